From an optimization exercise on the open Yosys and OpenROAD flow, aimed at small area, a short achievable clock period and few clock cycles per item; shortcuts taken in it are not production practice. RTL that was checked went through simulation tests only; none was proved equivalent to the original. Order is by start time. A run may have started before the one above it ended, and the first run may already hold edits. Not every run is shown, and edits may drop behaviour that the tests do not exercise. No functional check of the RTL was part of runs 4 to 10, 16 and 17. No activity file was given, so power comes from the tool's default toggle rates.

==> design.v <==
package pblru_pkg;
    localparam int BUFFER_SLOTS = 16;
    localparam int SLOT_W       = $clog2(BUFFER_SLOTS);
    localparam int SLOT_FIELD_W = 4;
    localparam int PAGE_W       = 16;
    localparam int STAMP_W      = 32;
    localparam int CMD_W        = 2;
    localparam int CFG_W        = 5;
    localparam int GROUP_SIZE   = 4;
    localparam int GROUPS       = (BUFFER_SLOTS + GROUP_SIZE - 1) / GROUP_SIZE;
    localparam int APB_ADDR_W   = 3;
    localparam int APB_DATA_W   = 32;
    localparam logic [APB_ADDR_W-1:0] ADDR_SLOTS_IN_USE = 3'd0;
    localparam logic [CFG_W-1:0]      SLOTS_IN_USE_RST  = 5'd16;
    localparam logic [CMD_W-1:0] OP_ACCESS = 2'd0;
    localparam logic [CMD_W-1:0] OP_CREATE = 2'd1;
    localparam logic [CMD_W-1:0] OP_DROP   = 2'd2;
    localparam logic [CMD_W-1:0] OP_FLUSH  = 2'd3;
    typedef enum logic [1:0] {
        ST_IDLE,
        ST_EVAL,
        ST_RESOLVE,
        ST_FLUSH
    } pblru_state_t;
    typedef struct packed {
        logic load;
        logic eval;
        logic commit;
        logic flush_step;
    } pblru_ctl_t;
    typedef struct packed {
        logic out_free;
        logic is_flush;
        logic flush_more;
    } pblru_sts_t;
    typedef struct packed {
        logic               v;
        logic [STAMP_W-1:0] stamp;
        logic [PAGE_W-1:0]  page;
        logic [SLOT_W-1:0]  idx;
    } pblru_cand_t;
endpackage
import pblru_pkg::*;
module pblru_ctrl
(
    input  logic       clk,
    input  logic       rst_n,
    input  logic       in_valid,
    output logic       in_ready,
    input  pblru_pkg::pblru_sts_t sts,
    output pblru_pkg::pblru_ctl_t ctl
);
    pblru_pkg::pblru_state_t state_reg;
    pblru_pkg::pblru_state_t state_next;
    always_ff @(posedge clk or negedge rst_n) begin
        if (!rst_n) begin
            state_reg <= ST_IDLE;
        end
        else begin
            state_reg <= state_next;
        end
    end
    always_comb begin
        state_next = state_reg;
        ctl        = '0;
        in_ready   = 1'b0;
        case (state_reg)
            ST_IDLE: begin
                in_ready = 1'b1;
                if (in_valid) begin
                    ctl.load   = 1'b1;
                    state_next = ST_EVAL;
                end
            end
            ST_EVAL: begin
                ctl.eval   = 1'b1;
                state_next = sts.is_flush ? ST_FLUSH : ST_RESOLVE;
            end
            ST_RESOLVE: begin
                if (sts.out_free) begin
                    ctl.commit = 1'b1;
                    state_next = ST_IDLE;
                end
            end
            ST_FLUSH: begin
                if (sts.out_free) begin
                    ctl.flush_step = 1'b1;
                    if (!sts.flush_more) begin
                        state_next = ST_IDLE;
                    end
                end
            end
            default: begin
                state_next = ST_IDLE;
            end
        endcase
    end
endmodule
import pblru_pkg::*;
module pblru_dp
(
    input  logic                    clk,
    input  logic                    rst_n,
    input  logic                    ctl_load,
    input  logic                    ctl_eval,
    input  logic                    ctl_commit,
    input  logic                    ctl_flush_step,
    output logic                    sts_out_free,
    output logic                    sts_is_flush,
    output logic                    sts_flush_more,
    input  logic [BUFFER_SLOTS-1:0] active_mask,
    input  logic [CMD_W-1:0]        in_cmd,
    input  logic [PAGE_W-1:0]       in_page_id,
    output logic                    out_valid,
    input  logic                    out_ready,
    output logic                    out_hit,
    output logic [SLOT_FIELD_W-1:0] out_slot,
    output logic [PAGE_W-1:0]       out_page_number,
    output logic                    out_writeback_valid,
    output logic [PAGE_W-1:0]       out_writeback_page,
    output logic                    out_last
);
    function automatic [SLOT_W-1:0] lowest_set(input [BUFFER_SLOTS-1:0] bits_in);
        integer i;
        begin
            lowest_set = '0;
            for (i = BUFFER_SLOTS - 1; i >= 0; i = i - 1) begin
                if (bits_in[i]) begin
                    lowest_set = i[SLOT_W-1:0];
                end
            end
        end
    endfunction
    logic [BUFFER_SLOTS-1:0] slot_valid_reg, slot_valid_next;
    logic [BUFFER_SLOTS-1:0][PAGE_W-1:0] slot_page_reg;
    logic [BUFFER_SLOTS-1:0][PAGE_W-1:0] slot_page_next;
    logic [BUFFER_SLOTS-1:0][STAMP_W-1:0] slot_stamp_reg;
    logic [BUFFER_SLOTS-1:0][STAMP_W-1:0] slot_stamp_next;
    logic [STAMP_W-1:0]      use_clock_reg, use_clock_next;
    logic [PAGE_W-1:0]       next_new_page_reg, next_new_page_next;
    logic [CMD_W-1:0]        item_cmd_reg, item_cmd_next;
    logic [PAGE_W-1:0]       item_page_reg, item_page_next;
    logic [BUFFER_SLOTS-1:0] match_mask_reg, match_mask_next;
    logic [BUFFER_SLOTS-1:0] empty_mask_reg, empty_mask_next;
    logic [GROUPS-1:0]       grp_v_reg, grp_v_next;
    logic [GROUPS-1:0][STAMP_W-1:0] grp_stamp_reg;
    logic [GROUPS-1:0][STAMP_W-1:0] grp_stamp_next;
    logic [GROUPS-1:0][PAGE_W-1:0] grp_page_reg;
    logic [GROUPS-1:0][PAGE_W-1:0] grp_page_next;
    logic [GROUPS-1:0][SLOT_W-1:0] grp_idx_reg;
    logic [GROUPS-1:0][SLOT_W-1:0] grp_idx_next;
    logic [BUFFER_SLOTS-1:0] flush_mask_reg, flush_mask_next;
    logic                    out_valid_reg, out_valid_next;
    logic                    out_hit_reg, out_hit_next;
    logic [SLOT_FIELD_W-1:0] out_slot_reg, out_slot_next;
    logic [PAGE_W-1:0]       out_page_reg, out_page_next;
    logic                    out_wbv_reg, out_wbv_next;
    logic [PAGE_W-1:0]       out_wbp_reg, out_wbp_next;
    logic                    out_last_reg, out_last_next;
    logic [BUFFER_SLOTS-1:0] match_comb;
    logic [BUFFER_SLOTS-1:0] flush_rest;
    logic [SLOT_W-1:0]       flush_idx;
    logic [SLOT_W-1:0]       hit_slot;
    logic [SLOT_W-1:0]       victim;
    logic [PAGE_W-1:0]       new_page;
    logic                    out_free;
    logic                    lru_v;
    logic [STAMP_W-1:0]      lru_stamp;
    logic [PAGE_W-1:0]       lru_page;
    logic [SLOT_W-1:0]       lru_idx;
    assign out_free = !out_valid_reg || out_ready;
    assign flush_idx  = lowest_set(flush_mask_reg);
    assign flush_rest = flush_mask_reg & ~(BUFFER_SLOTS'(1) << flush_idx);
    assign hit_slot   = lowest_set(match_mask_reg);
    assign sts_out_free   = out_free;
    assign sts_is_flush   = (item_cmd_reg == OP_FLUSH);
    assign sts_flush_more = |flush_rest;
    always_comb begin
        for (int i = 0; i < BUFFER_SLOTS; i++) begin
            match_comb[i] = slot_valid_reg[i] && active_mask[i]
                            && (slot_page_reg[i] == item_page_reg);
        end
        for (int g = 0; g < GROUPS; g++) begin
            grp_v_next[g]     = 1'b0;
            grp_stamp_next[g] = '0;
            grp_page_next[g]  = '0;
            grp_idx_next[g]   = '0;
            for (int k = 0; k < GROUP_SIZE; k++) begin
                if (slot_valid_reg[g*GROUP_SIZE+k] && active_mask[g*GROUP_SIZE+k]
                    && (!grp_v_next[g] || (slot_stamp_reg[g*GROUP_SIZE+k] < grp_stamp_next[g]))) begin
                    grp_v_next[g]     = 1'b1;
                    grp_stamp_next[g] = slot_stamp_reg[g*GROUP_SIZE+k];
                    grp_page_next[g]  = slot_page_reg[g*GROUP_SIZE+k];
                    grp_idx_next[g]   = SLOT_W'(g*GROUP_SIZE+k);
                end
            end
            if (!ctl_eval) begin
                grp_v_next[g]     = grp_v_reg[g];
                grp_stamp_next[g] = grp_stamp_reg[g];
                grp_page_next[g]  = grp_page_reg[g];
                grp_idx_next[g]   = grp_idx_reg[g];
            end
        end
    end
    always_comb begin
        lru_v     = 1'b0;
        lru_stamp = '0;
        lru_page  = '0;
        lru_idx   = '0;
        for (int g = 0; g < GROUPS; g++) begin
            if (grp_v_reg[g] && (!lru_v || (grp_stamp_reg[g] < lru_stamp))) begin
                lru_v     = 1'b1;
                lru_stamp = grp_stamp_reg[g];
                lru_page  = grp_page_reg[g];
                lru_idx   = grp_idx_reg[g];
            end
        end
    end
    assign victim   = (|empty_mask_reg) ? lowest_set(empty_mask_reg) : lru_idx;
    assign new_page = (item_cmd_reg == OP_CREATE) ? next_new_page_reg : item_page_reg;
    always_comb begin
        slot_valid_next    = slot_valid_reg;
        slot_page_next     = slot_page_reg;
        slot_stamp_next    = slot_stamp_reg;
        use_clock_next     = use_clock_reg;
        next_new_page_next = next_new_page_reg;
        item_cmd_next      = ctl_load ? in_cmd : item_cmd_reg;
        item_page_next     = ctl_load ? in_page_id : item_page_reg;
        match_mask_next    = ctl_eval ? match_comb : match_mask_reg;
        empty_mask_next    = ctl_eval ? (~slot_valid_reg & active_mask) : empty_mask_reg;
        flush_mask_next    = flush_mask_reg;
        out_valid_next     = out_valid_reg && !out_ready;
        out_hit_next       = out_hit_reg;
        out_slot_next      = out_slot_reg;
        out_page_next      = out_page_reg;
        out_wbv_next       = out_wbv_reg;
        out_wbp_next       = out_wbp_reg;
        out_last_next      = out_last_reg;
        if (ctl_eval && (item_cmd_reg == OP_FLUSH)) begin
            flush_mask_next = slot_valid_reg & active_mask;
        end
        if (ctl_commit) begin
            out_valid_next = 1'b1;
            out_last_next  = 1'b1;
            case (item_cmd_reg)
                OP_DROP: begin
                    slot_valid_next = slot_valid_reg & ~match_mask_reg;
                    out_hit_next    = |match_mask_reg;
                    out_slot_next   = (|match_mask_reg) ? SLOT_FIELD_W'(hit_slot) : '0;
                    out_page_next   = item_page_reg;
                    out_wbv_next    = 1'b0;
                    out_wbp_next    = '0;
                end
                default: begin
                    if (use_clock_reg != '1) begin
                        use_clock_next = use_clock_reg + STAMP_W'(1);
                    end
                    if ((item_cmd_reg == OP_ACCESS) && (|match_mask_reg)) begin
                        slot_stamp_next[hit_slot] = use_clock_reg;
                        out_hit_next  = 1'b1;
                        out_slot_next = SLOT_FIELD_W'(hit_slot);
                        out_page_next = item_page_reg;
                        out_wbv_next  = 1'b0;
                        out_wbp_next  = '0;
                    end
                    else begin
                        if (item_cmd_reg == OP_CREATE) begin
                            next_new_page_next = next_new_page_reg + PAGE_W'(1);
                        end
                        slot_valid_next[victim] = 1'b1;
                        slot_page_next[victim]  = new_page;
                        slot_stamp_next[victim] = use_clock_reg;
                        out_hit_next  = 1'b0;
                        out_slot_next = SLOT_FIELD_W'(victim);
                        out_page_next = new_page;
                        out_wbv_next  = ~(|empty_mask_reg);
                        out_wbp_next  = (|empty_mask_reg) ? '0 : lru_page;
                    end
                end
            endcase
        end
        if (ctl_flush_step) begin
            out_valid_next = 1'b1;
            out_hit_next   = 1'b0;
            if (|flush_mask_reg) begin
                slot_valid_next[flush_idx] = 1'b0;
                flush_mask_next            = flush_rest;
                out_slot_next              = SLOT_FIELD_W'(flush_idx);
                out_page_next              = slot_page_reg[flush_idx];
                out_wbv_next               = 1'b1;
                out_wbp_next               = slot_page_reg[flush_idx];
                out_last_next              = ~(|flush_rest);
            end
            else begin
                out_slot_next = '0;
                out_page_next = '0;
                out_wbv_next  = 1'b0;
                out_wbp_next  = '0;
                out_last_next = 1'b1;
            end
        end
    end
    always_ff @(posedge clk or negedge rst_n) begin
        if (!rst_n) begin
            slot_valid_reg    <= '0;
            use_clock_reg     <= '0;
            next_new_page_reg <= '0;
            flush_mask_reg    <= '0;
            out_valid_reg     <= 1'b0;
        end
        else begin
            slot_valid_reg    <= slot_valid_next;
            use_clock_reg     <= use_clock_next;
            next_new_page_reg <= next_new_page_next;
            flush_mask_reg    <= flush_mask_next;
            out_valid_reg     <= out_valid_next;
        end
    end
    always_ff @(posedge clk) begin
        slot_page_reg  <= slot_page_next;
        slot_stamp_reg <= slot_stamp_next;
        item_cmd_reg   <= item_cmd_next;
        item_page_reg  <= item_page_next;
        match_mask_reg <= match_mask_next;
        empty_mask_reg <= empty_mask_next;
        grp_v_reg      <= grp_v_next;
        grp_stamp_reg  <= grp_stamp_next;
        grp_page_reg   <= grp_page_next;
        grp_idx_reg    <= grp_idx_next;
        out_hit_reg    <= out_hit_next;
        out_slot_reg   <= out_slot_next;
        out_page_reg   <= out_page_next;
        out_wbv_reg    <= out_wbv_next;
        out_wbp_reg    <= out_wbp_next;
        out_last_reg   <= out_last_next;
    end
    assign out_valid           = out_valid_reg;
    assign out_hit             = out_hit_reg;
    assign out_slot            = out_slot_reg;
    assign out_page_number     = out_page_reg;
    assign out_writeback_valid = out_wbv_reg;
    assign out_writeback_page  = out_wbp_reg;
    assign out_last            = out_last_reg;
endmodule
import pblru_pkg::*;
module page_buffer_lru_replacement
(
    input  logic                  clk,
    input  logic                  rst_n,
    input  logic                  psel,
    input  logic                  penable,
    input  logic                  pwrite,
    input  logic [APB_ADDR_W-1:0] paddr,
    input  logic [APB_DATA_W-1:0] pwdata,
    output logic [APB_DATA_W-1:0] prdata,
    output logic                  pready,
    input  logic                  in_valid,
    output logic                  in_ready,
    input  logic [CMD_W-1:0]      in_cmd,
    input  logic [PAGE_W-1:0]     in_page_id,
    output logic                  out_valid,
    input  logic                  out_ready,
    output logic                  out_hit,
    output logic [SLOT_FIELD_W-1:0] out_slot,
    output logic [PAGE_W-1:0]     out_page_number,
    output logic                  out_writeback_valid,
    output logic [PAGE_W-1:0]     out_writeback_page,
    output logic                  out_last
);
    logic [CFG_W-1:0]        slots_in_use_reg, slots_in_use_next;
    logic [BUFFER_SLOTS-1:0] active_mask;
    logic                    cfg_write;
    pblru_pkg::pblru_ctl_t              ctl;
    pblru_pkg::pblru_sts_t              sts;
    assign pready    = 1'b1;
    assign cfg_write = psel && penable && pwrite && pready && (paddr == ADDR_SLOTS_IN_USE);
    assign prdata    = (paddr == ADDR_SLOTS_IN_USE) ? APB_DATA_W'(slots_in_use_reg) : '0;
    assign slots_in_use_next = cfg_write ? pwdata[CFG_W-1:0] : slots_in_use_reg;
    always_ff @(posedge clk or negedge rst_n) begin
        if (!rst_n) begin
            slots_in_use_reg <= SLOTS_IN_USE_RST;
        end
        else begin
            slots_in_use_reg <= slots_in_use_next;
        end
    end
    always_comb begin
        for (int i = 0; i < BUFFER_SLOTS; i++) begin
            active_mask[i] = (i == 0) || (i < int'(slots_in_use_reg));
        end
    end
    pblru_ctrl u_ctrl (
        .clk      (clk),
        .rst_n    (rst_n),
        .in_valid (in_valid),
        .in_ready (in_ready),
        .sts      (sts),
        .ctl      (ctl)
    );
    pblru_dp u_dp (
        .clk         (clk),
        .rst_n       (rst_n),
        .ctl_load       (ctl.load),
        .ctl_eval       (ctl.eval),
        .ctl_commit     (ctl.commit),
        .ctl_flush_step (ctl.flush_step),
        .sts_out_free   (sts.out_free),
        .sts_is_flush   (sts.is_flush),
        .sts_flush_more (sts.flush_more),
        .active_mask (active_mask),
        .in_cmd      (in_cmd),
        .in_page_id  (in_page_id),
        .out_valid           (out_valid),
        .out_ready           (out_ready),
        .out_hit             (out_hit),
        .out_slot            (out_slot),
        .out_page_number     (out_page_number),
        .out_writeback_valid (out_writeback_valid),
        .out_writeback_page  (out_writeback_page),
        .out_last            (out_last)
    );
endmodule
==> run.sh <==
#!/bin/bash
# synth_recipe.tcl (not shown) runs the flow's synth.tcl, then flattens the netlist and writes it again
# the make line also repeats each setting of config.mk as NAME=value (left out here)
make -C /OpenROAD-flow-scripts/flow DESIGN_CONFIG=/design/flow/config.mk WORK_HOME=/design/flow/orfs CLKGATE_MAP_FILE= SYNTH_SCRIPT=/design/flow/synth_recipe.tcl finish
==> config.mk <==
export PLATFORM = sky130hd
export DESIGN_NAME = page_buffer_lru_replacement
export DESIGN_NICKNAME = page_buffer_lru_replacement
export VERILOG_FILES = /design/flow/design.v
export SDC_FILE = /design/flow/constraint.sdc
export NUM_CORES = 4
export LEC_CHECK = 0
export CAP_MARGIN = 20
export CORE_MARGIN = 2
export CORE_UTILIZATION = 40
export PLACE_DENSITY = 0.6
export SLEW_MARGIN = 20
==> constraint.sdc <==
create_clock -name core_clock -period 11.0 [get_ports {clk}]
set_input_delay 2.2000 -clock core_clock [delete_from_list [all_inputs] [get_ports {clk}]]
set_output_delay 2.2000 -clock core_clock [all_outputs]
set_load 0.01 [all_outputs]
==> run notes, run 1 <==
* Final WL at 224 mm
* Layout overhead on the synthesized area at 12.0%
* Count of input and output buffers at 78
* Max stage delay on crit path at 0.62 ns
* Cell variety after synth at 105
* Final max-slew violation count at 0
* Leakage power total at 31.9 nW
* Routed via count at 51600
* Number of global-route vias before repair at 49700
* Overall Power at 23.6 mW
* Core ar. at 183000 sq um
* Library cell with the largest summed area after synthesis: sky130_fd_sc_hd__edfxtp_1
* Cell Area, Synth at 73800 sq um
* Placed Instances at 8750
* Status: no timing/DRC/antenna violations
* Mean instance size in the synthesized netlist at 11.5 sq um
* Max Cap Violations at 0
* Relative max-transition margin at 25.3%
* Number of top-level pins at 134
* Layout filler cell count at 16800
* Portion of total power attributed to the clock network at 19.4%
* Residual overflow from global routing at 0
* Cell-internal power at 13.7 mW
* Core utilization of the finished layout at 45.1%
* Global-route wire length before repair at 327 mm
* Final number of setup-violating endpoints at 0
* Antenna viol nets, final at 0
* Number of antenna violations at the first check in global routing at 24
* Sum of negative setup slack at 0 ns
* Clock transition time at the flip-flop clock pins of the worst setup and hold paths at 0.06 ns
* Routed wirelength normalized by instance count at 24.9 um
* Share of the synthesized area in the top cell type at 43.3%
* Crit path arrival time at 11.17 ns
* FP Rows at 157
* Fraction of synthesis flops using an asynchronous set or reset pin at 7.64%
* Synth top area cells: sky130_fd_sc_hd__edfxtp_1 43%, sky130_fd_sc_hd__mux2_2 12%, sky130_fd_sc_hd__ha_1 8.1%, sky130_fd_sc_hd__mux2i_1 5.8%, sky130_fd_sc_hd__xor2_1 3.1%
* Element type at the critical path start: register
* Die outline width at 433 um
* Most frequent cells after synthesis: 1063 x sky130_fd_sc_hd__edfxtp_1, 782 x sky130_fd_sc_hd__mux2_2, 543 x sky130_fd_sc_hd__nand2_1, 478 x sky130_fd_sc_hd__ha_1, 430 x sky130_fd_sc_hd__mux2i_1
* Post-synthesis sequential element count at 1152
* Sw power at 9.89 mW
* Most numerous cell in the Yosys netlist: sky130_fd_sc_hd__edfxtp_1
* Pin count of the biggest net entering global routing at 82
* Post-detail-place hpwl at 158 mm
* Clock Tree Buf Depth at 3
* CTS Hold Buffers Added at 0
* Comb pwr share at 48.3%
* Clock latency on the worst-skew pair at 0.80 ns
* Count of yosys warnings during synthesis at 3
* Maximum fanout count along the critical path at 41
* Min-Delay Path Class: reg -> reg
* H-Tree Level Count at 4
* Worst hold path stage count at 1
* Power density of the placed cells at 286 nW/um^2
* Global routing usage summed across all routing layers at 23.4%
* Die footprint at 188000 sq um
* Sw Ratio at 41.9%
* Slew at the pin with the worst max-slew slack at 1.12 ns
* Worst VDD drop at 0.000267 V
* Final worst path period share at 96.8%
* Largest clock skew in the final design at 0.0318 ns
* Kind of end point of the critical path: register
* Sequential cell fraction of total power at 32.3%
* Initial cell density of the core at 40.3%
* Final net count at 6975
* Share of the yosys chip area belonging to registers at 46.3%
* Maximum clock frequency at 93.9 MHz
* Clock period minus final worst setup slack at 10.65 ns
* DRC Markers at 0
* Data required time at the worst endpoint at 11.52 ns
* Number of instances in the synthesized netlist at 6425
* Critical path start-end classification: reg -> reg
* Worst Reg2Reg Path Length in Cells at 38
* TritonCTS Buffers at 135
* CTS tree: built
* Vert. Die Dim at 433 um
* Number of synthesized flops with an enable pin at 1063
* Count of placed standard cells in the final layout, fillers left out at 9015
* Total iterations of the first detailed-routing run at 6
* Final weighted congestion in routability-driven placement at 0.927
* Detailed router's first-iteration violation count at 4674
* Proportion of layout cells with a drive suffix above 1 at 20.3%
* Average via count per standard cell at 5.72
* Library cell contributing the largest single delay on the critical path: sky130_fd_sc_hd__or4_1
* Clock tree root driver cell: sky130_fd_sc_hd__clkbuf_16
* Clock Sink Count at 1152
* Largest register FFs at 512
* Dominant register cell in the synthesized netlist: sky130_fd_sc_hd__edfxtp_1
* Final-report hold violation count at 0
==> stage by stage <==
step                      worst slack [ns]  area (sq um)  hold WS (ns)
after global placement               0.200         77900         0.443
after floorplan                      -5.74         74000         0.438
after detailed placement            0.0258         77900         0.454
after CTS                           0.0540         82300         0.468
after global routing               -0.0594         82600         0.477
final                                0.352         82600         0.471
==> kinds of logic after synthesis <==
| kind of cell | count (synthesis) | synth area share [%] |
|---|---|---|
| xor+xnor | 305 | 3.63 |
| other cells | 2 | 0.0102 |
| buf+inv | 752 | 4.20 |
| flops | 1152 | 46.3 |
| simple gates | 1377 | 8.97 |
| compound gates | 1024 | 8.97 |
| mux | 1335 | 19.8 |
| fa+ha+maj | 478 | 8.11 |
==> power by group through the flow <==
| stage | Combinational, mW | Clock, mW | Sequential (mW) |
|---|---|---|---|
| floorplan | 7.62 | 0 | 7.63 |
| global placement | 10.9 | 0 | 7.66 |
| detailed placement | 11.1 | 0 | 7.70 |
| CTS | 11.2 | 4.67 | 7.62 |
| global route | 12.3 | 4.82 | 7.76 |
| finish | 11.4 | 4.59 | 7.63 |
==> cell usage in the layout (no fill, tap or decap), types with 92 or more instances in the layout <==
cell,Yosys,layout
sky130_fd_sc_hd__o21ai_0,336,334
sky130_fd_sc_hd__ha_1,478,477
sky130_fd_sc_hd__buf_4,48,158
sky130_fd_sc_hd__nand4_1,111,111
sky130_fd_sc_hd__nand3_1,109,103
sky130_fd_sc_hd__a21o_1,147,147
sky130_fd_sc_hd__xor2_1,257,257
sky130_fd_sc_hd__mux2_1,92,92
sky130_fd_sc_hd__mux2i_1,430,430
sky130_fd_sc_hd__nand2_1,543,535
sky130_fd_sc_hd__edfxtp_1,1063,1063
sky130_fd_sc_hd__a21oi_1,236,230
sky130_fd_sc_hd__inv_1,335,334
sky130_fd_sc_hd__clkbuf_16,0,143
sky130_fd_sc_hd__nor2_1,246,241
sky130_fd_sc_hd__mux2_2,782,781
==> layer usage <==
metal	track usage (%)	wire, um	part of all wire, %
met3	3.02	13100	5.8
met1	30.9	95500	43
met2	39.2	108000	48
met5	0	0	0
met4	8.23	7950	3.5
==> area by class of cell <==
cell class	instances	area (sq um)	share of cell area, %
Multi-Input combinational cell	4551	37200	45.1
Sequential cell	1152	34100	41.3
Timing Repair Buffer	261	2460	2.98
Tap cell	2464	3080	3.73
Clock inverter	69	668	0.809
Clock buffer	178	3760	4.55
Antenna cell	4	10.0	0.0121
Inverter	336	1260	1.53
==> timing repair <==
| action | 4_1_cts | 5_1_grt |
|---|---|---|
| cloned | 0 | 4 |
| gates resized for setup | 1 | 19 |
| setup buffers | 0 | 9 |
| endpoints found under the setup margin | 1 | 827 |
| pin swaps | 0 | 5 |
==> path summary, 6_finish.rpt <==
kind,start,to,slack [ns]
min in group asynchronous,rst_n,u_dp.use_clock_reg[27],1.35
max reg2reg,u_dp.grp_v_reg[0],u_dp.slot_stamp_reg[188],0.35
min reg2reg,u_dp.next_new_page_reg[15],u_dp.next_new_page_reg[15],0.47
min,u_dp.next_new_page_reg[15],u_dp.next_new_page_reg[15],0.47
max in group asynchronous,rst_n,u_dp.slot_valid_reg[0],8.33
max,u_dp.grp_v_reg[0],u_dp.slot_stamp_reg[188],0.35
==> critical path: cells and delay by family, from the launching register on <==
kind | cells | cell delay (ns)
AOI/OAI and AO/OA | 18 | 4.42
adders and majority gates | 4 | 1.41
buffers and inverters | 6 | 1.21
DFF | 1 | 0.46
muxes | 1 | 0.38
and+or+nand+nor | 9 | 2.37
Testbench counts, summed over its fixed seeds: cycles 63,930, items 20,000.
==> run 2, diff against run 1 <==
==> design.v (replaced) <==
package pblru_pkg;
    localparam int BUFFER_SLOTS = 16;
    localparam int SLOT_W       = $clog2(BUFFER_SLOTS);
    localparam int SLOT_FIELD_W = 4;
    localparam int PAGE_W       = 16;
    localparam int CMD_W        = 2;
    localparam int CFG_W        = 5;
    localparam int APB_ADDR_W   = 3;
    localparam int APB_DATA_W   = 32;
    localparam logic [APB_ADDR_W-1:0] ADDR_SLOTS_IN_USE = 3'd0;
    localparam logic [CFG_W-1:0]      SLOTS_IN_USE_RST  = 5'd16;
    localparam logic [CMD_W-1:0] OP_ACCESS = 2'd0;
    localparam logic [CMD_W-1:0] OP_CREATE = 2'd1;
    localparam logic [CMD_W-1:0] OP_DROP   = 2'd2;
    localparam logic [CMD_W-1:0] OP_FLUSH  = 2'd3;
endpackage
import pblru_pkg::*;
module pblru_ctrl
(
    input  logic              clk,
    input  logic              rst_n,
    input  logic              in_valid,
    output logic              in_ready,
    input  logic [CMD_W-1:0]  in_cmd,
    input  logic [PAGE_W-1:0] in_page_id,
    input  logic              done,        
    output logic              cmd_valid,
    output logic [CMD_W-1:0]  cmd_op,
    output logic [PAGE_W-1:0] cmd_page
);
    logic              skid_valid_reg;
    logic [CMD_W-1:0]  skid_op_reg;
    logic [PAGE_W-1:0] skid_page_reg;
    logic              main_valid_reg;
    logic [CMD_W-1:0]  main_op_reg;
    logic [PAGE_W-1:0] main_page_reg;
    logic              accept;
    logic              main_free;
    assign in_ready  = !skid_valid_reg;
    assign accept    = in_valid && !skid_valid_reg;
    assign main_free = !main_valid_reg || done;
    always_ff @(posedge clk or negedge rst_n) begin
        if (!rst_n) begin
            skid_valid_reg <= 1'b0;
            main_valid_reg <= 1'b0;
        end
        else begin
            if (main_free) begin
                main_valid_reg <= skid_valid_reg || accept;
                skid_valid_reg <= 1'b0;
            end
            else if (accept) begin
                skid_valid_reg <= 1'b1;
            end
        end
    end
    always_ff @(posedge clk) begin
        if (main_free) begin
            main_op_reg   <= skid_valid_reg ? skid_op_reg   : in_cmd;
            main_page_reg <= skid_valid_reg ? skid_page_reg : in_page_id;
        end
        if (!skid_valid_reg) begin
            skid_op_reg   <= in_cmd;
            skid_page_reg <= in_page_id;
        end
    end
    assign cmd_valid = main_valid_reg;
    assign cmd_op    = main_op_reg;
    assign cmd_page  = main_page_reg;
endmodule
import pblru_pkg::*;
module pblru_dp
(
    input  logic                    clk,
    input  logic                    rst_n,
    input  logic [BUFFER_SLOTS-1:0] active_mask,
    input  logic                    cmd_valid,
    input  logic [CMD_W-1:0]        cmd_op,
    input  logic [PAGE_W-1:0]       cmd_page,
    output logic                    done,
    output logic                    out_valid,
    input  logic                    out_ready,
    output logic                    out_hit,
    output logic [SLOT_FIELD_W-1:0] out_slot,
    output logic [PAGE_W-1:0]       out_page_number,
    output logic                    out_writeback_valid,
    output logic [PAGE_W-1:0]       out_writeback_page,
    output logic                    out_last
);
    localparam int N = BUFFER_SLOTS;
    function automatic [N-1:0] lowest_1h(input [N-1:0] b);
        lowest_1h = b & ~(b - N'(1));
    endfunction
    function automatic [SLOT_W-1:0] enc(input [N-1:0] oh);
        integer i;
        begin
            enc = '0;
            for (i = 0; i < N; i = i + 1) begin
                if (oh[i]) enc = enc | i[SLOT_W-1:0];
            end
        end
    endfunction
    logic [N-1:0]             slot_valid_reg;
    logic [N-1:0][PAGE_W-1:0] slot_page_reg;
    logic [N-1:0][N-1:0]      newer_reg;       
    logic [PAGE_W-1:0]        next_new_page_reg;
    logic                    out_valid_reg;
    logic                    out_hit_reg;
    logic [SLOT_FIELD_W-1:0] out_slot_reg;
    logic [PAGE_W-1:0]       out_page_reg;
    logic                    out_wbv_reg;
    logic [PAGE_W-1:0]       out_wbp_reg;
    logic                    out_last_reg;
    logic          exec;
    logic          is_access, is_create, is_drop, is_flush;
    logic [N-1:0]  occ, match, hit_1h, empty, empty_1h, lru_1h, victim_1h;
    logic [N-1:0]  use_1h, wb_sel, slot_sel, flush_rest;
    logic          hit, has_empty, place, do_use;
    logic [PAGE_W-1:0] new_page, sel_page;
    logic [N-1:0][N-1:0] older;                
    assign is_access = (cmd_op == OP_ACCESS);
    assign is_create = (cmd_op == OP_CREATE);
    assign is_drop   = (cmd_op == OP_DROP);
    assign is_flush  = (cmd_op == OP_FLUSH);
    assign exec = cmd_valid && (!out_valid_reg || out_ready);
    always_comb begin
        for (int i = 0; i < N; i++) begin
            for (int j = 0; j < N; j++) begin
                if (i < j)      older[i][j] = !newer_reg[i][j];
                else if (i > j) older[i][j] = newer_reg[j][i];
                else            older[i][j] = 1'b1;
            end
        end
    end
    always_comb begin
        occ   = slot_valid_reg & active_mask;
        empty = ~slot_valid_reg & active_mask;
        for (int i = 0; i < N; i++) begin
            match[i]  = occ[i] && (slot_page_reg[i] == cmd_page);
            lru_1h[i] = occ[i];
            for (int j = 0; j < N; j++) begin
                if (j != i) lru_1h[i] = lru_1h[i] && (!occ[j] || older[i][j]);
            end
        end
    end
    assign hit       = |match;
    assign hit_1h    = lowest_1h(match);
    assign has_empty = |empty;
    assign empty_1h  = lowest_1h(empty);
    assign victim_1h = has_empty ? empty_1h : lru_1h;
    assign place     = is_create || (is_access && !hit);
    assign do_use    = is_create || is_access;
    assign use_1h    = (is_access && hit) ? hit_1h : victim_1h;
    assign new_page  = is_create ? next_new_page_reg : cmd_page;
    assign flush_rest = occ & ~lowest_1h(occ);
    assign done       = exec && (!is_flush || (flush_rest == '0));
    assign wb_sel   = is_flush ? lowest_1h(occ)
                               : ((place && !has_empty) ? lru_1h : '0);
    assign slot_sel = is_flush ? lowest_1h(occ)
                               : ((is_drop || (is_access && hit)) ? hit_1h : victim_1h);
    always_comb begin
        sel_page = '0;
        for (int i = 0; i < N; i++) begin
            sel_page = sel_page | (slot_page_reg[i] & {PAGE_W{wb_sel[i]}});
        end
    end
    always_ff @(posedge clk or negedge rst_n) begin
        if (!rst_n) begin
            slot_valid_reg    <= '0;
            next_new_page_reg <= '0;
            out_valid_reg     <= 1'b0;
        end
        else begin
            if (exec) begin
                if (is_flush)   slot_valid_reg <= flush_rest | (slot_valid_reg & ~active_mask);
                else if (is_drop) slot_valid_reg <= slot_valid_reg & ~match;
                else if (place) slot_valid_reg <= slot_valid_reg | victim_1h;
                if (is_create) next_new_page_reg <= next_new_page_reg + PAGE_W'(1);
            end
            out_valid_reg <= exec || (out_valid_reg && !out_ready);
        end
    end
    always_ff @(posedge clk) begin
        for (int i = 0; i < N; i++) begin
            if (exec && place && victim_1h[i]) slot_page_reg[i] <= new_page;
            for (int j = i + 1; j < N; j++) begin
                if (exec && do_use) begin
                    if (use_1h[i])      newer_reg[i][j] <= 1'b1;
                    else if (use_1h[j]) newer_reg[i][j] <= 1'b0;
                end
            end
        end
        if (exec) begin
            out_hit_reg  <= !is_flush && !place && hit;
            out_slot_reg <= enc(slot_sel);
            out_page_reg <= is_flush ? sel_page : new_page;
            out_wbv_reg  <= is_flush ? (occ != '0) : (place && !has_empty);
            out_wbp_reg  <= sel_page;
            out_last_reg <= !is_flush || (flush_rest == '0);
        end
    end
    assign out_valid           = out_valid_reg;
    assign out_hit             = out_hit_reg;
    assign out_slot            = out_slot_reg;
    assign out_page_number     = out_page_reg;
    assign out_writeback_valid = out_wbv_reg;
    assign out_writeback_page  = out_wbp_reg;
    assign out_last            = out_last_reg;
endmodule
import pblru_pkg::*;
module page_buffer_lru_replacement
(
    input  logic                  clk,
    input  logic                  rst_n,
    input  logic                  psel,
    input  logic                  penable,
    input  logic                  pwrite,
    input  logic [APB_ADDR_W-1:0] paddr,
    input  logic [APB_DATA_W-1:0] pwdata,
    output logic [APB_DATA_W-1:0] prdata,
    output logic                  pready,
    input  logic                  in_valid,
    output logic                  in_ready,
    input  logic [CMD_W-1:0]      in_cmd,
    input  logic [PAGE_W-1:0]     in_page_id,
    output logic                  out_valid,
    input  logic                  out_ready,
    output logic                  out_hit,
    output logic [SLOT_FIELD_W-1:0] out_slot,
    output logic [PAGE_W-1:0]     out_page_number,
    output logic                  out_writeback_valid,
    output logic [PAGE_W-1:0]     out_writeback_page,
    output logic                  out_last
);
    logic [CFG_W-1:0]        slots_in_use_reg;
    logic [BUFFER_SLOTS-1:0] active_mask;
    logic                    cfg_write;
    logic                    done;
    logic                    cmd_valid;
    logic [CMD_W-1:0]        cmd_op;
    logic [PAGE_W-1:0]       cmd_page;
    assign pready    = 1'b1;
    assign cfg_write = psel && penable && pwrite && (paddr == ADDR_SLOTS_IN_USE);
    assign prdata    = (paddr == ADDR_SLOTS_IN_USE) ? APB_DATA_W'(slots_in_use_reg) : '0;
    always_ff @(posedge clk or negedge rst_n) begin
        if (!rst_n) begin
            slots_in_use_reg <= SLOTS_IN_USE_RST;
        end
        else if (cfg_write) begin
            slots_in_use_reg <= pwdata[CFG_W-1:0];
        end
    end
    always_comb begin
        for (int i = 0; i < BUFFER_SLOTS; i++) begin
            active_mask[i] = (i == 0) || (i < int'(slots_in_use_reg));
        end
    end
    pblru_ctrl u_ctrl (
        .clk        (clk),
        .rst_n      (rst_n),
        .in_valid   (in_valid),
        .in_ready   (in_ready),
        .in_cmd     (in_cmd),
        .in_page_id (in_page_id),
        .done       (done),
        .cmd_valid  (cmd_valid),
        .cmd_op     (cmd_op),
        .cmd_page   (cmd_page)
    );
    pblru_dp u_dp (
        .clk                 (clk),
        .rst_n               (rst_n),
        .active_mask         (active_mask),
        .cmd_valid           (cmd_valid),
        .cmd_op              (cmd_op),
        .cmd_page            (cmd_page),
        .done                (done),
        .out_valid           (out_valid),
        .out_ready           (out_ready),
        .out_hit             (out_hit),
        .out_slot            (out_slot),
        .out_page_number     (out_page_number),
        .out_writeback_valid (out_writeback_valid),
        .out_writeback_page  (out_writeback_page),
        .out_last            (out_last)
    );
endmodule
==> run notes, run 2 <==
* RSZ-0062 raised after global routing: no
* Post-cts resize count at 0
* Core ar. at 68800 sq um
* Count of placed standard cells in the final layout, fillers left out at 3664
* Mean instance size in the synthesized netlist at 10.6 sq um
* Worst Slack Setup Final at 5.05 ns
* Library cell with the largest summed area after synthesis: sky130_fd_sc_hd__edfxtp_1
* Leakage power total at 10.5 nW
* Post-detail-place hpwl at 103 mm
* Total cell area at the placement stage at 29900 sq um
* Power density of the placed cells at 258 nW/um^2
* Placed Instances at 3557
* Post-synthesis sequential element count at 491
* Cell Area, Synth at 27900 sq um
* Count of input and output buffers at 78
* Fraction of synthesis flops using an asynchronous set or reset pin at 8.15%
* Sw Ratio at 43.1%
* Average via count per standard cell at 6.93
* Clock latency on the worst-skew pair at 0.67 ns
* Residual overflow from global routing at 0
* Kind of end point of the critical path: output port
* Portion of total power attributed to the clock network at 24.0%
* Multiplexer share of the synthesized area at 1.32%
* Most frequent standard cell in the layout excluding fill and tap cells: sky130_fd_sc_hd__edfxtp_1
* Antenna viol nets, final at 0
* CTS Hold Buffers Added at 0
* Cell-internal power at 4.67 mW
* R2R Path Start: slots_in_use_reg[4]
* Proportion of layout cells with a drive suffix above 1 at 10.8%
* Number of instances in the synthesized netlist at 2633
* Final-report hold violation count at 0
* Xor and xnor area share after synthesis at 8.50%
* Sw power at 3.54 mW
* Sequential cell fraction of total power at 34.0%
* Data required time at the worst endpoint at 8.80 ns
* Element type at the critical path start: primary input
* Number of top-level pins at 134
* DRC Markers at 0
* Final max-slew violation count at 0
* Clock transition time at the flip-flop clock pins of the worst setup and hold paths at 0.05 ns
* Critical path startpoint: paddr[1]
* Share of the synthesized area in the top cell type at 46.6%
* Status: no timing/DRC/antenna violations
* Largest register FFs at 256
* Clock Tree Buf Depth at 3
* Global-route wire length before repair at 191 mm
* Global routing usage summed across all routing layers at 38.3%
* Routed via count at 25400
* Main combinational cell family by area after synthesis: compound AO/OA/AOI/OAI gates
* Crit path arrival time at 3.75 ns
* Pre-CTS worst setup slack at 5.06 ns
* Most frequent cells after synthesis: 433 x sky130_fd_sc_hd__edfxtp_1, 231 x sky130_fd_sc_hd__a21oi_1, 197 x sky130_fd_sc_hd__nand2_1, 170 x sky130_fd_sc_hd__xnor2_1, 141 x sky130_fd_sc_hd__nor2_1
* FP Rows at 96
* Final worst path period share at 54.1%
* Maximum fanout count along the critical path at 6
* TritonCTS Buffers at 56
* Slew at the pin with the worst max-slew slack at 1.16 ns
* Overall Power at 8.21 mW
* Share of the yosys chip area belonging to registers at 51.4%
* Final WL at 140 mm
* Synth top area cells: sky130_fd_sc_hd__edfxtp_1 47%, sky130_fd_sc_hd__xnor2_1 5.3%, sky130_fd_sc_hd__a21oi_1 4.1%, sky130_fd_sc_hd__dfrtp_1 3.5%, sky130_fd_sc_hd__xor2_1 3.2%
* Routed wirelength normalized by instance count at 38.3 um
* Count of yosys warnings during synthesis at 3
* Clock period minus final worst setup slack at 5.95 ns
* Max Cap Violations at 0
* H-Tree Level Count at 2
* Post-CTS Setup Bufs at 0
* Hold Slack at 0.471 ns
* Min-Delay Path Class: reg -> reg
* Compound-gate portion of the synthesized area at 20.1%
* Comb pwr share at 42.1%
* Maximum clock frequency at 168 MHz
* Number of global-route vias before repair at 23500
* Clock tree root driver cell: sky130_fd_sc_hd__clkbuf_16
* Final cell area excluding filler cells at 31800 sq um
* Detailed router's first-iteration violation count at 4881
* Vert. Die Dim at 268 um
* Layout overhead on the synthesized area at 13.9%
* Final weighted congestion in routability-driven placement at 1.03
* Setup slack of the worst register-to-register path at 5.10 ns
* Most numerous cell in the Yosys netlist: sky130_fd_sc_hd__edfxtp_1
* Layout filler cell count at 6375
* Clock Sink Count at 491
* Worst min-delay path startpoint: u_ctrl.skid_page_reg[14]
* Critical path start-end classification: in -> out
* Sum of negative setup slack at 0 ns
* CTS tree: built
* Dominant register cell in the synthesized netlist: sky130_fd_sc_hd__edfxtp_1
* Adder and majority gate portion of the synthesized area at 0.0448%
* Relative max-transition margin at 22.2%
* Die footprint at 72000 sq um
* Largest clock skew in the final design at 0.0411 ns
* Core utilization of the finished layout at 46.2%
* Fraction of the mapped netlist area in simple logic gates at 13.9%
* Initial cell density of the core at 40.6%
* Worst VDD drop at 0.000162 V
* Number of synthesized flops with an enable pin at 433
* Final number of setup-violating endpoints at 0
* Pin count of the biggest net entering global routing at 87
* Final net count at 2746
* Most used cells in the layout excluding fill and tap cells: 433 x sky130_fd_sc_hd__edfxtp_1, 230 x sky130_fd_sc_hd__a21oi_1, 197 x sky130_fd_sc_hd__nand2_1
* Total iterations of the first detailed-routing run at 8
* Cell variety after synth at 95
* Number of antenna violations at the first check in global routing at 5
* Die outline width at 268 um
-- run 2: changes by cell type after synthesis, moves of 273 or more --
cell / delta
sky130_fd_sc_hd__ha_1: -477
sky130_fd_sc_hd__inv_1: -273
sky130_fd_sc_hd__mux2_2: -752
sky130_fd_sc_hd__edfxtp_1: -630
sky130_fd_sc_hd__nand2_1: -346
sky130_fd_sc_hd__mux2i_1: -427
-- run 2: metal layers --
metal  share of wire (%)  GRT usage [%]
met1                  41           54.9
met2                  40           53.2
met5              0.0093              0
met4                 4.0           13.0
met3                  15           13.6
-- run 2: cell type report --
class	instances	area [sq um]	area share (%)
antenna	1	2.50	0.00786
inverter	62	233	0.731
sequential	491	14400	45.1
clock inverter	23	248	0.779
clock buffer	82	1680	5.27
tap	931	1160	3.66
multi-input combinational	1879	12500	39.2
timing repair buffer	195	1660	5.21
-- run 2: cell families after synthesis --
| kind of cell | count (synthesis) |
|---|---|
| buffers and inverters | 289 |
| AOI/OAI and AO/OA | 793 |
| and+or+nand+nor | 753 |
| muxes | 33 |
| adders and majority gates | 1 |
| DFF | 491 |
| xor gates and xnor gates | 271 |
| other | 2 |
-- run 2: worst paths after layout --
| check | endpoint | cells after the start |
|---|---|---|
| min in group asynchronous | u_dp.slot_valid_reg[15] | 2 |
| max in group asynchronous | u_dp.slot_valid_reg[12] | 2 |
| worst max-delay path | prdata[1] | 4 |
| worst max register to register | u_dp.newer_reg[86] | 11 |
| worst min register to register | u_ctrl.skid_page_reg[14] | 1 |
| worst min-delay path | u_ctrl.skid_page_reg[14] | 1 |
-- run 2: worst max-delay path: stages --
cell,delay [ns]
sky130_fd_sc_hd__clkdlybuf4s50_1,0.40
sky130_fd_sc_hd__nor3_1,0.42
sky130_fd_sc_hd__and2_1,0.20
sky130_fd_sc_hd__clkdlybuf4s50_1,0.53
-- run 2: power by group through the flow --
stage                     clock network [mW]  registers [mW]  logic (mW)
after floorplan                            0            2.74        1.85
after global placement                     0            2.81        3.29
after detailed placement                   0            2.81        3.30
after CTS                               1.98            2.78        3.31
after global routing                    2.05            2.81        3.53
final                                   1.97            2.79        3.45
Testbench counts for the RTL of run 2, summed over its fixed seeds: cycles 23,938, items 20,000.
==> run 3, diff against run 2 <==
--- a/design.v
+++ b/design.v
@@ -26,7 +26,9 @@
     input  logic              done,        
     output logic              cmd_valid,
     output logic [CMD_W-1:0]  cmd_op,
-    output logic [PAGE_W-1:0] cmd_page
+    output logic [PAGE_W-1:0] cmd_page,
+    output logic              load,        
+    output logic [PAGE_W-1:0] load_page    
 );
     logic              skid_valid_reg;
     logic [CMD_W-1:0]  skid_op_reg;
@@ -57,13 +59,15 @@
     always_ff @(posedge clk) begin
         if (main_free) begin
             main_op_reg   <= skid_valid_reg ? skid_op_reg   : in_cmd;
-            main_page_reg <= skid_valid_reg ? skid_page_reg : in_page_id;
+            main_page_reg <= load_page;
         end
         if (!skid_valid_reg) begin
             skid_op_reg   <= in_cmd;
             skid_page_reg <= in_page_id;
         end
     end
+    assign load      = main_free;
+    assign load_page = skid_valid_reg ? skid_page_reg : in_page_id;
     assign cmd_valid = main_valid_reg;
     assign cmd_op    = main_op_reg;
     assign cmd_page  = main_page_reg;
@@ -77,6 +81,8 @@
     input  logic                    cmd_valid,
     input  logic [CMD_W-1:0]        cmd_op,
     input  logic [PAGE_W-1:0]       cmd_page,
+    input  logic                    load,
+    input  logic [PAGE_W-1:0]       load_page,
     output logic                    done,
     output logic                    out_valid,
     input  logic                    out_ready,
@@ -104,6 +110,9 @@
     logic [N-1:0][PAGE_W-1:0] slot_page_reg;
     logic [N-1:0][N-1:0]      newer_reg;       
     logic [PAGE_W-1:0]        next_new_page_reg;
+    logic [N-1:0]             page_eq_reg;
+    logic [N-1:0]             page_eq_next;
+    logic [N-1:0]             page_we;
     logic                    out_valid_reg;
     logic                    out_hit_reg;
     logic [SLOT_FIELD_W-1:0] out_slot_reg;
@@ -114,7 +123,7 @@
     logic          exec;
     logic          is_access, is_create, is_drop, is_flush;
     logic [N-1:0]  occ, match, hit_1h, empty, empty_1h, lru_1h, victim_1h;
-    logic [N-1:0]  use_1h, wb_sel, slot_sel, flush_rest;
+    logic [N-1:0]  use_1h, use_now, wb_sel, slot_sel, flush_rest;
     logic          hit, has_empty, place, do_use;
     logic [PAGE_W-1:0] new_page, sel_page;
     logic [N-1:0][N-1:0] older;                
@@ -136,7 +145,7 @@
         occ   = slot_valid_reg & active_mask;
         empty = ~slot_valid_reg & active_mask;
         for (int i = 0; i < N; i++) begin
-            match[i]  = occ[i] && (slot_page_reg[i] == cmd_page);
+            match[i]  = occ[i] && page_eq_reg[i];
             lru_1h[i] = occ[i];
             for (int j = 0; j < N; j++) begin
                 if (j != i) lru_1h[i] = lru_1h[i] && (!occ[j] || older[i][j]);
@@ -151,6 +160,7 @@
     assign place     = is_create || (is_access && !hit);
     assign do_use    = is_create || is_access;
     assign use_1h    = (is_access && hit) ? hit_1h : victim_1h;
+    assign use_now   = (exec && do_use) ? use_1h : '0;
     assign new_page  = is_create ? next_new_page_reg : cmd_page;
     assign flush_rest = occ & ~lowest_1h(occ);
     assign done       = exec && (!is_flush || (flush_rest == '0));
@@ -164,6 +174,13 @@
             sel_page = sel_page | (slot_page_reg[i] & {PAGE_W{wb_sel[i]}});
         end
     end
+    assign page_we = (exec && place) ? victim_1h : '0;
+    always_comb begin
+        for (int i = 0; i < N; i++) begin
+            page_eq_next[i] = (cmd_valid && place && victim_1h[i]) ? (new_page == load_page)
+                                         : (slot_page_reg[i] == load_page);
+        end
+    end
     always_ff @(posedge clk or negedge rst_n) begin
         if (!rst_n) begin
             slot_valid_reg    <= '0;
@@ -182,14 +199,12 @@
     end
     always_ff @(posedge clk) begin
         for (int i = 0; i < N; i++) begin
-            if (exec && place && victim_1h[i]) slot_page_reg[i] <= new_page;
+            if (page_we[i]) slot_page_reg[i] <= new_page;
             for (int j = i + 1; j < N; j++) begin
-                if (exec && do_use) begin
-                    if (use_1h[i])      newer_reg[i][j] <= 1'b1;
-                    else if (use_1h[j]) newer_reg[i][j] <= 1'b0;
-                end
-            end
-        end
+                newer_reg[i][j] <= use_now[i] || (newer_reg[i][j] && !use_now[j]);
+            end
+        end
+        if (load) page_eq_reg <= page_eq_next;
         if (exec) begin
             out_hit_reg  <= !is_flush && !place && hit;
             out_slot_reg <= enc(slot_sel);
@@ -239,6 +254,8 @@
     logic                    cmd_valid;
     logic [CMD_W-1:0]        cmd_op;
     logic [PAGE_W-1:0]       cmd_page;
+    logic                    load;
+    logic [PAGE_W-1:0]       load_page;
     assign pready    = 1'b1;
     assign cfg_write = psel && penable && pwrite && (paddr == ADDR_SLOTS_IN_USE);
     assign prdata    = (paddr == ADDR_SLOTS_IN_USE) ? APB_DATA_W'(slots_in_use_reg) : '0;
@@ -265,7 +282,9 @@
         .done       (done),
         .cmd_valid  (cmd_valid),
         .cmd_op     (cmd_op),
-        .cmd_page   (cmd_page)
+        .cmd_page   (cmd_page),
+        .load       (load),
+        .load_page  (load_page)
     );
     pblru_dp u_dp (
         .clk                 (clk),
@@ -274,6 +293,8 @@
         .cmd_valid           (cmd_valid),
         .cmd_op              (cmd_op),
         .cmd_page            (cmd_page),
+        .load                (load),
+        .load_page           (load_page),
         .done                (done),
         .out_valid           (out_valid),
         .out_ready           (out_ready),
==> run notes, run 3 <==
* Post-CTS Setup Bufs at 0
* Top cell by count, worst path: sky130_fd_sc_hd__clkdlybuf4s50_1
* Die footprint at 66800 sq um
* Clock transition time at the flip-flop clock pins of the worst setup and hold paths at 0.06 ns
* Library cell with the largest summed area after synthesis: sky130_fd_sc_hd__edfxtp_1
* Pre-CTS worst setup slack at 4.74 ns
* DR WL met3 at 11.2 mm
* Leakage power total at 11.1 nW
* Most frequent standard cell in the layout excluding fill and tap cells: sky130_fd_sc_hd__edfxtp_1
* Routed wirelength normalized by instance count at 32.7 um
* Final worst path period share at 54.1%
* RSZ-0062 raised after global routing: no
* Detailed router's first-iteration violation count at 3496
* Routed length on met1 at 43.6 mm
* Vert. Die Dim at 259 um
* CTS Hold Buffers Added at 0
* Residual overflow from global routing at 0
* Routed via count at 21800
* Share of the synthesized area in the top cell type at 38.1%
* Slew at the pin with the worst max-slew slack at 1.29 ns
* Clock latency on the worst-skew pair at 0.67 ns
* Antenna viol nets, final at 0
* Core ar. at 64200 sq um
* Synth top area cells: sky130_fd_sc_hd__edfxtp_1 38%, sky130_fd_sc_hd__dfxtp_1 11%, sky130_fd_sc_hd__xor2_1 8.2%, sky130_fd_sc_hd__nand2_1 4.5%, sky130_fd_sc_hd__dfrtp_1 3.8%
* Post-synthesis sequential element count at 507
* Crit path arrival time at 3.75 ns
* Count of yosys warnings during synthesis at 3
* Initial cell density of the core at 40.3%
* Share of the yosys chip area belonging to registers at 52.7%
* Number of global-route vias before repair at 20900
* TritonCTS Buffers at 58
* Count of input and output buffers at 78
* Final weighted congestion in routability-driven placement at 1.03
* Worst VDD drop at 0.000140 V
* Largest clock skew in the final design at 0.0617 ns
* Most frequent cells after synthesis: 329 x sky130_fd_sc_hd__edfxtp_1, 311 x sky130_fd_sc_hd__nand2_1, 243 x sky130_fd_sc_hd__xor2_1, 138 x sky130_fd_sc_hd__dfxtp_1, 103 x sky130_fd_sc_hd__nor2_1
* DRC Markers at 0
* Hold Slack at 0.461 ns
* Library cell contributing the largest single delay on the critical path: sky130_fd_sc_hd__clkdlybuf4s50_1
* Final cell area excluding filler cells at 29700 sq um
* Die outline width at 259 um
* Sum of negative setup slack at 0 ns
* Min-Delay Path Class: reg -> reg
* Final WL at 111 mm
* Number of antenna repair diodes at 0
* Largest register FFs at 256
* Relative max-transition margin at 13.8%
* Global routing usage summed across all routing layers at 32.5%
* FP Rows at 93
* Clock tree root driver cell: sky130_fd_sc_hd__clkbuf_16
* Number of antenna violations at the first check in global routing at 2
* Worst Slack Setup Final at 5.05 ns
* Layout overhead on the synthesized area at 14.8%
* Number of instances in the synthesized netlist at 2387
* Number of synthesized flops with an enable pin at 329
* Count of placed standard cells in the final layout, fillers left out at 3379
* Maximum fanout count along the critical path at 6
* Clock period minus final worst setup slack at 5.95 ns
* Clock Tree Buf Depth at 3
* CTS tree: built
* Data required time at the worst endpoint at 8.80 ns
* Most used cells in the layout excluding fill and tap cells: 329 x sky130_fd_sc_hd__edfxtp_1, 311 x sky130_fd_sc_hd__nand2_1, 243 x sky130_fd_sc_hd__xor2_1
* Critical path start-end classification: in -> out
* Pin count of the biggest net entering global routing at 50
* Global-route wire length before repair at 156 mm
* Met2 WL post-DR at 48.7 mm
* Final max-slew violation count at 0
* Dominant register cell in the synthesized netlist: sky130_fd_sc_hd__edfxtp_1
* Final number of setup-violating endpoints at 0
* Number of top-level pins at 134
* Average via count per standard cell at 6.44
* Power density of the placed cells at 266 nW/um^2
* Status: no timing/DRC/antenna violations
* Most numerous cell in the Yosys netlist: sky130_fd_sc_hd__edfxtp_1
* Compound-gate portion of the synthesized area at 17.2%
* Max Cap Violations at 0
* Fraction of synthesis flops using an asynchronous set or reset pin at 7.89%
* Total iterations of the first detailed-routing run at 9
* Maximum clock frequency at 168 MHz
* Highest layer used for signal routing: met5
* Main combinational cell family by area after synthesis: compound AO/OA/AOI/OAI gates
* Mean instance size in the synthesized netlist at 10.9 sq um
* Final net count at 2535
* Clock Sink Count at 507
* Max stage delay on crit path at 0.54 ns
* Cell variety after synth at 106
* Post-detail-place hpwl at 80.2 mm
* Cell Area, Synth at 25900 sq um
* CP Buf/Inv Count at 2
* Multiplexer share of the synthesized area at 2.08%
* H-Tree Level Count at 2
* List of cells traversed by the critical path: clkdlybuf4s50_1 -> nor3_1 -> and2_1 -> clkdlybuf4s50_1
* Xor and xnor area share after synthesis at 9.70%
* Kind of cell adding the most delay to the critical path: buffers and inverters
* Kind of end point of the critical path: output port
* Placed Instances at 3269
* Element type at the critical path start: primary input
* Post-cts resize count at 0
* Total cell area at the placement stage at 27800 sq um
* Adder and majority gate portion of the synthesized area at 0.0483%
* Fraction of the mapped netlist area in simple logic gates at 13.9%
* Final-report hold violation count at 0
* Proportion of layout cells with a drive suffix above 1 at 11.8%
## run 3: worst register-to-register path, cell delays in order (launching register included)
cell                        delay, ns
sky130_fd_sc_hd__dfstp_2         0.36
sky130_fd_sc_hd__buf_4           0.32
sky130_fd_sc_hd__a311oi_2        0.77
sky130_fd_sc_hd__nand2b_1        0.83
sky130_fd_sc_hd__o22a_1          0.29
sky130_fd_sc_hd__o2111ai_1       0.26
sky130_fd_sc_hd__nor4_1          0.84
sky130_fd_sc_hd__nor2_1          0.33
sky130_fd_sc_hd__o21ai_0         0.55
sky130_fd_sc_hd__nand2_1         0.62
sky130_fd_sc_hd__nand2_1         0.23
sky130_fd_sc_hd__nand2_1         0.08
## run 3: cell families (layout without fill, tap and decap cells)
kind of cell | count (synthesis) | after routing
and+or+nand+nor | 730 | 730
AOI/OAI and AO/OA | 576 | 576
DFF | 507 | 507
xor gates and xnor gates | 287 | 287
buffers and inverters | 232 | 343
muxes | 52 | 52
other | 2 | 28
adders and majority gates | 1 | 1
## run 3: per-layer routing
metal | global-route usage (%) | vias up
met4 | 17.2 | 2
met2 | 50.2 | 1527
met3 | 6.35 | 352
met5 | 0 | -
met1 | 43.2 | 10800
li1 | - | 9109
## run 3: cell type report
cell class,count,area [sq um]
fill,6009,34500
sequential,507,13600
multi-input combinational,1674,11400
clock buffer,65,1510
timing repair buffer,159,1380
tap,855,1070
clock inverter,45,434
inverter,74,278
## run 3: stage by stage
step	power [mW]	utilization, %
after floorplan	4.56	-
after global placement	5.84	43.2
after detailed placement	5.85	43.3
after CTS	7.84	46.3
after global routing	8.19	46.3
final	7.92	46.3
## run 3: power breakdown
group	switching (mW)	total (mW)	leakage, nW	internal, mW
Combinational	2.00	2.94	5.48	0.943
Clock	0.856	1.99	0.954	1.13
Sequential	0.402	2.99	4.68	2.59
Total	3.26	7.92	11.1	4.66
## run 3: path summary, 6_finish.rpt
check | end | startpoint | cells after the start | slack (ns)
max in group asynchronous | u_ctrl.skid_valid_reg | rst_n | 2 | 8.87
hold reg to reg | u_dp.newer_reg[122] | u_dp.newer_reg[122] | 2 | 0.46
setup reg to reg | u_dp.newer_reg[55] | slots_in_use_reg[4] | 11 | 5.38
setup / recovery | prdata[1] | paddr[1] | 4 | 5.05
hold / removal | u_dp.newer_reg[122] | u_dp.newer_reg[122] | 2 | 0.46
min in group asynchronous | u_dp.slot_valid_reg[3] | rst_n | 2 | 1.62
Testbench counts for the RTL of run 3, summed over its fixed seeds: cycles 23,938, items 20,000.
==> run 4, diff against run 3 <==
--- a/design.v
+++ b/design.v
@@ -249,6 +249,7 @@
 );
     logic [CFG_W-1:0]        slots_in_use_reg;
     logic [BUFFER_SLOTS-1:0] active_mask;
+    logic [BUFFER_SLOTS-2:0] active_hi_reg, active_hi_next;
     logic                    cfg_write;
     logic                    done;
     logic                    cmd_valid;
@@ -262,16 +263,19 @@
     always_ff @(posedge clk or negedge rst_n) begin
         if (!rst_n) begin
             slots_in_use_reg <= SLOTS_IN_USE_RST;
+            active_hi_reg    <= '1;
         end
         else if (cfg_write) begin
             slots_in_use_reg <= pwdata[CFG_W-1:0];
+            active_hi_reg    <= active_hi_next;
         end
     end
     always_comb begin
-        for (int i = 0; i < BUFFER_SLOTS; i++) begin
-            active_mask[i] = (i == 0) || (i < int'(slots_in_use_reg));
+        for (int i = 1; i < BUFFER_SLOTS; i++) begin
+            active_hi_next[i-1] = (i < int'(pwdata[CFG_W-1:0]));
         end
     end
+    assign active_mask = {active_hi_reg, 1'b1};
     pblru_ctrl u_ctrl (
         .clk        (clk),
         .rst_n      (rst_n),
--- a/config.mk
+++ b/config.mk
@@ -9,4 +9,5 @@
 export CORE_MARGIN = 2
 export CORE_UTILIZATION = 40
 export PLACE_DENSITY = 0.6
+export SETUP_SLACK_MARGIN = 5
 export SLEW_MARGIN = 20
==> run notes, run 4 <==
* Post-detail-place hpwl at 87.4 mm
* Average via count per standard cell at 6.37
* RSZ-0062 raised after global routing: no
* Top cell by count, worst path: sky130_fd_sc_hd__clkdlybuf4s50_1
* Sum of negative setup slack at 0 ns
* Number of antenna violations at the first check in global routing at 2
* Mean instance size in the synthesized netlist at 10.2 sq um
* Die footprint at 71100 sq um
* DRC Markers at 0
* Cell-internal power at 4.88 mW
* Sw Ratio at 40.8%
* Leakage power total at 11.6 nW
* Element type at the critical path start: primary input
* Most numerous cell in the Yosys netlist: sky130_fd_sc_hd__edfxtp_1
* Most frequent cells after synthesis: 329 x sky130_fd_sc_hd__edfxtp_1, 234 x sky130_fd_sc_hd__inv_1, 219 x sky130_fd_sc_hd__xnor2_1, 195 x sky130_fd_sc_hd__nor3_1, 147 x sky130_fd_sc_hd__nand2_1
* Largest clock skew in the final design at 0.0291 ns
* Largest register FFs at 256
* Number of synthesized flops with an enable pin at 329
* Most used cells in the layout excluding fill and tap cells: 329 x sky130_fd_sc_hd__edfxtp_1, 233 x sky130_fd_sc_hd__inv_1, 219 x sky130_fd_sc_hd__xnor2_1
* Power density of the placed cells at 262 nW/um^2
* Maximum fanout count along the critical path at 6
* Sequential cell fraction of total power at 37.2%
* Final number of setup-violating endpoints at 0
* Number of global-route vias before repair at 22800
* Clock period minus final worst setup slack at 5.91 ns
* Core ar. at 68500 sq um
* Crit path arrival time at 3.71 ns
* Fraction of synthesis flops using an asynchronous set or reset pin at 10.4%
* Core utilization of the finished layout at 45.9%
* Max stage delay on crit path at 0.54 ns
* Post-cts resize count at 0
* Portion of total power attributed to the clock network at 25.3%
* Antenna viol nets, final at 0
* Clock tree root driver cell: sky130_fd_sc_hd__clkbuf_16
* Number of instances in the synthesized netlist at 2696
* Cell variety after synth at 83
* Final worst path period share at 53.7%
* Share of the yosys chip area belonging to registers at 50.8%
* Post-CTS Setup Bufs at 0
* Clock latency on the worst-skew pair at 0.65 ns
* CTS Hold Buffers Added at 0
* List of cells traversed by the critical path: clkdlybuf4s50_1 -> nor3_1 -> and2_1 -> clkdlybuf4s50_1
* Synth top area cells: sky130_fd_sc_hd__edfxtp_1 36%, sky130_fd_sc_hd__dfxtp_1 10%, sky130_fd_sc_hd__xnor2_1 7.0%, sky130_fd_sc_hd__dfrtp_1 3.5%, sky130_fd_sc_hd__nor3_1 3.5%
* Library cell with the largest summed area after synthesis: sky130_fd_sc_hd__edfxtp_1
* Die outline width at 267 um
* Total iterations of the first detailed-routing run at 7
* Initial cell density of the core at 40.3%
* Max Cap Violations at 0
* FP Rows at 96
* Kind of end point of the critical path: output port
* Share of the synthesized area in the top cell type at 35.8%
* Number of top-level pins at 134
* Final max-slew violation count at 0
* Post-synthesis sequential element count at 521
* Pin count of the biggest net entering global routing at 183
* Routed wirelength normalized by instance count at 31.9 um
* Min-Delay Path Class: reg -> reg
* TritonCTS Buffers at 59
* Relative max-transition margin at 20.5%
* Layout overhead on the synthesized area at 13.9%
* Library cell contributing the largest single delay on the critical path: sky130_fd_sc_hd__clkdlybuf4s50_1
* Most frequent standard cell in the layout excluding fill and tap cells: sky130_fd_sc_hd__edfxtp_1
* Global-route wire length before repair at 165 mm
* Final WL at 117 mm
* Slew at the pin with the worst max-slew slack at 1.16 ns
* Data required time at the worst endpoint at 8.80 ns
* Clock transition time at the flip-flop clock pins of the worst setup and hold paths at 0.06 ns
* Clock Tree Buf Depth at 3
* Worst VDD drop at 0.000153 V
* Final-report hold violation count at 0
* Sw power at 3.37 mW
* Kind of cell adding the most delay to the critical path: buffers and inverters
* Clock Sink Count at 521
* Global routing usage summed across all routing layers at 32.3%
* Critical path start-end classification: in -> out
* Final weighted congestion in routability-driven placement at 1.01
* Count of yosys warnings during synthesis at 3
* Detailed router's first-iteration violation count at 3470
* Comb pwr share at 37.5%
* Dominant register cell in the synthesized netlist: sky130_fd_sc_hd__edfxtp_1
* Count of input and output buffers at 78
* H-Tree Level Count at 2
* CTS tree: built
* Final net count at 2807
* Proportion of layout cells with a drive suffix above 1 at 9.47%
* Routed via count at 23400
* Status: no timing/DRC/antenna violations
* Residual overflow from global routing at 0
* Maximum clock frequency at 169 MHz
* Cell Area, Synth at 27600 sq um
* CP Buf/Inv Count at 2
* Vert. Die Dim at 267 um
==> run 4: final cells by class <==
class                   count  area (sq um)
fillers                  6515         37000
clock inverters            36           389
well taps                 882          1100
clock buffers              76          1670
flip-flops and latches    521         14000
inverters                 235           885
diodes                      1          2.50
repair buffers            149          1320
multi-input cells        1780         12000
==> run 4: through the flow <==
step           std cells  cell area, sq um  setup WS [ns]  power, mW  hold WS [ns]
6_report            3680             31400           5.09       8.24         0.463
5_1_grt             3680             31400           5.02       8.49         0.477
4_1_cts             3679             31400           5.09       8.16         0.461
3_5_place_dp        3567             29400           5.08       6.07         0.446
3_3_place_gp        3567             29400           5.14       6.05         0.439
2_1_floorplan       2722             27700           6.08       4.80         0.426
==> run 4: cells by family (layout without fill, tap and decap cells) <==
| logic type | count (synthesis) | in the layout | synth area share, % |
|---|---|---|---|
| xor gates and xnor gates | 287 | 287 | 9.11 |
| muxes | 62 | 62 | 2.33 |
| buffers and inverters | 421 | 496 | 6.36 |
| AOI/OAI and AO/OA | 645 | 645 | 17.1 |
| DFF | 521 | 521 | 50.8 |
| adders and majority gates | 2 | 2 | 0.0816 |
| other | 2 | 29 | 0.0272 |
| and+or+nand+nor | 756 | 756 | 14.2 |
==> run 4: path summary, 6_finish.rpt <==
kind	startpoint	endpoint	slack (ns)	depth (start not counted)
worst max-delay path	paddr[1]	prdata[1]	5.09	4
worst min-delay path	u_dp.newer_reg[4]	u_dp.newer_reg[4]	0.46	1
worst max register to register	u_dp.slot_valid_reg[0]	u_dp.out_wbp_reg[14]	5.74	8
worst min register to register	u_dp.newer_reg[4]	u_dp.newer_reg[4]	0.46	1
max in group asynchronous	rst_n	u_dp.out_valid_reg	8.68	2
min in group asynchronous	rst_n	u_dp.slot_valid_reg[2]	1.72	2
==> run 4: per-layer routing <==
| layer | vias to the layer above | wire length, um | GRT usage [%] |
|---|---|---|---|
| li1 | 10100 | - | - |
| met1 | 11600 | 45800 | 41.3 |
| met2 | 1433 | 55000 | 53.2 |
| met3 | 317 | 9080 | 3.96 |
| met4 | 0 | 7430 | 18.1 |
| met5 | - | 0 | 0 |
==> run 4: power by group through the flow <==
stage	registers, mW	logic, mW	clock network (mW)
floorplan	2.94	1.86	0
global placement	3.08	2.97	0
detailed placement	3.08	2.99	0
CTS	3.05	3.00	2.11
global route	3.09	3.22	2.18
finish	3.07	3.09	2.09
==> run 5, diff against run 4 <==
--- a/design.v
+++ b/design.v
@@ -121,17 +121,18 @@
     logic [PAGE_W-1:0]       out_wbp_reg;
     logic                    out_last_reg;
     logic          exec;
+    logic          flushing_reg;                
     logic          is_access, is_create, is_drop, is_flush;
     logic [N-1:0]  occ, match, hit_1h, empty, empty_1h, lru_1h, victim_1h;
     logic [N-1:0]  use_1h, use_now, wb_sel, slot_sel, flush_rest;
     logic          hit, has_empty, place, do_use;
     logic [PAGE_W-1:0] new_page, sel_page;
     logic [N-1:0][N-1:0] older;                
-    assign is_access = (cmd_op == OP_ACCESS);
-    assign is_create = (cmd_op == OP_CREATE);
-    assign is_drop   = (cmd_op == OP_DROP);
-    assign is_flush  = (cmd_op == OP_FLUSH);
-    assign exec = cmd_valid && (!out_valid_reg || out_ready);
+    assign is_access = !flushing_reg && (cmd_op == OP_ACCESS);
+    assign is_create = !flushing_reg && (cmd_op == OP_CREATE);
+    assign is_drop   = !flushing_reg && (cmd_op == OP_DROP);
+    assign is_flush  = flushing_reg || (cmd_op == OP_FLUSH);
+    assign exec = (cmd_valid || flushing_reg) && (!out_valid_reg || out_ready);
     always_comb begin
         for (int i = 0; i < N; i++) begin
             for (int j = 0; j < N; j++) begin
@@ -163,7 +164,7 @@
     assign use_now   = (exec && do_use) ? use_1h : '0;
     assign new_page  = is_create ? next_new_page_reg : cmd_page;
     assign flush_rest = occ & ~lowest_1h(occ);
-    assign done       = exec && (!is_flush || (flush_rest == '0));
+    assign done       = cmd_valid && !flushing_reg && (!out_valid_reg || out_ready);
     assign wb_sel   = is_flush ? lowest_1h(occ)
                                : ((place && !has_empty) ? lru_1h : '0);
     assign slot_sel = is_flush ? lowest_1h(occ)
@@ -186,6 +187,7 @@
             slot_valid_reg    <= '0;
             next_new_page_reg <= '0;
             out_valid_reg     <= 1'b0;
+            flushing_reg      <= 1'b0;
         end
         else begin
             if (exec) begin
@@ -193,6 +195,7 @@
                 else if (is_drop) slot_valid_reg <= slot_valid_reg & ~match;
                 else if (place) slot_valid_reg <= slot_valid_reg | victim_1h;
                 if (is_create) next_new_page_reg <= next_new_page_reg + PAGE_W'(1);
+                flushing_reg <= is_flush && (flush_rest != '0);
             end
             out_valid_reg <= exec || (out_valid_reg && !out_ready);
         end
@@ -247,7 +250,8 @@
     output logic [PAGE_W-1:0]     out_writeback_page,
     output logic                  out_last
 );
-    logic [CFG_W-1:0]        slots_in_use_reg;
+    logic [CFG_W-1:0]        slots_in_use_reg, slots_in_use_next;
+    logic [CFG_W-1:0]        prdata_reg;
     logic [BUFFER_SLOTS-1:0] active_mask;
     logic [BUFFER_SLOTS-2:0] active_hi_reg, active_hi_next;
     logic                    cfg_write;
@@ -259,15 +263,20 @@
     logic [PAGE_W-1:0]       load_page;
     assign pready    = 1'b1;
     assign cfg_write = psel && penable && pwrite && (paddr == ADDR_SLOTS_IN_USE);
-    assign prdata    = (paddr == ADDR_SLOTS_IN_USE) ? APB_DATA_W'(slots_in_use_reg) : '0;
+    assign slots_in_use_next = cfg_write ? pwdata[CFG_W-1:0] : slots_in_use_reg;
+    assign prdata            = APB_DATA_W'(prdata_reg);
     always_ff @(posedge clk or negedge rst_n) begin
         if (!rst_n) begin
             slots_in_use_reg <= SLOTS_IN_USE_RST;
             active_hi_reg    <= '1;
+            prdata_reg       <= '0;
         end
-        else if (cfg_write) begin
-            slots_in_use_reg <= pwdata[CFG_W-1:0];
-            active_hi_reg    <= active_hi_next;
+        else begin
+            if (cfg_write) begin
+                slots_in_use_reg <= pwdata[CFG_W-1:0];
+                active_hi_reg    <= active_hi_next;
+            end
+            prdata_reg <= (paddr == ADDR_SLOTS_IN_USE) ? slots_in_use_next : '0;
         end
     end
     always_comb begin
==> flow/run.sh (new file) <==
#!/bin/bash
set -euo pipefail
MARGIN=$(cat "$(dirname "$0")/margin.txt")
bash standard.sh SETUP_SLACK_MARGIN="$MARGIN" finish > flow_make.log 2>&1
==> flow/margin.txt (new file) <==
7.5
==> standard.sh (new file) <==
#!/bin/bash
# synth_recipe.tcl (not shown) runs the flow's synth.tcl, then flattens the netlist and writes it again
# the make line also repeats each setting of config.mk as NAME=value (left out here)
make -C /OpenROAD-flow-scripts/flow DESIGN_CONFIG=/design/flow/config.mk WORK_HOME=/design/flow/orfs CLKGATE_MAP_FILE= SYNTH_SCRIPT=/design/flow/synth_recipe.tcl "${@:-finish}"
--- a/config.mk
+++ b/config.mk
@@ -9,5 +9,4 @@
 export CORE_MARGIN = 2
 export CORE_UTILIZATION = 40
 export PLACE_DENSITY = 0.6
-export SETUP_SLACK_MARGIN = 5
 export SLEW_MARGIN = 20
removed: run.sh
==> run notes, run 5 <==
* Mean instance size in the synthesized netlist at 10.8 sq um
* Worst min-delay path startpoint: u_dp.newer_reg[2]
* Routed via count at 24500
* Detailed router's first-iteration violation count at 4328
* Sw Ratio at 40.8%
* Overall Power at 9.49 mW
* Sw power at 3.87 mW
* Core ar. at 65700 sq um
* RSZ-0062 raised after global routing: yes
* Layout overhead on the synthesized area at 31.9%
* Number of antenna violations at the first check in global routing at 6
* List of cells traversed by the critical path: and2_4 -> o221ai_1 -> nor4_1 -> a41oi_1 -> nor3b_2 -> buf_4 -> a2111o_1 -> nor3_4 -> o2111ai_1
* Cell-internal power at 5.62 mW
* Share of the yosys chip area belonging to registers at 53.4%
* Worst Slack Setup Final at 7.39 ns
* End point of the worst hold path: u_dp.newer_reg[2]
* Clock latency on the worst-skew pair at 0.66 ns
* Dominant register cell in the synthesized netlist: sky130_fd_sc_hd__edfxtp_1
* Worst VDD drop at 0.000190 V
* Clock transition time at the flip-flop clock pins of the worst setup and hold paths at 0.06 ns
* CTS tree: built
* FP Rows at 94
* Number of global-route vias before repair at 23500
* Kind of end point of the critical path: register
* Portion of total power attributed to the clock network at 22.3%
* Maximum clock frequency at 277 MHz
* Antenna viol nets, final at 0
* Cell Area, Synth at 26600 sq um
* Min-Delay Path Class: reg -> reg
* Largest register FFs at 256
* Clock tree root driver cell: sky130_fd_sc_hd__clkbuf_16
* Count of input and output buffers at 78
* Final number of setup-violating endpoints at 0
* Pin count of the biggest net entering global routing at 62
* Endpoint of the lowest-slack register-to-register path: u_dp.out_slot_reg[2]
* Maximum fanout count along the critical path at 15
* Proportion of layout cells with a drive suffix above 1 at 25.9%
* Data required time at the worst endpoint at 11.43 ns
* DRC Markers at 0
* TritonCTS Buffers at 60
* Clock period minus final worst setup slack at 3.61 ns
* Max stage delay on crit path at 0.68 ns
* Leakage power total at 13.4 nW
* Die outline width at 262 um
* Share of the synthesized area in the top cell type at 37.2%
* Total iterations of the first detailed-routing run at 9
* Count of yosys warnings during synthesis at 3
* Slew at the pin with the worst max-slew slack at 1.12 ns
* Library cell contributing the largest single delay on the critical path: sky130_fd_sc_hd__dfstp_2
* Critical path start-end classification: reg -> reg
* Final net count at 2819
* Element type at the critical path start: register
* R2R Path Start: active_hi_reg[12]
* Sequential cell fraction of total power at 34.5%
* Final-report hold violation count at 0
* Worst hold path stage count at 1
* Sum of negative setup slack at 0 ns
* Cell variety after synth at 86
* Power density of the placed cells at 271 nW/um^2
* Pre-CTS worst setup slack at 5.69 ns
* Relative max-transition margin at 25.5%
* Hold Slack at 0.461 ns
* Initial cell density of the core at 40.4%
* Clock Tree Buf Depth at 3
* Post-synthesis sequential element count at 528
* Comb pwr share at 43.2%
* Most frequent cells after synthesis: 329 x sky130_fd_sc_hd__edfxtp_1, 287 x sky130_fd_sc_hd__nand2_1, 242 x sky130_fd_sc_hd__xor2_1, 138 x sky130_fd_sc_hd__dfxtp_1
* Number of instances in the synthesized netlist at 2456
* Global routing usage summed across all routing layers at 35.1%
* Vert. Die Dim at 262 um
* Global-route wire length before repair at 171 mm
* Max Cap Violations at 0
* Status: no timing/DRC/antenna violations
* Most numerous cell in the Yosys netlist: sky130_fd_sc_hd__edfxtp_1
* Fraction of synthesis flops using an asynchronous set or reset pin at 11.6%
* Final worst path period share at 32.9%
* Number of top-level pins at 134
* Final WL at 125 mm
* Number of synthesized flops with an enable pin at 329
* Core utilization of the finished layout at 53.3%
* Post-detail-place hpwl at 83.5 mm
* Final max-slew violation count at 0
* Die footprint at 68500 sq um
* Synth top area cells: sky130_fd_sc_hd__edfxtp_1 37%, sky130_fd_sc_hd__dfxtp_1 10%, sky130_fd_sc_hd__xor2_1 8.0%, sky130_fd_sc_hd__dfrtp_1 4.2%, sky130_fd_sc_hd__nand2_1 4.1%
* Worst Reg2Reg Path Length in Cells at 9
* Largest clock skew in the final design at 0.0427 ns
* Average via count per standard cell at 6.66
* Library cell with the largest summed area after synthesis: sky130_fd_sc_hd__edfxtp_1
* Clock Sink Count at 528
* Routed wirelength normalized by instance count at 33.9 um
* Most frequent standard cell in the layout excluding fill and tap cells: sky130_fd_sc_hd__edfxtp_1
* Final weighted congestion in routability-driven placement at 1.04
* Residual overflow from global routing at 0
* CTS Hold Buffers Added at 0
* H-Tree Level Count at 2
* Setup slack of the worst register-to-register path at 7.39 ns
* Most used cells in the layout excluding fill and tap cells: 329 x sky130_fd_sc_hd__edfxtp_1, 271 x sky130_fd_sc_hd__nand2_1, 201 x sky130_fd_sc_hd__buf_4
* Crit path arrival time at 4.05 ns
## run 5: cell types whose count changed after synthesis, sizes merged, moves of 40 or more
| cell | delta |
|---|---|
| xnor2 | -174 |
| a22oi | +52 |
| a21o | -40 |
| inv | -173 |
| a2111oi | -58 |
| xor2 | +174 |
| nor3 | -175 |
| nand2 | +139 |
## run 5: cell type report
class                           instances  area [sq um]
Inverter                               62           263
Multi-Input combinational cell       1720         13300
Antenna cell                            3          7.51
Clock buffer                           78          1670
Timing Repair inverter                  1          5.00
Fill cell                            5606         30700
Tap cell                              864          1080
Clock inverter                         33           400
Timing Repair Buffer                  385          4090
Sequential cell                       528         14200
## run 5: per-layer routing
| layer | track usage, % | share of wire (%) |
|---|---|---|
| met4 | 25.8 | 9.0 |
| met1 | 43.1 | 36 |
| met5 | 0 | 0.020 |
| met3 | 7.36 | 10 |
| met2 | 54.7 | 45 |
## run 5: logic make-up after synthesis
logic type / Yosys count / synth area share, %
flops: 528 / 53.4
simple gates: 706 / 13.3
fa+ha+maj: 3 / 0.122
mux: 56 / 2.16
buf+inv: 237 / 3.88
compound gates: 637 / 17.6
other cells: 2 / 0.0283
xor+xnor: 287 / 9.46
## run 5: worst max-delay path by stage
stage                         endpoint  cells past startpoint  slack (ns)               from
5_1_grt            u_dp.page_eq_reg[6]                     11        7.42      in_page_id[9]
3_3_place_gp      u_dp.page_eq_reg[15]                      8        5.79     in_page_id[11]
6_report          u_dp.out_slot_reg[2]                      9        7.39  active_hi_reg[12]
3_5_place_dp      u_dp.page_eq_reg[15]                      8        5.69     in_page_id[11]
4_1_cts           u_dp.page_eq_reg[12]                      9        7.45      in_page_id[1]
2_1_floorplan  u_dp.slot_page_reg[112]                      6        7.02          out_ready
## run 5: power groups by stage
stage	sequential (mW)	combinational [mW]	clock, mW
after global placement	3.26	3.00	0
after detailed placement	3.28	3.02	0
final	3.27	4.10	2.12
after CTS	3.25	3.64	2.13
after global routing	3.30	4.24	2.21
after floorplan	3.10	1.84	0
## run 5: worst max-delay path, delay by kind of cell (launching register included)
kind,cells,cell delay (ns)
flops,1,0.68
compound gates,4,0.80
simple gates,4,1.63
buf+inv,1,0.25
## run 5: repair_timing
item,in CTS,in global routing
gates resized for setup,426,158
setup buffers,151,64
setup endpoints to repair,505,218
cloned,10,5
endpoints found under the hold margin,0,0
pin swaps,48,59
## run 5: stage by stage
| stage | std cells | cell area, sq um |
|---|---|---|
| global route | 3671 | 35000 |
| global placement | 3329 | 28700 |
| finish | 3674 | 35000 |
| floorplan | 2482 | 27100 |
| CTS | 3602 | 33900 |
| detailed placement | 3330 | 28800 |
==> run 6, diff against run 5 <==
--- a/design.v
+++ b/design.v
@@ -25,7 +25,7 @@
     input  logic [PAGE_W-1:0] in_page_id,
     input  logic              done,        
     output logic              cmd_valid,
-    output logic [CMD_W-1:0]  cmd_op,
+    output logic [3:0]        cmd_is,      
     output logic [PAGE_W-1:0] cmd_page,
     output logic              load,        
     output logic [PAGE_W-1:0] load_page    
@@ -34,7 +34,8 @@
     logic [CMD_W-1:0]  skid_op_reg;
     logic [PAGE_W-1:0] skid_page_reg;
     logic              main_valid_reg;
-    logic [CMD_W-1:0]  main_op_reg;
+    logic [3:0]        main_is_reg;
+    logic [CMD_W-1:0]  load_op;
     logic [PAGE_W-1:0] main_page_reg;
     logic              accept;
     logic              main_free;
@@ -58,7 +59,7 @@
     end
     always_ff @(posedge clk) begin
         if (main_free) begin
-            main_op_reg   <= skid_valid_reg ? skid_op_reg   : in_cmd;
+            main_is_reg   <= 4'b0001 << load_op;
             main_page_reg <= load_page;
         end
         if (!skid_valid_reg) begin
@@ -69,7 +70,8 @@
     assign load      = main_free;
     assign load_page = skid_valid_reg ? skid_page_reg : in_page_id;
     assign cmd_valid = main_valid_reg;
-    assign cmd_op    = main_op_reg;
+    assign load_op   = skid_valid_reg ? skid_op_reg : in_cmd;
+    assign cmd_is    = main_is_reg;
     assign cmd_page  = main_page_reg;
 endmodule
 import pblru_pkg::*;
@@ -79,7 +81,7 @@
     input  logic                    rst_n,
     input  logic [BUFFER_SLOTS-1:0] active_mask,
     input  logic                    cmd_valid,
-    input  logic [CMD_W-1:0]        cmd_op,
+    input  logic [3:0]              cmd_is,
     input  logic [PAGE_W-1:0]       cmd_page,
     input  logic                    load,
     input  logic [PAGE_W-1:0]       load_page,
@@ -128,10 +130,10 @@
     logic          hit, has_empty, place, do_use;
     logic [PAGE_W-1:0] new_page, sel_page;
     logic [N-1:0][N-1:0] older;                
-    assign is_access = !flushing_reg && (cmd_op == OP_ACCESS);
-    assign is_create = !flushing_reg && (cmd_op == OP_CREATE);
-    assign is_drop   = !flushing_reg && (cmd_op == OP_DROP);
-    assign is_flush  = flushing_reg || (cmd_op == OP_FLUSH);
+    assign is_access = !flushing_reg && cmd_is[OP_ACCESS];
+    assign is_create = !flushing_reg && cmd_is[OP_CREATE];
+    assign is_drop   = !flushing_reg && cmd_is[OP_DROP];
+    assign is_flush  = flushing_reg || cmd_is[OP_FLUSH];
     assign exec = (cmd_valid || flushing_reg) && (!out_valid_reg || out_ready);
     always_comb begin
         for (int i = 0; i < N; i++) begin
@@ -257,7 +259,7 @@
     logic                    cfg_write;
     logic                    done;
     logic                    cmd_valid;
-    logic [CMD_W-1:0]        cmd_op;
+    logic [3:0]              cmd_is;
     logic [PAGE_W-1:0]       cmd_page;
     logic                    load;
     logic [PAGE_W-1:0]       load_page;
@@ -294,7 +296,7 @@
         .in_page_id (in_page_id),
         .done       (done),
         .cmd_valid  (cmd_valid),
-        .cmd_op     (cmd_op),
+        .cmd_is     (cmd_is),
         .cmd_page   (cmd_page),
         .load       (load),
         .load_page  (load_page)
@@ -304,7 +306,7 @@
         .rst_n               (rst_n),
         .active_mask         (active_mask),
         .cmd_valid           (cmd_valid),
-        .cmd_op              (cmd_op),
+        .cmd_is              (cmd_is),
         .cmd_page            (cmd_page),
         .load                (load),
         .load_page           (load_page),
==> flow/run.sh (replaced) <==
#!/bin/bash
# The standard layout (standard.sh), with a few extra ORFS settings read
# from flow/knobs.txt, one NAME=value per line: the resizer's setup repair
# aims for extra slack and the port buffers use a plain buffer cell. The
# clock, constraints and synthesis are the standard flow's own, unchanged.
set -euo pipefail
args=()
while IFS= read -r line; do
  [[ -n "$line" ]] && args+=("$line")
done < "$(dirname "$0")/knobs.txt"
bash standard.sh "${args[@]}" finish > flow_make.log 2>&1
==> flow/knobs.txt (new file) <==
SETUP_SLACK_MARGIN=7.0
BUFFER_PORTS_ARGS=-buffer_cell sky130_fd_sc_hd__buf_2
removed: flow/margin.txt
==> run notes, run 6 <==
* Layout overhead on the synthesized area at 14.4%
* RSZ-0062 raised after global routing: yes
* Worst min-delay path startpoint: u_dp.newer_reg[137]
* Worst Reg2Reg Path Length in Cells at 9
* Min-Delay Path Class: reg -> reg
* Library cell contributing the largest single delay on the critical path: sky130_fd_sc_hd__dfstp_2
* Largest register FFs at 256
* Max Cap Violations at 0
* Proportion of layout cells with a drive suffix above 1 at 15.4%
* Data required time at the worst endpoint at 11.34 ns
* CTS tree: built
* Layout filler cell count at 6317
* Highest layer used for signal routing: met5
* Clock transition time at the flip-flop clock pins of the worst setup and hold paths at 0.06 ns
* Final WL at 116 mm
* Global routing usage summed across all routing layers at 32.2%
* Number of instances in the synthesized netlist at 2508
* Count of yosys warnings during synthesis at 3
* Initial cell density of the core at 40.6%
* End point of the worst hold path: u_dp.newer_reg[137]
* Clock Tree Buf Depth at 3
* Die footprint at 70600 sq um
* Worst hold path stage count at 2
* Total iterations of the first detailed-routing run at 10
* Number of antenna violations at the first check in global routing at 1
* DR WL met3 at 9.90 mm
* Share of the yosys chip area belonging to registers at 52.0%
* Number of antenna repair diodes at 0
* Setup slack of the worst register-to-register path at 6.96 ns
* Synth top area cells: sky130_fd_sc_hd__edfxtp_1 36%, sky130_fd_sc_hd__dfxtp_1 10%, sky130_fd_sc_hd__xnor2_1 7.0%, sky130_fd_sc_hd__a22oi_1 4.7%, sky130_fd_sc_hd__dfrtp_1 4.1%
* Post-synthesis sequential element count at 530
* Routed length on met1 at 43.1 mm
* Global-route wire length before repair at 163 mm
* Final max-slew violation count at 0
* Final weighted congestion in routability-driven placement at 1.06
* List of cells traversed by the critical path: nand2_1 -> nor2_1 -> a2111o_1 -> nor4_4 -> buf_4 -> a21o_1 -> a221oi_1 -> o311ai_0 -> or4_1
* Residual overflow from global routing at 0
* Pre-CTS worst setup slack at 4.91 ns
* Most used cells in the layout excluding fill and tap cells: 331 x sky130_fd_sc_hd__edfxtp_1, 218 x sky130_fd_sc_hd__xnor2_1, 183 x sky130_fd_sc_hd__nand2_1
* FP Rows at 95
* DRC Markers at 0
* Final number of setup-violating endpoints at 0
* Cell Area, Synth at 27400 sq um
* Status: no timing/DRC/antenna violations
* Slew at the pin with the worst max-slew slack at 1.09 ns
* Share of the synthesized area in the top cell type at 36.3%
* Power density of the placed cells at 261 nW/um^2
* Count of input and output buffers at 78
* Final cell area excluding filler cells at 31300 sq um
* Post-detail-place hpwl at 84.9 mm
* Pin count of the biggest net entering global routing at 62
* Mean instance size in the synthesized netlist at 10.9 sq um
* Number of top-level pins at 134
* Total cell area at the placement stage at 28800 sq um
* Worst VDD drop at 0.000163 V
* Clock period minus final worst setup slack at 4.04 ns
* Maximum clock frequency at 247 MHz
* Vert. Die Dim at 266 um
* Cell variety after synth at 85
* Detailed router's first-iteration violation count at 3442
* Final-report hold violation count at 0
* H-Tree Level Count at 2
* Core ar. at 67500 sq um
* Leakage power total at 11.4 nW
* Worst Slack Setup Final at 6.96 ns
* Sum of negative setup slack at 0 ns
* Met2 WL post-DR at 53.8 mm
* Critical path start-end classification: reg -> reg
* Routed wirelength normalized by instance count at 33.3 um
* Number of synthesized flops with an enable pin at 331
* Fraction of synthesis flops using an asynchronous set or reset pin at 11.5%
* Antenna viol nets, final at 0
* Final worst path period share at 36.8%
* Number of global-route vias before repair at 22000
* Routed via count at 23000
* Library cell with the largest summed area after synthesis: sky130_fd_sc_hd__edfxtp_1
* Largest clock skew in the final design at 0.0525 ns
* Max stage delay on crit path at 0.69 ns
* Clock latency on the worst-skew pair at 0.65 ns
* Relative max-transition margin at 27.5%
* Endpoint of the lowest-slack register-to-register path: u_dp.out_slot_reg[0]
* Most frequent standard cell in the layout excluding fill and tap cells: sky130_fd_sc_hd__edfxtp_1
* Clock tree root driver cell: sky130_fd_sc_hd__clkbuf_16
* Clock Sink Count at 530
* TritonCTS Buffers at 59
* Core utilization of the finished layout at 46.4%
* Final net count at 2636
* Element type at the critical path start: register
* Kind of cell adding the most delay to the critical path: simple AND/OR/NAND/NOR gates
* Crit path arrival time at 4.39 ns
* CP Buf/Inv Count at 1
* Most frequent cells after synthesis: 331 x sky130_fd_sc_hd__edfxtp_1, 218 x sky130_fd_sc_hd__xnor2_1, 185 x sky130_fd_sc_hd__nand2_1, 172 x sky130_fd_sc_hd__a22oi_1, 138 x sky130_fd_sc_hd__dfxtp_1
* Die outline width at 266 um
* Dominant register cell in the synthesized netlist: sky130_fd_sc_hd__edfxtp_1
* R2R Path Start: active_hi_reg[5]
* Maximum fanout count along the critical path at 17
* Average via count per standard cell at 6.57
* Most numerous cell in the Yosys netlist: sky130_fd_sc_hd__edfxtp_1
* Kind of end point of the critical path: register
## run 6: worst min-delay path: cells and delay by family, from the launching register on
family / cells / cell delay (ns)
flip-flops: 1 / 0.33
AND/OR/NAND/NOR: 2 / 0.10
## run 6: cell type report
class                           count  area (sq um)  share of cell area, %
Clock inverter                     27           357                   1.14
Timing Repair inverter              2          10.0                 0.0320
Sequential cell                   530         14300                   45.5
Multi-Input combinational cell   1754         12500                   39.9
Tap cell                          873          1090                   3.49
Timing Repair Buffer              168          1210                   3.87
Inverter                           60           229                  0.731
Clock buffer                       84          1670                   5.33
## run 6: how the worst max path moves through the flow
| stage | depth (start not counted) | slack [ns] | startpoint | end |
|---|---|---|---|---|
| after floorplan | 7 | 6.68 | out_ready | u_dp.slot_page_reg[0] |
| after global placement | 10 | 5.03 | out_ready | u_dp.slot_valid_reg[4] |
| after detailed placement | 10 | 4.91 | out_ready | u_dp.slot_valid_reg[2] |
| after CTS | 10 | 6.99 | out_ready | u_dp.slot_valid_reg[1] |
| after global routing | 10 | 6.98 | out_ready | u_dp.slot_valid_reg[1] |
| final | 9 | 6.96 | active_hi_reg[5] | u_dp.out_slot_reg[0] |
## run 6: what timing repair did
| action | in CTS | in global routing |
|---|---|---|
| pin swaps | 5 | 2 |
| hold buffers | 0 | 0 |
| gates resized for setup | 20 | 16 |
| gates cloned | 3 | 0 |
| hold endpoints to repair | 0 | 0 |
| setup buffers | 18 | 2 |
| setup endpoints to repair | 386 | 72 |
## run 6: logic make-up after synthesis
group | synth area share [%]
simple gates | 13.7
flops | 52.0
other cells | 0.0274
mux | 2.40
xor+xnor | 9.18
buf+inv | 4.15
compound gates | 18.3
fa+ha+maj | 0.119
## run 6: metrics by stage
stage / hold slack (ns) / instances / power [mW]
2_1_floorplan: 0.435 / 2534 / 4.81
3_3_place_gp: 0.445 / 3363 / 5.93
3_5_place_dp: 0.454 / 3363 / 5.96
4_1_cts: 0.463 / 3495 / 8.08
5_1_grt: 0.483 / 3498 / 8.41
6_report: 0.468 / 3498 / 8.17
## run 6: power breakdown
part           internal, mW  total [mW]  switching (mW)
clock                  1.22        2.09           0.867
combinational         0.887        2.88            2.00
sequential             2.79        3.20           0.410
## run 6: routing by layer
metal  GRT usage, %  vias to the layer above
met5              0                        -
met4           21.5                        2
met3           5.20                      411
met2           52.0                     1517
met1           40.0                    11400
li1               -                     9620
==> run 7, diff against run 6 <==
--- a/design.v
+++ b/design.v
@@ -125,9 +125,9 @@
     logic          exec;
     logic          flushing_reg;                
     logic          is_access, is_create, is_drop, is_flush;
-    logic [N-1:0]  occ, match, hit_1h, empty, empty_1h, lru_1h, victim_1h;
-    logic [N-1:0]  use_1h, use_now, wb_sel, slot_sel, flush_rest;
-    logic          hit, has_empty, place, do_use;
+    logic [N-1:0]  occ, match, hit_1h, flush_1h, victim_1h;
+    logic [N-1:0]  use_1h, use_now, clr_now, wb_sel, slot_sel, flush_rest;
+    logic          hit, evict, place, do_use;
     logic [PAGE_W-1:0] new_page, sel_page;
     logic [N-1:0][N-1:0] older;                
     assign is_access = !flushing_reg && cmd_is[OP_ACCESS];
@@ -146,30 +146,31 @@
     end
     always_comb begin
         occ   = slot_valid_reg & active_mask;
-        empty = ~slot_valid_reg & active_mask;
         for (int i = 0; i < N; i++) begin
-            match[i]  = occ[i] && page_eq_reg[i];
-            lru_1h[i] = occ[i];
+            match[i]     = occ[i] && page_eq_reg[i];
+            victim_1h[i] = active_mask[i];
             for (int j = 0; j < N; j++) begin
-                if (j != i) lru_1h[i] = lru_1h[i] && (!occ[j] || older[i][j]);
+                if (j != i) victim_1h[i] = victim_1h[i] && (!active_mask[j] || older[i][j]);
             end
         end
     end
     assign hit       = |match;
     assign hit_1h    = lowest_1h(match);
-    assign has_empty = |empty;
-    assign empty_1h  = lowest_1h(empty);
-    assign victim_1h = has_empty ? empty_1h : lru_1h;
+    assign evict     = |(victim_1h & slot_valid_reg);
+    assign flush_1h  = lowest_1h(occ);
     assign place     = is_create || (is_access && !hit);
     assign do_use    = is_create || is_access;
     assign use_1h    = (is_access && hit) ? hit_1h : victim_1h;
     assign use_now   = (exec && do_use) ? use_1h : '0;
+    assign clr_now   = !exec   ? '0
+                     : is_flush ? flush_1h
+                     : is_drop  ? match : '0;
     assign new_page  = is_create ? next_new_page_reg : cmd_page;
-    assign flush_rest = occ & ~lowest_1h(occ);
+    assign flush_rest = occ & ~flush_1h;
     assign done       = cmd_valid && !flushing_reg && (!out_valid_reg || out_ready);
-    assign wb_sel   = is_flush ? lowest_1h(occ)
-                               : ((place && !has_empty) ? lru_1h : '0);
-    assign slot_sel = is_flush ? lowest_1h(occ)
+    assign wb_sel   = is_flush ? flush_1h
+                               : ((place && evict) ? victim_1h : '0);
+    assign slot_sel = is_flush ? flush_1h
                                : ((is_drop || (is_access && hit)) ? hit_1h : victim_1h);
     always_comb begin
         sel_page = '0;
@@ -190,6 +191,7 @@
             next_new_page_reg <= '0;
             out_valid_reg     <= 1'b0;
             flushing_reg      <= 1'b0;
+            newer_reg         <= '0;
         end
         else begin
             if (exec) begin
@@ -200,21 +202,25 @@
                 flushing_reg <= is_flush && (flush_rest != '0);
             end
             out_valid_reg <= exec || (out_valid_reg && !out_ready);
+            for (int i = 0; i < N; i++) begin
+                for (int j = i + 1; j < N; j++) begin
+                    newer_reg[i][j] <= use_now[i]
+                                       || (!use_now[j] && !clr_now[i]
+                                           && (clr_now[j] ? slot_valid_reg[i] : newer_reg[i][j]));
+                end
+            end
         end
     end
     always_ff @(posedge clk) begin
         for (int i = 0; i < N; i++) begin
             if (page_we[i]) slot_page_reg[i] <= new_page;
-            for (int j = i + 1; j < N; j++) begin
-                newer_reg[i][j] <= use_now[i] || (newer_reg[i][j] && !use_now[j]);
-            end
         end
         if (load) page_eq_reg <= page_eq_next;
         if (exec) begin
             out_hit_reg  <= !is_flush && !place && hit;
             out_slot_reg <= enc(slot_sel);
             out_page_reg <= is_flush ? sel_page : new_page;
-            out_wbv_reg  <= is_flush ? (occ != '0) : (place && !has_empty);
+            out_wbv_reg  <= is_flush ? (occ != '0) : (place && evict);
             out_wbp_reg  <= sel_page;
             out_last_reg <= !is_flush || (flush_rest == '0);
         end
==> run notes, run 7 <==
* Element type at the critical path start: primary input
* Mean instance size in the synthesized netlist at 11.0 sq um
* Antenna viol nets, final at 0
* Relative max-transition margin at 19.7%
* Count of yosys warnings during synthesis at 3
* Fraction of synthesis flops using an asynchronous set or reset pin at 34.2%
* Crit path arrival time at 4.38 ns
* Number of instances in the synthesized netlist at 2646
* Most frequent cells after synthesis: 331 x sky130_fd_sc_hd__edfxtp_1, 283 x sky130_fd_sc_hd__xnor2_1, 204 x sky130_fd_sc_hd__nand2_1, 178 x sky130_fd_sc_hd__mux2i_1, 165 x sky130_fd_sc_hd__dfrtp_1
* Average via count per standard cell at 6.64
* Cell Area, Synth at 29000 sq um
* Final net count at 2753
* Status: no timing/DRC/antenna violations
* Number of antenna violations at the first check in global routing at 2
* H-Tree Level Count at 2
* Residual overflow from global routing at 0
* Pin count of the biggest net entering global routing at 113
* Worst VDD drop at 0.000150 V
* Layout overhead on the synthesized area at 13.1%
* Count of placed standard cells in the final layout, fillers left out at 3694
* Maximum fanout count along the critical path at 21
* Library cell with the largest summed area after synthesis: sky130_fd_sc_hd__edfxtp_1
* Number of synthesized flops with an enable pin at 331
* Kind of cell adding the most delay to the critical path: simple AND/OR/NAND/NOR gates
* Proportion of layout cells with a drive suffix above 1 at 14.2%
* Final number of setup-violating endpoints at 0
* Count of input and output buffers at 78
* Data required time at the worst endpoint at 11.27 ns
* Min-Delay Path Class: reg -> reg
* Largest register FFs at 256
* Leakage power total at 12.1 nW
* TritonCTS Buffers at 60
* Final cell area excluding filler cells at 32800 sq um
* Most frequent standard cell in the layout excluding fill and tap cells: sky130_fd_sc_hd__edfxtp_1
* Largest clock skew in the final design at 0.0266 ns
* Routed wirelength normalized by instance count at 34.0 um
* Kind of end point of the critical path: register
* Clock Tree Buf Depth at 3
* Final-report hold violation count at 0
* Placed Instances at 3574
* Max Cap Violations at 0
* Total iterations of the first detailed-routing run at 7
* Overall Power at 8.41 mW
* Cell variety after synth at 90
* Global-route wire length before repair at 178 mm
* Synth top area cells: sky130_fd_sc_hd__edfxtp_1 34%, sky130_fd_sc_hd__dfrtp_1 14%, sky130_fd_sc_hd__xnor2_1 8.5%, sky130_fd_sc_hd__mux2i_1 6.1%, sky130_fd_sc_hd__a22oi_1 4.2%
* Slew at the pin with the worst max-slew slack at 1.20 ns
* Total cell area at the placement stage at 30600 sq um
* Number of antenna repair diodes at 0
* Top cell by count, worst path: sky130_fd_sc_hd__buf_4
* Post-detail-place hpwl at 89.4 mm
* FP Rows at 98
* CP Buf/Inv Count at 4
* Max stage delay on crit path at 0.83 ns
* Clock Sink Count at 530
* Final WL at 126 mm
* Number of top-level pins at 134
* Dominant register cell in the synthesized netlist: sky130_fd_sc_hd__edfxtp_1
* Number of global-route vias before repair at 24100
* List of cells traversed by the critical path: buf_2 -> nand2b_1 -> o21ai_2 -> buf_4 -> nor3_2 -> buf_6 -> o21ai_4 -> buf_4 -> nor2_2
* Clock tree root driver cell: sky130_fd_sc_hd__clkbuf_16
* Share of the yosys chip area belonging to registers at 51.2%
* Vert. Die Dim at 273 um
* Detailed router's first-iteration violation count at 4147
* Most used cells in the layout excluding fill and tap cells: 331 x sky130_fd_sc_hd__edfxtp_1, 283 x sky130_fd_sc_hd__xnor2_1, 204 x sky130_fd_sc_hd__nand2_1
* Maximum clock frequency at 243 MHz
* DRC Markers at 0
* Clock transition time at the flip-flop clock pins of the worst setup and hold paths at 0.06 ns
* Library cell contributing the largest single delay on the critical path: sky130_fd_sc_hd__nor2_2
* Die outline width at 273 um
* Final max-slew violation count at 0
* Global routing usage summed across all routing layers at 33.0%
* Critical path start-end classification: in -> reg
* Power density of the placed cells at 256 nW/um^2
* Most numerous cell in the Yosys netlist: sky130_fd_sc_hd__edfxtp_1
* Initial cell density of the core at 40.5%
* Die footprint at 74700 sq um
* Share of the synthesized area in the top cell type at 34.3%
* Routed via count at 24500
* Final weighted congestion in routability-driven placement at 0.996
* RSZ-0062 raised after global routing: yes
* Post-synthesis sequential element count at 530
* Sum of negative setup slack at 0 ns
* Clock period minus final worst setup slack at 4.11 ns
* Clock latency on the worst-skew pair at 0.67 ns
* CTS tree: built
* Final worst path period share at 37.4%
* Hold Slack at 0.481 ns
* Core ar. at 71600 sq um
-- run 7: changes by cell type after synthesis, moves of 25 or more --
cell	before	now
sky130_fd_sc_hd__a21o_1	81	5
sky130_fd_sc_hd__buf_2	21	46
sky130_fd_sc_hd__dfrtp_1	45	165
sky130_fd_sc_hd__dfxtp_1	138	18
sky130_fd_sc_hd__mux2i_1	60	178
sky130_fd_sc_hd__nand2b_1	16	47
sky130_fd_sc_hd__o21ai_0	79	51
sky130_fd_sc_hd__o31ai_1	10	118
sky130_fd_sc_hd__xnor2_1	218	283
sky130_fd_sc_hd__xor2_1	69	4
-- run 7: where the power goes --
group | leakage [nW] | total [mW] | internal, mW | switching, mW
Sequential | 5.57 | 3.22 | 2.71 | 0.510
Combinational | 5.51 | 3.07 | 1.01 | 2.06
Clock | 0.996 | 2.11 | 1.21 | 0.902
-- run 7: final timing paths --
path                                       startpoint                    endpoint  slack (ns)  depth (start not counted)
max reg2reg                    u_dp.slot_valid_reg[1]     u_dp.slot_page_reg[154]        7.03                          7
max                                         out_ready     u_dp.slot_page_reg[154]        6.89                          9
min                        u_dp.next_new_page_reg[15]  u_dp.next_new_page_reg[15]        0.48                          1
max in group asynchronous                       rst_n   u_dp.next_new_page_reg[0]        7.68                          2
min reg2reg                u_dp.next_new_page_reg[15]  u_dp.next_new_page_reg[15]        0.48                          1
min in group asynchronous                       rst_n         slots_in_use_reg[3]        1.67                          1
-- run 7: cell type report --
type,instances,area [sq um]
multi-input cells,1861,13400
fillers,6644,38800
clock inverters,40,414
well taps,950,1190
repair buffers,165,1090
inverters,74,278
clock buffers,74,1620
flip-flops and latches,530,14800
-- run 7: metrics by stage --
step                worst slack (ns)  utilization (%)
floorplan                       6.97                -
global placement                6.08             42.8
detailed placement              6.05             42.8
CTS                             6.91             45.7
global route                    6.80             45.8
finish                          6.89             45.8
-- run 7: cell families after synthesis --
group           count (synthesis)  synth area share, %
simple gates                  726                 13.0
compound gates                630                 16.2
flops                         530                 51.2
xor+xnor                      287                 8.66
buf+inv                       282                 4.41
mux                           185                 6.41
fa+ha+maj                       4                0.147
other cells                     2               0.0259
-- run 7: metal layers --
layer  part of all wire, %  GRT usage [%]  vias up
li1                      -              -    10100
met3                    10           5.50      426
met4                   6.3           17.1        2
met5                0.0040              0        -
met1                    38           43.0    12200
met2                    46           52.8     1784
-- run 7: repair_timing --
item | in CTS | in global routing
setup endpoints to repair | 234 | 115
resized for setup | 15 | 9
cloned | 0 | 1
pin swaps | 2 | 3
hold buffers | 0 | 0
setup buffers | 2 | 2
==> run 8, diff against run 7 <==
--- a/design.v
+++ b/design.v
@@ -30,6 +30,9 @@
     output logic              load,        
     output logic [PAGE_W-1:0] load_page    
 );
+    logic              in_valid_reg;
+    logic [CMD_W-1:0]  in_op_reg;
+    logic [PAGE_W-1:0] in_page_reg;
     logic              skid_valid_reg;
     logic [CMD_W-1:0]  skid_op_reg;
     logic [PAGE_W-1:0] skid_page_reg;
@@ -37,40 +40,49 @@
     logic [3:0]        main_is_reg;
     logic [CMD_W-1:0]  load_op;
     logic [PAGE_W-1:0] main_page_reg;
-    logic              accept;
     logic              main_free;
-    assign in_ready  = !skid_valid_reg;
-    assign accept    = in_valid && !skid_valid_reg;
+    assign in_ready  = !(in_valid_reg && skid_valid_reg);
     assign main_free = !main_valid_reg || done;
     always_ff @(posedge clk or negedge rst_n) begin
         if (!rst_n) begin
+            in_valid_reg   <= 1'b0;
             skid_valid_reg <= 1'b0;
             main_valid_reg <= 1'b0;
         end
         else begin
             if (main_free) begin
-                main_valid_reg <= skid_valid_reg || accept;
-                skid_valid_reg <= 1'b0;
+                main_valid_reg <= skid_valid_reg || in_valid_reg;
+                skid_valid_reg <= skid_valid_reg && in_valid_reg;
             end
-            else if (accept) begin
-                skid_valid_reg <= 1'b1;
+            else begin
+                skid_valid_reg <= skid_valid_reg || in_valid_reg;
+            end
+            if (in_ready) begin
+                in_valid_reg <= in_valid;
+            end
+            else if (main_free) begin
+                in_valid_reg <= 1'b0;
             end
         end
     end
     always_ff @(posedge clk) begin
+        if (in_ready) begin
+            in_op_reg   <= in_cmd;
+            in_page_reg <= in_page_id;
+        end
         if (main_free) begin
             main_is_reg   <= 4'b0001 << load_op;
             main_page_reg <= load_page;
         end
-        if (!skid_valid_reg) begin
-            skid_op_reg   <= in_cmd;
-            skid_page_reg <= in_page_id;
+        if (!skid_valid_reg || main_free) begin
+            skid_op_reg   <= in_op_reg;
+            skid_page_reg <= in_page_reg;
         end
     end
     assign load      = main_free;
-    assign load_page = skid_valid_reg ? skid_page_reg : in_page_id;
+    assign load_page = skid_valid_reg ? skid_page_reg : in_page_reg;
+    assign load_op   = skid_valid_reg ? skid_op_reg : in_op_reg;
     assign cmd_valid = main_valid_reg;
-    assign load_op   = skid_valid_reg ? skid_op_reg : in_cmd;
     assign cmd_is    = main_is_reg;
     assign cmd_page  = main_page_reg;
 endmodule
@@ -114,7 +126,10 @@
     logic [PAGE_W-1:0]        next_new_page_reg;
     logic [N-1:0]             page_eq_reg;
     logic [N-1:0]             page_eq_next;
-    logic [N-1:0]             page_we;
+    logic [N-1:0]             use_pend_reg;     
+    logic                     place_pend_reg;   
+    logic [PAGE_W-1:0]        page_pend_reg;
+    logic [N-1:0]             page_pend_1h;
     logic                    out_valid_reg;
     logic                    out_hit_reg;
     logic [SLOT_FIELD_W-1:0] out_slot_reg;
@@ -125,9 +140,9 @@
     logic          exec;
     logic          flushing_reg;                
     logic          is_access, is_create, is_drop, is_flush;
-    logic [N-1:0]  occ, match, hit_1h, flush_1h, victim_1h;
-    logic [N-1:0]  use_1h, use_now, clr_now, wb_sel, slot_sel, flush_rest;
-    logic          hit, evict, place, do_use;
+    logic [N-1:0]  occ, occ_old, wb_sel_tab, match, hit_1h, empty, empty_1h, lru_1h, victim_1h;
+    logic [N-1:0]  use_1h, use_now, wb_sel, slot_sel, flush_rest;
+    logic          hit, has_empty, place, do_use;
     logic [PAGE_W-1:0] new_page, sel_page;
     logic [N-1:0][N-1:0] older;                
     assign is_access = !flushing_reg && cmd_is[OP_ACCESS];
@@ -145,44 +160,47 @@
         end
     end
     always_comb begin
-        occ   = slot_valid_reg & active_mask;
+        occ     = slot_valid_reg & active_mask;
+        occ_old = occ & ~use_pend_reg;
+        empty   = ~slot_valid_reg & active_mask;
         for (int i = 0; i < N; i++) begin
-            match[i]     = occ[i] && page_eq_reg[i];
-            victim_1h[i] = active_mask[i];
+            match[i]  = occ[i] && page_eq_reg[i];
+            lru_1h[i] = occ_old[i];
             for (int j = 0; j < N; j++) begin
-                if (j != i) victim_1h[i] = victim_1h[i] && (!active_mask[j] || older[i][j]);
+                if (j != i) lru_1h[i] = lru_1h[i] && (!occ_old[j] || older[i][j]);
             end
+            if (occ_old == '0) lru_1h[i] = occ[i];
         end
     end
     assign hit       = |match;
     assign hit_1h    = lowest_1h(match);
-    assign evict     = |(victim_1h & slot_valid_reg);
-    assign flush_1h  = lowest_1h(occ);
+    assign has_empty = |empty;
+    assign empty_1h  = lowest_1h(empty);
+    assign victim_1h = has_empty ? empty_1h : lru_1h;
     assign place     = is_create || (is_access && !hit);
     assign do_use    = is_create || is_access;
     assign use_1h    = (is_access && hit) ? hit_1h : victim_1h;
     assign use_now   = (exec && do_use) ? use_1h : '0;
-    assign clr_now   = !exec   ? '0
-                     : is_flush ? flush_1h
-                     : is_drop  ? match : '0;
     assign new_page  = is_create ? next_new_page_reg : cmd_page;
-    assign flush_rest = occ & ~flush_1h;
+    assign flush_rest = occ & ~lowest_1h(occ);
     assign done       = cmd_valid && !flushing_reg && (!out_valid_reg || out_ready);
-    assign wb_sel   = is_flush ? flush_1h
-                               : ((place && evict) ? victim_1h : '0);
-    assign slot_sel = is_flush ? flush_1h
+    assign wb_sel   = is_flush ? lowest_1h(occ)
+                               : ((place && !has_empty) ? lru_1h : '0);
+    assign slot_sel = is_flush ? lowest_1h(occ)
                                : ((is_drop || (is_access && hit)) ? hit_1h : victim_1h);
+    assign page_pend_1h = place_pend_reg ? use_pend_reg : '0;
+    assign wb_sel_tab   = wb_sel & ~page_pend_1h;
     always_comb begin
-        sel_page = '0;
+        sel_page = page_pend_reg & {PAGE_W{|(wb_sel & page_pend_1h)}};
         for (int i = 0; i < N; i++) begin
-            sel_page = sel_page | (slot_page_reg[i] & {PAGE_W{wb_sel[i]}});
+            sel_page = sel_page | (slot_page_reg[i] & {PAGE_W{wb_sel_tab[i]}});
         end
     end
-    assign page_we = (exec && place) ? victim_1h : '0;
     always_comb begin
         for (int i = 0; i < N; i++) begin
             page_eq_next[i] = (cmd_valid && place && victim_1h[i]) ? (new_page == load_page)
-                                         : (slot_page_reg[i] == load_page);
+                            : page_pend_1h[i] ? (page_pend_reg == load_page)
+                            : (slot_page_reg[i] == load_page);
         end
     end
     always_ff @(posedge clk or negedge rst_n) begin
@@ -191,7 +209,8 @@
             next_new_page_reg <= '0;
             out_valid_reg     <= 1'b0;
             flushing_reg      <= 1'b0;
-            newer_reg         <= '0;
+            use_pend_reg      <= '0;
+            place_pend_reg    <= 1'b0;
         end
         else begin
             if (exec) begin
@@ -202,25 +221,24 @@
                 flushing_reg <= is_flush && (flush_rest != '0);
             end
             out_valid_reg <= exec || (out_valid_reg && !out_ready);
-            for (int i = 0; i < N; i++) begin
-                for (int j = i + 1; j < N; j++) begin
-                    newer_reg[i][j] <= use_now[i]
-                                       || (!use_now[j] && !clr_now[i]
-                                           && (clr_now[j] ? slot_valid_reg[i] : newer_reg[i][j]));
-                end
-            end
+            use_pend_reg   <= use_now;
+            place_pend_reg <= exec && place;
         end
     end
     always_ff @(posedge clk) begin
         for (int i = 0; i < N; i++) begin
-            if (page_we[i]) slot_page_reg[i] <= new_page;
+            if (page_pend_1h[i]) slot_page_reg[i] <= page_pend_reg;
+            for (int j = i + 1; j < N; j++) begin
+                newer_reg[i][j] <= use_pend_reg[i] || (newer_reg[i][j] && !use_pend_reg[j]);
+            end
         end
         if (load) page_eq_reg <= page_eq_next;
+        page_pend_reg <= new_page;
         if (exec) begin
             out_hit_reg  <= !is_flush && !place && hit;
             out_slot_reg <= enc(slot_sel);
             out_page_reg <= is_flush ? sel_page : new_page;
-            out_wbv_reg  <= is_flush ? (occ != '0) : (place && evict);
+            out_wbv_reg  <= is_flush ? (occ != '0) : (place && !has_empty);
             out_wbp_reg  <= sel_page;
             out_last_reg <= !is_flush || (flush_rest == '0);
         end
==> run notes, run 8 <==
* Vert. Die Dim at 273 um
* Final weighted congestion in routability-driven placement at 0.990
* Relative max-transition margin at 22.7%
* Clock latency on the worst-skew pair at 0.64 ns
* Number of global-route vias before repair at 22800
* Cell Area, Synth at 29000 sq um
* Final WL at 109 mm
* Xor and xnor area share after synthesis at 9.15%
* DRC Markers at 0
* Status: no timing/DRC/antenna violations
* Count of yosys warnings during synthesis at 3
* Total iterations of the first detailed-routing run at 6
* Largest clock skew in the final design at 0.0287 ns
* Pin count of the biggest net entering global routing at 87
* Number of antenna violations at the first check in global routing at 1
* Area taken by multi-input logic gates at 12800 sq um
* Share of the synthesized area in the top cell type at 38.0%
* Count of input and output buffers at 78
* Clock period minus final worst setup slack at 4.00 ns
* Most frequent cells after synthesis: 367 x sky130_fd_sc_hd__edfxtp_1, 203 x sky130_fd_sc_hd__nand2_1, 199 x sky130_fd_sc_hd__xnor2_1, 136 x sky130_fd_sc_hd__dfxtp_1, 128 x sky130_fd_sc_hd__nor2_1
* Clock Sink Count at 582
* Number of synthesized flops with an enable pin at 367
* Library cell with the largest summed area after synthesis: sky130_fd_sc_hd__edfxtp_1
* Detailed router's first-iteration violation count at 2902
* Fraction of the mapped netlist area in simple logic gates at 14.4%
* Pre-CTS worst setup slack at 5.81 ns
* Layout overhead on the synthesized area at 16.3%
* Proportion of layout cells with a drive suffix above 1 at 16.7%
* Post-detail-place hpwl at 77.4 mm
* H-Tree Level Count at 3
* Crit path arrival time at 4.48 ns
* RSZ-0062 raised after global routing: yes
* Die outline width at 273 um
* Dominant register cell in the synthesized netlist: sky130_fd_sc_hd__edfxtp_1
* Largest register FFs at 256
* Worst Slack Setup Final at 7.00 ns
* Cell variety after synth at 111
* FP Rows at 98
* Initial cell density of the core at 40.5%
* Fraction of synthesis flops using an asynchronous set or reset pin at 13.6%
* Multiplexer share of the synthesized area at 1.16%
* Compound-gate portion of the synthesized area at 16.3%
* Element type at the critical path start: register
* Slew at the pin with the worst max-slew slack at 1.15 ns
* Clock Tree Buf Depth at 3
* Hold Slack at 0.487 ns
* Final worst path period share at 36.3%
* Overall Power at 9.37 mW
* CTS Hold Buffers Added at 0
* Share of the yosys chip area belonging to registers at 54.3%
* Die footprint at 74700 sq um
* Clock transition time at the flip-flop clock pins of the worst setup and hold paths at 0.06 ns
* Layout filler cell count at 6618
* Final-report hold violation count at 0
* Sum of negative setup slack at 0 ns
* Final number of setup-violating endpoints at 0
* Mean instance size in the synthesized netlist at 11.0 sq um
* Register Area at 15800 sq um
* TritonCTS Buffers at 69
* Core utilization of the finished layout at 47.1%
* Power density of the placed cells at 278 nW/um^2
* Post-synthesis sequential element count at 582
* Routed via count at 23600
* Number of top-level pins at 134
* Maximum fanout count along the critical path at 16
* Antenna viol nets, final at 0
* Min-Delay Path Class: reg -> reg
* Adder and majority gate portion of the synthesized area at 0.112%
* Synth top area cells: sky130_fd_sc_hd__edfxtp_1 38%, sky130_fd_sc_hd__dfxtp_1 9.4%, sky130_fd_sc_hd__xnor2_1 6.0%, sky130_fd_sc_hd__dfrtp_1 5.4%, sky130_fd_sc_hd__xor2_1 3.1%
* Final max-slew violation count at 0
* Kind of end point of the critical path: register
* Worst VDD drop at 0.000210 V
* Data required time at the worst endpoint at 11.48 ns
* Main combinational cell family by area after synthesis: compound AO/OA/AOI/OAI gates
* Final net count at 2805
* Clock tree root driver cell: sky130_fd_sc_hd__clkbuf_16
* Number of instances in the synthesized netlist at 2642
* Max Cap Violations at 0
* Core ar. at 71600 sq um
* CTS tree: built
* Worst hold path stage count at 1
* Most numerous cell in the Yosys netlist: sky130_fd_sc_hd__edfxtp_1
* Most frequent standard cell in the layout excluding fill and tap cells: sky130_fd_sc_hd__edfxtp_1
* Worst Reg2Reg Path Length in Cells at 11
* Most used cells in the layout excluding fill and tap cells: 367 x sky130_fd_sc_hd__edfxtp_1, 200 x sky130_fd_sc_hd__nand2_1, 199 x sky130_fd_sc_hd__xnor2_1
* Average via count per standard cell at 6.29
* Global routing usage summed across all routing layers at 28.9%
* Residual overflow from global routing at 0
* Critical path start-end classification: reg -> reg
* Leakage power total at 12.6 nW
* Maximum clock frequency at 250 MHz
* Routed wirelength normalized by instance count at 29.2 um
* Global-route wire length before repair at 158 mm
==> run 8: kinds of logic (layout without fill, tap and decap cells) <==
| logic type | count (synthesis) | in the layout |
|---|---|---|
| and+or+nand+nor | 786 | 786 |
| AOI/OAI and AO/OA | 647 | 647 |
| DFF | 582 | 582 |
| xor gates and xnor gates | 303 | 303 |
| buffers and inverters | 287 | 418 |
| muxes | 32 | 32 |
| adders and majority gates | 3 | 3 |
| other | 2 | 29 |
==> run 8: worst paths after layout <==
| check | end | start | slack (ns) |
|---|---|---|---|
| min in group asynchronous | u_dp.next_new_page_reg[6] | rst_n | 1.43 |
| worst min-delay path | u_dp.newer_reg[1] | u_dp.newer_reg[1] | 0.49 |
| worst max-delay path | u_dp.out_page_reg[10] | u_dp.slot_valid_reg[9] | 7.00 |
| worst min register to register | u_dp.newer_reg[1] | u_dp.newer_reg[1] | 0.49 |
| max in group asynchronous | u_ctrl.skid_valid_reg | rst_n | 8.31 |
| worst max register to register | u_dp.out_page_reg[10] | u_dp.slot_valid_reg[9] | 7.00 |
==> run 8: final cells by class <==
type | instances | area share (%)
tap | 950 | 3.52
timing repair inverter | 1 | 0.0223
timing repair buffer | 188 | 3.78
antenna | 1 | 0.00742
clock buffer | 86 | 5.43
clock inverter | 40 | 1.24
inverter | 103 | 1.17
sequential | 582 | 46.8
multi-input combinational | 1799 | 38.0
==> run 8: stage by stage <==
| stage | cells | instance area [sq um] |
|---|---|---|
| 2_1_floorplan | 2668 | 29100 |
| 3_3_place_gp | 3567 | 30400 |
| 3_5_place_dp | 3567 | 30400 |
| 4_1_cts | 3729 | 33300 |
| 5_1_grt | 3750 | 33700 |
| 6_report | 3750 | 33700 |
==> run 8: what timing repair did <==
action	CTS	global route
pin swaps	9	11
setup endpoints to repair	62	36
gates resized for setup	96	49
setup buffers	35	18
cloned	1	1
hold endpoints to repair	0	0
==> run 8: where the power goes <==
part	internal [mW]	switching (mW)	leakage, nW
combinational	1.23	2.18	5.93
clock	1.34	0.971	1.10
sequential	3.05	0.604	5.55
total	5.62	3.76	12.6
==> run 8: worst max-delay path: stages (launching register included) <==
cell and delay [ns]:
sky130_fd_sc_hd__dfrtp_1 0.59, sky130_fd_sc_hd__nand2b_1 0.18, sky130_fd_sc_hd__nor2b_1 0.33, sky130_fd_sc_hd__nand4_1 0.43
sky130_fd_sc_hd__nor3_1 0.60, sky130_fd_sc_hd__o211ai_1 0.29, sky130_fd_sc_hd__a21o_1 0.24, sky130_fd_sc_hd__buf_4 0.21
sky130_fd_sc_hd__o21ai_1 0.40, sky130_fd_sc_hd__a2111oi_4 0.11, sky130_fd_sc_hd__and3_1 0.26, sky130_fd_sc_hd__a31oi_1 0.19
==> run 8: per-layer routing <==
layer | GRT usage (%) | vias up | share of wire, %
met3 | 4.67 | 359 | 8.3
met2 | 47.1 | 1469 | 47
met5 | 0 | - | 0
met1 | 36.5 | 11700 | 39
li1 | - | 10100 | -
met4 | 16.3 | 0 | 6.3
==> run 9, diff against run 8 <==
--- a/design.v
+++ b/design.v
@@ -128,7 +128,6 @@
     logic [N-1:0]             page_eq_next;
     logic [N-1:0]             use_pend_reg;     
     logic                     place_pend_reg;   
-    logic [PAGE_W-1:0]        page_pend_reg;
     logic [N-1:0]             page_pend_1h;
     logic                    out_valid_reg;
     logic                    out_hit_reg;
@@ -169,7 +168,7 @@
             for (int j = 0; j < N; j++) begin
                 if (j != i) lru_1h[i] = lru_1h[i] && (!occ_old[j] || older[i][j]);
             end
-            if (occ_old == '0) lru_1h[i] = occ[i];
+            if (i == 0) lru_1h[i] = lru_1h[i] || !active_mask[1];
         end
     end
     assign hit       = |match;
@@ -191,7 +190,7 @@
     assign page_pend_1h = place_pend_reg ? use_pend_reg : '0;
     assign wb_sel_tab   = wb_sel & ~page_pend_1h;
     always_comb begin
-        sel_page = page_pend_reg & {PAGE_W{|(wb_sel & page_pend_1h)}};
+        sel_page = out_page_reg & {PAGE_W{|(wb_sel & page_pend_1h)}};
         for (int i = 0; i < N; i++) begin
             sel_page = sel_page | (slot_page_reg[i] & {PAGE_W{wb_sel_tab[i]}});
         end
@@ -199,7 +198,7 @@
     always_comb begin
         for (int i = 0; i < N; i++) begin
             page_eq_next[i] = (cmd_valid && place && victim_1h[i]) ? (new_page == load_page)
-                            : page_pend_1h[i] ? (page_pend_reg == load_page)
+                            : page_pend_1h[i] ? (out_page_reg == load_page)
                             : (slot_page_reg[i] == load_page);
         end
     end
@@ -227,13 +226,12 @@
     end
     always_ff @(posedge clk) begin
         for (int i = 0; i < N; i++) begin
-            if (page_pend_1h[i]) slot_page_reg[i] <= page_pend_reg;
+            if (page_pend_1h[i]) slot_page_reg[i] <= out_page_reg;
             for (int j = i + 1; j < N; j++) begin
                 newer_reg[i][j] <= use_pend_reg[i] || (newer_reg[i][j] && !use_pend_reg[j]);
             end
         end
         if (load) page_eq_reg <= page_eq_next;
-        page_pend_reg <= new_page;
         if (exec) begin
             out_hit_reg  <= !is_flush && !place && hit;
             out_slot_reg <= enc(slot_sel);
==> run notes, run 9 <==
* Status: no timing/DRC/antenna violations
* Endpoint of the lowest-slack register-to-register path: u_dp.out_wbp_reg[15]
* Clock tree root driver cell: sky130_fd_sc_hd__clkbuf_16
* Share of the synthesized area in the top cell type at 36.7%
* Power density of the placed cells at 287 nW/um^2
* Average via count per standard cell at 6.66
* Most frequent cells after synthesis: 367 x sky130_fd_sc_hd__edfxtp_1, 182 x sky130_fd_sc_hd__xor2_1, 178 x sky130_fd_sc_hd__nand2_1, 150 x sky130_fd_sc_hd__clkbuf_1, 121 x sky130_fd_sc_hd__xnor2_1
* Routed wirelength normalized by instance count at 33.0 um
* Final-report hold violation count at 0
* Clock Tree Buf Depth at 3
* Crit path arrival time at 4.58 ns
* Most frequent standard cell in the layout excluding fill and tap cells: sky130_fd_sc_hd__edfxtp_1
* Final WL at 128 mm
* Fraction of synthesis flops using an asynchronous set or reset pin at 14.0%
* Antenna viol nets, final at 0
* Post-synthesis sequential element count at 566
* Die outline width at 278 um
* H-Tree Level Count at 3
* Worst min-delay path startpoint: u_dp.newer_reg[141]
* Number of antenna violations at the first check in global routing at 2
* Cell Area, Synth at 30100 sq um
* Pre-CTS worst setup slack at 5.84 ns
* Final number of setup-violating endpoints at 0
* Die footprint at 77300 sq um
* Clock Sink Count at 566
* Routed via count at 25900
* Setup slack of the worst register-to-register path at 6.88 ns
* R2R Path Start: u_dp.use_pend_reg[9]
* Largest clock skew in the final design at 0.0257 ns
* Layout filler cell count at 6986
* Worst Reg2Reg Path Length in Cells at 8
* Post-detail-place hpwl at 94.2 mm
* Residual overflow from global routing at 0
* Maximum fanout count along the critical path at 14
* Largest register FFs at 256
* TritonCTS Buffers at 68
* Clock period minus final worst setup slack at 4.12 ns
* Worst Slack Setup Final at 6.88 ns
* CTS tree: built
* Global-route wire length before repair at 183 mm
* Global routing usage summed across all routing layers at 32.6%
* Maximum clock frequency at 243 MHz
* Critical path start-end classification: reg -> reg
* Worst hold path stage count at 1
* Core ar. at 74400 sq um
* End point of the worst hold path: u_dp.newer_reg[141]
* Sum of negative setup slack at 0 ns
* Element type at the critical path start: register
* Kind of end point of the critical path: register
* Total iterations of the first detailed-routing run at 10
* DRC Markers at 0
* Relative max-transition margin at 23.5%
* Leakage power total at 12.7 nW
* Share of the yosys chip area belonging to registers at 51.3%
* Data required time at the worst endpoint at 11.46 ns
* Number of global-route vias before repair at 24700
* Layout overhead on the synthesized area at 14.5%
* Final net count at 2922
* Hold Slack at 0.479 ns
* Proportion of layout cells with a drive suffix above 1 at 14.9%
* Clock latency on the worst-skew pair at 0.63 ns
* Count of yosys warnings during synthesis at 3
* Synth top area cells: sky130_fd_sc_hd__edfxtp_1 37%, sky130_fd_sc_hd__dfxtp_1 8.0%, sky130_fd_sc_hd__xor2_1 5.3%, sky130_fd_sc_hd__dfrtp_1 5.2%, sky130_fd_sc_hd__xnor2_1 3.5%
* Min-Delay Path Class: reg -> reg
* Mean instance size in the synthesized netlist at 10.7 sq um
* Core utilization of the finished layout at 46.2%
* Total cell area at the placement stage at 31700 sq um
* Worst VDD drop at 0.000156 V
* FP Rows at 100
* Vert. Die Dim at 278 um
* Count of input and output buffers at 78
* Detailed router's first-iteration violation count at 4280
* Most numerous cell in the Yosys netlist: sky130_fd_sc_hd__edfxtp_1
* Number of top-level pins at 134
* Library cell with the largest summed area after synthesis: sky130_fd_sc_hd__edfxtp_1
* Slew at the pin with the worst max-slew slack at 1.14 ns
* Final cell area excluding filler cells at 34400 sq um
* Initial cell density of the core at 40.4%
* Number of synthesized flops with an enable pin at 367
* Final max-slew violation count at 0
* Most used cells in the layout excluding fill and tap cells: 367 x sky130_fd_sc_hd__edfxtp_1, 182 x sky130_fd_sc_hd__xor2_1, 177 x sky130_fd_sc_hd__nand2_1
* Final weighted congestion in routability-driven placement at 1.00
* Clock transition time at the flip-flop clock pins of the worst setup and hold paths at 0.06 ns
* Dominant register cell in the synthesized netlist: sky130_fd_sc_hd__edfxtp_1
* Number of instances in the synthesized netlist at 2800
* RSZ-0062 raised after global routing: no
* Final worst path period share at 37.4%
* Max Cap Violations at 0
* Pin count of the biggest net entering global routing at 66
* Cell variety after synth at 90
[run 9: cell count changes in the layout (fill, tap and decap cells not counted), sizes merged, moves of 31 or more]
cell,delta
a222oi,+31
nor3,+47
a22oi,+71
o21ai,-40
xor2,+78
nor4bb,+35
xnor2,-78
[run 9: layout make-up]
class                      instances  area [sq um]  area share [%]
inverter                         117           465            1.35
clock buffer                      89          1880            5.47
clock inverter                    36           295           0.858
antenna                            1          2.50         0.00727
tap                              969          1210            3.52
sequential                       566         15400            44.8
timing repair buffer             192          1330            3.87
multi-input combinational       1916         13800            40.1
[run 9: cell families (layout without fill, tap and decap cells)]
group / after synthesis / in the layout / synth area share, %
xor gates and xnor gates: 303 / 303 / 8.83
and+or+nand+nor: 818 / 818 / 15.2
AOI/OAI and AO/OA: 714 / 714 / 18.1
adders and majority gates: 4 / 4 / 0.142
muxes: 49 / 49 / 1.69
buffers and inverters: 344 / 434 / 4.73
other: 2 / 29 / 0.0250
DFF: 566 / 566 / 51.3
[run 9: worst max-delay path, cell delays in order, from the launching register on]
cell and delay [ns]:
sky130_fd_sc_hd__dfrtp_1 0.85, sky130_fd_sc_hd__and3b_2 0.38, sky130_fd_sc_hd__a22oi_1 0.36, sky130_fd_sc_hd__o2111ai_1 0.24, sky130_fd_sc_hd__nor4_4 0.70, sky130_fd_sc_hd__nand2_2 0.38
sky130_fd_sc_hd__o2111ai_1 0.50, sky130_fd_sc_hd__o21ai_0 0.32, sky130_fd_sc_hd__nand3_1 0.23
[run 9: per-layer routing]
metal  part of all wire (%)  global-route usage [%]  vias to the layer above
met2                     45                    51.3                     1761
li1                       -                       -                    10900
met5                 0.0070                       0                        -
met1                     40                    43.4                    12900
met4                    5.9                    16.1                        2
met3                    9.2                    5.48                      315
[run 9: report_power, final]
part | switching (mW) | total [mW] | leakage (nW) | internal, mW
Sequential | 0.571 | 3.58 | 5.43 | 3.01
Clock | 0.964 | 2.25 | 1.08 | 1.29
Combinational | 2.68 | 4.03 | 6.14 | 1.35
Total | 4.21 | 9.86 | 12.7 | 5.65
[run 9: how the worst max path moves through the flow]
| stage | from | to |
|---|---|---|
| 2_1_floorplan | out_ready | u_dp.slot_valid_reg[10] |
| 3_3_place_gp | u_dp.slot_valid_reg[1] | u_dp.out_wbp_reg[7] |
| 3_5_place_dp | u_dp.slot_valid_reg[1] | u_dp.out_wbp_reg[6] |
| 4_1_cts | active_hi_reg[5] | u_dp.out_wbp_reg[1] |
| 5_1_grt | u_dp.slot_valid_reg[7] | u_dp.out_slot_reg[1] |
| 6_report | u_dp.use_pend_reg[9] | u_dp.out_wbp_reg[15] |
[run 9: timing repair]
item,4_1_cts,5_1_grt
pin swaps,9,5
gates resized for setup,36,25
setup buffers,28,4
endpoints found under the hold margin,0,0
hold buffers,0,0
endpoints found under the setup margin,59,38
[run 9: stage by stage]
step / power [mW] / cells
6_report: 9.86 / 3886
3_3_place_gp: 7.35 / 3727
4_1_cts: 9.74 / 3881
5_1_grt: 10.2 / 3885
3_5_place_dp: 7.37 / 3728
2_1_floorplan: 5.66 / 2826
==> run 10, diff against run 9 <==
--- a/design.v
+++ b/design.v
@@ -126,9 +126,17 @@
     logic [PAGE_W-1:0]        next_new_page_reg;
     logic [N-1:0]             page_eq_reg;
     logic [N-1:0]             page_eq_next;
-    logic [N-1:0]             use_pend_reg;     
-    logic                     place_pend_reg;   
-    logic [N-1:0]             page_pend_1h;
+    logic                    r1_valid_reg;
+    logic                    r1_hit_reg;
+    logic [SLOT_W-1:0]       r1_slot_reg;
+    logic                    r1_wbv_reg;
+    logic                    r1_last_reg;
+    logic                    r1_flush_reg;
+    logic [PAGE_W-1:0]       r1_page_reg;      
+    logic [N-1:0]            r1_use_reg;       
+    logic                    r1_place_reg;     
+    logic [N-1:0]            r1_slot_1h;
+    logic [N-1:0]            pend_we_1h;
     logic                    out_valid_reg;
     logic                    out_hit_reg;
     logic [SLOT_FIELD_W-1:0] out_slot_reg;
@@ -136,19 +144,24 @@
     logic                    out_wbv_reg;
     logic [PAGE_W-1:0]       out_wbp_reg;
     logic                    out_last_reg;
-    logic          exec;
+    logic          out_free, r1_move, r1_free, exec;
     logic          flushing_reg;                
     logic          is_access, is_create, is_drop, is_flush;
-    logic [N-1:0]  occ, occ_old, wb_sel_tab, match, hit_1h, empty, empty_1h, lru_1h, victim_1h;
-    logic [N-1:0]  use_1h, use_now, wb_sel, slot_sel, flush_rest;
+    logic [N-1:0]  occ, occ_old, match, hit_1h, empty, empty_1h, lru_1h, victim_1h;
+    logic [N-1:0]  use_1h, use_now, flush_1h, flush_rest;
     logic          hit, has_empty, place, do_use;
+    logic [SLOT_W-1:0] slot_idx;
     logic [PAGE_W-1:0] new_page, sel_page;
     logic [N-1:0][N-1:0] older;                
     assign is_access = !flushing_reg && cmd_is[OP_ACCESS];
     assign is_create = !flushing_reg && cmd_is[OP_CREATE];
     assign is_drop   = !flushing_reg && cmd_is[OP_DROP];
     assign is_flush  = flushing_reg || cmd_is[OP_FLUSH];
-    assign exec = (cmd_valid || flushing_reg) && (!out_valid_reg || out_ready);
+    assign out_free = !out_valid_reg || out_ready;
+    assign r1_move  = r1_valid_reg && out_free;
+    assign r1_free  = !r1_valid_reg || out_free;
+    assign exec     = (cmd_valid || flushing_reg) && r1_free;
+    assign done     = cmd_valid && !flushing_reg && r1_free;
     always_comb begin
         for (int i = 0; i < N; i++) begin
             for (int j = 0; j < N; j++) begin
@@ -160,7 +173,7 @@
     end
     always_comb begin
         occ     = slot_valid_reg & active_mask;
-        occ_old = occ & ~use_pend_reg;
+        occ_old = occ & ~r1_use_reg;
         empty   = ~slot_valid_reg & active_mask;
         for (int i = 0; i < N; i++) begin
             match[i]  = occ[i] && page_eq_reg[i];
@@ -181,24 +194,26 @@
     assign use_1h    = (is_access && hit) ? hit_1h : victim_1h;
     assign use_now   = (exec && do_use) ? use_1h : '0;
     assign new_page  = is_create ? next_new_page_reg : cmd_page;
-    assign flush_rest = occ & ~lowest_1h(occ);
-    assign done       = cmd_valid && !flushing_reg && (!out_valid_reg || out_ready);
-    assign wb_sel   = is_flush ? lowest_1h(occ)
-                               : ((place && !has_empty) ? lru_1h : '0);
-    assign slot_sel = is_flush ? lowest_1h(occ)
-                               : ((is_drop || (is_access && hit)) ? hit_1h : victim_1h);
-    assign page_pend_1h = place_pend_reg ? use_pend_reg : '0;
-    assign wb_sel_tab   = wb_sel & ~page_pend_1h;
+    assign flush_1h   = lowest_1h(occ);
+    assign flush_rest = occ & ~flush_1h;
+    assign slot_idx   = is_flush ? enc(flush_1h)
+                      : ((is_drop || (is_access && hit)) ? enc(hit_1h) : enc(victim_1h));
     always_comb begin
-        sel_page = out_page_reg & {PAGE_W{|(wb_sel & page_pend_1h)}};
         for (int i = 0; i < N; i++) begin
-            sel_page = sel_page | (slot_page_reg[i] & {PAGE_W{wb_sel_tab[i]}});
+            r1_slot_1h[i] = (r1_slot_reg == SLOT_W'(i));
+        end
+    end
+    assign pend_we_1h = r1_place_reg ? r1_slot_1h : '0;
+    always_comb begin
+        sel_page = '0;
+        for (int i = 0; i < N; i++) begin
+            sel_page = sel_page | (slot_page_reg[i] & {PAGE_W{r1_slot_1h[i]}});
         end
     end
     always_comb begin
         for (int i = 0; i < N; i++) begin
             page_eq_next[i] = (cmd_valid && place && victim_1h[i]) ? (new_page == load_page)
-                            : page_pend_1h[i] ? (out_page_reg == load_page)
+                            : pend_we_1h[i] ? (r1_page_reg == load_page)
                             : (slot_page_reg[i] == load_page);
         end
     end
@@ -206,10 +221,11 @@
         if (!rst_n) begin
             slot_valid_reg    <= '0;
             next_new_page_reg <= '0;
-            out_valid_reg     <= 1'b0;
             flushing_reg      <= 1'b0;
-            use_pend_reg      <= '0;
-            place_pend_reg    <= 1'b0;
+            r1_valid_reg      <= 1'b0;
+            r1_use_reg        <= '0;
+            r1_place_reg      <= 1'b0;
+            out_valid_reg     <= 1'b0;
         end
         else begin
             if (exec) begin
@@ -219,26 +235,37 @@
                 if (is_create) next_new_page_reg <= next_new_page_reg + PAGE_W'(1);
                 flushing_reg <= is_flush && (flush_rest != '0);
             end
-            out_valid_reg <= exec || (out_valid_reg && !out_ready);
-            use_pend_reg   <= use_now;
-            place_pend_reg <= exec && place;
+            if (r1_free) begin
+                r1_valid_reg <= exec;
+                r1_use_reg   <= use_now;
+                r1_place_reg <= exec && place;
+            end
+            out_valid_reg <= r1_move || (out_valid_reg && !out_ready);
         end
     end
     always_ff @(posedge clk) begin
         for (int i = 0; i < N; i++) begin
-            if (page_pend_1h[i]) slot_page_reg[i] <= out_page_reg;
+            if (r1_move && pend_we_1h[i]) slot_page_reg[i] <= r1_page_reg;
             for (int j = i + 1; j < N; j++) begin
-                newer_reg[i][j] <= use_pend_reg[i] || (newer_reg[i][j] && !use_pend_reg[j]);
+                if (r1_move) newer_reg[i][j] <= r1_use_reg[i] || (newer_reg[i][j] && !r1_use_reg[j]);
             end
         end
         if (load) page_eq_reg <= page_eq_next;
         if (exec) begin
-            out_hit_reg  <= !is_flush && !place && hit;
-            out_slot_reg <= enc(slot_sel);
-            out_page_reg <= is_flush ? sel_page : new_page;
-            out_wbv_reg  <= is_flush ? (occ != '0) : (place && !has_empty);
-            out_wbp_reg  <= sel_page;
-            out_last_reg <= !is_flush || (flush_rest == '0);
+            r1_hit_reg   <= !is_flush && !place && hit;
+            r1_slot_reg  <= slot_idx;
+            r1_wbv_reg   <= is_flush ? (occ != '0) : (place && !has_empty);
+            r1_last_reg  <= !is_flush || (flush_rest == '0);
+            r1_flush_reg <= is_flush;
+            r1_page_reg  <= new_page;
+        end
+        if (r1_move) begin
+            out_hit_reg  <= r1_hit_reg;
+            out_slot_reg <= r1_slot_reg;
+            out_page_reg <= r1_flush_reg ? (sel_page & {PAGE_W{r1_wbv_reg}}) : r1_page_reg;
+            out_wbv_reg  <= r1_wbv_reg;
+            out_wbp_reg  <= sel_page & {PAGE_W{r1_wbv_reg}};
+            out_last_reg <= r1_last_reg;
         end
     end
     assign out_valid           = out_valid_reg;
==> run notes, run 10 <==
* Status: no timing/DRC/antenna violations
* Detailed router's first-iteration violation count at 3149
* Count of placed standard cells in the final layout, fillers left out at 3433
* Endpoint of the lowest-slack register-to-register path: u_dp.r1_slot_reg[2]
* Average via count per standard cell at 6.38
* Pin count of the biggest net entering global routing at 74
* Routed via count at 21900
* Slew at the pin with the worst max-slew slack at 1.11 ns
* Critical path start-end classification: reg -> reg
* CTS Hold Buffers Added at 0
* Placed Instances at 3290
* DRC Markers at 0
* Worst VDD drop at 0.000196 V
* Max Cap Violations at 0
* Worst Slack Setup Final at 7.02 ns
* Most frequent standard cell in the layout excluding fill and tap cells: sky130_fd_sc_hd__edfxtp_1
* Vert. Die Dim at 273 um
* Final WL at 105 mm
* Pre-CTS worst setup slack at 5.87 ns
* RSZ-0062 raised after global routing: no
* Most frequent cells after synthesis: 511 x sky130_fd_sc_hd__edfxtp_1, 260 x sky130_fd_sc_hd__xor2_1, 173 x sky130_fd_sc_hd__nand2_1, 115 x sky130_fd_sc_hd__a21o_1, 105 x sky130_fd_sc_hd__clkbuf_1
* Critical path startpoint: u_dp.r1_use_reg[3]
* Largest register FFs at 256
* Antenna viol nets, final at 0
* R2R Path Start: u_dp.r1_use_reg[3]
* Clock period minus final worst setup slack at 3.98 ns
* Final number of setup-violating endpoints at 0
* Number of global-route vias before repair at 20900
* Number of synthesized flops with an enable pin at 511
* Share of the synthesized area in the top cell type at 52.9%
* Final worst path period share at 36.2%
* H-Tree Level Count at 3
* Clock transition time at the flip-flop clock pins of the worst setup and hold paths at 0.06 ns
* Final-report hold violation count at 0
* Most numerous cell in the Yosys netlist: sky130_fd_sc_hd__edfxtp_1
* Worst hold path stage count at 0
* Crit path arrival time at 4.33 ns
* Total cell area at the placement stage at 30600 sq um
* Core ar. at 71700 sq um
* Die outline width at 273 um
* Number of antenna violations at the first check in global routing at 2
* CTS tree: built
* Count of input and output buffers at 78
* Final weighted congestion in routability-driven placement at 0.996
* Overall Power at 9.74 mW
* Power density of the placed cells at 295 nW/um^2
* Final cell area excluding filler cells at 33000 sq um
* Dominant register cell in the synthesized netlist: sky130_fd_sc_hd__edfxtp_1
* TritonCTS Buffers at 68
* Total iterations of the first detailed-routing run at 8
* Mean instance size in the synthesized netlist at 12.3 sq um
* Share of the yosys chip area belonging to registers at 59.8%
* FP Rows at 98
* Global routing usage summed across all routing layers at 27.4%
* Maximum fanout count along the critical path at 17
* Clock tree root driver cell: sky130_fd_sc_hd__clkbuf_16
* Data required time at the worst endpoint at 11.35 ns
* Number of top-level pins at 134
* Min-Delay Path Class: reg -> reg
* Post-synthesis sequential element count at 591
* Number of instances in the synthesized netlist at 2368
* Residual overflow from global routing at 0
* Maximum clock frequency at 251 MHz
* Element type at the critical path start: register
* Post-detail-place hpwl at 72.7 mm
* Proportion of layout cells with a drive suffix above 1 at 14.3%
* Final max-slew violation count at 0
* Largest clock skew in the final design at 0.0549 ns
* Count of yosys warnings during synthesis at 3
* Final net count at 2490
* End point of the worst hold path: u_dp.out_last_reg
* Leakage power total at 12.1 nW
* Setup slack of the worst register-to-register path at 7.02 ns
* Routed wirelength normalized by instance count at 30.5 um
* Initial cell density of the core at 40.5%
* Layout filler cell count at 6567
* Die footprint at 74800 sq um
* Sum of negative setup slack at 0 ns
* Library cell with the largest summed area after synthesis: sky130_fd_sc_hd__edfxtp_1
* Synth top area cells: sky130_fd_sc_hd__edfxtp_1 53%, sky130_fd_sc_hd__xor2_1 7.8%, sky130_fd_sc_hd__dfrtp_1 5.5%, sky130_fd_sc_hd__a21o_1 3.0%, sky130_fd_sc_hd__a22oi_1 2.3%
* Fraction of synthesis flops using an asynchronous set or reset pin at 13.5%
* Clock latency on the worst-skew pair at 0.64 ns
* Relative max-transition margin at 25.9%
* Worst Reg2Reg Path Length in Cells at 7
* Most used cells in the layout excluding fill and tap cells: 511 x sky130_fd_sc_hd__edfxtp_1, 260 x sky130_fd_sc_hd__xor2_1, 172 x sky130_fd_sc_hd__nand2_1
* Clock Tree Buf Depth at 3
* Kind of end point of the critical path: register
* Clock Sink Count at 591
* Worst min-delay path startpoint: u_dp.r1_last_reg
* Cell variety after synth at 77
* Layout overhead on the synthesized area at 13.8%
* Cell Area, Synth at 29000 sq um
* Global-route wire length before repair at 149 mm
run 10: worst max-delay path by stage:
stage,endpoint,slack [ns],cells after the start
6_report,u_dp.r1_slot_reg[2],7.02,7
4_1_cts,in_ready,6.86,3
3_3_place_gp,u_dp.slot_valid_reg[13],5.97,11
2_1_floorplan,u_dp.slot_page_reg[100],6.97,5
3_5_place_dp,u_dp.slot_valid_reg[5],5.87,11
5_1_grt,u_dp.newer_reg[103],7.02,5
run 10: logic make-up (layout without fill, tap and decap cells):
kind of cell,Yosys count,after routing,share of synthesized area (%)
buffers and inverters,229,317,3.52
flip-flops,591,591,59.8
AND/OR/NAND/NOR,610,610,11.1
other,2,29,0.0259
multiplexers,55,55,2.06
adder cells (fa/ha/maj),4,4,0.147
AO/OA/AOI/OAI,574,574,14.2
XOR/XNOR,303,303,9.14
run 10: layout make-up:
class / count / area, sq um / area share (%)
Tap cell: 950 / 1190 / 3.60
Antenna cell: 1 / 2.50 / 0.00758
Clock inverter: 36 / 344 / 1.04
Timing Repair Buffer: 145 / 957 / 2.90
Clock buffer: 87 / 1810 / 5.49
Inverter: 48 / 194 / 0.587
Multi-Input combinational cell: 1574 / 11200 / 33.8
Timing Repair inverter: 1 / 5.00 / 0.0152
Sequential cell: 591 / 17400 / 52.6
run 10: per-layer routing:
layer | global-route usage (%) | part of all wire [%]
met5 | 0 | 0.011
met4 | 11.9 | 4.9
met3 | 5.96 | 9.8
met2 | 41.9 | 45
met1 | 37.6 | 41
run 10: report_power, final:
| part | internal (mW) | total (mW) | switching, mW |
|---|---|---|---|
| clock network | 1.23 | 2.21 | 0.980 |
| logic | 1.18 | 3.48 | 2.30 |
| registers | 3.32 | 4.04 | 0.725 |
| total | 5.73 | 9.74 | 4.01 |
run 10: what timing repair did:
item                       CTS  global route
setup buffers                1            13
pin swaps                    0             4
gates cloned                 0             1
gates resized for setup      9             9
setup endpoints to repair  135           117
run 10: critical path, cell delays in order (launching register included):
cell                       delay [ns]
sky130_fd_sc_hd__dfrtp_1         0.81
sky130_fd_sc_hd__nand3b_1        0.73
sky130_fd_sc_hd__o22ai_1         0.28
sky130_fd_sc_hd__a211oi_1        0.32
sky130_fd_sc_hd__nand4_1         0.19
sky130_fd_sc_hd__a21oi_1         0.85
sky130_fd_sc_hd__nor4_1          0.19
sky130_fd_sc_hd__a31oi_1         0.38
run 10: stage by stage:
step	hold slack, ns	util [%]
2_1_floorplan	0.400	-
3_3_place_gp	0.450	42.7
3_5_place_dp	0.441	42.7
4_1_cts	0.473	45.7
5_1_grt	0.468	46.0
6_report	0.474	46.0
==> run 11, diff against run 10 <==
--- a/design.v
+++ b/design.v
@@ -247,7 +247,7 @@
         for (int i = 0; i < N; i++) begin
             if (r1_move && pend_we_1h[i]) slot_page_reg[i] <= r1_page_reg;
             for (int j = i + 1; j < N; j++) begin
-                if (r1_move) newer_reg[i][j] <= r1_use_reg[i] || (newer_reg[i][j] && !r1_use_reg[j]);
+                newer_reg[i][j] <= r1_use_reg[i] || (newer_reg[i][j] && !r1_use_reg[j]);
             end
         end
         if (load) page_eq_reg <= page_eq_next;
==> flow/knobs.txt (replaced) <==
SETUP_SLACK_MARGIN=7.5
BUFFER_PORTS_ARGS=-buffer_cell sky130_fd_sc_hd__buf_2
--- a/config.mk
+++ b/config.mk
@@ -8,5 +8,6 @@
 export CAP_MARGIN = 20
 export CORE_MARGIN = 2
 export CORE_UTILIZATION = 40
+export CTS_BUF_LIST = sky130_fd_sc_hd__clkbuf_8
 export PLACE_DENSITY = 0.6
 export SLEW_MARGIN = 20
==> run notes, run 11 <==
* Status: no timing/DRC/antenna violations
* Slew at the pin with the worst max-slew slack at 1.14 ns
* Fraction of synthesis flops using an asynchronous set or reset pin at 13.5%
* Share of the synthesized area in the top cell type at 41.7%
* Synth top area cells: sky130_fd_sc_hd__edfxtp_1 42%, sky130_fd_sc_hd__dfxtp_1 8.5%, sky130_fd_sc_hd__xor2_1 8.1%, sky130_fd_sc_hd__dfrtp_1 5.7%, sky130_fd_sc_hd__a21o_1 3.2%
* Post-synthesis sequential element count at 591
* FP Rows at 97
* Largest register FFs at 256
* Worst VDD drop at 0.000175 V
* Most frequent cells after synthesis: 391 x sky130_fd_sc_hd__edfxtp_1, 259 x sky130_fd_sc_hd__xor2_1, 133 x sky130_fd_sc_hd__nand2_1, 120 x sky130_fd_sc_hd__a21o_1, 120 x sky130_fd_sc_hd__dfxtp_1
* Power density of the placed cells at 300 nW/um^2
* Element type at the critical path start: register
* Final WL at 99.4 mm
* Detailed router's first-iteration violation count at 2773
* Register Area at 16200 sq um
* Clock period minus final worst setup slack at 3.64 ns
* Number of antenna violations at the first check in global routing at 2
* Residual overflow from global routing at 0
* Layout filler cell count at 6345
* RSZ-0062 raised after global routing: yes
* CTS tree: built
* Sequential cell fraction of total power at 38.9%
* Sw Ratio at 41.8%
* Final number of setup-violating endpoints at 0
* Cell Area, Synth at 28100 sq um
* Routed via count at 21200
* Most numerous cell in the Yosys netlist: sky130_fd_sc_hd__edfxtp_1
* Max Cap Violations at 0
* H-Tree Level Count at 3
* CP Buf/Inv Count at 2
* Count of input and output buffers at 78
* Dominant register cell in the synthesized netlist: sky130_fd_sc_hd__edfxtp_1
* Initial cell density of the core at 40.3%
* Maximum clock frequency at 274 MHz
* Die footprint at 72400 sq um
* Clock Tree Buf Depth at 3
* Proportion of layout cells with a drive suffix above 1 at 19.0%
* Count of placed standard cells in the final layout, fillers left out at 3497
* Placed Instances at 3273
* Area taken by multi-input logic gates at 11500 sq um
* Count of yosys warnings during synthesis at 3
* Final weighted congestion in routability-driven placement at 0.958
* Kind of cell adding the most delay to the critical path: flip-flops
* TritonCTS Buffers at 103
* Global routing usage summed across all routing layers at 26.9%
* Cell variety after synth at 93
* Critical path start-end classification: reg -> out
* Maximum fanout count along the critical path at 3
* Crit path arrival time at 1.44 ns
* Die outline width at 269 um
* DRC Markers at 0
* Largest clock skew in the final design at 0.0521 ns
* Mean instance size in the synthesized netlist at 12.0 sq um
* Clock Sink Count at 591
* Routed wirelength normalized by instance count at 28.4 um
* Final-report hold violation count at 0
* Total iterations of the first detailed-routing run at 7
* Critical path depth in cells at 3
* Leakage power total at 12.3 nW
* Average via count per standard cell at 6.07
* Sw power at 4.05 mW
* List of cells traversed by the critical path: buf_12 -> nand2_8 -> buf_6
* Layout overhead on the synthesized area at 14.7%
* Sum of negative setup slack at 0 ns
* Number of instances in the synthesized netlist at 2353
* Worst Reg2Reg Path Length in Cells at 8
* Data required time at the worst endpoint at 8.80 ns
* Core ar. at 69800 sq um
* Most used cells in the layout excluding fill and tap cells: 391 x sky130_fd_sc_hd__edfxtp_1, 259 x sky130_fd_sc_hd__xor2_1, 130 x sky130_fd_sc_hd__nand2_1
* Vert. Die Dim at 269 um
* Kind of end point of the critical path: output port
* Relative max-transition margin at 24.0%
* Clock latency on the worst-skew pair at 0.76 ns
* Clock tree root driver cell: sky130_fd_sc_hd__clkbuf_8
* Pin count of the biggest net entering global routing at 63
* Comb pwr share at 39.5%
* Final worst path period share at 33.1%
* Share of the yosys chip area belonging to registers at 57.5%
* Number of global-route vias before repair at 20900
* Library cell contributing the largest single delay on the critical path: sky130_fd_sc_hd__dfrtp_2
* Clock transition time at the flip-flop clock pins of the worst setup and hold paths at 0.06 ns
* Portion of total power attributed to the clock network at 21.7%
* Post-detail-place hpwl at 69.0 mm
* Library cell with the largest summed area after synthesis: sky130_fd_sc_hd__edfxtp_1
* Max stage delay on crit path at 0.42 ns
* Final max-slew violation count at 0
* Global-route wire length before repair at 145 mm
* Worst hold path stage count at 0
* Most frequent standard cell in the layout excluding fill and tap cells: sky130_fd_sc_hd__edfxtp_1
* Min-Delay Path Class: reg -> reg
* Cell-internal power at 5.64 mW
* Number of top-level pins at 134
* Final net count at 2532
* Number of synthesized flops with an enable pin at 391
* Antenna viol nets, final at 0
-- run 11: final timing paths --
kind / startpoint / to / slack [ns]
worst max-delay path: u_ctrl.skid_valid_reg / in_ready / 7.36
worst min-delay path: u_dp.r1_hit_reg / u_dp.out_hit_reg / 0.43
worst max register to register: active_hi_reg[13] / u_dp.r1_slot_reg[1] / 7.51
worst min register to register: u_dp.r1_hit_reg / u_dp.out_hit_reg / 0.43
max in group asynchronous: rst_n / u_dp.r1_use_reg[0] / 8.44
min in group asynchronous: rst_n / u_dp.next_new_page_reg[11] / 1.33
-- run 11: power by group through the flow --
stage | combinational [mW] | sequential (mW) | clock [mW]
2_1_floorplan | 2.39 | 3.51 | 0
3_3_place_gp | 3.61 | 3.77 | 0
3_5_place_dp | 3.64 | 3.78 | 0
4_1_cts | 3.74 | 3.75 | 2.13
5_1_grt | 4.04 | 3.82 | 2.23
6_report | 3.82 | 3.76 | 2.10
-- run 11: final cells by class --
cell class,instances,share of cell area [%]
clock buffers,109,4.65
flip-flops and latches,591,50.1
inverters,43,0.500
repair buffers,166,3.50
well taps,940,3.64
clock inverters,81,1.91
multi-input cells,1566,35.7
diodes,1,0.00775
-- run 11: kinds of logic after synthesis --
kind of cell             synth area share [%]
flip-flops                               57.5
AO/OA/AOI/OAI                            15.2
AND/OR/NAND/NOR                          11.2
XOR/XNOR                                 9.44
buffers and inverters                    3.88
multiplexers                             2.61
adder cells (fa/ha/maj)                 0.116
other                                  0.0267
-- run 11: routing by layer --
| layer | wire [um] | GRT usage [%] |
|---|---|---|
| met1 | 39000 | 34.4 |
| met2 | 47000 | 44.1 |
| met3 | 7980 | 4.45 |
| met4 | 5440 | 13.6 |
| met5 | 0 | 0 |
-- run 11: what timing repair did --
action,in CTS,in global routing
gates resized for setup,27,15
setup endpoints to repair,92,118
gates cloned,3,0
pin swaps,2,1
hold buffers,0,0
setup buffers,19,11
-- run 11: stage by stage --
stage / cell area [sq um] / utilization [%] / setup slack [ns] / total power, mW / hold slack, ns
after floorplan: 28400 / - / 7.21 / 5.89 / 0.400
after global placement: 29700 / 42.5 / 6.29 / 7.38 / 0.409
after detailed placement: 29700 / 42.6 / 6.22 / 7.42 / 0.416
after CTS: 32100 / 46.0 / 7.32 / 9.62 / 0.430
after global routing: 32300 / 46.2 / 7.31 / 10.1 / 0.437
final: 32300 / 46.2 / 7.36 / 9.68 / 0.425
Testbench counts for the RTL of run 11, summed over its fixed seeds: cycles 23,954, items 20,000.
==> run 12, diff against run 11 <==
--- a/design.v
+++ b/design.v
@@ -25,65 +25,51 @@
     input  logic [PAGE_W-1:0] in_page_id,
     input  logic              done,        
     output logic              cmd_valid,
-    output logic [3:0]        cmd_is,      
+    output logic [CMD_W-1:0]  cmd_op,
     output logic [PAGE_W-1:0] cmd_page,
     output logic              load,        
     output logic [PAGE_W-1:0] load_page    
 );
-    logic              in_valid_reg;
-    logic [CMD_W-1:0]  in_op_reg;
-    logic [PAGE_W-1:0] in_page_reg;
     logic              skid_valid_reg;
     logic [CMD_W-1:0]  skid_op_reg;
     logic [PAGE_W-1:0] skid_page_reg;
     logic              main_valid_reg;
-    logic [3:0]        main_is_reg;
-    logic [CMD_W-1:0]  load_op;
+    logic [CMD_W-1:0]  main_op_reg;
     logic [PAGE_W-1:0] main_page_reg;
+    logic              accept;
     logic              main_free;
-    assign in_ready  = !(in_valid_reg && skid_valid_reg);
+    assign in_ready  = !skid_valid_reg;
+    assign accept    = in_valid && !skid_valid_reg;
     assign main_free = !main_valid_reg || done;
     always_ff @(posedge clk or negedge rst_n) begin
         if (!rst_n) begin
-            in_valid_reg   <= 1'b0;
             skid_valid_reg <= 1'b0;
             main_valid_reg <= 1'b0;
         end
         else begin
             if (main_free) begin
-                main_valid_reg <= skid_valid_reg || in_valid_reg;
-                skid_valid_reg <= skid_valid_reg && in_valid_reg;
+                main_valid_reg <= skid_valid_reg || accept;
+                skid_valid_reg <= 1'b0;
             end
-            else begin
-                skid_valid_reg <= skid_valid_reg || in_valid_reg;
-            end
-            if (in_ready) begin
-                in_valid_reg <= in_valid;
-            end
-            else if (main_free) begin
-                in_valid_reg <= 1'b0;
+            else if (accept) begin
+                skid_valid_reg <= 1'b1;
             end
         end
     end
     always_ff @(posedge clk) begin
-        if (in_ready) begin
-            in_op_reg   <= in_cmd;
-            in_page_reg <= in_page_id;
-        end
         if (main_free) begin
-            main_is_reg   <= 4'b0001 << load_op;
+            main_op_reg   <= skid_valid_reg ? skid_op_reg   : in_cmd;
             main_page_reg <= load_page;
         end
-        if (!skid_valid_reg || main_free) begin
-            skid_op_reg   <= in_op_reg;
-            skid_page_reg <= in_page_reg;
+        if (!skid_valid_reg) begin
+            skid_op_reg   <= in_cmd;
+            skid_page_reg <= in_page_id;
         end
     end
     assign load      = main_free;
-    assign load_page = skid_valid_reg ? skid_page_reg : in_page_reg;
-    assign load_op   = skid_valid_reg ? skid_op_reg : in_op_reg;
+    assign load_page = skid_valid_reg ? skid_page_reg : in_page_id;
     assign cmd_valid = main_valid_reg;
-    assign cmd_is    = main_is_reg;
+    assign cmd_op    = main_op_reg;
     assign cmd_page  = main_page_reg;
 endmodule
 import pblru_pkg::*;
@@ -93,7 +79,7 @@
     input  logic                    rst_n,
     input  logic [BUFFER_SLOTS-1:0] active_mask,
     input  logic                    cmd_valid,
-    input  logic [3:0]              cmd_is,
+    input  logic [CMD_W-1:0]        cmd_op,
     input  logic [PAGE_W-1:0]       cmd_page,
     input  logic                    load,
     input  logic [PAGE_W-1:0]       load_page,
@@ -126,17 +112,7 @@
     logic [PAGE_W-1:0]        next_new_page_reg;
     logic [N-1:0]             page_eq_reg;
     logic [N-1:0]             page_eq_next;
-    logic                    r1_valid_reg;
-    logic                    r1_hit_reg;
-    logic [SLOT_W-1:0]       r1_slot_reg;
-    logic                    r1_wbv_reg;
-    logic                    r1_last_reg;
-    logic                    r1_flush_reg;
-    logic [PAGE_W-1:0]       r1_page_reg;      
-    logic [N-1:0]            r1_use_reg;       
-    logic                    r1_place_reg;     
-    logic [N-1:0]            r1_slot_1h;
-    logic [N-1:0]            pend_we_1h;
+    logic [N-1:0]             page_we;
     logic                    out_valid_reg;
     logic                    out_hit_reg;
     logic [SLOT_FIELD_W-1:0] out_slot_reg;
@@ -144,24 +120,18 @@
     logic                    out_wbv_reg;
     logic [PAGE_W-1:0]       out_wbp_reg;
     logic                    out_last_reg;
-    logic          out_free, r1_move, r1_free, exec;
-    logic          flushing_reg;                
+    logic          exec;
     logic          is_access, is_create, is_drop, is_flush;
-    logic [N-1:0]  occ, occ_old, match, hit_1h, empty, empty_1h, lru_1h, victim_1h;
-    logic [N-1:0]  use_1h, use_now, flush_1h, flush_rest;
+    logic [N-1:0]  occ, match, hit_1h, empty, empty_1h, lru_1h, victim_1h;
+    logic [N-1:0]  use_1h, use_now, wb_sel, slot_sel, flush_rest;
     logic          hit, has_empty, place, do_use;
-    logic [SLOT_W-1:0] slot_idx;
     logic [PAGE_W-1:0] new_page, sel_page;
     logic [N-1:0][N-1:0] older;                
-    assign is_access = !flushing_reg && cmd_is[OP_ACCESS];
-    assign is_create = !flushing_reg && cmd_is[OP_CREATE];
-    assign is_drop   = !flushing_reg && cmd_is[OP_DROP];
-    assign is_flush  = flushing_reg || cmd_is[OP_FLUSH];
-    assign out_free = !out_valid_reg || out_ready;
-    assign r1_move  = r1_valid_reg && out_free;
-    assign r1_free  = !r1_valid_reg || out_free;
-    assign exec     = (cmd_valid || flushing_reg) && r1_free;
-    assign done     = cmd_valid && !flushing_reg && r1_free;
+    assign is_access = (cmd_op == OP_ACCESS);
+    assign is_create = (cmd_op == OP_CREATE);
+    assign is_drop   = (cmd_op == OP_DROP);
+    assign is_flush  = (cmd_op == OP_FLUSH);
+    assign exec = cmd_valid && (!out_valid_reg || out_ready);
     always_comb begin
         for (int i = 0; i < N; i++) begin
             for (int j = 0; j < N; j++) begin
@@ -172,16 +142,14 @@
         end
     end
     always_comb begin
-        occ     = slot_valid_reg & active_mask;
-        occ_old = occ & ~r1_use_reg;
-        empty   = ~slot_valid_reg & active_mask;
+        occ   = slot_valid_reg & active_mask;
+        empty = ~slot_valid_reg & active_mask;
         for (int i = 0; i < N; i++) begin
             match[i]  = occ[i] && page_eq_reg[i];
-            lru_1h[i] = occ_old[i];
+            lru_1h[i] = occ[i];
             for (int j = 0; j < N; j++) begin
-                if (j != i) lru_1h[i] = lru_1h[i] && (!occ_old[j] || older[i][j]);
+                if (j != i) lru_1h[i] = lru_1h[i] && (!occ[j] || older[i][j]);
             end
-            if (i == 0) lru_1h[i] = lru_1h[i] || !active_mask[1];
         end
     end
     assign hit       = |match;
@@ -194,37 +162,29 @@
     assign use_1h    = (is_access && hit) ? hit_1h : victim_1h;
     assign use_now   = (exec && do_use) ? use_1h : '0;
     assign new_page  = is_create ? next_new_page_reg : cmd_page;
-    assign flush_1h   = lowest_1h(occ);
-    assign flush_rest = occ & ~flush_1h;
-    assign slot_idx   = is_flush ? enc(flush_1h)
-                      : ((is_drop || (is_access && hit)) ? enc(hit_1h) : enc(victim_1h));
-    always_comb begin
-        for (int i = 0; i < N; i++) begin
-            r1_slot_1h[i] = (r1_slot_reg == SLOT_W'(i));
-        end
-    end
-    assign pend_we_1h = r1_place_reg ? r1_slot_1h : '0;
+    assign flush_rest = occ & ~lowest_1h(occ);
+    assign done       = exec && (!is_flush || (flush_rest == '0));
+    assign wb_sel   = is_flush ? lowest_1h(occ)
+                               : ((place && !has_empty) ? lru_1h : '0);
+    assign slot_sel = is_flush ? lowest_1h(occ)
+                               : ((is_drop || (is_access && hit)) ? hit_1h : victim_1h);
     always_comb begin
         sel_page = '0;
         for (int i = 0; i < N; i++) begin
-            sel_page = sel_page | (slot_page_reg[i] & {PAGE_W{r1_slot_1h[i]}});
+            sel_page = sel_page | (slot_page_reg[i] & {PAGE_W{wb_sel[i]}});
         end
     end
+    assign page_we = (exec && place) ? victim_1h : '0;
     always_comb begin
         for (int i = 0; i < N; i++) begin
             page_eq_next[i] = (cmd_valid && place && victim_1h[i]) ? (new_page == load_page)
-                            : pend_we_1h[i] ? (r1_page_reg == load_page)
-                            : (slot_page_reg[i] == load_page);
+                                         : (slot_page_reg[i] == load_page);
         end
     end
     always_ff @(posedge clk or negedge rst_n) begin
         if (!rst_n) begin
             slot_valid_reg    <= '0;
             next_new_page_reg <= '0;
-            flushing_reg      <= 1'b0;
-            r1_valid_reg      <= 1'b0;
-            r1_use_reg        <= '0;
-            r1_place_reg      <= 1'b0;
             out_valid_reg     <= 1'b0;
         end
         else begin
@@ -233,39 +193,25 @@
                 else if (is_drop) slot_valid_reg <= slot_valid_reg & ~match;
                 else if (place) slot_valid_reg <= slot_valid_reg | victim_1h;
                 if (is_create) next_new_page_reg <= next_new_page_reg + PAGE_W'(1);
-                flushing_reg <= is_flush && (flush_rest != '0);
-            end
-            if (r1_free) begin
-                r1_valid_reg <= exec;
-                r1_use_reg   <= use_now;
-                r1_place_reg <= exec && place;
             end
-            out_valid_reg <= r1_move || (out_valid_reg && !out_ready);
+            out_valid_reg <= exec || (out_valid_reg && !out_ready);
         end
     end
     always_ff @(posedge clk) begin
         for (int i = 0; i < N; i++) begin
-            if (r1_move && pend_we_1h[i]) slot_page_reg[i] <= r1_page_reg;
+            if (page_we[i]) slot_page_reg[i] <= new_page;
             for (int j = i + 1; j < N; j++) begin
-                newer_reg[i][j] <= r1_use_reg[i] || (newer_reg[i][j] && !r1_use_reg[j]);
+                newer_reg[i][j] <= use_now[i] || (newer_reg[i][j] && !use_now[j]);
             end
         end
         if (load) page_eq_reg <= page_eq_next;
         if (exec) begin
-            r1_hit_reg   <= !is_flush && !place && hit;
-            r1_slot_reg  <= slot_idx;
-            r1_wbv_reg   <= is_flush ? (occ != '0) : (place && !has_empty);
-            r1_last_reg  <= !is_flush || (flush_rest == '0);
-            r1_flush_reg <= is_flush;
-            r1_page_reg  <= new_page;
-        end
-        if (r1_move) begin
-            out_hit_reg  <= r1_hit_reg;
-            out_slot_reg <= r1_slot_reg;
-            out_page_reg <= r1_flush_reg ? (sel_page & {PAGE_W{r1_wbv_reg}}) : r1_page_reg;
-            out_wbv_reg  <= r1_wbv_reg;
-            out_wbp_reg  <= sel_page & {PAGE_W{r1_wbv_reg}};
-            out_last_reg <= r1_last_reg;
+            out_hit_reg  <= !is_flush && !place && hit;
+            out_slot_reg <= enc(slot_sel);
+            out_page_reg <= is_flush ? sel_page : new_page;
+            out_wbv_reg  <= is_flush ? (occ != '0) : (place && !has_empty);
+            out_wbp_reg  <= sel_page;
+            out_last_reg <= !is_flush || (flush_rest == '0);
         end
     end
     assign out_valid           = out_valid_reg;
@@ -308,7 +254,7 @@
     logic                    cfg_write;
     logic                    done;
     logic                    cmd_valid;
-    logic [3:0]              cmd_is;
+    logic [CMD_W-1:0]        cmd_op;
     logic [PAGE_W-1:0]       cmd_page;
     logic                    load;
     logic [PAGE_W-1:0]       load_page;
@@ -345,7 +291,7 @@
         .in_page_id (in_page_id),
         .done       (done),
         .cmd_valid  (cmd_valid),
-        .cmd_is     (cmd_is),
+        .cmd_op     (cmd_op),
         .cmd_page   (cmd_page),
         .load       (load),
         .load_page  (load_page)
@@ -355,7 +301,7 @@
         .rst_n               (rst_n),
         .active_mask         (active_mask),
         .cmd_valid           (cmd_valid),
-        .cmd_is              (cmd_is),
+        .cmd_op              (cmd_op),
         .cmd_page            (cmd_page),
         .load                (load),
         .load_page           (load_page),
==> flow/run.sh (replaced) <==
#!/bin/bash
set -euo pipefail
MARGIN=$(cat "$(dirname "$0")/margin.txt")
bash standard.sh SETUP_SLACK_MARGIN="$MARGIN" finish > flow_make.log 2>&1
==> flow/margin.txt (new file) <==
7.0
--- a/config.mk
+++ b/config.mk
@@ -8,6 +8,5 @@
 export CAP_MARGIN = 20
 export CORE_MARGIN = 2
 export CORE_UTILIZATION = 40
-export CTS_BUF_LIST = sky130_fd_sc_hd__clkbuf_8
 export PLACE_DENSITY = 0.6
 export SLEW_MARGIN = 20
removed: flow/knobs.txt
==> run notes, run 12 <==
* List of cells traversed by the critical path: nor2b_1 -> or4_4 -> nor4_4 -> nand3_4 -> buf_4 -> buf_4 -> buf_4 -> nor2_2 -> buf_4 -> a22oi_1 -> nand4_1 -> o21ai_0 -> nand4_1
* Final worst path period share at 36.5%
* Global-route wire length before repair at 159 mm
* Status: no timing/DRC/antenna violations
* Die outline width at 261 um
* Layout filler cell count at 6089
* Fraction of synthesis flops using an asynchronous set or reset pin at 11.4%
* Cell variety after synth at 85
* TritonCTS Buffers at 59
* Cell-internal power at 4.90 mW
* Number of global-route vias before repair at 21700
* Number of instances in the synthesized netlist at 2407
* Average via count per standard cell at 6.50
* Comb pwr share at 37.2%
* Kind of end point of the critical path: register
* Worst Reg2Reg Path Length in Cells at 13
* Die footprint at 68300 sq um
* Layout overhead on the synthesized area at 17.6%
* Leakage power total at 11.4 nW
* Critical path depth in cells at 13
* Routed via count at 22300
* Worst Setup EP: u_dp.out_wbp_reg[5]
* Most frequent standard cell in the layout excluding fill and tap cells: sky130_fd_sc_hd__edfxtp_1
* Element type at the critical path start: register
* Critical path start-end classification: reg -> reg
* Initial cell density of the core at 40.4%
* Final weighted congestion in routability-driven placement at 0.989
* Sum of negative setup slack at 0 ns
* Dominant register cell in the synthesized netlist: sky130_fd_sc_hd__edfxtp_1
* Synth top area cells: sky130_fd_sc_hd__edfxtp_1 37%, sky130_fd_sc_hd__dfxtp_1 10%, sky130_fd_sc_hd__xor2_1 8.0%, sky130_fd_sc_hd__a22oi_1 4.5%, sky130_fd_sc_hd__dfrtp_1 4.2%
* Setup slack of the worst register-to-register path at 6.99 ns
* Portion of total power attributed to the clock network at 24.7%
* Residual overflow from global routing at 0
* R2R Path Start: active_hi_reg[0]
* Final number of setup-violating endpoints at 0
* Clock tree root driver cell: sky130_fd_sc_hd__clkbuf_16
* Global routing usage summed across all routing layers at 32.5%
* Share of the synthesized area in the top cell type at 37.3%
* Number of top-level pins at 134
* Area taken by multi-input logic gates at 12000 sq um
* Antenna viol nets, final at 0
* Post-detail-place hpwl at 81.6 mm
* Cell Area, Synth at 26500 sq um
* Clock Tree Buf Depth at 3
* Hold Slack at 0.461 ns
* Clock period minus final worst setup slack at 4.01 ns
* Largest register FFs at 256
* Max stage delay on crit path at 0.62 ns
* Mean instance size in the synthesized netlist at 11.0 sq um
* Count of yosys warnings during synthesis at 3
* Kind of cell adding the most delay to the critical path: simple AND/OR/NAND/NOR gates
* Pin count of the biggest net entering global routing at 61
* Maximum fanout count along the critical path at 16
* Slew at the pin with the worst max-slew slack at 1.14 ns
* Vert. Die Dim at 261 um
* CTS tree: built
* Number of synthesized flops with an enable pin at 329
* Final max-slew violation count at 0
* H-Tree Level Count at 2
* Clock Sink Count at 527
* Crit path arrival time at 4.37 ns
* Register Area at 14200 sq um
* Most used cells in the layout excluding fill and tap cells: 329 x sky130_fd_sc_hd__edfxtp_1, 241 x sky130_fd_sc_hd__xor2_1, 211 x sky130_fd_sc_hd__nand2_1
* Endpoint of the lowest-slack register-to-register path: u_dp.out_wbp_reg[5]
* Data required time at the worst endpoint at 11.36 ns
* Top cell by count, worst path: sky130_fd_sc_hd__buf_4
* Proportion of layout cells with a drive suffix above 1 at 14.5%
* CP Buf/Inv Count at 4
* Sw Ratio at 39.7%
* Worst VDD drop at 0.000138 V
* Count of input and output buffers at 78
* FP Rows at 94
* Critical path startpoint: active_hi_reg[0]
* Share of the yosys chip area belonging to registers at 53.5%
* Min-Delay Path Class: reg -> reg
* Largest clock skew in the final design at 0.0383 ns
* Number of antenna violations at the first check in global routing at 2
* Sw power at 3.24 mW
* Clock transition time at the flip-flop clock pins of the worst setup and hold paths at 0.06 ns
* Post-synthesis sequential element count at 527
* Routed wirelength normalized by instance count at 32.9 um
* Final net count at 2584
* DRC Markers at 0
* Maximum clock frequency at 249 MHz
* Library cell contributing the largest single delay on the critical path: sky130_fd_sc_hd__dfstp_2
* Library cell with the largest summed area after synthesis: sky130_fd_sc_hd__edfxtp_1
* Clock latency on the worst-skew pair at 0.66 ns
* Detailed router's first-iteration violation count at 3134
* Core ar. at 65600 sq um
* Most numerous cell in the Yosys netlist: sky130_fd_sc_hd__edfxtp_1
* Most frequent cells after synthesis: 329 x sky130_fd_sc_hd__edfxtp_1, 242 x sky130_fd_sc_hd__xor2_1, 219 x sky130_fd_sc_hd__nand2_1, 158 x sky130_fd_sc_hd__a22oi_1, 138 x sky130_fd_sc_hd__dfxtp_1
* Max Cap Violations at 0
* Final WL at 113 mm
* Sequential cell fraction of total power at 38.1%
* RSZ-0062 raised after global routing: yes
* Power density of the placed cells at 261 nW/um^2
* Total iterations of the first detailed-routing run at 8
* Final-report hold violation count at 0
* Relative max-transition margin at 23.4%
-- run 12: cell types whose count changed after synthesis, moves of 23 or more --
cell	previous run	this run
sky130_fd_sc_hd__a21o_1	120	62
sky130_fd_sc_hd__a222oi_1	3	26
sky130_fd_sc_hd__a22oi_1	91	158
sky130_fd_sc_hd__buf_2	58	16
sky130_fd_sc_hd__clkbuf_1	73	108
sky130_fd_sc_hd__edfxtp_1	391	329
sky130_fd_sc_hd__nand2_1	133	219
-- run 12: stage by stage --
step                setup slack, ns  std cells  cell area, sq um  util (%)  total power, mW
floorplan                      7.00       2433             26700         -             4.68
global placement               5.23       3292             28600      43.5             5.90
detailed placement             5.15       3292             28600      43.5             5.93
CTS                            6.92       3418             30800      46.9             8.01
global route                   6.99       3436             31200      47.5             8.42
finish                         6.99       3437             31200      47.5             8.14
-- run 12: per-layer routing --
layer	vias to the layer above	part of all wire, %	global-route usage [%]
met3	395	8.4	5.38
met2	1429	46	52.4
met1	11100	37	40.1
met4	0	8.2	22.2
li1	9396	-	-
met5	-	0	0
-- run 12: worst min-delay path by stage --
stage                              startpoint                  end  slack, ns  cells past startpoint
after floorplan           u_dp.newer_reg[106]  u_dp.newer_reg[106]       0.43                      2
after global placement     u_dp.newer_reg[71]   u_dp.newer_reg[71]       0.45                      2
after detailed placement  u_dp.newer_reg[222]  u_dp.newer_reg[222]       0.45                      2
after CTS                 u_dp.newer_reg[190]  u_dp.newer_reg[190]       0.46                      2
after global routing      u_dp.newer_reg[190]  u_dp.newer_reg[190]       0.48                      2
final                     u_dp.newer_reg[239]  u_dp.newer_reg[239]       0.46                      2
-- run 12: worst reg2reg max path: cells and delay by family, from the launching register on --
family	cells	cell delay, ns
flops	1	0.62
compound gates	2	1.02
simple gates	7	1.24
buf+inv	4	0.86
-- run 12: layout make-up --
| cell class | instances | share of cell area [%] |
|---|---|---|
| clock inverters | 34 | 1.15 |
| repair buffers | 191 | 5.73 |
| diodes | 1 | 0.00803 |
| flip-flops and latches | 527 | 45.5 |
| repair inverters | 2 | 0.0402 |
| inverters | 41 | 0.506 |
| well taps | 864 | 3.47 |
| multi-input cells | 1701 | 38.6 |
| clock buffers | 76 | 5.04 |
-- run 12: power by group through the flow --
stage | registers, mW | clock network (mW) | logic [mW]
2_1_floorplan | 2.99 | 0 | 1.69
4_1_cts | 3.08 | 2.03 | 2.90
5_1_grt | 3.14 | 2.10 | 3.18
3_3_place_gp | 3.11 | 0 | 2.80
3_5_place_dp | 3.12 | 0 | 2.81
6_report | 3.10 | 2.01 | 3.03
-- run 12: cells by family after synthesis --
family                     Yosys count  synth area share, %
other                                2               0.0284
xor gates and xnor gates           287                 9.49
adders and majority gates            2               0.0850
muxes                               53                 2.14
AOI/OAI and AO/OA                  658                 18.2
DFF                                527                 53.5
buffers and inverters              206                 3.45
and+or+nand+nor                    672                 13.1
-- run 12: timing repair --
item / in CTS / in global routing
setup buffers: 13 / 16
pin swaps: 5 / 6
setup endpoints to repair: 515 / 215
resized for setup: 40 / 39
cloned: 3 / 1
endpoints found under the hold margin: 0 / 0
hold buffers: 0 / 0
Testbench counts for the RTL of run 12, summed over its fixed seeds: cycles 23,938, items 20,000.
==> run 13, diff against run 12 <==
==> design.v: back to that of run 11 <==
==> flow/run.sh (replaced) <==
#!/bin/bash
# The standard layout (standard.sh), with a few extra ORFS settings read
# from flow/knobs.txt, one NAME=value per line: the resizer's setup repair
# aims for extra slack and the port buffers use a plain buffer cell. The
# clock, constraints and synthesis are the standard flow's own, unchanged.
set -euo pipefail
args=()
while IFS= read -r line; do
  [[ -n "$line" ]] && args+=("$line")
done < "$(dirname "$0")/knobs.txt"
bash standard.sh "${args[@]}" finish > flow_make.log 2>&1
==> flow/knobs.txt (new file) <==
SETUP_SLACK_MARGIN=7.8
BUFFER_PORTS_ARGS=-buffer_cell sky130_fd_sc_hd__buf_2
removed: flow/margin.txt
==> run notes, run 13 <==
* Final weighted congestion in routability-driven placement at 0.951
* Share of the synthesized area in the top cell type at 41.7%
* Clock Tree Buf Depth at 3
* Max Cap Violations at 0
* Dominant register cell in the synthesized netlist: sky130_fd_sc_hd__edfxtp_1
* Final net count at 2544
* Largest register FFs at 256
* Most frequent cells after synthesis: 391 x sky130_fd_sc_hd__edfxtp_1, 259 x sky130_fd_sc_hd__xor2_1, 133 x sky130_fd_sc_hd__nand2_1, 120 x sky130_fd_sc_hd__a21o_1, 120 x sky130_fd_sc_hd__dfxtp_1
* Share of the yosys chip area belonging to registers at 57.5%
* Clock tree root driver cell: sky130_fd_sc_hd__clkbuf_16
* Number of antenna violations at the first check in global routing at 1
* Clock transition time at the flip-flop clock pins of the worst setup and hold paths at 0.06 ns
* Number of instances in the synthesized netlist at 2353
* Fraction of synthesis flops using an asynchronous set or reset pin at 13.5%
* Routed via count at 21300
* Die outline width at 269 um
* Number of synthesized flops with an enable pin at 391
* Core utilization of the finished layout at 47.7%
* Final worst path period share at 32.4%
* Portion of total power attributed to the clock network at 22.9%
* CTS tree: built
* Post-synthesis sequential element count at 591
* Clock latency on the worst-skew pair at 0.64 ns
* Maximum fanout count along the critical path at 3
* Most numerous cell in the Yosys netlist: sky130_fd_sc_hd__edfxtp_1
* Relative max-transition margin at 26.6%
* Final max-slew violation count at 0
* Count of input and output buffers at 78
* RSZ-0062 raised after global routing: yes
* Data required time at the worst endpoint at 8.80 ns
* Largest clock skew in the final design at 0.0330 ns
* Element type at the critical path start: register
* Vert. Die Dim at 269 um
* Cell Area, Synth at 28100 sq um
* Clock Sink Count at 591
* Leakage power total at 12.6 nW
* Clock period minus final worst setup slack at 3.57 ns
* Proportion of layout cells with a drive suffix above 1 at 20.5%
* Number of global-route vias before repair at 20800
* Final cell area excluding filler cells at 33300 sq um
* DRC Markers at 0
* Power density of the placed cells at 301 nW/um^2
* Average via count per standard cell at 6.11
* Comb pwr share at 39.7%
* Number of antenna repair diodes at 0
* Post-detail-place hpwl at 69.6 mm
* Total cell area at the placement stage at 29800 sq um
* Worst VDD drop at 0.000217 V
* Residual overflow from global routing at 0
* Total iterations of the first detailed-routing run at 6
* Maximum clock frequency at 280 MHz
* Final-report hold violation count at 0
* Global-route wire length before repair at 147 mm
* Final number of setup-violating endpoints at 0
* Sum of negative setup slack at 0 ns
* Global routing usage summed across all routing layers at 27.4%
* CTS Hold Buffers Added at 0
* TritonCTS Buffers at 69
* H-Tree Level Count at 3
* Kind of end point of the critical path: output port
* Cell variety after synth at 93
* Crit path arrival time at 1.37 ns
* Most frequent standard cell in the layout excluding fill and tap cells: sky130_fd_sc_hd__edfxtp_1
* Placed Instances at 3272
* Sw power at 4.10 mW
* Synth top area cells: sky130_fd_sc_hd__edfxtp_1 42%, sky130_fd_sc_hd__dfxtp_1 8.5%, sky130_fd_sc_hd__xor2_1 8.1%, sky130_fd_sc_hd__dfrtp_1 5.7%, sky130_fd_sc_hd__a21o_1 3.2%
* Initial cell density of the core at 40.3%
* Cell-internal power at 5.93 mW
* Detailed router's first-iteration violation count at 2837
* Die footprint at 72400 sq um
* Slew at the pin with the worst max-slew slack at 1.10 ns
* FP Rows at 97
* Routed wirelength normalized by instance count at 29.2 um
* Layout overhead on the synthesized area at 18.3%
* Min-Delay Path Class: reg -> reg
* Core ar. at 69800 sq um
* Most used cells in the layout excluding fill and tap cells: 391 x sky130_fd_sc_hd__edfxtp_1, 258 x sky130_fd_sc_hd__xor2_1, 128 x sky130_fd_sc_hd__nand2_1
* Count of placed standard cells in the final layout, fillers left out at 3479
* Status: no timing/DRC/antenna violations
* Sw Ratio at 40.9%
* Pin count of the biggest net entering global routing at 65
* Sequential cell fraction of total power at 37.4%
* Final WL at 101 mm
* Count of yosys warnings during synthesis at 3
* Number of top-level pins at 134
* Critical path start-end classification: reg -> out
* Mean instance size in the synthesized netlist at 12.0 sq um
* Antenna viol nets, final at 0
* Library cell with the largest summed area after synthesis: sky130_fd_sc_hd__edfxtp_1
==> run 13: through the flow <==
step,setup slack [ns],hold slack (ns),total power [mW]
after floorplan,7.21,0.400,5.91
after global placement,6.38,0.408,7.41
after detailed placement,6.25,0.405,7.44
after CTS,7.40,0.418,9.88
after global routing,7.39,0.423,10.4
final,7.43,0.418,10.0
==> run 13: per-layer routing <==
layer	part of all wire (%)	global-route usage (%)
met4	6.0	14.2
met5	0.011	0
met2	47	44.5
met3	8.4	4.89
met1	39	35.2
==> run 13: worst paths after layout <==
| check | from | endpoint | slack, ns | cells after the start |
|---|---|---|---|---|
| max in group asynchronous | rst_n | u_dp.r1_use_reg[0] | 8.30 | 2 |
| worst min register to register | u_dp.r1_last_reg | u_dp.out_last_reg | 0.42 | 0 |
| worst max register to register | u_ctrl.skid_valid_reg | u_dp.page_eq_reg[9] | 7.77 | 11 |
| min in group asynchronous | rst_n | u_dp.next_new_page_reg[11] | 1.42 | 1 |
| worst max-delay path | u_ctrl.skid_valid_reg | in_ready | 7.43 | 3 |
| worst min-delay path | u_dp.r1_last_reg | u_dp.out_last_reg | 0.42 | 0 |
==> run 13: repair_timing <==
action | 4_1_cts | 5_1_grt
resized for setup | 52 | 43
cloned | 4 | 0
setup endpoints to repair | 412 | 101
setup buffers | 50 | 26
pin swaps | 15 | 13
==> run 13: area by class of cell <==
| type | instances | area (sq um) |
|---|---|---|
| clock buffers | 101 | 2000 |
| clock inverters | 26 | 253 |
| inverters | 43 | 165 |
| well taps | 940 | 1180 |
| multi-input cells | 1567 | 11800 |
| repair buffers | 211 | 1710 |
| flip-flops and latches | 591 | 16200 |
| fillers | 6289 | 36500 |
==> run 13: cell families after synthesis <==
group / share of synthesized area (%)
multiplexers: 2.61
AND/OR/NAND/NOR: 11.2
flip-flops: 57.5
AO/OA/AOI/OAI: 15.2
XOR/XNOR: 9.44
buffers and inverters: 3.88
adder cells (fa/ha/maj): 0.116
other: 0.0267
==> run 13: critical path, cell delays in order (launching register included) <==
cell	delay (ns)
sky130_fd_sc_hd__dfrtp_2	0.42
sky130_fd_sc_hd__buf_12	0.14
sky130_fd_sc_hd__nand2_8	0.07
sky130_fd_sc_hd__buf_6	0.10
==> run 13: power groups by stage <==
stage	combinational (mW)	sequential, mW	clock [mW]
finish	3.97	3.75	2.30
global route	4.20	3.80	2.42
CTS	3.82	3.74	2.33
detailed placement	3.67	3.77	0
global placement	3.65	3.76	0
floorplan	2.40	3.51	0
Testbench counts for the RTL of run 13, summed over its fixed seeds: cycles 23,954, items 20,000.
==> run 14, diff against run 13 <==
==> flow/knobs.txt (replaced) <==
SETUP_SLACK_MARGIN=7.5
BUFFER_PORTS_ARGS=-buffer_cell sky130_fd_sc_hd__buf_2
--- a/config.mk
+++ b/config.mk
@@ -7,6 +7,6 @@
 export LEC_CHECK = 0
 export CAP_MARGIN = 20
 export CORE_MARGIN = 2
-export CORE_UTILIZATION = 40
-export PLACE_DENSITY = 0.6
+export CORE_UTILIZATION = 50
+export PLACE_DENSITY = 0.7
 export SLEW_MARGIN = 20
==> run notes, run 14 <==
* Most frequent standard cell in the layout excluding fill and tap cells: sky130_fd_sc_hd__edfxtp_1
* Slew at the pin with the worst max-slew slack at 1.19 ns
* DRC Markers at 0
* Clock Tree Buf Depth at 3
* Count of input and output buffers at 78
* Relative max-transition margin at 20.5%
* Final net count at 2490
* Final worst path period share at 32.6%
* Number of top-level pins at 134
* H-Tree Level Count at 3
* Maximum fanout count along the critical path at 19
* Largest register FFs at 256
* Setup slack of the worst register-to-register path at 7.41 ns
* Most numerous cell in the Yosys netlist: sky130_fd_sc_hd__edfxtp_1
* Vert. Die Dim at 241 um
* Synth top area cells: sky130_fd_sc_hd__edfxtp_1 42%, sky130_fd_sc_hd__dfxtp_1 8.5%, sky130_fd_sc_hd__xor2_1 8.1%, sky130_fd_sc_hd__dfrtp_1 5.7%, sky130_fd_sc_hd__a21o_1 3.2%
* Cell Area, Synth at 28100 sq um
* Share of the yosys chip area belonging to registers at 57.5%
* Antenna viol nets, final at 0
* Die outline width at 241 um
* Post-detail-place hpwl at 67.3 mm
* CTS tree: built
* Comb pwr share at 38.0%
* Leakage power total at 12.2 nW
* Clock transition time at the flip-flop clock pins of the worst setup and hold paths at 0.06 ns
* Clock tree root driver cell: sky130_fd_sc_hd__clkbuf_16
* Library cell contributing the largest single delay on the critical path: sky130_fd_sc_hd__nor4_2
* Top cell by count, worst path: sky130_fd_sc_hd__buf_4
* Final cell area excluding filler cells at 32100 sq um
* Cell variety after synth at 93
* Number of antenna violations at the first check in global routing at 0
* Global routing usage summed across all routing layers at 33.8%
* Sw power at 4.01 mW
* CP Buf/Inv Count at 3
* Total iterations of the first detailed-routing run at 6
* Most used cells in the layout excluding fill and tap cells: 391 x sky130_fd_sc_hd__edfxtp_1, 259 x sky130_fd_sc_hd__xor2_1, 130 x sky130_fd_sc_hd__nand2_1
* Final max-slew violation count at 0
* Layout filler cell count at 4623
* Max Cap Violations at 0
* Kind of end point of the critical path: register
* Largest clock skew in the final design at 0.0342 ns
* Crit path arrival time at 4.09 ns
* Maximum clock frequency at 279 MHz
* RSZ-0062 raised after global routing: yes
* Sum of negative setup slack at 0 ns
* Clock Sink Count at 591
* Number of global-route vias before repair at 20900
* Cell-internal power at 5.88 mW
* Most frequent cells after synthesis: 391 x sky130_fd_sc_hd__edfxtp_1, 259 x sky130_fd_sc_hd__xor2_1, 133 x sky130_fd_sc_hd__nand2_1, 120 x sky130_fd_sc_hd__a21o_1, 120 x sky130_fd_sc_hd__dfxtp_1
* Final number of setup-violating endpoints at 0
* Max stage delay on crit path at 0.64 ns
* Clock latency on the worst-skew pair at 0.64 ns
* Data required time at the worst endpoint at 11.51 ns
* Final-report hold violation count at 0
* Critical path start-end classification: reg -> reg
* FP Rows at 86
* Number of instances in the synthesized netlist at 2353
* List of cells traversed by the critical path: buf_4 -> buf_8 -> mux2i_4 -> buf_4 -> xor2_1 -> nand4_1 -> nor4_2 -> a21oi_1 -> o21ai_0 -> o31a_1
* Total cell area at the placement stage at 29400 sq um
* Sw Ratio at 40.6%
* Power density of the placed cells at 308 nW/um^2
* Layout overhead on the synthesized area at 14.3%
* Pin count of the biggest net entering global routing at 75
* Placed Instances at 3072
* Share of the synthesized area in the top cell type at 41.7%
* Portion of total power attributed to the clock network at 23.4%
* Detailed router's first-iteration violation count at 2764
* Proportion of layout cells with a drive suffix above 1 at 17.5%
* Global-route wire length before repair at 142 mm
* Dominant register cell in the synthesized netlist: sky130_fd_sc_hd__edfxtp_1
* Final weighted congestion in routability-driven placement at 0.984
* Core ar. at 55300 sq um
* Routed wirelength normalized by instance count at 30.3 um
* Status: no timing/DRC/antenna violations
* Average via count per standard cell at 6.66
* Initial cell density of the core at 50.8%
* Number of synthesized flops with an enable pin at 391
* Library cell with the largest summed area after synthesis: sky130_fd_sc_hd__edfxtp_1
* Number of antenna repair diodes at 0
* Mean instance size in the synthesized netlist at 12.0 sq um
* Final WL at 97.8 mm
* Die footprint at 58200 sq um
* Count of yosys warnings during synthesis at 3
* Min-Delay Path Class: reg -> reg
* Element type at the critical path start: register
* Worst VDD drop at 0.000202 V
* Clock period minus final worst setup slack at 3.59 ns
* Routed via count at 21500
* Fraction of synthesis flops using an asynchronous set or reset pin at 13.5%
* Kind of cell adding the most delay to the critical path: buffers and inverters
* Count of placed standard cells in the final layout, fillers left out at 3227
* Sequential cell fraction of total power at 38.6%
* Post-synthesis sequential element count at 591
* Residual overflow from global routing at 0
* TritonCTS Buffers at 66
==> run 14: changes by cell type in the layout (fill, tap and decap cells not counted), moves of 5 or more <==
cell / before / now
sky130_fd_sc_hd__buf_4: 110 / 76
sky130_fd_sc_hd__buf_12: 21 / 4
sky130_fd_sc_hd__bufinv_16: 2 / 9
sky130_fd_sc_hd__clkbuf_1: 20 / 14
sky130_fd_sc_hd__clkbuf_8: 9 / 3
sky130_fd_sc_hd__clkbuf_16: 72 / 67
==> run 14: worst reg2reg max path, delay by kind of cell (launching register included) <==
kind | cells | cell delay, ns
muxes | 1 | 0.24
AOI/OAI and AO/OA | 3 | 0.46
xor gates and xnor gates | 1 | 0.33
and+or+nand+nor | 2 | 0.90
DFF | 1 | 0.45
buffers and inverters | 3 | 1.06
==> run 14: power groups by stage <==
stage	Sequential [mW]	Clock (mW)	Combinational, mW
floorplan	3.51	0	2.39
global placement	3.84	0	3.49
detailed placement	3.86	0	3.52
CTS	3.79	2.33	3.62
global route	3.86	2.42	3.97
finish	3.81	2.31	3.76
==> run 14: kinds of logic (layout without fill, tap and decap cells) <==
kind of cell	Yosys count	count (layout)	share of synthesized area, %
AOI/OAI and AO/OA	583	583	15.2
xor gates and xnor gates	303	303	9.44
adders and majority gates	3	3	0.116
buffers and inverters	224	321	3.88
DFF	591	591	57.5
muxes	67	67	2.61
other	2	28	0.0267
and+or+nand+nor	580	583	11.2
==> run 14: routing by layer <==
metal	vias up	global-route usage [%]	share of wire [%]
met2	1386	55.3	47
met5	-	0	0
met4	0	18.4	6.7
met1	10800	43.1	38
li1	9009	-	-
met3	342	5.56	8.7
==> run 14: worst paths after layout <==
| path | start | to | depth (start not counted) |
|---|---|---|---|
| min in group asynchronous | rst_n | u_dp.next_new_page_reg[11] | 1 |
| hold reg to reg | u_dp.r1_last_reg | u_dp.out_last_reg | 0 |
| setup / recovery | u_ctrl.skid_valid_reg | u_dp.page_eq_reg[15] | 10 |
| setup reg to reg | u_ctrl.skid_valid_reg | u_dp.page_eq_reg[15] | 10 |
| hold / removal | u_dp.r1_last_reg | u_dp.out_last_reg | 0 |
| max in group asynchronous | rst_n | u_dp.r1_use_reg[5] | 2 |
==> run 14: cell type report <==
cell class / count / area (sq um) / share of cell area [%]
flip-flops and latches: 591 / 16200 / 50.3
multi-input cells: 1567 / 11500 / 35.9
clock buffers: 85 / 1780 / 5.53
repair buffers: 160 / 1080 / 3.36
well taps: 748 / 936 / 2.91
clock inverters: 33 / 463 / 1.44
inverters: 43 / 161 / 0.502
==> run 14: stage by stage <==
| stage | util (%) | worst slack, ns | hold slack [ns] | total power [mW] |
|---|---|---|---|---|
| after global routing | 58.1 | 7.41 | 0.436 | 10.2 |
| after global placement | 53.2 | 6.36 | 0.410 | 7.33 |
| final | 58.1 | 7.41 | 0.423 | 9.89 |
| after floorplan | - | 7.21 | 0.400 | 5.89 |
| after detailed placement | 53.2 | 6.31 | 0.409 | 7.38 |
| after CTS | 57.6 | 7.31 | 0.423 | 9.74 |
==> run 14: timing repair <==
action	4_1_cts	5_1_grt
gates cloned	2	1
setup buffers	15	19
hold buffers	0	0
resized for setup	24	21
endpoints found under the setup margin	150	63
endpoints found under the hold margin	0	0
pin swaps	4	5
==> run 15, diff against run 14 <==
--- a/config.mk
+++ b/config.mk
@@ -7,6 +7,6 @@
 export LEC_CHECK = 0
 export CAP_MARGIN = 20
 export CORE_MARGIN = 2
-export CORE_UTILIZATION = 50
-export PLACE_DENSITY = 0.7
+export CORE_UTILIZATION = 40
+export PLACE_DENSITY = 0.6
 export SLEW_MARGIN = 20
==> run notes, run 15 <==
* Most used cells in the layout excluding fill and tap cells: 391 x sky130_fd_sc_hd__edfxtp_1, 259 x sky130_fd_sc_hd__xor2_1, 130 x sky130_fd_sc_hd__nand2_1
* Count of placed standard cells in the final layout, fillers left out at 3439
* Clock latency on the worst-skew pair at 0.63 ns
* Post-detail-place hpwl at 69.0 mm
* Antenna viol nets, final at 0
* Placed Instances at 3273
* Count of input and output buffers at 78
* Detailed router's first-iteration violation count at 2504
* Largest register FFs at 256
* Layout overhead on the synthesized area at 15.2%
* Worst min-delay path startpoint: u_dp.r1_hit_reg
* Number of synthesized flops with an enable pin at 391
* Cell variety after synth at 93
* CTS tree: built
* Final net count at 2505
* Pre-CTS worst setup slack at 6.22 ns
* Core ar. at 69800 sq um
* Slew at the pin with the worst max-slew slack at 1.11 ns
* Endpoint of the lowest-slack register-to-register path: u_dp.r1_slot_reg[1]
* Final max-slew violation count at 0
* Overall Power at 9.82 mW
* Final cell area excluding filler cells at 32400 sq um
* DRC Markers at 0
* Share of the synthesized area in the top cell type at 41.7%
* Relative max-transition margin at 25.9%
* Layout filler cell count at 6313
* Number of instances in the synthesized netlist at 2353
* Dominant register cell in the synthesized netlist: sky130_fd_sc_hd__edfxtp_1
* Most frequent standard cell in the layout excluding fill and tap cells: sky130_fd_sc_hd__edfxtp_1
* Critical path startpoint: u_ctrl.skid_valid_reg
* Total iterations of the first detailed-routing run at 5
* Final worst path period share at 32.4%
* Max Cap Violations at 0
* Status: no timing/DRC/antenna violations
* Cell Area, Synth at 28100 sq um
* Clock Tree Buf Depth at 3
* Number of global-route vias before repair at 20500
* Number of antenna violations at the first check in global routing at 1
* Final-report hold violation count at 0
* Maximum fanout count along the critical path at 7
* End point of the worst hold path: u_dp.out_hit_reg
* Clock transition time at the flip-flop clock pins of the worst setup and hold paths at 0.05 ns
* CTS Hold Buffers Added at 0
* Worst hold path stage count at 0
* Mean instance size in the synthesized netlist at 12.0 sq um
* Pin count of the biggest net entering global routing at 63
* Total cell area at the placement stage at 29700 sq um
* Leakage power total at 12.2 nW
* Register Area at 16200 sq um
* Library cell with the largest summed area after synthesis: sky130_fd_sc_hd__edfxtp_1
* RSZ-0062 raised after global routing: yes
* Residual overflow from global routing at 0
* Number of antenna repair diodes at 0
* Clock Sink Count at 591
* Vert. Die Dim at 269 um
* Setup slack of the worst register-to-register path at 7.50 ns
* Clock tree root driver cell: sky130_fd_sc_hd__clkbuf_16
* Worst Reg2Reg Path Length in Cells at 8
* Routed via count at 21100
* Share of the yosys chip area belonging to registers at 57.5%
* Most frequent cells after synthesis: 391 x sky130_fd_sc_hd__edfxtp_1, 259 x sky130_fd_sc_hd__xor2_1, 133 x sky130_fd_sc_hd__nand2_1, 120 x sky130_fd_sc_hd__a21o_1, 120 x sky130_fd_sc_hd__dfxtp_1
* Final number of setup-violating endpoints at 0
* Area taken by multi-input logic gates at 11500 sq um
* Die outline width at 269 um
* Final WL at 98.9 mm
* Crit path arrival time at 1.36 ns
* Min-Delay Path Class: reg -> reg
* Routed wirelength normalized by instance count at 28.8 um
* Average via count per standard cell at 6.13
* R2R Path Start: active_hi_reg[8]
* Largest clock skew in the final design at 0.0255 ns
* Post-synthesis sequential element count at 591
* Number of top-level pins at 134
* Power density of the placed cells at 303 nW/um^2
* Most numerous cell in the Yosys netlist: sky130_fd_sc_hd__edfxtp_1
* Worst Slack Setup Final at 7.44 ns
* Proportion of layout cells with a drive suffix above 1 at 17.6%
* Final weighted congestion in routability-driven placement at 0.958
* Global routing usage summed across all routing layers at 26.8%
* Synth top area cells: sky130_fd_sc_hd__edfxtp_1 42%, sky130_fd_sc_hd__dfxtp_1 8.5%, sky130_fd_sc_hd__xor2_1 8.1%, sky130_fd_sc_hd__dfrtp_1 5.7%, sky130_fd_sc_hd__a21o_1 3.2%
* Kind of end point of the critical path: output port
* Clock period minus final worst setup slack at 3.56 ns
* Global-route wire length before repair at 144 mm
* Die footprint at 72400 sq um
* Critical path start-end classification: reg -> out
* Data required time at the worst endpoint at 8.80 ns
* FP Rows at 97
* H-Tree Level Count at 3
* Count of yosys warnings during synthesis at 3
* Element type at the critical path start: register
* Initial cell density of the core at 40.3%
* Fraction of synthesis flops using an asynchronous set or reset pin at 13.5%
* TritonCTS Buffers at 67
* Worst VDD drop at 0.000163 V
* Sum of negative setup slack at 0 ns
* Maximum clock frequency at 281 MHz
[run 15: repair_timing]
item / CTS / global route
gates resized for setup: 27 / 15
setup buffers: 17 / 21
cloned: 3 / 1
pin swaps: 4 / 4
endpoints found under the setup margin: 176 / 136
[run 15: cell families after synthesis]
kind of cell	Yosys count	synth area share, %
other cells	2	0.0267
mux	67	2.61
simple gates	580	11.2
xor+xnor	303	9.44
compound gates	583	15.2
flops	591	57.5
fa+ha+maj	3	0.116
buf+inv	224	3.88
[run 15: critical path: stages (launching register included)]
cell	delay (ns)
sky130_fd_sc_hd__dfrtp_2	0.42
sky130_fd_sc_hd__buf_12	0.13
sky130_fd_sc_hd__nand2_8	0.08
sky130_fd_sc_hd__buf_6	0.11
[run 15: how the worst max path moves through the flow]
| stage | end | depth (start not counted) |
|---|---|---|
| after global placement | u_dp.slot_valid_reg[2] | 9 |
| after floorplan | u_dp.next_new_page_reg[15] | 10 |
| after detailed placement | u_dp.slot_valid_reg[2] | 9 |
| after CTS | in_ready | 3 |
| after global routing | in_ready | 3 |
| final | in_ready | 3 |
[run 15: layout make-up]
type / count / area share, %
inverters: 43 / 0.510
flip-flops and latches: 591 / 49.9
repair buffers: 174 / 3.76
multi-input cells: 1567 / 35.5
well taps: 940 / 3.63
clock inverters: 30 / 0.931
clock buffers: 94 / 5.68
[run 15: layer usage]
layer | vias up | GRT usage, % | share of wire [%]
met2 | 1175 | 43.5 | 47
met4 | 0 | 13.9 | 6.0
met1 | 10600 | 34.6 | 39
met3 | 286 | 4.44 | 7.7
li1 | 9042 | - | -
met5 | - | 0 | 0
[run 15: through the flow]
stage,hold WS [ns],util (%)
floorplan,0.400,-
global placement,0.409,42.5
detailed placement,0.416,42.6
CTS,0.427,46.1
global route,0.432,46.4
finish,0.420,46.4
[run 15: power by group]
part           leakage [nW]  internal (mW)  switching, mW
Combinational          5.47           1.39           2.45
Clock                  1.04           1.26          0.954
Sequential             5.66           3.15          0.616
==> run 16, diff against run 15 <==
--- a/design.v
+++ b/design.v
@@ -30,7 +30,9 @@
     output logic              load,        
     output logic [PAGE_W-1:0] load_page    
 );
-    logic              in_valid_reg;
+    logic              in_valid_reg, in_valid_next;
+    logic              skid_valid_next;
+    logic              in_ready_reg;
     logic [CMD_W-1:0]  in_op_reg;
     logic [PAGE_W-1:0] in_page_reg;
     logic              skid_valid_reg;
@@ -41,32 +43,40 @@
     logic [CMD_W-1:0]  load_op;
     logic [PAGE_W-1:0] main_page_reg;
     logic              main_free;
-    assign in_ready  = !(in_valid_reg && skid_valid_reg);
+    assign in_ready  = in_ready_reg;
     assign main_free = !main_valid_reg || done;
+    always_comb begin
+        if (main_free) begin
+            skid_valid_next = skid_valid_reg && in_valid_reg;
+        end
+        else begin
+            skid_valid_next = skid_valid_reg || in_valid_reg;
+        end
+        if (in_ready_reg) begin
+            in_valid_next = in_valid;
+        end
+        else begin
+            in_valid_next = in_valid_reg && !main_free;
+        end
+    end
     always_ff @(posedge clk or negedge rst_n) begin
         if (!rst_n) begin
             in_valid_reg   <= 1'b0;
             skid_valid_reg <= 1'b0;
             main_valid_reg <= 1'b0;
+            in_ready_reg   <= 1'b1;
         end
         else begin
             if (main_free) begin
                 main_valid_reg <= skid_valid_reg || in_valid_reg;
-                skid_valid_reg <= skid_valid_reg && in_valid_reg;
-            end
-            else begin
-                skid_valid_reg <= skid_valid_reg || in_valid_reg;
-            end
-            if (in_ready) begin
-                in_valid_reg <= in_valid;
-            end
-            else if (main_free) begin
-                in_valid_reg <= 1'b0;
             end
+            skid_valid_reg <= skid_valid_next;
+            in_valid_reg   <= in_valid_next;
+            in_ready_reg   <= !(in_valid_next && skid_valid_next);
         end
     end
     always_ff @(posedge clk) begin
-        if (in_ready) begin
+        if (in_ready_reg) begin
             in_op_reg   <= in_cmd;
             in_page_reg <= in_page_id;
         end
==> flow/knobs.txt (replaced) <==
SETUP_SLACK_MARGIN=7.62
BUFFER_PORTS_ARGS=-buffer_cell sky130_fd_sc_hd__buf_2
==> run notes, run 16 <==
* Status: no timing/DRC/antenna violations
* Global routing usage summed across all routing layers at 27.5%
* Worst min-delay path startpoint: u_dp.r1_hit_reg
* Largest clock skew in the final design at 0.0341 ns
* Clock Tree Buf Depth at 3
* Clock period minus final worst setup slack at 3.58 ns
* Sum of negative setup slack at 0 ns
* Number of global-route vias before repair at 21100
* Number of top-level pins at 134
* Antenna viol nets, final at 0
* CTS Hold Buffers Added at 0
* Final-report hold violation count at 0
* Number of antenna violations at the first check in global routing at 2
* Mean instance size in the synthesized netlist at 11.9 sq um
* CTS tree: built
* Pin count of the biggest net entering global routing at 61
* Count of placed standard cells in the final layout, fillers left out at 3457
* Routed via count at 21400
* Data required time at the worst endpoint at 8.80 ns
* Clock tree root driver cell: sky130_fd_sc_hd__clkbuf_16
* Final max-slew violation count at 0
* Power density of the placed cells at 301 nW/um^2
* List of cells traversed by the critical path: buf_6
* Critical path startpoint: u_ctrl.in_ready_reg
* Adder and majority gate portion of the synthesized area at 0.191%
* Core ar. at 69800 sq um
* Library cell contributing the largest single delay on the critical path: sky130_fd_sc_hd__dfstp_4
* FP Rows at 97
* Cell Area, Synth at 28100 sq um
* TritonCTS Buffers at 69
* Post-detail-place hpwl at 70.2 mm
* Library cell with the largest summed area after synthesis: sky130_fd_sc_hd__edfxtp_1
* Final WL at 102 mm
* Kind of end point of the critical path: output port
* Die outline width at 269 um
* Final cell area excluding filler cells at 32800 sq um
* Slew at the pin with the worst max-slew slack at 1.19 ns
* Clock latency on the worst-skew pair at 0.64 ns
* Synth top area cells: sky130_fd_sc_hd__edfxtp_1 42%, sky130_fd_sc_hd__dfxtp_1 8.5%, sky130_fd_sc_hd__xor2_1 7.2%, sky130_fd_sc_hd__dfrtp_1 5.7%, sky130_fd_sc_hd__a21o_1 3.2%
* Global-route wire length before repair at 147 mm
* Number of instances in the synthesized netlist at 2360
* Worst VDD drop at 0.000174 V
* Setup slack of the worst register-to-register path at 7.65 ns
* R2R Path Start: active_hi_reg[13]
* Detailed router's first-iteration violation count at 2729
* Critical path start-end classification: reg -> out
* Main combinational cell family by area after synthesis: compound AO/OA/AOI/OAI gates
* Average via count per standard cell at 6.18
* Most numerous cell in the Yosys netlist: sky130_fd_sc_hd__edfxtp_1
* CP Buf/Inv Count at 1
* Maximum fanout count along the critical path at 2
* Routed wirelength normalized by instance count at 29.5 um
* Max Cap Violations at 0
* Overall Power at 9.89 mW
* Residual overflow from global routing at 0
* Min-Delay Path Class: reg -> reg
* Clock Sink Count at 592
* Final worst path period share at 32.5%
* Kind of cell adding the most delay to the critical path: flip-flops
* Element type at the critical path start: register
* Number of antenna repair diodes at 0
* Count of input and output buffers at 78
* Final number of setup-violating endpoints at 0
* Maximum clock frequency at 280 MHz
* Xor and xnor area share after synthesis at 9.43%
* Number of synthesized flops with an enable pin at 391
* RSZ-0062 raised after global routing: yes
* Leakage power total at 12.1 nW
* End point of the worst hold path: u_dp.out_hit_reg
* Cell variety after synth at 87
* Dominant register cell in the synthesized netlist: sky130_fd_sc_hd__edfxtp_1
* Endpoint of the lowest-slack register-to-register path: u_dp.r1_slot_reg[3]
* Crit path arrival time at 1.38 ns
* Count of yosys warnings during synthesis at 3
* Die footprint at 72500 sq um
* Final weighted congestion in routability-driven placement at 0.973
* Clock transition time at the flip-flop clock pins of the worst setup and hold paths at 0.05 ns
* Post-synthesis sequential element count at 592
* Initial cell density of the core at 40.3%
* Share of the synthesized area in the top cell type at 41.7%
* Total cell area at the placement stage at 29700 sq um
* Final net count at 2525
* Max stage delay on crit path at 0.65 ns
* Layout overhead on the synthesized area at 16.6%
* Relative max-transition margin at 20.4%
* Most frequent cells after synthesis: 391 x sky130_fd_sc_hd__edfxtp_1, 232 x sky130_fd_sc_hd__xor2_1, 134 x sky130_fd_sc_hd__nand2_1, 120 x sky130_fd_sc_hd__a21o_1, 120 x sky130_fd_sc_hd__dfxtp_1
* Total iterations of the first detailed-routing run at 7
* H-Tree Level Count at 3
* Placed Instances at 3276
* DRC Markers at 0
* Most used cells in the layout excluding fill and tap cells: 391 x sky130_fd_sc_hd__edfxtp_1, 232 x sky130_fd_sc_hd__xor2_1, 132 x sky130_fd_sc_hd__nand2_1
* Proportion of layout cells with a drive suffix above 1 at 18.1%
* Fraction of the mapped netlist area in simple logic gates at 11.1%
* Most frequent standard cell in the layout excluding fill and tap cells: sky130_fd_sc_hd__edfxtp_1
* Compound-gate portion of the synthesized area at 14.9%
* Share of the yosys chip area belonging to registers at 57.6%
* Multiplexer share of the synthesized area at 2.76%
* Fraction of synthesis flops using an asynchronous set or reset pin at 13.7%
* Worst Reg2Reg Path Length in Cells at 7
* Vert. Die Dim at 269 um
* Worst hold path stage count at 0
* Largest register FFs at 256
## run 16: cell types whose count changed after synthesis, sizes merged, moves of 8 or more
cell / change
nor2: -21
a2bb2oi: -10
o221ai: -10
a21oi: -8
a211oi: +8
xnor2: +27
o21ai: +9
nand2b: -8
and4b: +9
xor2: -27
and3: +15
nand4: -8
o2bb2ai: +9
## run 16: power breakdown
part / leakage [nW] / switching (mW) / internal, mW
combinational: 5.22 / 2.36 / 1.33
clock: 1.15 / 0.984 / 1.40
sequential: 5.67 / 0.657 / 3.16
## run 16: layout make-up
cell class | count | area [sq um]
Timing Repair Buffer | 185 | 1340
Timing Repair inverter | 1 | 7.51
Multi-Input combinational cell | 1566 | 11500
Tap cell | 940 | 1180
Fill cell | 6330 | 37000
Sequential cell | 592 | 16200
Inverter | 49 | 188
Clock inverter | 41 | 526
Clock buffer | 83 | 1840
## run 16: worst max path at each step
stage,endpoint,cells past startpoint,slack [ns]
CTS,in_ready,1,7.39
detailed placement,u_dp.slot_page_reg[106],5,6.26
global placement,u_dp.slot_page_reg[218],5,6.25
floorplan,u_dp.slot_valid_reg[10],8,7.23
finish,in_ready,1,7.42
global route,in_ready,1,7.39
## run 16: metal layers
layer	routed length, um	share of wire [%]	up-vias	GRT usage (%)
met5	30	0.029	-	0
met4	6510	6.4	4	15.5
met3	8940	8.8	330	5.20
met2	48100	47	1270	45.1
met1	38500	38	10700	34.1
li1	-	-	9093	-
## run 16: stage by stage
step	worst slack (ns)	util (%)	hold WS [ns]
after global routing	7.39	47.0	0.475
after floorplan	7.23	-	0.400
final	7.42	47.0	0.441
after CTS	7.39	46.7	0.447
after detailed placement	6.26	42.6	0.430
after global placement	6.25	42.6	0.430
## run 16: repair_timing
action | 4_1_cts | 5_1_grt
endpoints found under the setup margin | 240 | 80
endpoints found under the hold margin | 0 | 0
cloned | 3 | 1
gates resized for setup | 24 | 18
setup buffers | 41 | 12
pin swaps | 12 | 4
## run 16: kinds of logic after synthesis
group	Yosys count
mux	71
compound gates	583
flops	592
simple gates	573
other cells	2
xor+xnor	303
buf+inv	231
fa+ha+maj	5
==> run 17, diff against run 16 <==
--- a/config.mk
+++ b/config.mk
@@ -8,5 +8,7 @@
 export CAP_MARGIN = 20
 export CORE_MARGIN = 2
 export CORE_UTILIZATION = 40
+export CTS_CLUSTER_DIAMETER = 80
+export CTS_CLUSTER_SIZE = 26
 export PLACE_DENSITY = 0.6
 export SLEW_MARGIN = 20
==> run notes, run 17 <==
* Status: no timing/DRC/antenna violations
* Crit path arrival time at 1.37 ns
* Most frequent standard cell in the layout excluding fill and tap cells: sky130_fd_sc_hd__edfxtp_1
* Count of yosys warnings during synthesis at 3
* Most used cells in the layout excluding fill and tap cells: 391 x sky130_fd_sc_hd__edfxtp_1, 232 x sky130_fd_sc_hd__xor2_1, 131 x sky130_fd_sc_hd__nand2_1
* Cell variety after synth at 87
* Fraction of synthesis flops using an asynchronous set or reset pin at 13.7%
* Mean instance size in the synthesized netlist at 11.9 sq um
* Critical path startpoint: u_ctrl.in_ready_reg
* Pin count of the biggest net entering global routing at 61
* Global-route wire length before repair at 146 mm
* Number of antenna violations at the first check in global routing at 1
* Number of synthesized flops with an enable pin at 391
* Worst min-delay path startpoint: u_dp.r1_last_reg
* Data required time at the worst endpoint at 8.80 ns
* Share of the yosys chip area belonging to registers at 57.6%
* H-Tree Level Count at 2
* Hold Slack at 0.465 ns
* Core ar. at 69800 sq um
* GR Layer Usage met1 at 34.4%
* Worst Setup EP: in_ready
* Post-synthesis sequential element count at 592
* Share of the synthesized area in the top cell type at 41.7%
* Critical path depth in cells at 1
* Clock Sink Count at 592
* Endpoint of the lowest-slack register-to-register path: u_dp.out_page_reg[3]
* CTS Hold Buffers Added at 0
* Sum of negative setup slack at 0 ns
* Clock period minus final worst setup slack at 3.57 ns
* Initial cell density of the core at 40.3%
* Routed wirelength normalized by instance count at 29.8 um
* Largest register FFs at 256
* Die outline width at 269 um
* Most numerous cell in the Yosys netlist: sky130_fd_sc_hd__edfxtp_1
* Maximum clock frequency at 280 MHz
* Fraction of met2 tracks used by global routing at 45.2%
* Relative max-transition margin at 21.4%
* Final WL at 101 mm
* Final worst path period share at 32.4%
* Vert. Die Dim at 269 um
* R2R Path Start: u_dp.r1_slot_reg[2]
* Element type at the critical path start: register
* Final max-slew violation count at 0
* Number of instances in the synthesized netlist at 2360
* Final-report hold violation count at 0
* Antenna viol nets, final at 0
* Number of global-route vias before repair at 20800
* Worst Reg2Reg Path Length in Cells at 7
* Final number of setup-violating endpoints at 0
* Library cell contributing the largest single delay on the critical path: sky130_fd_sc_hd__dfstp_4
* Leakage power total at 11.5 nW
* Slew at the pin with the worst max-slew slack at 1.18 ns
* Number of top-level pins at 134
* Cell Area, Synth at 28100 sq um
* Count of input and output buffers at 78
* Die footprint at 72500 sq um
* Post-detail-place hpwl at 70.2 mm
* Clock transition time at the flip-flop clock pins of the worst setup and hold paths at 0.10 ns
* Average via count per standard cell at 6.22
* Critical path start-end classification: reg -> out
* Global routing usage summed across all routing layers at 27.2%
* FP Rows at 97
* DRC Markers at 0
* TritonCTS Buffers at 36
* Core utilization of the finished layout at 45.3%
* Dominant register cell in the synthesized netlist: sky130_fd_sc_hd__edfxtp_1
* Max stage delay on crit path at 0.66 ns
* Layout overhead on the synthesized area at 12.4%
* Worst hold path stage count at 0
* Clock latency on the worst-skew pair at 0.62 ns
* Synth top area cells: sky130_fd_sc_hd__edfxtp_1 42%, sky130_fd_sc_hd__dfxtp_1 8.5%, sky130_fd_sc_hd__xor2_1 7.2%, sky130_fd_sc_hd__dfrtp_1 5.7%, sky130_fd_sc_hd__a21o_1 3.2%
* List of cells traversed by the critical path: buf_6
* Routed via count at 21100
* Worst Slack Setup Final at 7.43 ns
* Layer carrying the most global-route usage: met2
* RSZ-0062 raised after global routing: yes
* Residual overflow from global routing at 0
* Pre-CTS worst setup slack at 6.26 ns
* Worst VDD drop at 0.000193 V
* Library cell with the largest summed area after synthesis: sky130_fd_sc_hd__edfxtp_1
* Final weighted congestion in routability-driven placement at 0.973
* Setup slack of the worst register-to-register path at 7.70 ns
* Kind of cell adding the most delay to the critical path: flip-flops
* Kind of end point of the critical path: output port
* Detailed router's first-iteration violation count at 2888
* Power density of the placed cells at 285 nW/um^2
* Max Cap Violations at 0
* Largest clock skew in the final design at 0.0568 ns
* Proportion of layout cells with a drive suffix above 1 at 16.8%
* Final cell area excluding filler cells at 31600 sq um
* Clock tree root driver cell: sky130_fd_sc_hd__clkbuf_16
* Maximum fanout count along the critical path at 2
* Met3 track utilization from global routing at 4.41%
* CTS tree: built
* Most frequent cells after synthesis: 391 x sky130_fd_sc_hd__edfxtp_1, 232 x sky130_fd_sc_hd__xor2_1, 134 x sky130_fd_sc_hd__nand2_1, 120 x sky130_fd_sc_hd__a21o_1, 120 x sky130_fd_sc_hd__dfxtp_1
* Min-Delay Path Class: reg -> reg
* Final net count at 2490
* Total iterations of the first detailed-routing run at 6
* Clock Tree Buf Depth at 3
* CP Buf/Inv Count at 1
* Total cell area at the placement stage at 29700 sq um
run 17: cell count changes in the layout (fill, tap and decap cells not counted), moves of 5 or more:
cell | previous run | this run
sky130_fd_sc_hd__clkbuf_16 | 69 | 37
sky130_fd_sc_hd__clkinv_1 | 14 | 4
sky130_fd_sc_hd__clkinv_2 | 11 | 1
sky130_fd_sc_hd__bufinv_16 | 8 | 0
sky130_fd_sc_hd__clkbuf_1 | 8 | 2
sky130_fd_sc_hd__clkbuf_8 | 6 | 0
sky130_fd_sc_hd__inv_12 | 0 | 5
sky130_fd_sc_hd__inv_6 | 1 | 6
run 17: per-layer routing:
| metal | part of all wire, % | vias up |
|---|---|---|
| met2 | 48 | 1183 |
| met4 | 5.9 | 2 |
| met5 | 0.013 | - |
| met3 | 8.3 | 286 |
| li1 | - | 8984 |
| met1 | 38 | 10700 |
run 17: final cells by class:
| cell class | count | area (sq um) |
|---|---|---|
| tap | 940 | 1180 |
| fill | 6448 | 38200 |
| timing repair inverter | 1 | 7.51 |
| clock buffer | 39 | 933 |
| clock inverter | 23 | 274 |
| antenna | 1 | 2.50 |
| timing repair buffer | 183 | 1320 |
| multi-input combinational | 1566 | 11500 |
| sequential | 592 | 16200 |
| inverter | 49 | 188 |
run 17: cells by family after synthesis:
kind of cell,after synthesis,synth area share [%]
xor+xnor,303,9.43
fa+ha+maj,5,0.191
simple gates,573,11.1
mux,71,2.76
other cells,2,0.0267
compound gates,583,14.9
flops,592,57.6
buf+inv,231,4.00
run 17: stage by stage:
| stage | std cells | power [mW] |
|---|---|---|
| 2_1_floorplan | 2386 | 5.80 |
| 3_3_place_gp | 3275 | 7.22 |
| 3_5_place_dp | 3276 | 7.26 |
| 4_1_cts | 3378 | 8.89 |
| 5_1_grt | 3393 | 9.37 |
| 6_report | 3394 | 9.01 |
run 17: how the worst min path moves through the flow:
stage                                    to  slack, ns
after floorplan            u_dp.out_hit_reg       0.40
after global placement    u_dp.out_last_reg       0.43
after detailed placement   u_dp.out_hit_reg       0.43
after CTS                 u_dp.out_last_reg       0.46
after global routing      u_dp.out_last_reg       0.48
final                     u_dp.out_last_reg       0.47
run 17: power by group:
| part | switching, mW | total (mW) | internal (mW) |
|---|---|---|---|
| logic | 2.35 | 3.68 | 1.33 |
| clock network | 0.864 | 1.53 | 0.669 |
| registers | 0.654 | 3.80 | 3.15 |
| total | 3.87 | 9.01 | 5.14 |
run 17: repair_timing:
item                       in CTS  in global routing
setup endpoints to repair     247                 84
gates cloned                    4                  0
setup buffers                  36                 15
resized for setup              25                 22
pin swaps                      14                  6
==> run 18, diff against run 17 <==
--- a/design.v
+++ b/design.v
@@ -64,7 +64,6 @@
             in_valid_reg   <= 1'b0;
             skid_valid_reg <= 1'b0;
             main_valid_reg <= 1'b0;
-            in_ready_reg   <= 1'b1;
         end
         else begin
             if (main_free) begin
@@ -72,10 +71,12 @@
             end
             skid_valid_reg <= skid_valid_next;
             in_valid_reg   <= in_valid_next;
-            in_ready_reg   <= !(in_valid_next && skid_valid_next);
         end
     end
     always_ff @(posedge clk) begin
+        in_ready_reg <= !(in_valid_next && skid_valid_next);
+    end
+    always_ff @(posedge clk) begin
         if (in_ready_reg) begin
             in_op_reg   <= in_cmd;
             in_page_reg <= in_page_id;
@@ -330,16 +331,17 @@
         if (!rst_n) begin
             slots_in_use_reg <= SLOTS_IN_USE_RST;
             active_hi_reg    <= '1;
-            prdata_reg       <= '0;
         end
         else begin
             if (cfg_write) begin
                 slots_in_use_reg <= pwdata[CFG_W-1:0];
                 active_hi_reg    <= active_hi_next;
             end
-            prdata_reg <= (paddr == ADDR_SLOTS_IN_USE) ? slots_in_use_next : '0;
         end
     end
+    always_ff @(posedge clk) begin
+        prdata_reg <= (paddr == ADDR_SLOTS_IN_USE) ? slots_in_use_next : '0;
+    end
     always_comb begin
         for (int i = 1; i < BUFFER_SLOTS; i++) begin
             active_hi_next[i-1] = (i < int'(pwdata[CFG_W-1:0]));
--- a/config.mk
+++ b/config.mk
@@ -8,7 +8,5 @@
 export CAP_MARGIN = 20
 export CORE_MARGIN = 2
 export CORE_UTILIZATION = 40
-export CTS_CLUSTER_DIAMETER = 80
-export CTS_CLUSTER_SIZE = 26
 export PLACE_DENSITY = 0.6
 export SLEW_MARGIN = 20
==> run notes, run 18 <==
* Max Cap Violations at 0
* Portion of total power attributed to the clock network at 24.6%
* Clock Sink Count at 592
* Met3 track utilization from global routing at 4.95%
* Max stage delay on crit path at 0.51 ns
* Sum of negative setup slack at 0 ns
* Cell-internal power at 5.74 mW
* Cell variety after synth at 88
* Maximum fanout count along the critical path at 1
* Library cell with the largest summed area after synthesis: sky130_fd_sc_hd__edfxtp_1
* Critical path start-end classification: reg -> out
* Post-detail-place hpwl at 72.2 mm
* Most frequent standard cell in the layout excluding fill and tap cells: sky130_fd_sc_hd__edfxtp_1
* Most numerous cell in the Yosys netlist: sky130_fd_sc_hd__edfxtp_1
* Final weighted congestion in routability-driven placement at 0.982
* Leakage power total at 11.9 nW
* Count of yosys warnings during synthesis at 3
* Residual overflow from global routing at 0
* Relative max-transition margin at 25.7%
* Power density of the placed cells at 294 nW/um^2
* Clock Tree Buf Depth at 3
* Register Area at 16200 sq um
* Global routing usage summed across all routing layers at 28.4%
* Sw Ratio at 40.0%
* Final worst path period share at 31.8%
* Sequential cell fraction of total power at 40.0%
* Vert. Die Dim at 269 um
* Average via count per standard cell at 6.21
* Fraction of met2 tracks used by global routing at 46.0%
* Min-Delay Path Class: reg -> reg
* Final-report hold violation count at 0
* Total cell area at the placement stage at 29700 sq um
* Core ar. at 69800 sq um
* Final cell area excluding filler cells at 32600 sq um
* Clock transition time at the flip-flop clock pins of the worst setup and hold paths at 0.06 ns
* Share of the synthesized area in the top cell type at 41.8%
* TritonCTS Buffers at 69
* Sw power at 3.83 mW
* Layout filler cell count at 6350
* Count of placed standard cells in the final layout, fillers left out at 3437
* Clock period minus final worst setup slack at 3.50 ns
* Largest clock skew in the final design at 0.0269 ns
* Worst VDD drop at 0.000153 V
* RSZ-0062 raised after global routing: yes
* Mean instance size in the synthesized netlist at 11.9 sq um
* FP Rows at 97
* Count of input and output buffers at 78
* Synth top area cells: sky130_fd_sc_hd__edfxtp_1 42%, sky130_fd_sc_hd__dfxtp_1 9.0%, sky130_fd_sc_hd__xor2_1 8.1%, sky130_fd_sc_hd__dfrtp_1 5.3%, sky130_fd_sc_hd__a21o_1 3.2%
* Post-synthesis sequential element count at 592
* Number of synthesized flops with an enable pin at 391
* Layout overhead on the synthesized area at 15.8%
* Fraction of synthesis flops using an asynchronous set or reset pin at 12.7%
* CP Buf/Inv Count at 1
* Total iterations of the first detailed-routing run at 8
* Dominant register cell in the synthesized netlist: sky130_fd_sc_hd__edfxtp_1
* Initial cell density of the core at 40.3%
* H-Tree Level Count at 3
* Placed Instances at 3276
* Cell Area, Synth at 28100 sq um
* Status: no timing/DRC/antenna violations
* Kind of cell adding the most delay to the critical path: flip-flops
* Clock latency on the worst-skew pair at 0.64 ns
* Proportion of layout cells with a drive suffix above 1 at 18.0%
* Number of antenna violations at the first check in global routing at 2
* Number of instances in the synthesized netlist at 2353
* Share of the yosys chip area belonging to registers at 57.5%
* Area taken by multi-input logic gates at 11500 sq um
* Global-route wire length before repair at 148 mm
* Data required time at the worst endpoint at 8.80 ns
* Detailed router's first-iteration violation count at 2682
* Most frequent cells after synthesis: 391 x sky130_fd_sc_hd__edfxtp_1, 261 x sky130_fd_sc_hd__xor2_1, 126 x sky130_fd_sc_hd__dfxtp_1, 118 x sky130_fd_sc_hd__a21o_1, 117 x sky130_fd_sc_hd__nand2_1
* CTS tree: built
* Kind of end point of the critical path: output port
* Number of global-route vias before repair at 20600
* Final number of setup-violating endpoints at 0
* Largest register FFs at 256
* List of cells traversed by the critical path: buf_6
* Comb pwr share at 35.4%
* GR Layer Usage met1 at 37.1%
* Crit path arrival time at 1.30 ns
* Library cell contributing the largest single delay on the critical path: sky130_fd_sc_hd__edfxtp_1
* CTS Hold Buffers Added at 0
* Clock tree root driver cell: sky130_fd_sc_hd__clkbuf_16
* Final max-slew violation count at 0
* Most used cells in the layout excluding fill and tap cells: 391 x sky130_fd_sc_hd__edfxtp_1, 261 x sky130_fd_sc_hd__xor2_1, 125 x sky130_fd_sc_hd__dfxtp_1
* Pin count of the biggest net entering global routing at 47
* Routed via count at 21300
* DRC Markers at 0
* Final net count at 2500
* Antenna viol nets, final at 0
* Maximum clock frequency at 286 MHz
* Final WL at 103 mm
* Routed wirelength normalized by instance count at 30.1 um
* Number of top-level pins at 134
* Layer carrying the most global-route usage: met2
* Element type at the critical path start: register
* Die footprint at 72400 sq um
* Die outline width at 269 um
* Slew at the pin with the worst max-slew slack at 1.11 ns
run 18: cell types whose count changed in the layout (fill, tap and decap cells not counted), sizes merged, moves of 7 or more:
cell | before | now
clkbuf | 39 | 91
xnor2 | 71 | 42
xor2 | 232 | 261
clkinv | 8 | 28
nand2 | 135 | 118
buf | 183 | 167
a21oi | 39 | 54
o21ai | 79 | 65
inv | 61 | 48
and3 | 29 | 18
o22ai | 34 | 44
a22o | 36 | 44
nand3 | 67 | 75
a22oi | 96 | 89
run 18: area by class of cell:
| cell class | count | area share, % |
|---|---|---|
| clock inverters | 36 | 1.16 |
| repair buffers | 167 | 3.57 |
| repair inverters | 1 | 0.0231 |
| flip-flops and latches | 592 | 49.7 |
| well taps | 940 | 3.61 |
| diodes | 2 | 0.0154 |
| multi-input cells | 1560 | 35.4 |
| inverters | 48 | 0.565 |
| clock buffers | 91 | 5.97 |
run 18: per-layer routing:
| metal | wire length, um | vias to the layer above |
|---|---|---|
| met3 | 8220 | 286 |
| met5 | 0 | - |
| met4 | 5730 | 0 |
| li1 | - | 9066 |
| met2 | 48100 | 1176 |
| met1 | 41300 | 10800 |
run 18: timing repair:
action	in CTS	in global routing
setup buffers	24	6
setup endpoints to repair	275	119
resized for setup	29	22
cloned	2	0
pin swaps	5	2
run 18: power by group through the flow:
stage                     logic [mW]  clock network (mW)  registers, mW
after global placement          3.23                   0           3.83
after detailed placement        3.24                   0           3.84
after floorplan                 2.15                   0           3.53
final                           3.39                2.35           3.82
after global routing            3.58                2.47           3.87
after CTS                       3.32                2.39           3.80
run 18: path summary, 6_finish.rpt:
path                                  startpoint                      end  slack, ns  depth (start not counted)
max in group asynchronous                  rst_n       u_dp.r1_use_reg[3]       8.42                          2
setup reg to reg           u_ctrl.skid_valid_reg      u_dp.page_eq_reg[5]       7.61                          8
min in group asynchronous                  rst_n  u_dp.slot_valid_reg[10]       1.53                          1
hold / removal                  u_dp.r1_last_reg        u_dp.out_last_reg       0.43                          0
setup / recovery            u_dp.out_slot_reg[2]              out_slot[2]       7.50                          1
hold reg to reg                 u_dp.r1_last_reg        u_dp.out_last_reg       0.43                          0
run 18: per-stage QoR:
stage / total power, mW / util [%] / hold WS [ns] / setup slack (ns)
4_1_cts: 9.51 / 46.4 / 0.431 / 7.51
3_5_place_dp: 7.08 / 42.6 / 0.418 / 6.27
2_1_floorplan: 5.67 / - / 0.400 / 7.30
6_report: 9.57 / 46.7 / 0.428 / 7.50
3_3_place_gp: 7.06 / 42.6 / 0.406 / 6.33
5_1_grt: 9.92 / 46.6 / 0.441 / 7.49
run 18: kinds of logic after synthesis:
family | share of synthesized area, %
compound gates | 15.2
xor+xnor | 9.44
fa+ha+maj | 0.187
buf+inv | 3.86
flops | 57.5
mux | 2.61
other cells | 0.0267
simple gates | 11.2
Testbench counts for the RTL of run 18, summed over its fixed seeds: cycles 23,954, items 20,000.
==> run 19, diff against run 18 <==
--- a/config.mk
+++ b/config.mk
@@ -8,5 +8,7 @@
 export CAP_MARGIN = 20
 export CORE_MARGIN = 2
 export CORE_UTILIZATION = 40
+export CTS_CLUSTER_DIAMETER = 80
+export CTS_CLUSTER_SIZE = 26
 export PLACE_DENSITY = 0.6
 export SLEW_MARGIN = 20
==> run notes, run 19 <==
* Slew at the pin with the worst max-slew slack at 1.09 ns
* Die footprint at 72400 sq um
* Worst VDD drop at 0.000152 V
* Sum of negative setup slack at 0 ns
* Final-report hold violation count at 0
* Data required time at the worst endpoint at 8.80 ns
* Final weighted congestion in routability-driven placement at 0.982
* Post-detail-place hpwl at 72.2 mm
* Vert. Die Dim at 269 um
* Count of input and output buffers at 78
* H-Tree Level Count at 2
* Clock Tree Buf Depth at 3
* Detailed router's first-iteration violation count at 2646
* Clock latency on the worst-skew pair at 0.61 ns
* Kind of cell adding the most delay to the critical path: flip-flops
* Synth top area cells: sky130_fd_sc_hd__edfxtp_1 42%, sky130_fd_sc_hd__dfxtp_1 9.0%, sky130_fd_sc_hd__xor2_1 8.1%, sky130_fd_sc_hd__dfrtp_1 5.3%, sky130_fd_sc_hd__a21o_1 3.2%
* Clock transition time at the flip-flop clock pins of the worst setup and hold paths at 0.10 ns
* Leakage power total at 11.4 nW
* Overall Power at 8.79 mW
* Layer carrying the most global-route usage: met2
* Number of synthesized flops with an enable pin at 391
* Maximum fanout count along the critical path at 1
* Count of yosys warnings during synthesis at 3
* Largest register FFs at 256
* Library cell contributing the largest single delay on the critical path: sky130_fd_sc_hd__edfxtp_1
* Cell Area, Synth at 28100 sq um
* RSZ-0062 raised after global routing: yes
* Pin count of the biggest net entering global routing at 47
* TritonCTS Buffers at 36
* Final worst path period share at 31.6%
* Min-Delay Path Class: reg -> reg
* Final max-slew violation count at 0
* Most frequent cells after synthesis: 391 x sky130_fd_sc_hd__edfxtp_1, 261 x sky130_fd_sc_hd__xor2_1, 126 x sky130_fd_sc_hd__dfxtp_1, 118 x sky130_fd_sc_hd__a21o_1, 117 x sky130_fd_sc_hd__nand2_1
* Final number of setup-violating endpoints at 0
* Most frequent standard cell in the layout excluding fill and tap cells: sky130_fd_sc_hd__edfxtp_1
* Cell variety after synth at 88
* Global routing usage summed across all routing layers at 28.1%
* Maximum clock frequency at 287 MHz
* Number of instances in the synthesized netlist at 2353
* CP Buf/Inv Count at 1
* Routed via count at 21100
* Crit path arrival time at 1.28 ns
* Share of the yosys chip area belonging to registers at 57.5%
* Core utilization of the finished layout at 45.1%
* Setup slack of the worst register-to-register path at 7.58 ns
* Element type at the critical path start: register
* Clock tree root driver cell: sky130_fd_sc_hd__clkbuf_16
* Power density of the placed cells at 279 nW/um^2
* Number of antenna violations at the first check in global routing at 2
* List of cells traversed by the critical path: buf_6
* Final WL at 103 mm
* CTS tree: built
* Global-route wire length before repair at 147 mm
* Mean instance size in the synthesized netlist at 11.9 sq um
* Met3 track utilization from global routing at 4.07%
* Critical path start-end classification: reg -> out
* Post-synthesis sequential element count at 592
* Status: no timing/DRC/antenna violations
* Dominant register cell in the synthesized netlist: sky130_fd_sc_hd__edfxtp_1
* Fraction of synthesis flops using an asynchronous set or reset pin at 12.7%
* GR Layer Usage met1 at 37.0%
* Proportion of layout cells with a drive suffix above 1 at 16.5%
* FP Rows at 97
* Average via count per standard cell at 6.25
* Final net count at 2468
* Most numerous cell in the Yosys netlist: sky130_fd_sc_hd__edfxtp_1
* Max stage delay on crit path at 0.51 ns
* Relative max-transition margin at 27.1%
* Library cell with the largest summed area after synthesis: sky130_fd_sc_hd__edfxtp_1
* Number of global-route vias before repair at 20300
* Clock Sink Count at 592
* Total iterations of the first detailed-routing run at 6
* Max Cap Violations at 0
* Antenna viol nets, final at 0
* Clock period minus final worst setup slack at 3.48 ns
* Kind of end point of the critical path: output port
* CTS Hold Buffers Added at 0
* Largest clock skew in the final design at 0.0526 ns
* Layout overhead on the synthesized area at 12.1%
* Routed wirelength normalized by instance count at 30.4 um
* Die outline width at 269 um
* Initial cell density of the core at 40.3%
* DRC Markers at 0
* Residual overflow from global routing at 0
* Most used cells in the layout excluding fill and tap cells: 391 x sky130_fd_sc_hd__edfxtp_1, 261 x sky130_fd_sc_hd__xor2_1, 125 x sky130_fd_sc_hd__dfxtp_1
* Fraction of met2 tracks used by global routing at 45.7%
* Number of top-level pins at 134
* Core ar. at 69800 sq um
* Share of the synthesized area in the top cell type at 41.8%
## run 19: cell counts after synthesis
Identical to the previous run, type by type.
## run 19: power breakdown
group | internal, mW | switching, mW | leakage [nW]
Combinational | 1.21 | 2.19 | 5.12
Sequential | 3.15 | 0.666 | 5.66
Clock | 0.723 | 0.853 | 0.611
Total | 5.08 | 3.71 | 11.4
## run 19: final timing paths
path / cells after the start / from / end
hold reg to reg: 0 / u_dp.r1_last_reg / u_dp.out_last_reg
max in group asynchronous: 2 / rst_n / u_dp.r1_use_reg[3]
min in group asynchronous: 1 / rst_n / slots_in_use_reg[1]
setup reg to reg: 7 / active_hi_reg[14] / u_dp.page_eq_reg[15]
hold / removal: 0 / u_dp.r1_last_reg / u_dp.out_last_reg
setup / recovery: 1 / u_dp.out_slot_reg[2] / out_slot[2]
## run 19: cell type report
type	instances	area, sq um
antenna	2	5.00
clock buffer	43	990
clock inverter	18	262
fill	6410	38300
inverter	48	184
multi-input combinational	1560	11500
sequential	592	16200
tap	940	1180
timing repair buffer	168	1190
timing repair inverter	1	7.51
## run 19: what timing repair did
action	4_1_cts	5_1_grt
endpoints found under the setup margin	297	93
cloned	2	0
resized for setup	32	22
setup buffers	27	4
pin swaps	7	1
## run 19: stage by stage
stage          worst slack [ns]  std cells  instance area (sq um)  hold WS [ns]
6_report                   7.52       3372                  31500         0.435
5_1_grt                    7.49       3370                  31500         0.452
4_1_cts                    7.52       3366                  31400         0.441
3_5_place_dp               6.27       3276                  29700         0.418
3_3_place_gp               6.33       3273                  29700         0.406
2_1_floorplan              7.30       2379                  28500         0.400
## run 19: metal layers
layer | wire length, um | up-vias
met4 | 5670 | 0
met5 | 0 | -
met1 | 41100 | 10700
met2 | 47800 | 1142
li1 | - | 8958
met3 | 7950 | 261
## run 19: kinds of logic after synthesis
| group | share of synthesized area [%] |
|---|---|
| buffers and inverters | 3.86 |
| flip-flops | 57.5 |
| multiplexers | 2.61 |
| AND/OR/NAND/NOR | 11.2 |
| adder cells (fa/ha/maj) | 0.187 |
| AO/OA/AOI/OAI | 15.2 |
| XOR/XNOR | 9.44 |
| other | 0.0267 |
==> run 20, diff against run 19 <==
--- a/config.mk
+++ b/config.mk
@@ -5,6 +5,7 @@
 export SDC_FILE = /design/flow/constraint.sdc
 export NUM_CORES = 4
 export LEC_CHECK = 0
+export ABC_AREA = 1
 export CAP_MARGIN = 20
 export CORE_MARGIN = 2
 export CORE_UTILIZATION = 40
==> run notes, run 20 <==
* Status: no timing/DRC/antenna violations
* Fraction of synthesis flops using an asynchronous set or reset pin at 12.7%
* Count of placed standard cells in the final layout, fillers left out at 4504
* Slew at the pin with the worst max-slew slack at 1.19 ns
* Library cell with the largest summed area after synthesis: sky130_fd_sc_hd__edfxtp_1
* Routed wirelength normalized by instance count at 26.9 um
* TritonCTS Buffers at 37
* Min-Delay Path Class: reg -> reg
* Dominant register cell in the synthesized netlist: sky130_fd_sc_hd__edfxtp_1
* Crit path arrival time at 1.34 ns
* Number of global-route vias before repair at 23700
* Sum of negative setup slack at 0 ns
* Most frequent cells after synthesis: 879 x sky130_fd_sc_hd__nand2_1, 430 x sky130_fd_sc_hd__inv_1, 391 x sky130_fd_sc_hd__edfxtp_1, 367 x sky130_fd_sc_hd__nor2_1, 269 x sky130_fd_sc_hd__o21ai_0
* Die footprint at 75900 sq um
* Residual overflow from global routing at 0
* Global routing usage summed across all routing layers at 31.3%
* Routed via count at 25800
* Critical path start-end classification: reg -> out
* Detailed router's first-iteration violation count at 3484
* Antenna viol nets, final at 0
* CP Buf/Inv Count at 1
* Kind of cell adding the most delay to the critical path: flip-flops
* Proportion of layout cells with a drive suffix above 1 at 9.94%
* Final-report hold violation count at 0
* Die outline width at 276 um
* Clock period minus final worst setup slack at 3.54 ns
* Final max-slew violation count at 0
* Layout filler cell count at 7227
* Number of antenna violations at the first check in global routing at 6
* Final net count at 3578
* Number of instances in the synthesized netlist at 3421
* Most numerous cell in the Yosys netlist: sky130_fd_sc_hd__nand2_1
* Average via count per standard cell at 5.74
* Pin count of the biggest net entering global routing at 55
* Share of the yosys chip area belonging to registers at 54.8%
* Maximum fanout count along the critical path at 1
* Worst VDD drop at 0.000169 V
* Post-detail-place hpwl at 84.3 mm
* Count of yosys warnings during synthesis at 3
* Most used cells in the layout excluding fill and tap cells: 870 x sky130_fd_sc_hd__nand2_1, 422 x sky130_fd_sc_hd__inv_1, 391 x sky130_fd_sc_hd__edfxtp_1
* Clock Tree Buf Depth at 3
* Placed Instances at 4399
* Clock latency on the worst-skew pair at 0.63 ns
* Data required time at the worst endpoint at 8.80 ns
* CTS tree: built
* Global-route wire length before repair at 169 mm
* Synth top area cells: sky130_fd_sc_hd__edfxtp_1 40%, sky130_fd_sc_hd__nand2_1 11%, sky130_fd_sc_hd__dfxtp_1 8.6%, sky130_fd_sc_hd__inv_1 5.5%, sky130_fd_sc_hd__dfrtp_1 5.0%
* Clock tree root driver cell: sky130_fd_sc_hd__clkbuf_16
* Final worst path period share at 32.2%
* Layout overhead on the synthesized area at 11.5%
* Vert. Die Dim at 276 um
* Final number of setup-violating endpoints at 0
* Final WL at 121 mm
* Clock transition time at the flip-flop clock pins of the worst setup and hold paths at 0.10 ns
* Max Cap Violations at 0
* Cell variety after synth at 54
* Power density of the placed cells at 299 nW/um^2
* Share of the synthesized area in the top cell type at 39.8%
* Total iterations of the first detailed-routing run at 8
* Maximum clock frequency at 283 MHz
* Initial cell density of the core at 40.4%
* Number of top-level pins at 134
* Largest clock skew in the final design at 0.0474 ns
* Library cell contributing the largest single delay on the critical path: sky130_fd_sc_hd__edfxtp_1
* Post-synthesis sequential element count at 592
* Kind of end point of the critical path: output port
* Leakage power total at 14.2 nW
* RSZ-0062 raised after global routing: yes
* Cell Area, Synth at 29500 sq um
* DRC Markers at 0
* Number of synthesized flops with an enable pin at 391
* Largest register FFs at 256
* H-Tree Level Count at 2
* Max stage delay on crit path at 0.51 ns
* Element type at the critical path start: register
* Most frequent standard cell in the layout excluding fill and tap cells: sky130_fd_sc_hd__nand2_1
* List of cells traversed by the critical path: buf_2
* FP Rows at 99
* Count of input and output buffers at 78
* Relative max-transition margin at 20.5%
* Final weighted congestion in routability-driven placement at 1.02
* Core ar. at 73000 sq um
* Mean instance size in the synthesized netlist at 8.62 sq um
* Clock Sink Count at 592
-- run 20: logic make-up (layout without fill, tap and decap cells) --
| kind of cell | after synthesis | after routing | synth area share [%] |
|---|---|---|---|
| adder cells (fa/ha/maj) | 1 | 1 | 0.0424 |
| AO/OA/AOI/OAI | 567 | 567 | 11.4 |
| XOR/XNOR | 138 | 138 | 4.10 |
| other | 2 | 30 | 0.0255 |
| AND/OR/NAND/NOR | 1533 | 1534 | 21.3 |
| buffers and inverters | 588 | 683 | 8.33 |
| flip-flops | 592 | 592 | 54.8 |
-- run 20: worst reg2reg max path, delay by kind of cell, from the launching register on --
family,cells,cell delay [ns]
AO/OA/AOI/OAI,3,0.73
buffers and inverters,2,0.42
AND/OR/NAND/NOR,5,1.41
flip-flops,1,0.54
-- run 20: timing repair --
action / CTS / global route
resized for setup: 21 / 36
pin swaps: 5 / 7
endpoints found under the setup margin: 280 / 156
hold buffers: 0 / 0
cloned: 2 / 3
setup buffers: 15 / 18
-- run 20: final timing paths --
kind                            depth (start not counted)                   endpoint                  start  slack (ns)
worst max-delay path                                    1        out_page_number[13]  u_dp.out_page_reg[13]        7.46
worst min register to register                          0          u_dp.out_last_reg       u_dp.r1_last_reg        0.43
max in group asynchronous                               2     u_dp.slot_valid_reg[4]                  rst_n        8.46
min in group asynchronous                               1  u_dp.next_new_page_reg[7]                  rst_n        1.46
worst min-delay path                                    0          u_dp.out_last_reg       u_dp.r1_last_reg        0.43
worst max register to register                         10       u_dp.out_page_reg[4]    u_dp.r1_slot_reg[3]        7.61
-- run 20: layer usage --
metal,track usage [%],routed length (um),vias to the layer above
li1,-,-,11500
met5,0,16,-
met1,40.5,46700,12300
met3,5.16,11700,389
met4,19.2,8540,2
met2,49.2,54100,1582
-- run 20: stage by stage --
step | hold slack, ns | worst slack (ns) | power (mW) | util (%) | cell area (sq um)
finish | 0.431 | 7.46 | 9.81 | 45.1 | 32900
global placement | 0.401 | 6.06 | 7.85 | 42.4 | 31000
global route | 0.454 | 7.47 | 10.2 | 45.0 | 32900
floorplan | 0.400 | 7.28 | 6.01 | - | 29800
CTS | 0.431 | 7.42 | 9.58 | 44.6 | 32600
detailed placement | 0.407 | 6.01 | 7.87 | 42.4 | 31000
-- run 20: area by class of cell --
cell class | instances | area [sq um] | area share (%)
Timing Repair inverter | 4 | 27.5 | 0.0837
Multi-Input combinational cell | 2268 | 11300 | 34.3
Sequential cell | 592 | 16200 | 49.2
Clock buffer | 43 | 1030 | 3.14
Inverter | 451 | 1730 | 5.26
Timing Repair Buffer | 163 | 1110 | 3.36
Tap cell | 959 | 1200 | 3.65
Clock inverter | 22 | 330 | 1.00
Antenna cell | 2 | 5.00 | 0.0152
-- run 20: power by group --
| group | leakage, nW | total [mW] | switching [mW] | internal (mW) |
|---|---|---|---|---|
| logic | 7.86 | 4.55 | 3.43 | 1.13 |
| clock network | 0.660 | 1.66 | 0.891 | 0.769 |
| registers | 5.65 | 3.60 | 0.401 | 3.20 |
==> run 21, diff against run 20 <==
==> flow/knobs.txt (replaced) <==
SETUP_SLACK_MARGIN=7.75
BUFFER_PORTS_ARGS=-buffer_cell sky130_fd_sc_hd__buf_2
--- a/config.mk
+++ b/config.mk
@@ -5,7 +5,6 @@
 export SDC_FILE = /design/flow/constraint.sdc
 export NUM_CORES = 4
 export LEC_CHECK = 0
-export ABC_AREA = 1
 export CAP_MARGIN = 20
 export CORE_MARGIN = 2
 export CORE_UTILIZATION = 40
==> run notes, run 21 <==
* Core utilization of the finished layout at 45.6%
* Placed Instances at 3274
* TritonCTS Buffers at 36
* Number of instances in the synthesized netlist at 2353
* Sum of negative setup slack at 0 ns
* Relative max-transition margin at 27.4%
* Share of the synthesized area in the top cell type at 41.8%
* Share of the yosys chip area belonging to registers at 57.5%
* Sw Ratio at 42.3%
* Sequential cell fraction of total power at 43.1%
* Final WL at 102 mm
* Leakage power total at 11.5 nW
* Min-Delay Path Class: reg -> reg
* Final max-slew violation count at 0
* H-Tree Level Count at 2
* Cell-internal power at 5.10 mW
* FP Rows at 97
* Maximum fanout count along the critical path at 1
* Fraction of met2 tracks used by global routing at 45.6%
* Die footprint at 72400 sq um
* Antenna viol nets, final at 0
* Final cell area excluding filler cells at 31800 sq um
* Cell variety after synth at 88
* Largest clock skew in the final design at 0.0400 ns
* Cell Area, Synth at 28100 sq um
* Final-report hold violation count at 0
* Most numerous cell in the Yosys netlist: sky130_fd_sc_hd__edfxtp_1
* Mean instance size in the synthesized netlist at 11.9 sq um
* Portion of total power attributed to the clock network at 17.5%
* Clock Tree Buf Depth at 3
* Routed via count at 21200
* List of cells traversed by the critical path: buf_2
* Count of yosys warnings during synthesis at 3
* Number of synthesized flops with an enable pin at 391
* Layout overhead on the synthesized area at 13.1%
* Core ar. at 69800 sq um
* Data required time at the worst endpoint at 8.80 ns
* Met3 track utilization from global routing at 4.44%
* Library cell with the largest summed area after synthesis: sky130_fd_sc_hd__edfxtp_1
* Post-detail-place hpwl at 71.2 mm
* Worst VDD drop at 0.000191 V
* Initial cell density of the core at 40.3%
* Residual overflow from global routing at 0
* GR Layer Usage met1 at 35.9%
* Global-route wire length before repair at 146 mm
* Sw power at 3.74 mW
* Kind of end point of the critical path: output port
* Crit path arrival time at 1.26 ns
* Layout filler cell count at 6468
* Most used cells in the layout excluding fill and tap cells: 391 x sky130_fd_sc_hd__edfxtp_1, 261 x sky130_fd_sc_hd__xor2_1, 124 x sky130_fd_sc_hd__dfxtp_1
* Number of global-route vias before repair at 20400
* Most frequent cells after synthesis: 391 x sky130_fd_sc_hd__edfxtp_1, 261 x sky130_fd_sc_hd__xor2_1, 126 x sky130_fd_sc_hd__dfxtp_1, 118 x sky130_fd_sc_hd__a21o_1, 117 x sky130_fd_sc_hd__nand2_1
* Clock period minus final worst setup slack at 3.46 ns
* Power density of the placed cells at 278 nW/um^2
* Final net count at 2479
* CTS Hold Buffers Added at 0
* Dominant register cell in the synthesized netlist: sky130_fd_sc_hd__edfxtp_1
* Final weighted congestion in routability-driven placement at 0.968
* Kind of cell adding the most delay to the critical path: flip-flops
* Clock tree root driver cell: sky130_fd_sc_hd__clkbuf_16
* Post-synthesis sequential element count at 592
* Final worst path period share at 31.5%
* Pre-CTS worst setup slack at 6.11 ns
* R2R Path Start: u_ctrl.skid_valid_reg
* RSZ-0062 raised after global routing: yes
* Worst min-delay path startpoint: u_dp.r1_last_reg
* Average via count per standard cell at 6.25
* Vert. Die Dim at 269 um
* Comb pwr share at 39.3%
* Clock Sink Count at 592
* Overall Power at 8.84 mW
* Critical path start-end classification: reg -> out
* Pin count of the biggest net entering global routing at 68
* Routed wirelength normalized by instance count at 30.1 um
* Clock transition time at the flip-flop clock pins of the worst setup and hold paths at 0.09 ns
* Synth top area cells: sky130_fd_sc_hd__edfxtp_1 42%, sky130_fd_sc_hd__dfxtp_1 9.0%, sky130_fd_sc_hd__xor2_1 8.1%, sky130_fd_sc_hd__dfrtp_1 5.3%, sky130_fd_sc_hd__a21o_1 3.2%
* Clock latency on the worst-skew pair at 0.60 ns
* Number of top-level pins at 134
* Global routing usage summed across all routing layers at 27.8%
* Critical path startpoint: u_dp.out_slot_reg[0]
* Final number of setup-violating endpoints at 0
* Max stage delay on crit path at 0.49 ns
* Layer carrying the most global-route usage: met2
* DRC Markers at 0
* Maximum clock frequency at 289 MHz
* Slew at the pin with the worst max-slew slack at 1.09 ns
* Fraction of synthesis flops using an asynchronous set or reset pin at 12.7%
* Count of placed standard cells in the final layout, fillers left out at 3383
* Detailed router's first-iteration violation count at 2679
* Status: no timing/DRC/antenna violations
* Worst Slack Setup Final at 7.54 ns
* Number of antenna violations at the first check in global routing at 1
* Most frequent standard cell in the layout excluding fill and tap cells: sky130_fd_sc_hd__edfxtp_1
* Proportion of layout cells with a drive suffix above 1 at 17.6%
* Hold Slack at 0.434 ns
* Library cell contributing the largest single delay on the critical path: sky130_fd_sc_hd__edfxtp_1
* Total iterations of the first detailed-routing run at 6
* Largest register FFs at 256
* Element type at the critical path start: register
* Max Cap Violations at 0
* Count of input and output buffers at 78
* Total cell area at the placement stage at 29700 sq um
* CP Buf/Inv Count at 1
* Die outline width at 269 um
* CTS tree: built
-- run 21: changes by cell type after synthesis, moves of 47 or more --
cell,previous run,this run
sky130_fd_sc_hd__nor3_1,78,28
sky130_fd_sc_hd__a21o_1,0,118
sky130_fd_sc_hd__o22ai_1,121,44
sky130_fd_sc_hd__nor2_1,367,80
sky130_fd_sc_hd__nand2_1,879,117
sky130_fd_sc_hd__a22oi_1,3,89
sky130_fd_sc_hd__mux2_2,0,47
sky130_fd_sc_hd__xor2_1,95,261
sky130_fd_sc_hd__inv_1,430,46
sky130_fd_sc_hd__o21ai_0,269,55
-- run 21: layout make-up --
class | count | area [sq um] | share of cell area [%]
Antenna cell | 1 | 2.50 | 0.00787
Clock buffer | 43 | 980 | 3.08
Clock inverter | 19 | 253 | 0.795
Inverter | 48 | 184 | 0.578
Multi-Input combinational cell | 1560 | 11600 | 36.5
Sequential cell | 592 | 16200 | 50.9
Tap cell | 940 | 1180 | 3.70
Timing Repair Buffer | 179 | 1400 | 4.40
Timing Repair inverter | 1 | 7.51 | 0.0236
-- run 21: kinds of logic (layout without fill, tap and decap cells) --
kind of cell    count (synthesis)  after routing  synth area share (%)
mux                            67             67                  2.61
fa+ha+maj                       5              5                 0.187
simple gates                  566            567                  11.2
other cells                     2             29                0.0267
flops                         592            592                  57.5
compound gates                590            590                  15.2
xor+xnor                      303            303                  9.44
buf+inv                       228            290                  3.86
-- run 21: routing by layer --
metal / vias up / wire length, um
met5: - / 0
met4: 0 / 5590
met3: 246 / 8110
met2: 1193 / 48100
met1: 10700 / 40200
li1: 8971 / -
-- run 21: power by group through the flow --
stage | Sequential [mW] | Combinational [mW] | Clock [mW]
2_1_floorplan | 3.53 | 2.15 | 0
3_3_place_gp | 3.84 | 3.22 | 0
3_5_place_dp | 3.85 | 3.24 | 0
4_1_cts | 3.81 | 3.35 | 1.58
5_1_grt | 3.85 | 3.68 | 1.65
6_report | 3.81 | 3.48 | 1.55
-- run 21: path summary, 6_finish.rpt --
| path | to | slack, ns | cells after the start |
|---|---|---|---|
| max in group asynchronous | u_dp.r1_use_reg[1] | 8.31 | 2 |
| min in group asynchronous | slots_in_use_reg[2] | 1.41 | 1 |
| hold reg to reg | u_dp.out_last_reg | 0.43 | 0 |
| hold / removal | u_dp.out_last_reg | 0.43 | 0 |
| setup / recovery | out_slot[0] | 7.54 | 1 |
| setup reg to reg | u_dp.page_eq_reg[7] | 7.68 | 9 |
-- run 21: what timing repair did --
| action | in CTS | in global routing |
|---|---|---|
| setup endpoints to repair | 432 | 190 |
| gates cloned | 2 | 2 |
| setup buffers | 31 | 9 |
| pin swaps | 11 | 6 |
| resized for setup | 58 | 26 |
| endpoints found under the hold margin | 0 | 0 |
==> run 22, diff against run 21 <==
==> flow/knobs.txt (replaced) <==
SETUP_SLACK_MARGIN=7.62
BUFFER_PORTS_ARGS=-buffer_cell sky130_fd_sc_hd__buf_2
--- a/config.mk
+++ b/config.mk
@@ -10,5 +10,5 @@
 export CORE_UTILIZATION = 40
 export CTS_CLUSTER_DIAMETER = 80
 export CTS_CLUSTER_SIZE = 26
-export PLACE_DENSITY = 0.6
+export PLACE_DENSITY = 0.85
 export SLEW_MARGIN = 20
==> run notes, run 22 <==
* Count of input and output buffers at 78
* Die outline width at 269 um
* Antenna viol nets, final at 0
* Library cell with the largest summed area after synthesis: sky130_fd_sc_hd__edfxtp_1
* Clock Tree Buf Depth at 3
* Residual overflow from global routing at 0
* GR Layer Usage met1 at 33.3%
* Final weighted congestion in routability-driven placement at 0.978
* Slew at the pin with the worst max-slew slack at 1.20 ns
* Number of global-route vias before repair at 20000
* Final max-slew violation count at 0
* Power density of the placed cells at 274 nW/um^2
* DRC Markers at 0
* Vert. Die Dim at 269 um
* Cell Area, Synth at 28100 sq um
* Dominant register cell in the synthesized netlist: sky130_fd_sc_hd__edfxtp_1
* Synth top area cells: sky130_fd_sc_hd__edfxtp_1 42%, sky130_fd_sc_hd__dfxtp_1 9.0%, sky130_fd_sc_hd__xor2_1 8.1%, sky130_fd_sc_hd__dfrtp_1 5.3%, sky130_fd_sc_hd__a21o_1 3.2%
* Sum of negative setup slack at 0 ns
* Fraction of met2 tracks used by global routing at 41.1%
* Element type at the critical path start: register
* Cell variety after synth at 88
* Clock tree root driver cell: sky130_fd_sc_hd__clkbuf_16
* Largest clock skew in the final design at 0.0303 ns
* R2R Path Start: u_dp.r1_use_reg[12]
* Number of top-level pins at 134
* Mean instance size in the synthesized netlist at 11.9 sq um
* Kind of end point of the critical path: output port
* Data required time at the worst endpoint at 8.80 ns
* Register Area at 16200 sq um
* Clock period minus final worst setup slack at 3.45 ns
* Proportion of layout cells with a drive suffix above 1 at 15.8%
* Initial cell density of the core at 40.3%
* Worst Slack Setup Final at 7.55 ns
* Layer carrying the most global-route usage: met2
* Pin count of the biggest net entering global routing at 69
* Met3 track utilization from global routing at 3.92%
* Setup slack of the worst register-to-register path at 7.55 ns
* Average via count per standard cell at 6.35
* Most numerous cell in the Yosys netlist: sky130_fd_sc_hd__edfxtp_1
* Final net count at 2460
* Worst hold path stage count at 0
* Clock Sink Count at 592
* RSZ-0062 raised after global routing: yes
* Share of the synthesized area in the top cell type at 41.8%
* FP Rows at 97
* Core ar. at 69800 sq um
* TritonCTS Buffers at 31
* Max stage delay on crit path at 0.35 ns
* Crit path arrival time at 1.25 ns
* Fraction of synthesis flops using an asynchronous set or reset pin at 12.7%
* Worst min-delay path startpoint: u_ctrl.in_page_reg[0]
* Most used cells in the layout excluding fill and tap cells: 391 x sky130_fd_sc_hd__edfxtp_1, 261 x sky130_fd_sc_hd__xor2_1, 125 x sky130_fd_sc_hd__dfxtp_1
* Final worst path period share at 31.4%
* Count of yosys warnings during synthesis at 3
* Max Cap Violations at 0
* Worst Reg2Reg Path Length in Cells at 7
* Number of instances in the synthesized netlist at 2353
* Post-synthesis sequential element count at 592
* Min-Delay Path Class: reg -> reg
* Area taken by multi-input logic gates at 11400 sq um
* Share of the yosys chip area belonging to registers at 57.5%
* Routed via count at 21300
* Number of antenna repair diodes at 0
* Routed wirelength normalized by instance count at 28.1 um
* Post-detail-place hpwl at 64.3 mm
* Clock transition time at the flip-flop clock pins of the worst setup and hold paths at 0.10 ns
* List of cells traversed by the critical path: buf_12 -> buf_6
* End point of the worst hold path: u_ctrl.skid_page_reg[0]
* Number of antenna violations at the first check in global routing at 1
* Final-report hold violation count at 0
* Global routing usage summed across all routing layers at 25.6%
* Status: no timing/DRC/antenna violations
* Layout overhead on the synthesized area at 11.1%
* Relative max-transition margin at 20.1%
* Layout filler cell count at 6330
* Number of synthesized flops with an enable pin at 391
* Most frequent cells after synthesis: 391 x sky130_fd_sc_hd__edfxtp_1, 261 x sky130_fd_sc_hd__xor2_1, 126 x sky130_fd_sc_hd__dfxtp_1, 118 x sky130_fd_sc_hd__a21o_1, 117 x sky130_fd_sc_hd__nand2_1
* Final number of setup-violating endpoints at 0
* CTS Hold Buffers Added at 0
* Largest register FFs at 256
* Overall Power at 8.57 mW
* Detailed router's first-iteration violation count at 3594
* Final WL at 94.2 mm
* Die footprint at 72400 sq um
* Library cell contributing the largest single delay on the critical path: sky130_fd_sc_hd__dfxtp_2
* Global-route wire length before repair at 136 mm
* Clock latency on the worst-skew pair at 0.67 ns
* Pre-CTS worst setup slack at 6.21 ns
* Endpoint of the lowest-slack register-to-register path: u_dp.page_eq_reg[12]
* Leakage power total at 11.3 nW
* CTS tree: built
* Maximum fanout count along the critical path at 2
* Most frequent standard cell in the layout excluding fill and tap cells: sky130_fd_sc_hd__edfxtp_1
* Maximum clock frequency at 290 MHz
* Critical path start-end classification: reg -> out
* Worst VDD drop at 0.000191 V
* Total iterations of the first detailed-routing run at 6
* H-Tree Level Count at 1
[run 22: cell counts after synthesis]
Identical to the previous run, type by type.
[run 22: where the power goes]
part | switching (mW) | internal, mW | leakage, nW | total [mW]
sequential | 0.708 | 3.15 | 5.67 | 3.86
combinational | 2.13 | 1.21 | 5.13 | 3.34
clock | 0.787 | 0.590 | 0.507 | 1.38
[run 22: kinds of logic (layout without fill, tap and decap cells)]
logic type,Yosys count,count (layout),share of synthesized area [%]
buffers and inverters,228,263,3.86
adders and majority gates,5,5,0.187
AOI/OAI and AO/OA,590,590,15.2
and+or+nand+nor,566,568,11.2
muxes,67,67,2.61
other,2,28,0.0267
DFF,592,592,57.5
xor gates and xnor gates,303,303,9.44
[run 22: layout make-up]
type                       count  area share (%)
clock buffer                  35            2.63
tap                          940            3.77
inverter                      48           0.589
clock inverter                15           0.701
timing repair buffer         164            3.91
sequential                   592            51.8
multi-input combinational   1561            36.6
timing repair inverter         1          0.0240
[run 22: per-stage QoR]
step | cell area (sq um) | instances | util (%) | hold slack (ns)
2_1_floorplan | 28500 | 2379 | - | 0.400
3_3_place_gp | 29600 | 3259 | 42.4 | 0.454
3_5_place_dp | 29600 | 3260 | 42.4 | 0.463
4_1_cts | 31100 | 3342 | 44.5 | 0.486
5_1_grt | 31200 | 3356 | 44.8 | 0.502
6_report | 31200 | 3356 | 44.8 | 0.490
[run 22: layer usage]
metal / routed length [um] / vias to the layer above
met4: 6400 / 2
met5: 13 / -
met2: 43100 / 1677
met3: 10200 / 323
met1: 34500 / 10400
li1: - / 8927
[run 22: worst max-delay path by stage]
stage                                    from                       to  slack, ns
after global placement              out_ready  u_dp.slot_valid_reg[10]       6.23
after global routing      u_ctrl.in_ready_reg                 in_ready       7.53
after floorplan                     out_ready  u_dp.slot_page_reg[100]       7.30
after CTS                           out_ready  u_dp.slot_valid_reg[10]       7.49
final                     u_ctrl.in_ready_reg                 in_ready       7.55
after detailed placement            out_ready  u_dp.slot_valid_reg[10]       6.21
[run 22: repair_timing]
action	in CTS	in global routing
setup buffers	29	12
resized for setup	22	13
endpoints found under the setup margin	361	66
pin swaps	10	3
cloned	3	1
[run 22: worst max-delay path, delay by kind of cell, from the launching register on]
kind	cells	cell delay, ns
buffers and inverters	2	0.24
flip-flops	1	0.35
==> run 23, diff against run 22 <==
==> flow/knobs.txt (replaced) <==
SETUP_SLACK_MARGIN=7.7
BUFFER_PORTS_ARGS=-buffer_cell sky130_fd_sc_hd__buf_2
--- a/config.mk
+++ b/config.mk
@@ -10,5 +10,5 @@
 export CORE_UTILIZATION = 40
 export CTS_CLUSTER_DIAMETER = 80
 export CTS_CLUSTER_SIZE = 26
-export PLACE_DENSITY = 0.85
+export PLACE_DENSITY = 0.75
 export SLEW_MARGIN = 20
==> run notes, run 23 <==
* Status: no timing/DRC/antenna violations
* Worst Slack Setup Final at 7.57 ns
* Average via count per standard cell at 6.33
* Final-report hold violation count at 0
* Final max-slew violation count at 0
* Routed via count at 21400
* Final net count at 2474
* Number of global-route vias before repair at 20700
* Element type at the critical path start: register
* Fraction of synthesis flops using an asynchronous set or reset pin at 12.7%
* Sum of negative setup slack at 0 ns
* DRC Markers at 0
* Proportion of layout cells with a drive suffix above 1 at 17.1%
* Count of yosys warnings during synthesis at 3
* Library cell contributing the largest single delay on the critical path: sky130_fd_sc_hd__edfxtp_1
* Min-Delay Path Class: reg -> reg
* Post-detail-place hpwl at 69.6 mm
* Synth top area cells: sky130_fd_sc_hd__edfxtp_1 42%, sky130_fd_sc_hd__dfxtp_1 9.0%, sky130_fd_sc_hd__xor2_1 8.1%, sky130_fd_sc_hd__dfrtp_1 5.3%, sky130_fd_sc_hd__a21o_1 3.2%
* H-Tree Level Count at 2
* Vert. Die Dim at 269 um
* Power density of the placed cells at 278 nW/um^2
* Max stage delay on crit path at 0.49 ns
* CTS Hold Buffers Added at 0
* Pin count of the biggest net entering global routing at 76
* Clock Tree Buf Depth at 3
* Largest register FFs at 256
* Maximum clock frequency at 291 MHz
* Cell Area, Synth at 28100 sq um
* Core ar. at 69800 sq um
* Largest clock skew in the final design at 0.0546 ns
* CTS tree: built
* Routed wirelength normalized by instance count at 29.7 um
* Final weighted congestion in routability-driven placement at 0.986
* Clock tree root driver cell: sky130_fd_sc_hd__clkbuf_16
* Worst VDD drop at 0.000154 V
* Die footprint at 72400 sq um
* List of cells traversed by the critical path: buf_6
* Number of synthesized flops with an enable pin at 391
* Clock Sink Count at 592
* Die outline width at 269 um
* Most frequent standard cell in the layout excluding fill and tap cells: sky130_fd_sc_hd__edfxtp_1
* Kind of end point of the critical path: output port
* Detailed router's first-iteration violation count at 2792
* Max Cap Violations at 0
* Slew at the pin with the worst max-slew slack at 1.16 ns
* Dominant register cell in the synthesized netlist: sky130_fd_sc_hd__edfxtp_1
* Total iterations of the first detailed-routing run at 5
* Post-synthesis sequential element count at 592
* Most frequent cells after synthesis: 391 x sky130_fd_sc_hd__edfxtp_1, 261 x sky130_fd_sc_hd__xor2_1, 126 x sky130_fd_sc_hd__dfxtp_1, 118 x sky130_fd_sc_hd__a21o_1, 117 x sky130_fd_sc_hd__nand2_1
* Most numerous cell in the Yosys netlist: sky130_fd_sc_hd__edfxtp_1
* Final number of setup-violating endpoints at 0
* Library cell with the largest summed area after synthesis: sky130_fd_sc_hd__edfxtp_1
* CP Buf/Inv Count at 1
* Antenna viol nets, final at 0
* Crit path arrival time at 1.23 ns
* Clock transition time at the flip-flop clock pins of the worst setup and hold paths at 0.09 ns
* Residual overflow from global routing at 0
* Share of the yosys chip area belonging to registers at 57.5%
* Relative max-transition margin at 22.6%
* Initial cell density of the core at 40.3%
* Leakage power total at 11.5 nW
* TritonCTS Buffers at 36
* Setup slack of the worst register-to-register path at 7.67 ns
* Share of the synthesized area in the top cell type at 41.8%
* Pre-CTS worst setup slack at 6.07 ns
* Count of input and output buffers at 78
* Number of top-level pins at 134
* Data required time at the worst endpoint at 8.80 ns
* Number of instances in the synthesized netlist at 2353
* Clock period minus final worst setup slack at 3.43 ns
* Hold Slack at 0.432 ns
* Final worst path period share at 31.2%
* Final WL at 100 mm
* Maximum fanout count along the critical path at 1
* Critical path start-end classification: reg -> out
* Number of antenna violations at the first check in global routing at 1
* Global routing usage summed across all routing layers at 27.3%
* RSZ-0062 raised after global routing: yes
* Cell variety after synth at 88
* FP Rows at 97
* Kind of cell adding the most delay to the critical path: flip-flops
* Clock latency on the worst-skew pair at 0.61 ns
* Most used cells in the layout excluding fill and tap cells: 391 x sky130_fd_sc_hd__edfxtp_1, 261 x sky130_fd_sc_hd__xor2_1, 125 x sky130_fd_sc_hd__dfxtp_1
* Global-route wire length before repair at 144 mm
* Layout overhead on the synthesized area at 12.9%
* Mean instance size in the synthesized netlist at 11.9 sq um
* Number of antenna repair diodes at 0
==> run 23: cell counts after synthesis <==
Identical to the previous run, type by type.
==> run 23: what timing repair did <==
item / CTS / global route
resized for setup: 41 / 27
gates cloned: 2 / 1
setup buffers: 30 / 22
pin swaps: 8 / 10
setup endpoints to repair: 352 / 245
==> run 23: report_power, final <==
part,leakage (nW),internal [mW],total [mW],switching (mW)
logic,5.22,1.22,3.37,2.16
registers,5.67,3.15,3.89,0.736
clock network,0.605,0.690,1.55,0.864
==> run 23: cell families after synthesis <==
kind of cell    share of synthesized area (%)
compound gates                           15.2
other cells                            0.0267
flops                                    57.5
simple gates                             11.2
xor+xnor                                 9.44
mux                                      2.61
fa+ha+maj                               0.187
buf+inv                                  3.86
==> run 23: final cells by class <==
class	instances	area, sq um
fill	6319	38000
sequential	592	16200
multi-input combinational	1560	11500
timing repair buffer	174	1430
tap	940	1180
clock buffer	42	975
clock inverter	20	272
inverter	48	184
timing repair inverter	1	7.51
==> run 23: final timing paths <==
check / depth (start not counted) / startpoint / end
max: 1 / u_dp.out_wbv_reg / out_writeback_valid
min: 0 / u_dp.r1_hit_reg / u_dp.out_hit_reg
max reg2reg: 7 / u_dp.slot_valid_reg[11] / u_dp.r1_slot_reg[0]
min reg2reg: 0 / u_dp.r1_hit_reg / u_dp.out_hit_reg
max in group asynchronous: 1 / rst_n / u_dp.slot_valid_reg[0]
min in group asynchronous: 1 / rst_n / u_dp.next_new_page_reg[4]
==> run 23: per-layer routing <==
metal	part of all wire [%]	track usage (%)	vias up
met5	0	0	-
met4	5.9	14.2	0
met3	9.4	4.34	295
met2	46	44.1	1399
met1	38	35.6	10700
li1	-	-	8974
==> run 23: metrics by stage <==
step                cell area, sq um  std cells  util (%)  power, mW
floorplan                      28500       2379         -       5.67
global placement               29500       3259      42.3       7.00
detailed placement             29600       3260      42.4       7.05
finish                         31700       3377      45.5       8.81
CTS                            31300       3354      44.9       8.69
global route                   31700       3377      45.5       9.11
==> run 24, diff against run 23 <==
==> flow/knobs.txt (replaced) <==
SETUP_SLACK_MARGIN=7.62
BUFFER_PORTS_ARGS=-buffer_cell sky130_fd_sc_hd__buf_2
==> run notes, run 24 <==
* RSZ-0062 raised after global routing: yes
* H-Tree Level Count at 2
* Maximum clock frequency at 298 MHz
* Clock latency on the worst-skew pair at 0.61 ns
* Clock tree root driver cell: sky130_fd_sc_hd__clkbuf_16
* Residual overflow from global routing at 0
* Min-Delay Path Class: reg -> reg
* Initial cell density of the core at 40.3%
* TritonCTS Buffers at 35
* Total iterations of the first detailed-routing run at 6
* Clock transition time at the flip-flop clock pins of the worst setup and hold paths at 0.09 ns
* Mean instance size in the synthesized netlist at 11.9 sq um
* Global-route wire length before repair at 142 mm
* Die outline width at 269 um
* Pre-CTS worst setup slack at 6.12 ns
* Number of antenna repair diodes at 0
* Final WL at 98.0 mm
* Clock Sink Count at 592
* List of cells traversed by the critical path: buf_2
* CTS tree: built
* Slew at the pin with the worst max-slew slack at 1.04 ns
* Vert. Die Dim at 269 um
* Pin count of the biggest net entering global routing at 71
* Count of yosys warnings during synthesis at 3
* Total cell area at the placement stage at 29600 sq um
* Average via count per standard cell at 6.33
* Final weighted congestion in routability-driven placement at 1.01
* Max stage delay on crit path at 0.43 ns
* Clock period minus final worst setup slack at 3.35 ns
* Fraction of synthesis flops using an asynchronous set or reset pin at 12.7%
* Final worst path period share at 30.5%
* Kind of end point of the critical path: output port
* Crit path arrival time at 1.15 ns
* Detailed router's first-iteration violation count at 3188
* Kind of cell adding the most delay to the critical path: flip-flops
* Count of input and output buffers at 78
* Routed via count at 21300
* Number of synthesized flops with an enable pin at 391
* Core ar. at 69800 sq um
* Library cell contributing the largest single delay on the critical path: sky130_fd_sc_hd__edfxtp_1
* Dominant register cell in the synthesized netlist: sky130_fd_sc_hd__edfxtp_1
* Largest clock skew in the final design at 0.0537 ns
* Routed wirelength normalized by instance count at 29.1 um
* Worst Slack Setup Final at 7.65 ns
* Number of global-route vias before repair at 20600
* Antenna viol nets, final at 0
* Status: no timing/DRC/antenna violations
* Relative max-transition margin at 30.6%
* Data required time at the worst endpoint at 8.80 ns
* Synth top area cells: sky130_fd_sc_hd__edfxtp_1 42%, sky130_fd_sc_hd__dfxtp_1 9.0%, sky130_fd_sc_hd__xor2_1 8.1%, sky130_fd_sc_hd__dfrtp_1 5.3%, sky130_fd_sc_hd__a21o_1 3.2%
* Proportion of layout cells with a drive suffix above 1 at 16.1%
* Share of the synthesized area in the top cell type at 41.8%
* Leakage power total at 11.4 nW
* Number of instances in the synthesized netlist at 2353
* Largest register FFs at 256
* Worst VDD drop at 0.000156 V
* Final number of setup-violating endpoints at 0
* Post-synthesis sequential element count at 592
* Library cell with the largest summed area after synthesis: sky130_fd_sc_hd__edfxtp_1
* Sum of negative setup slack at 0 ns
* Final cell area excluding filler cells at 31400 sq um
* Clock Tree Buf Depth at 3
* Final net count at 2461
* Post-detail-place hpwl at 68.2 mm
* Final-report hold violation count at 0
* Most frequent cells after synthesis: 391 x sky130_fd_sc_hd__edfxtp_1, 261 x sky130_fd_sc_hd__xor2_1, 126 x sky130_fd_sc_hd__dfxtp_1, 118 x sky130_fd_sc_hd__a21o_1, 117 x sky130_fd_sc_hd__nand2_1
* Die footprint at 72400 sq um
* Final max-slew violation count at 0
* Share of the yosys chip area belonging to registers at 57.5%
* Layout overhead on the synthesized area at 11.9%
* Maximum fanout count along the critical path at 1
* Most frequent standard cell in the layout excluding fill and tap cells: sky130_fd_sc_hd__edfxtp_1
* DRC Markers at 0
* Most used cells in the layout excluding fill and tap cells: 391 x sky130_fd_sc_hd__edfxtp_1, 261 x sky130_fd_sc_hd__xor2_1, 125 x sky130_fd_sc_hd__dfxtp_1
* FP Rows at 97
* Cell variety after synth at 88
* Max Cap Violations at 0
* CP Buf/Inv Count at 1
* Critical path start-end classification: reg -> out
* Number of top-level pins at 134
* Power density of the placed cells at 278 nW/um^2
* Global routing usage summed across all routing layers at 26.8%
* Element type at the critical path start: register
* Cell Area, Synth at 28100 sq um
* Number of antenna violations at the first check in global routing at 0
* Most numerous cell in the Yosys netlist: sky130_fd_sc_hd__edfxtp_1
==> run 24: cell count changes in the layout (fill, tap and decap cells not counted), sizes merged <==
cell / delta
clkbuf: +3
clkinv: +1
inv: -6
buf: -11
bufinv: +2
clkinvlp: -1
==> run 24: logic make-up after synthesis <==
| logic type | share of synthesized area (%) |
|---|---|
| AO/OA/AOI/OAI | 15.2 |
| other | 0.0267 |
| buffers and inverters | 3.86 |
| flip-flops | 57.5 |
| AND/OR/NAND/NOR | 11.2 |
| multiplexers | 2.61 |
| adder cells (fa/ha/maj) | 0.187 |
| XOR/XNOR | 9.44 |
==> run 24: worst paths after layout <==
path	from	slack, ns	endpoint	cells past startpoint
worst min-delay path	u_dp.r1_last_reg	0.43	u_dp.out_last_reg	0
worst max register to register	active_hi_reg[10]	7.68	u_dp.page_eq_reg[11]	7
worst max-delay path	u_dp.out_slot_reg[2]	7.65	out_slot[2]	1
min in group asynchronous	rst_n	1.41	u_dp.next_new_page_reg[15]	1
max in group asynchronous	rst_n	8.34	u_dp.r1_use_reg[2]	2
worst min register to register	u_dp.r1_last_reg	0.43	u_dp.out_last_reg	0
==> run 24: repair_timing <==
item                       CTS  global route
setup endpoints to repair  323            87
hold endpoints to repair     0             0
resized for setup           25            23
pin swaps                    8             3
cloned                       2             0
hold buffers                 0             0
setup buffers               25             5
==> run 24: metrics by stage <==
stage	std cells	hold WS, ns	total power [mW]	util, %
after floorplan	2379	0.400	5.67	-
after global placement	3269	0.404	6.95	42.4
after detailed placement	3271	0.405	7.01	42.5
after CTS	3360	0.423	8.64	44.9
after global routing	3365	0.425	9.07	45.0
final	3365	0.426	8.74	45.0
==> run 24: routing by layer <==
layer / global-route usage (%) / share of wire, %
met4: 15.9 / 7.1
met1: 34.0 / 37
met5: 0 / 0
met2: 43.4 / 46
met3: 4.19 / 9.4
==> run 24: final cells by class <==
cell class	count	area, sq um
inverter	48	184
sequential	592	16200
clock inverter	16	293
fill	6364	38300
tap	940	1180
timing repair buffer	162	1150
timing repair inverter	1	7.51
multi-input combinational	1560	11500
clock buffer	46	991
==> run 24: where the power goes <==
group	internal, mW	switching [mW]	leakage (nW)
Sequential	3.15	0.642	5.67
Clock	0.733	0.838	0.618
Combinational	1.20	2.18	5.11

## static timing again, ports no longer ideal
No port has a modelled driver above. Below, the same layouts with a new extraction and two added sets of constraints. Step 1, drivers: a clkbuf_16 drives clk and a buf_2 each remaining input, both assumed. Step 2 adds t to the input delays and takes it off the output delays; t is the mean of the earliest and latest rising clock arrival at the registers after step 1. Input paths then give back, and output paths get back, about the clock's delay inside the block. Three values: no drivers, after step 1, after step 2; two values: the first two.
run	t (ns)	setup slack, ns	hold WS [ns]	slew at the worst register clock pin (ns)
run 1	0.864	0.352 / 0.352 / 0.352	0.471 / 0.471 / 0.471	0.06 / 0.06
run 2	0.706	5.051 / 5.022 / 5.022	0.471 / 0.471 / 0.471	0.07 / 0.07
run 3	0.707	5.053 / 5.030 / 4.710	0.461 / 0.461 / 0.461	0.07 / 0.07
run 4	0.704	5.092 / 5.066 / 5.066	0.463 / 0.463 / 0.463	0.07 / 0.07
run 5	0.709	7.385 / 7.385 / 6.756	0.461 / 0.461 / 0.461	0.07 / 0.07
run 6	0.696	6.957 / 6.957 / 6.432	0.468 / 0.468 / 0.468	0.07 / 0.07
run 7	0.726	6.887 / 6.914 / 6.189	0.481 / 0.481 / 0.481	0.07 / 0.07
run 8	0.694	7.005 / 7.005 / 6.578	0.487 / 0.487 / 0.487	0.06 / 0.06
run 9	0.675	6.885 / 6.885 / 6.604	0.479 / 0.479 / 0.479	0.07 / 0.07
run 10	0.678	7.019 / 7.019 / 6.419	0.474 / 0.474 / 0.474	0.06 / 0.06
run 11	0.789	7.357 / 7.300 / 6.843	0.425 / 0.425 / 0.425	0.07 / 0.07
run 12	0.704	6.988 / 6.988 / 6.359	0.461 / 0.461 / 0.461	0.07 / 0.07
run 13	0.691	7.432 / 7.366 / 7.153	0.418 / 0.418 / 0.418	0.07 / 0.07
run 14	0.682	7.415 / 7.381 / 6.901	0.423 / 0.423 / 0.423	0.06 / 0.06
run 15	0.688	7.436 / 7.371 / 6.879	0.420 / 0.420 / 0.420	0.06 / 0.06
run 16	0.691	7.422 / 7.355 / 7.038	0.441 / 0.441 / 0.441	0.07 / 0.07
run 17	0.662	7.431 / 7.363 / 7.069	0.465 / 0.465 / 0.465	0.11 / 0.11
run 18	0.688	7.502 / 7.437 / 7.007	0.428 / 0.428 / 0.428	0.07 / 0.07
run 19	0.649	7.519 / 7.450 / 7.018	0.435 / 0.435 / 0.435	0.11 / 0.11
run 20	0.671	7.461 / 7.397 / 7.079	0.431 / 0.431 / 0.431	0.11 / 0.11
run 21	0.646	7.539 / 7.475 / 7.131	0.434 / 0.434 / 0.434	0.11 / 0.11
run 22	0.722	7.551 / 7.481 / 6.998	0.490 / 0.490 / 0.490	0.11 / 0.11
run 23	0.649	7.566 / 7.498 / 7.087	0.432 / 0.432 / 0.432	0.11 / 0.11
run 24	0.645	7.647 / 7.584 / 7.050	0.426 / 0.426 / 0.426	0.11 / 0.11
After both steps every run listed still meets setup and hold. For run 7, which loses most, drivers alone change the setup slack by +0.027 ns; drivers and shift together by -0.698 ns.
